Context: an optimization exercise on an open-source flow, tuned for a short achievable clock period, few clock cycles per item and low power. The choices shown serve that exercise and are no tape-out recipe. At most, simulation tests tie the RTL to the original design; equivalence was not proved. The runs stand in the order in which they began. Some may have run side by side, so a run need not build on the results above it, and the first need not be the original design. Some runs may be left out. An edit can pass the tests and still lose a function that they never use. Only the layout flow was run in run 2; the RTL was not checked for function there. Power and IR drop assume default switching activity.

<file path="design/flow/run.sh">
#!/bin/bash
# synth_recipe.tcl (not shown) runs the flow's synth.tcl, then flattens the netlist and writes it again
# the make line also repeats each setting of config.mk as NAME=value (left out here)
make -C /OpenROAD-flow-scripts/flow DESIGN_CONFIG=/design/flow/config.mk WORK_HOME=/design/flow/orfs CLKGATE_MAP_FILE= SYNTH_SCRIPT=/design/flow/synth_recipe.tcl finish
</file>
<file path="design/flow/config.mk">
export PLATFORM = sky130hd
export DESIGN_NAME = exec_stage
export DESIGN_NICKNAME = exec_stage
export VERILOG_FILES = /design/flow/design.v
export SDC_FILE = /design/flow/constraint.sdc
export NUM_CORES = 4
export LEC_CHECK = 0
export CAP_MARGIN = 20
export CORE_MARGIN = 2
export CORE_UTILIZATION = 40
export SLEW_MARGIN = 20
</file>
<file path="design/flow/constraint.sdc">
create_clock -name core_clock -period 11.0 [get_ports {clk}]
set_input_delay 2.2000 -clock core_clock [delete_from_list [all_inputs] [get_ports {clk}]]
set_output_delay 2.2000 -clock core_clock [all_outputs]
set_load 0.01 [all_outputs]
</file>
<file path="design/flow/design.v">
package arm_pkg;
    typedef enum logic [3:0] {
        OP_AND  = 4'h0,
        OP_EOR  = 4'h1,
        OP_SUB  = 4'h2,
        OP_RSB  = 4'h3,
        OP_ADD  = 4'h4,
        OP_ADC  = 4'h5,
        OP_SBC  = 4'h6,
        OP_ORR  = 4'h7,
        OP_MOV  = 4'h8,
        OP_MVN  = 4'h9,
        OP_BIC  = 4'hA,
        OP_CMP  = 4'hB,
        OP_CMN  = 4'hC,
        OP_TST  = 4'hD,
        OP_MUL  = 4'hE,
        OP_UDIV = 4'hF
    } opcode_e;
    localparam int NZCV_N = 3;
    localparam int NZCV_Z = 2;
    localparam int NZCV_C = 1;
    localparam int NZCV_V = 0;
    typedef enum logic {
        ST_IDLE = 1'b0,
        ST_DIV  = 1'b1
    } state_e;
endpackage
module arm_udiv #(
    parameter int W = 32
) (
    input  logic         clk,
    input  logic         rst,
    input  logic         start,
    input  logic         abort,
    input  logic [W-1:0] dividend,
    input  logic [W-1:0] divisor,
    output logic         busy,
    output logic         done,
    output logic [W-1:0] quotient
);
    localparam int CW = $clog2(W + 1);
    logic [W-1:0]  rem;
    logic [W-1:0]  quo;
    logic [W-1:0]  dvs;
    logic [CW-1:0] count;
    logic [W:0]    rem_sh;
    logic [W:0]    diff;
    logic [W-1:0]  rem_next;
    logic [W-1:0]  quo_next;
    always_comb begin
        rem_sh   = {rem, quo[W-1]};
        diff     = rem_sh - {1'b0, dvs};
        quo_next = {quo[W-2:0], ~diff[W]};
        rem_next = diff[W] ? rem_sh[W-1:0] : diff[W-1:0];
    end
    assign done     = busy && (count == CW'(1));
    assign quotient = quo_next;
    always_ff @(posedge clk or negedge rst) begin
        if (!rst) begin
            rem   <= '0;
            quo   <= '0;
            dvs   <= '0;
            count <= '0;
            busy  <= 1'b0;
        end else if (abort) begin
            busy  <= 1'b0;
        end else if (start) begin
            rem   <= '0;
            quo   <= dividend;
            dvs   <= divisor;
            count <= CW'(W);
            busy  <= 1'b1;
        end else if (busy) begin
            rem   <= rem_next;
            quo   <= quo_next;
            count <= count - CW'(1);
            if (done) begin
                busy <= 1'b0;
            end
        end
    end
endmodule
module exec_stage #(
    parameter int W = 32
) (
    input  logic         clk,
    input  logic         rst,
    input  logic         in_valid,
    output logic         in_ready,
    input  logic         flush,
    input  logic [3:0]   opcode,
    input  logic [W-1:0] oprand1,
    input  logic [W-1:0] oprand2,
    input  logic [3:0]   rd_addr,
    input  logic         set_flags,
    input  logic         carry_in,
    input  logic [3:0]   nzcv_in,
    output logic         out_valid,
    output logic [W-1:0] result,
    output logic [3:0]   wb_addr,
    output logic         wb_en,
    output logic [3:0]   nzcv_out,
    output logic         flags_en,
    output logic         undef
);
    arm_pkg::opcode_e      op;
    logic         accept;
    logic [W-1:0] add_x;
    logic [W-1:0] add_y;
    logic         add_cin;
    logic [W:0]   sum;
    logic         add_v;
    logic [W-1:0] alu_res;
    logic         alu_c;
    logic         alu_v;
    logic         flags_req;
    logic         wb_req;
    logic         undef_op;
    logic         start_div;
    logic [3:0]   nzcv_calc;
    logic         div_done;
    logic [W-1:0] div_q;
    logic [3:0]   div_rd;
    assign op     = arm_pkg::opcode_e'(opcode);
    assign accept = in_valid && in_ready && !flush;
    always_comb begin
        add_x   = oprand1;
        add_y   = oprand2;
        add_cin = 1'b0;
        case (op)
            arm_pkg::OP_SUB, arm_pkg::OP_CMP: begin
                add_y   = ~oprand2;
                add_cin = 1'b1;
            end
            arm_pkg::OP_RSB: begin
                add_x   = oprand2;
                add_y   = ~oprand1;
                add_cin = 1'b1;
            end
            arm_pkg::OP_ADC: add_cin = nzcv_in[arm_pkg::NZCV_C];
            arm_pkg::OP_SBC: begin
                add_y   = ~oprand2;
                add_cin = nzcv_in[arm_pkg::NZCV_C];
            end
            default: ;
        endcase
    end
    assign sum   = {1'b0, add_x} + {1'b0, add_y} + {{W{1'b0}}, add_cin};
    assign add_v = (add_x[W-1] == add_y[W-1]) && (sum[W-1] != add_x[W-1]);
    always_comb begin
        alu_res   = '0;
        alu_c     = carry_in;
        alu_v     = nzcv_in[arm_pkg::NZCV_V];
        flags_req = set_flags;
        wb_req    = 1'b1;
        undef_op  = 1'b0;
        start_div = 1'b0;
        case (op)
            arm_pkg::OP_AND: alu_res = oprand1 & oprand2;
            arm_pkg::OP_EOR: alu_res = oprand1 ^ oprand2;
            arm_pkg::OP_ORR: alu_res = oprand1 | oprand2;
            arm_pkg::OP_MOV: alu_res = oprand2;
            arm_pkg::OP_MVN: alu_res = ~oprand2;
            arm_pkg::OP_BIC: alu_res = oprand1 & ~oprand2;
            arm_pkg::OP_TST: begin
                alu_res   = oprand1 & oprand2;
                flags_req = 1'b1;
                wb_req    = 1'b0;
            end
            arm_pkg::OP_SUB, arm_pkg::OP_RSB, arm_pkg::OP_ADD, arm_pkg::OP_ADC, arm_pkg::OP_SBC: begin
                alu_res = sum[W-1:0];
                alu_c   = sum[W];
                alu_v   = add_v;
            end
            arm_pkg::OP_CMP, arm_pkg::OP_CMN: begin
                alu_res   = sum[W-1:0];
                alu_c     = sum[W];
                alu_v     = add_v;
                flags_req = 1'b1;
                wb_req    = 1'b0;
            end
            arm_pkg::OP_MUL: begin
                alu_res = oprand1 * oprand2;
                alu_c   = nzcv_in[arm_pkg::NZCV_C];
            end
            arm_pkg::OP_UDIV: begin
                flags_req = 1'b0;
                start_div = (oprand2 != '0);
            end
            default: ;
        endcase
    end
    assign nzcv_calc = {alu_res[W-1], (alu_res == '0), alu_c, alu_v};
    arm_pkg::state_e state;
    arm_pkg::state_e next_state;
    logic   div_busy;
    always_ff @(posedge clk or negedge rst) begin
        if (!rst) begin
            state <= arm_pkg::ST_IDLE;
        end else begin
            state <= next_state;
        end
    end
    always_comb begin
        next_state = state;
        case (state)
            arm_pkg::ST_IDLE: if (accept && start_div) next_state = arm_pkg::ST_DIV;
            arm_pkg::ST_DIV:  if (flush || div_done || !div_busy) next_state = arm_pkg::ST_IDLE;
            default: next_state = arm_pkg::ST_IDLE;
        endcase
    end
    assign in_ready = (state == arm_pkg::ST_IDLE);
    always_ff @(posedge clk or negedge rst) begin
        if (!rst) begin
            div_rd <= '0;
        end else if (accept && start_div) begin
            div_rd <= rd_addr;
        end
    end
    arm_udiv #(.W(W)) u_udiv (
        .clk      (clk),
        .rst      (rst),
        .start    (accept && start_div),
        .abort    (flush && (state == arm_pkg::ST_DIV)),
        .dividend (oprand1),
        .divisor  (oprand2),
        .busy     (div_busy),
        .done     (div_done),
        .quotient (div_q)
    );
    always_ff @(posedge clk or negedge rst) begin
        if (!rst) begin
            out_valid <= 1'b0;
            result    <= '0;
            wb_addr   <= '0;
            wb_en     <= 1'b0;
            nzcv_out  <= '0;
            flags_en  <= 1'b0;
            undef     <= 1'b0;
        end else begin
            out_valid <= 1'b0;
            wb_en     <= 1'b0;
            flags_en  <= 1'b0;
            undef     <= 1'b0;
            if (div_done && !flush) begin
                out_valid <= 1'b1;
                result    <= div_q;
                wb_addr   <= div_rd;
                wb_en     <= 1'b1;
                nzcv_out  <= nzcv_in;
            end else if (accept && !start_div) begin
                out_valid <= 1'b1;
                result    <= alu_res;
                wb_addr   <= rd_addr;
                wb_en     <= wb_req;
                flags_en  <= flags_req;
                nzcv_out  <= flags_req ? nzcv_calc : nzcv_in;
                undef     <= undef_op;
            end
        end
    end
endmodule
</file>
==> flow_summary.json, run 1 <==
{
  "maxSlewViolCount": 0,
  "worstPathMaxFanout": 13,
  "grt_pass1_vias": 26300,
  "synth_edf_count": 0,
  "track_usage": 0.305,
  "avgSynthCellArea_sq_um": 7.96,
  "vias_per_cell": 5.71,
  "cts_buffers": 17,
  "worst_pin_slew_ns": 1.06,
  "antenna_found_initial": 8,
  "vias": 26800,
  "arrival_ns": 10.77,
  "synth-async-reset-ratio": 1.00,
  "wl_per_cell_microns": 24.0,
  "dp_hpwl_mm": 88.5,
  "yosys_warnings": 2,
  "post_cts_buffers": 0,
  "grt_max_degree": 89,
  "ios": 127,
  "fin_skew_ns": 0.0114,
  "fin_crit_ns": 10.40,
  "final-hold-violation-count": 0,
  "max_stage_delay_ns": 0.65,
  "fp.dieH_microns": 274,
  "gp_congestion": 0.974,
  "drc": 0,
  "postSynthRegisterBits": 151,
  "htree_levels": 4,
  "crit_path_top_delay_cell": "fa_1",
  "die_area_sq_mm": 0.0750,
  "diodes": 0,
  "drt_iter0_markers": 2706,
  "hold_path_depth": 2,
  "routed_wl_mm": 113,
  "finalSetupViolations": 0,
  "crit_required_ns": 11.37,
  "syn_nets": 4393,
  "grt_setup_unrepaired": "no",
  "clk_latency_ns": 0.44,
  "final_layout_size_suffix_gt1_frac": 0.0638,
  "cts_sinks": 151,
  "netlist_instances": 3664,
  "rows": 98,
  "cts-root-buf": "clkbuf_16",
  "maxCapViolations": 0,
  "ys_types": 101,
  "grt_pass1_wl_mm": 171,
  "post_cts_resized": 0,
  "drtPass1Iterations": 6,
  "post_dp_cell_area_sq_mm": 0.0319,
  "cp_num_cells": 25,
  "stdcell_area_sq_mm": 0.0325,
  "fin_nets": 4460,
  "hold_buffers": 0,
  "status": "complete, no violations",
  "numPortBuffers": 125,
  "reg2reg_depth": 16,
  "cts_tree": "built",
  "synth_area_sq_mm": 0.0291,
  "worstSetupStartpointType": "input port",
  "overflow": 0,
  "cp-end-kind": "flop",
  "ant_nets": 0,
  "max_freq_mhz": 96.1,
  "hp-class": "reg2reg",
  "crit_family": "adder cells",
  "synth_ff_type": "dfrtp_1",
  "clk_pin_slew_ns": 0.07,
  "synthToLayoutAreaGrowth_pct": 11.6,
  "critPathMostFrequentCell": "fa_1",
  "critPathBufInv": 5,
  "cts_max_path_buffers": 2,
  "coreArea_sq_mm": 0.0719,
  "start_util": 0.406,
  "setup_tns_ns": 0,
  "fin_crit_sh": 0.946,
  "synth_seq_area_share": 0.130,
  "maxSlewHeadroom": 0.290,
  "die_w_microns": 274,
  "criticalPathCategory": "in2reg"
}
-- worst register-to-register path, stage by stage, from the launching register on --
cell	delay, ns
dfrtp_1	0.35
inv_1	0.07
ha_1	0.21
fa_1	0.44
nor2b_4	0.14
o31a_2	0.17
o221ai_2	0.12
o21a_2	0.27
o31ai_4	0.34
a21o_1	0.21
o41a_4	0.16
a31oi_4	0.12
o21ai_4	0.27
xnor2_4	0.14
buf_4	0.45
a2111oi_1	0.15
a211o_1	0.32
-- stage by stage --
| step | utilization | std cells | hold WS (ns) | setup slack (ns) |
|---|---|---|---|---|
| after floorplan | - | 3664 | 0.446 | 1.07 |
| after global placement | 0.445 | 4662 | 0.458 | 0.358 |
| after detailed placement | 0.445 | 4662 | 0.467 | 0.287 |
| after CTS | 0.453 | 4694 | 0.486 | 0.716 |
| after global routing | 0.453 | 4694 | 0.503 | 0.203 |
| final | 0.453 | 4694 | 0.484 | 0.595 |
-- placed cells by master (no fill, tap or decap), types with 14 or more instances in the layout --
master           count
ha_1               236
mux2i_1             29
nor3_1              38
inv_1              496
nand4_1             27
nand2_1            521
clkbuf_16           17
nor4_1              14
nand3_1             54
o311ai_1            16
buf_4              162
xnor2_1             78
a211oi_1            23
fa_1               411
a31oi_1             43
xor2_1              41
a21o_1              31
a21oi_1            130
clkdlybuf4s50_1    122
nand2b_1            19
o211ai_1            14
dfrtp_1            151
o21ai_0            277
o21a_1              24
o22ai_1             15
a22oi_1             40
nor2_1             447
-- final cells by class --
type | instances | area, sq um
clock buffers | 17 | 425
clock inverters | 15 | 154
flip-flops and latches | 151 | 3780
repair buffers | 289 | 2500
fillers | 7334 | 39300
multi-input cells | 2762 | 22600
well taps | 950 | 1190
inverters | 510 | 1910
-- kinds of logic after synthesis --
family / share of synthesized area
AOI/OAI and AO/OA: 0.168
xor gates and xnor gates: 0.0376
adders and majority gates: 0.384
buffers and inverters: 0.0981
DFF: 0.130
muxes: 0.0109
other: 0.000129
and+or+nand+nor: 0.172
-- synth_stat cells, drive strengths merged, types with 11 or more instances --
master	count	area [sq um]
a21o	31	233
xnor2	79	699
nor2b	15	101
a211o	11	97.6
nor2	449	1690
fa	411	8230
a22oi	40	300
nor4	14	87.6
mux2i	29	290
a22o	11	96.3
o31ai	13	116
nand2	521	1960
a211oi	26	210
ha	236	2950
or3	12	75.1
and3	12	75.1
nor3	39	195
inv	498	1870
o211ai	14	105
a21oi	131	656
a31oi	44	290
xor2	42	375
o22ai	15	93.8
nand2b	19	119
nand3	55	275
dfrtp	151	3780
o21a	26	196
clkinv	12	45.0
clkbuf	195	733
o21ai	285	1440
nand4	27	169
o311ai	21	184
buf	46	211
-- worst paths after layout --
path,startpoint,end,slack (ns)
setup reg to reg,u_udiv.quo[31]$_DFFE_PN0P_,u_udiv.rem[3]$_DFFE_PN0P_,6.96
max in group asynchronous,rst,result[4]$_DFFE_PN0P_,7.81
hold / removal,div_rd[1]$_DFFE_PN0P_,div_rd[1]$_DFFE_PN0P_,0.48
min in group asynchronous,rst,u_udiv.quo[29]$_DFFE_PN0P_,1.85
setup / recovery,oprand1[9],nzcv_out[2]$_DFFE_PN0P_,0.60
hold reg to reg,div_rd[1]$_DFFE_PN0P_,div_rd[1]$_DFFE_PN0P_,0.48
-- registers in the layout (all words and copies together), names as in the netlist --
| signal | cells |
|---|---|
| div_rd | 4 |
| u_udiv.dvs | 32 |
| u_udiv.rem | 32 |
| nzcv_out | 4 |
| wb_addr | 4 |
| u_udiv.busy | 1 |
| wb_en | 1 |
| out_valid | 1 |
| u_udiv.count | 6 |
| result | 32 |
| state | 1 |
| flags_en | 1 |
| u_udiv.quo | 32 |
-- per-layer routing --
| layer | up-vias | track usage | wire length (microns) |
|---|---|---|---|
| li1 | 12100 | - | - |
| met1 | 13200 | 0.432 | 48500 |
| met2 | 1307 | 0.455 | 47900 |
| met3 | 217 | 0.0683 | 11800 |
| met4 | 16 | 0.110 | 4550 |
| met5 | - | 0 | 98 |
Testbench counts, summed over its fixed seeds: cycles 33,224, items 16,000.
Power of run 1 is not shown: default switching activity piles up to over one toggle a cycle in this logic, so the estimate is an artifact.
==> run 2: changes to the inputs <==
==> design/flow/design.v (replaced) <==
package arm_pkg;
    typedef enum logic [3:0] {
        OP_AND  = 4'h0,
        OP_EOR  = 4'h1,
        OP_SUB  = 4'h2,
        OP_RSB  = 4'h3,
        OP_ADD  = 4'h4,
        OP_ADC  = 4'h5,
        OP_SBC  = 4'h6,
        OP_ORR  = 4'h7,
        OP_MOV  = 4'h8,
        OP_MVN  = 4'h9,
        OP_BIC  = 4'hA,
        OP_CMP  = 4'hB,
        OP_CMN  = 4'hC,
        OP_TST  = 4'hD,
        OP_MUL  = 4'hE,
        OP_UDIV = 4'hF
    } opcode_e;
    localparam int NZCV_N = 3;
    localparam int NZCV_Z = 2;
    localparam int NZCV_C = 1;
    localparam int NZCV_V = 0;
endpackage
module arm_mul_csa (
    input  logic [31:0] a,
    input  logic [31:0] b,
    output logic [31:0] s,
    output logic [31:0] c
);
    logic [31:0] pp [32];
    always_comb begin
        for (int i = 0; i < 32; i++)
            for (int j = 0; j < 32; j++)
                pp[i][j] = a[j] & b[i];
    end
    logic ct0, cs0, cc0, co0;
    logic ct1, cs1, cc1, co1;
    logic ct2, cs2, cc2, co2;
    logic ct3, cs3, cc3, co3;
    logic ct4, cs4, cc4, co4;
    logic ct5, cs5, cc5, co5;
    logic ct6, cs6, cc6, co6;
    logic ct7, cs7, cc7, co7;
    logic ct8, cs8, cc8, co8;
    logic ct9, cs9, cc9, co9;
    logic ct10, cs10, cc10, co10;
    logic ct11, cs11, cc11, co11;
    logic ct12, cs12, cc12, co12;
    logic ct13, cs13, cc13, co13;
    logic ct14, cs14, cc14, co14;
    logic ct15, cs15, cc15, co15;
    logic ct16, cs16, cc16, co16;
    logic ct17, cs17, cc17, co17;
    logic ct18, cs18, cc18, co18;
    logic ct19, cs19, cc19, co19;
    logic ct20, cs20, cc20, co20;
    logic ct21, cs21, cc21, co21;
    logic ct22, cs22, cc22, co22;
    logic ct23, cs23, cc23, co23;
    logic ct24, cs24, cc24, co24;
    logic ct25, cs25, cc25, co25;
    logic ct26, cs26, cc26, co26;
    logic ct27, cs27, cc27, co27;
    logic ct28, cs28, cc28, co28;
    logic ct29, cs29, cc29, co29;
    logic ct30, cs30, cc30, co30;
    logic ct31, cs31, cc31, co31;
    logic ct32, cs32, cc32, co32;
    logic ct33, cs33, cc33, co33;
    logic ct34, cs34, cc34, co34;
    logic ct35, cs35, cc35, co35;
    logic ct36, cs36, cc36, co36;
    logic ct37, cs37, cc37, co37;
    logic ct38, cs38, cc38, co38;
    logic ct39, cs39, cc39, co39;
    logic ct40, cs40, cc40, co40;
    logic ct41, cs41, cc41, co41;
    logic ct42, cs42, cc42, co42;
    logic ct43, cs43, cc43, co43;
    logic ct44, cs44, cc44, co44;
    logic ct45, cs45, cc45, co45;
    logic ct46, cs46, cc46, co46;
    logic ct47, cs47, cc47, co47;
    logic ct48, cs48, cc48, co48;
    logic ct49, cs49, cc49, co49;
    logic ct50, cs50, cc50, co50;
    logic ct51, cs51, cc51, co51;
    logic ct52, cs52, cc52, co52;
    logic ct53, cs53, cc53, co53;
    logic ct54, cs54, cc54, co54;
    logic ct55, cs55, cc55, co55;
    logic ct56, cs56, cc56, co56;
    logic ct57, cs57, cc57, co57;
    logic ct58, cs58, cc58, co58;
    logic ct59, cs59, cc59, co59;
    logic ct60, cs60, cc60, co60;
    logic ct61, cs61, cc61, co61;
    logic ct62, cs62, cc62, co62;
    logic ct63, cs63, cc63, co63;
    logic ct64, cs64, cc64, co64;
    logic ct65, cs65, cc65, co65;
    logic ct66, cs66, cc66, co66;
    logic ct67, cs67, cc67, co67;
    logic ct68, cs68, cc68, co68;
    logic ct69, cs69, cc69, co69;
    logic ct70, cs70, cc70, co70;
    logic ct71, cs71, cc71, co71;
    logic ct72, cs72, cc72, co72;
    logic ct73, cs73, cc73, co73;
    logic ct74, cs74, cc74, co74;
    logic ct75, cs75, cc75, co75;
    logic ct76, cs76, cc76, co76;
    logic ct77, cs77, cc77, co77;
    logic ct78, cs78, cc78, co78;
    logic ct79, cs79, cc79, co79;
    logic ct80, cs80, cc80, co80;
    logic ct81, cs81, cc81, co81;
    logic ct82, cs82, cc82, co82;
    logic ct83, cs83, cc83, co83;
    logic ct84, cs84, cc84, co84;
    logic ct85, cs85, cc85, co85;
    logic ct86, cs86, cc86, co86;
    logic ct87, cs87, cc87, co87;
    logic ct88, cs88, cc88, co88;
    logic ct89, cs89, cc89, co89;
    logic ct90, cs90, cc90, co90;
    logic ct91, cs91, cc91, co91;
    logic ct92, cs92, cc92, co92;
    logic ct93, cs93, cc93, co93;
    logic ct94, cs94, cc94, co94;
    logic ct95, cs95, cc95, co95;
    logic ct96, cs96, cc96, co96;
    logic ct97, cs97, cc97, co97;
    logic ct98, cs98, cc98, co98;
    logic ct99, cs99, cc99, co99;
    logic ct100, cs100, cc100, co100;
    logic ct101, cs101, cc101, co101;
    logic ct102, cs102, cc102, co102;
    logic ct103, cs103, cc103, co103;
    logic ct104, cs104, cc104, co104;
    logic ct105, cs105, cc105, co105;
    logic ct106, cs106, cc106, co106;
    logic ct107, cs107, cc107, co107;
    logic ct108, cs108, cc108, co108;
    logic ct109, cs109, cc109, co109;
    logic ct110, cs110, cc110, co110;
    logic ct111, cs111, cc111, co111;
    logic ct112, cs112, cc112, co112;
    logic ct113, cs113, cc113, co113;
    logic ct114, cs114, cc114, co114;
    logic ct115, cs115, cc115, co115;
    logic ct116, cs116, cc116, co116;
    logic ct117, cs117, cc117, co117;
    logic ct118, cs118, cc118, co118;
    logic ct119, cs119, cc119, co119;
    logic ct120, cs120, cc120, co120;
    logic ct121, cs121, cc121, co121;
    logic ct122, cs122, cc122, co122;
    logic ct123, cs123, cc123, co123;
    logic ct124, cs124, cc124, co124;
    logic ct125, cs125, cc125, co125;
    logic ct126, cs126, cc126, co126;
    logic ct127, cs127, cc127, co127;
    logic ct128, cs128, cc128, co128;
    logic ct129, cs129, cc129, co129;
    logic ct130, cs130, cc130, co130;
    logic ct131, cs131, cc131, co131;
    logic ct132, cs132, cc132, co132;
    logic ct133, cs133, cc133, co133;
    logic ct134, cs134, cc134, co134;
    logic ct135, cs135, cc135, co135;
    logic ct136, cs136, cc136, co136;
    logic ct137, cs137, cc137, co137;
    logic ct138, cs138, cc138, co138;
    logic ct139, cs139, cc139, co139;
    logic ct140, cs140, cc140, co140;
    logic ct141, cs141, cc141, co141;
    logic ct142, cs142, cc142, co142;
    logic ct143, cs143, cc143, co143;
    logic ct144, cs144, cc144, co144;
    logic ct145, cs145, cc145, co145;
    logic ct146, cs146, cc146, co146;
    logic ct147, cs147, cc147, co147;
    logic ct148, cs148, cc148, co148;
    logic ct149, cs149, cc149, co149;
    logic ct150, cs150, cc150, co150;
    logic ct151, cs151, cc151, co151;
    logic ct152, cs152, cc152, co152;
    logic ct153, cs153, cc153, co153;
    logic ct154, cs154, cc154, co154;
    logic ct155, cs155, cc155, co155;
    logic ct156, cs156, cc156, co156;
    logic ct157, cs157, cc157, co157;
    logic ct158, cs158, cc158, co158;
    logic ct159, cs159, cc159, co159;
    logic ct160, cs160, cc160, co160;
    logic ct161, cs161, cc161, co161;
    logic ct162, cs162, cc162, co162;
    logic ct163, cs163, cc163, co163;
    logic ct164, cs164, cc164, co164;
    logic ct165, cs165, cc165, co165;
    logic ct166, cs166, cc166, co166;
    logic ct167, cs167, cc167, co167;
    logic ct168, cs168, cc168, co168;
    logic ct169, cs169, cc169, co169;
    logic ct170, cs170, cc170, co170;
    logic ct171, cs171, cc171, co171;
    logic ct172, cs172, cc172, co172;
    logic ct173, cs173, cc173, co173;
    logic ct174, cs174, cc174, co174;
    logic ct175, cs175, cc175, co175;
    logic ct176, cs176, cc176, co176;
    logic ct177, cs177, cc177, co177;
    logic ct178, cs178, cc178, co178;
    logic ct179, cs179, cc179, co179;
    logic ct180, cs180, cc180, co180;
    logic ct181, cs181, cc181, co181;
    logic ct182, cs182, cc182, co182;
    logic ct183, cs183, cc183, co183;
    logic ct184, cs184, cc184, co184;
    logic ct185, cs185, cc185, co185;
    logic ct186, cs186, cc186, co186;
    logic ct187, cs187, cc187, co187;
    logic ct188, cs188, cc188, co188;
    logic ct189, cs189, cc189, co189;
    logic ct190, cs190, cc190, co190;
    logic ct191, cs191, cc191, co191;
    logic ct192, cs192, cc192, co192;
    logic ct193, cs193, cc193, co193;
    logic ct194, cs194, cc194, co194;
    logic ct195, cs195, cc195, co195;
    logic ct196, cs196, cc196, co196;
    logic ct197, cs197, cc197, co197;
    logic ct198, cs198, cc198, co198;
    logic ct199, cs199, cc199, co199;
    logic ct200, cs200, cc200, co200;
    logic ct201, cs201, cc201, co201;
    logic ct202, cs202, cc202, co202;
    logic ct203, cs203, cc203, co203;
    logic ct204, cs204, cc204, co204;
    logic ct205, cs205, cc205, co205;
    logic ct206, cs206, cc206, co206;
    logic ct207, cs207, cc207, co207;
    logic ct208, cs208, cc208, co208;
    logic ct209, cs209, cc209, co209;
    logic ct210, cs210, cc210, co210;
    logic ct211, cs211, cc211, co211;
    logic ct212, cs212, cc212, co212;
    logic ct213, cs213, cc213, co213;
    logic ct214, cs214, cc214, co214;
    logic ct215, cs215, cc215, co215;
    logic ct216, cs216, cc216, co216;
    logic ct217, cs217, cc217, co217;
    logic ct218, cs218, cc218, co218;
    logic ct219, cs219, cc219, co219;
    logic ct220, cs220, cc220, co220;
    logic ct221, cs221, cc221, co221;
    logic ct222, cs222, cc222, co222;
    logic ct223, cs223, cc223, co223;
    logic ct224, cs224, cc224, co224;
    logic hs0, hc0;
    logic hs1, hc1;
    logic hs2, hc2;
    logic hs3, hc3;
    logic hs4, hc4;
    logic hs5, hc5;
    logic hs6, hc6;
    logic hs7, hc7;
    logic hs8, hc8;
    logic hs9, hc9;
    logic hs10, hc10;
    logic hs11, hc11;
    logic hs12, hc12;
    logic hs13, hc13;
    logic hs14, hc14;
    assign hs0 = pp[0][16] ^ pp[1][15];
    assign hc0 = pp[0][16] & pp[1][15];
    assign co0 = (pp[0][17] & pp[1][16]) | (pp[0][17] & pp[2][15]) | (pp[1][16] & pp[2][15]);
    assign ct0 = (pp[0][17] ^ pp[1][16]) ^ (pp[2][15] ^ pp[3][14]);
    assign cs0 = ct0;
    assign cc0 = ~ct0 & pp[3][14];
    assign co1 = (pp[0][18] & pp[1][17]) | (pp[0][18] & pp[2][16]) | (pp[1][17] & pp[2][16]);
    assign ct1 = (pp[0][18] ^ pp[1][17]) ^ (pp[2][16] ^ pp[3][15]);
    assign cs1 = ct1 ^ co0;
    assign cc1 = ct1 ? co0 : pp[3][15];
    assign hs1 = pp[4][14] ^ pp[5][13];
    assign hc1 = pp[4][14] & pp[5][13];
    assign co2 = (pp[0][19] & pp[1][18]) | (pp[0][19] & pp[2][17]) | (pp[1][18] & pp[2][17]);
    assign ct2 = (pp[0][19] ^ pp[1][18]) ^ (pp[2][17] ^ pp[3][16]);
    assign cs2 = ct2 ^ co1;
    assign cc2 = ct2 ? co1 : pp[3][16];
    assign co3 = (pp[4][15] & pp[5][14]) | (pp[4][15] & pp[6][13]) | (pp[5][14] & pp[6][13]);
    assign ct3 = (pp[4][15] ^ pp[5][14]) ^ (pp[6][13] ^ pp[7][12]);
    assign cs3 = ct3;
    assign cc3 = ~ct3 & pp[7][12];
    assign co4 = (pp[0][20] & pp[1][19]) | (pp[0][20] & pp[2][18]) | (pp[1][19] & pp[2][18]);
    assign ct4 = (pp[0][20] ^ pp[1][19]) ^ (pp[2][18] ^ pp[3][17]);
    assign cs4 = ct4 ^ co2;
    assign cc4 = ct4 ? co2 : pp[3][17];
    assign co5 = (pp[4][16] & pp[5][15]) | (pp[4][16] & pp[6][14]) | (pp[5][15] & pp[6][14]);
    assign ct5 = (pp[4][16] ^ pp[5][15]) ^ (pp[6][14] ^ pp[7][13]);
    assign cs5 = ct5 ^ co3;
    assign cc5 = ct5 ? co3 : pp[7][13];
    assign hs2 = pp[8][12] ^ pp[9][11];
    assign hc2 = pp[8][12] & pp[9][11];
    assign co6 = (pp[0][21] & pp[1][20]) | (pp[0][21] & pp[2][19]) | (pp[1][20] & pp[2][19]);
    assign ct6 = (pp[0][21] ^ pp[1][20]) ^ (pp[2][19] ^ pp[3][18]);
    assign cs6 = ct6 ^ co4;
    assign cc6 = ct6 ? co4 : pp[3][18];
    assign co7 = (pp[4][17] & pp[5][16]) | (pp[4][17] & pp[6][15]) | (pp[5][16] & pp[6][15]);
    assign ct7 = (pp[4][17] ^ pp[5][16]) ^ (pp[6][15] ^ pp[7][14]);
    assign cs7 = ct7 ^ co5;
    assign cc7 = ct7 ? co5 : pp[7][14];
    assign co8 = (pp[8][13] & pp[9][12]) | (pp[8][13] & pp[10][11]) | (pp[9][12] & pp[10][11]);
    assign ct8 = (pp[8][13] ^ pp[9][12]) ^ (pp[10][11] ^ pp[11][10]);
    assign cs8 = ct8;
    assign cc8 = ~ct8 & pp[11][10];
    assign co9 = (pp[0][22] & pp[1][21]) | (pp[0][22] & pp[2][20]) | (pp[1][21] & pp[2][20]);
    assign ct9 = (pp[0][22] ^ pp[1][21]) ^ (pp[2][20] ^ pp[3][19]);
    assign cs9 = ct9 ^ co6;
    assign cc9 = ct9 ? co6 : pp[3][19];
    assign co10 = (pp[4][18] & pp[5][17]) | (pp[4][18] & pp[6][16]) | (pp[5][17] & pp[6][16]);
    assign ct10 = (pp[4][18] ^ pp[5][17]) ^ (pp[6][16] ^ pp[7][15]);
    assign cs10 = ct10 ^ co7;
    assign cc10 = ct10 ? co7 : pp[7][15];
    assign co11 = (pp[8][14] & pp[9][13]) | (pp[8][14] & pp[10][12]) | (pp[9][13] & pp[10][12]);
    assign ct11 = (pp[8][14] ^ pp[9][13]) ^ (pp[10][12] ^ pp[11][11]);
    assign cs11 = ct11 ^ co8;
    assign cc11 = ct11 ? co8 : pp[11][11];
    assign hs3 = pp[12][10] ^ pp[13][9];
    assign hc3 = pp[12][10] & pp[13][9];
    assign co12 = (pp[0][23] & pp[1][22]) | (pp[0][23] & pp[2][21]) | (pp[1][22] & pp[2][21]);
    assign ct12 = (pp[0][23] ^ pp[1][22]) ^ (pp[2][21] ^ pp[3][20]);
    assign cs12 = ct12 ^ co9;
    assign cc12 = ct12 ? co9 : pp[3][20];
    assign co13 = (pp[4][19] & pp[5][18]) | (pp[4][19] & pp[6][17]) | (pp[5][18] & pp[6][17]);
    assign ct13 = (pp[4][19] ^ pp[5][18]) ^ (pp[6][17] ^ pp[7][16]);
    assign cs13 = ct13 ^ co10;
    assign cc13 = ct13 ? co10 : pp[7][16];
    assign co14 = (pp[8][15] & pp[9][14]) | (pp[8][15] & pp[10][13]) | (pp[9][14] & pp[10][13]);
    assign ct14 = (pp[8][15] ^ pp[9][14]) ^ (pp[10][13] ^ pp[11][12]);
    assign cs14 = ct14 ^ co11;
    assign cc14 = ct14 ? co11 : pp[11][12];
    assign co15 = (pp[12][11] & pp[13][10]) | (pp[12][11] & pp[14][9]) | (pp[13][10] & pp[14][9]);
    assign ct15 = (pp[12][11] ^ pp[13][10]) ^ (pp[14][9] ^ pp[15][8]);
    assign cs15 = ct15;
    assign cc15 = ~ct15 & pp[15][8];
    assign co16 = (pp[0][24] & pp[1][23]) | (pp[0][24] & pp[2][22]) | (pp[1][23] & pp[2][22]);
    assign ct16 = (pp[0][24] ^ pp[1][23]) ^ (pp[2][22] ^ pp[3][21]);
    assign cs16 = ct16 ^ co12;
    assign cc16 = ct16 ? co12 : pp[3][21];
    assign co17 = (pp[4][20] & pp[5][19]) | (pp[4][20] & pp[6][18]) | (pp[5][19] & pp[6][18]);
    assign ct17 = (pp[4][20] ^ pp[5][19]) ^ (pp[6][18] ^ pp[7][17]);
    assign cs17 = ct17 ^ co13;
    assign cc17 = ct17 ? co13 : pp[7][17];
    assign co18 = (pp[8][16] & pp[9][15]) | (pp[8][16] & pp[10][14]) | (pp[9][15] & pp[10][14]);
    assign ct18 = (pp[8][16] ^ pp[9][15]) ^ (pp[10][14] ^ pp[11][13]);
    assign cs18 = ct18 ^ co14;
    assign cc18 = ct18 ? co14 : pp[11][13];
    assign co19 = (pp[12][12] & pp[13][11]) | (pp[12][12] & pp[14][10]) | (pp[13][11] & pp[14][10]);
    assign ct19 = (pp[12][12] ^ pp[13][11]) ^ (pp[14][10] ^ pp[15][9]);
    assign cs19 = ct19 ^ co15;
    assign cc19 = ct19 ? co15 : pp[15][9];
    assign hs4 = pp[16][8] ^ pp[17][7];
    assign hc4 = pp[16][8] & pp[17][7];
    assign co20 = (pp[0][25] & pp[1][24]) | (pp[0][25] & pp[2][23]) | (pp[1][24] & pp[2][23]);
    assign ct20 = (pp[0][25] ^ pp[1][24]) ^ (pp[2][23] ^ pp[3][22]);
    assign cs20 = ct20 ^ co16;
    assign cc20 = ct20 ? co16 : pp[3][22];
    assign co21 = (pp[4][21] & pp[5][20]) | (pp[4][21] & pp[6][19]) | (pp[5][20] & pp[6][19]);
    assign ct21 = (pp[4][21] ^ pp[5][20]) ^ (pp[6][19] ^ pp[7][18]);
    assign cs21 = ct21 ^ co17;
    assign cc21 = ct21 ? co17 : pp[7][18];
    assign co22 = (pp[8][17] & pp[9][16]) | (pp[8][17] & pp[10][15]) | (pp[9][16] & pp[10][15]);
    assign ct22 = (pp[8][17] ^ pp[9][16]) ^ (pp[10][15] ^ pp[11][14]);
    assign cs22 = ct22 ^ co18;
    assign cc22 = ct22 ? co18 : pp[11][14];
    assign co23 = (pp[12][13] & pp[13][12]) | (pp[12][13] & pp[14][11]) | (pp[13][12] & pp[14][11]);
    assign ct23 = (pp[12][13] ^ pp[13][12]) ^ (pp[14][11] ^ pp[15][10]);
    assign cs23 = ct23 ^ co19;
    assign cc23 = ct23 ? co19 : pp[15][10];
    assign co24 = (pp[16][9] & pp[17][8]) | (pp[16][9] & pp[18][7]) | (pp[17][8] & pp[18][7]);
    assign ct24 = (pp[16][9] ^ pp[17][8]) ^ (pp[18][7] ^ pp[19][6]);
    assign cs24 = ct24;
    assign cc24 = ~ct24 & pp[19][6];
    assign co25 = (pp[0][26] & pp[1][25]) | (pp[0][26] & pp[2][24]) | (pp[1][25] & pp[2][24]);
    assign ct25 = (pp[0][26] ^ pp[1][25]) ^ (pp[2][24] ^ pp[3][23]);
    assign cs25 = ct25 ^ co20;
    assign cc25 = ct25 ? co20 : pp[3][23];
    assign co26 = (pp[4][22] & pp[5][21]) | (pp[4][22] & pp[6][20]) | (pp[5][21] & pp[6][20]);
    assign ct26 = (pp[4][22] ^ pp[5][21]) ^ (pp[6][20] ^ pp[7][19]);
    assign cs26 = ct26 ^ co21;
    assign cc26 = ct26 ? co21 : pp[7][19];
    assign co27 = (pp[8][18] & pp[9][17]) | (pp[8][18] & pp[10][16]) | (pp[9][17] & pp[10][16]);
    assign ct27 = (pp[8][18] ^ pp[9][17]) ^ (pp[10][16] ^ pp[11][15]);
    assign cs27 = ct27 ^ co22;
    assign cc27 = ct27 ? co22 : pp[11][15];
    assign co28 = (pp[12][14] & pp[13][13]) | (pp[12][14] & pp[14][12]) | (pp[13][13] & pp[14][12]);
    assign ct28 = (pp[12][14] ^ pp[13][13]) ^ (pp[14][12] ^ pp[15][11]);
    assign cs28 = ct28 ^ co23;
    assign cc28 = ct28 ? co23 : pp[15][11];
    assign co29 = (pp[16][10] & pp[17][9]) | (pp[16][10] & pp[18][8]) | (pp[17][9] & pp[18][8]);
    assign ct29 = (pp[16][10] ^ pp[17][9]) ^ (pp[18][8] ^ pp[19][7]);
    assign cs29 = ct29 ^ co24;
    assign cc29 = ct29 ? co24 : pp[19][7];
    assign hs5 = pp[20][6] ^ pp[21][5];
    assign hc5 = pp[20][6] & pp[21][5];
    assign co30 = (pp[0][27] & pp[1][26]) | (pp[0][27] & pp[2][25]) | (pp[1][26] & pp[2][25]);
    assign ct30 = (pp[0][27] ^ pp[1][26]) ^ (pp[2][25] ^ pp[3][24]);
    assign cs30 = ct30 ^ co25;
    assign cc30 = ct30 ? co25 : pp[3][24];
    assign co31 = (pp[4][23] & pp[5][22]) | (pp[4][23] & pp[6][21]) | (pp[5][22] & pp[6][21]);
    assign ct31 = (pp[4][23] ^ pp[5][22]) ^ (pp[6][21] ^ pp[7][20]);
    assign cs31 = ct31 ^ co26;
    assign cc31 = ct31 ? co26 : pp[7][20];
    assign co32 = (pp[8][19] & pp[9][18]) | (pp[8][19] & pp[10][17]) | (pp[9][18] & pp[10][17]);
    assign ct32 = (pp[8][19] ^ pp[9][18]) ^ (pp[10][17] ^ pp[11][16]);
    assign cs32 = ct32 ^ co27;
    assign cc32 = ct32 ? co27 : pp[11][16];
    assign co33 = (pp[12][15] & pp[13][14]) | (pp[12][15] & pp[14][13]) | (pp[13][14] & pp[14][13]);
    assign ct33 = (pp[12][15] ^ pp[13][14]) ^ (pp[14][13] ^ pp[15][12]);
    assign cs33 = ct33 ^ co28;
    assign cc33 = ct33 ? co28 : pp[15][12];
    assign co34 = (pp[16][11] & pp[17][10]) | (pp[16][11] & pp[18][9]) | (pp[17][10] & pp[18][9]);
    assign ct34 = (pp[16][11] ^ pp[17][10]) ^ (pp[18][9] ^ pp[19][8]);
    assign cs34 = ct34 ^ co29;
    assign cc34 = ct34 ? co29 : pp[19][8];
    assign co35 = (pp[20][7] & pp[21][6]) | (pp[20][7] & pp[22][5]) | (pp[21][6] & pp[22][5]);
    assign ct35 = (pp[20][7] ^ pp[21][6]) ^ (pp[22][5] ^ pp[23][4]);
    assign cs35 = ct35;
    assign cc35 = ~ct35 & pp[23][4];
    assign co36 = (pp[0][28] & pp[1][27]) | (pp[0][28] & pp[2][26]) | (pp[1][27] & pp[2][26]);
    assign ct36 = (pp[0][28] ^ pp[1][27]) ^ (pp[2][26] ^ pp[3][25]);
    assign cs36 = ct36 ^ co30;
    assign cc36 = ct36 ? co30 : pp[3][25];
    assign co37 = (pp[4][24] & pp[5][23]) | (pp[4][24] & pp[6][22]) | (pp[5][23] & pp[6][22]);
    assign ct37 = (pp[4][24] ^ pp[5][23]) ^ (pp[6][22] ^ pp[7][21]);
    assign cs37 = ct37 ^ co31;
    assign cc37 = ct37 ? co31 : pp[7][21];
    assign co38 = (pp[8][20] & pp[9][19]) | (pp[8][20] & pp[10][18]) | (pp[9][19] & pp[10][18]);
    assign ct38 = (pp[8][20] ^ pp[9][19]) ^ (pp[10][18] ^ pp[11][17]);
    assign cs38 = ct38 ^ co32;
    assign cc38 = ct38 ? co32 : pp[11][17];
    assign co39 = (pp[12][16] & pp[13][15]) | (pp[12][16] & pp[14][14]) | (pp[13][15] & pp[14][14]);
    assign ct39 = (pp[12][16] ^ pp[13][15]) ^ (pp[14][14] ^ pp[15][13]);
    assign cs39 = ct39 ^ co33;
    assign cc39 = ct39 ? co33 : pp[15][13];
    assign co40 = (pp[16][12] & pp[17][11]) | (pp[16][12] & pp[18][10]) | (pp[17][11] & pp[18][10]);
    assign ct40 = (pp[16][12] ^ pp[17][11]) ^ (pp[18][10] ^ pp[19][9]);
    assign cs40 = ct40 ^ co34;
    assign cc40 = ct40 ? co34 : pp[19][9];
    assign co41 = (pp[20][8] & pp[21][7]) | (pp[20][8] & pp[22][6]) | (pp[21][7] & pp[22][6]);
    assign ct41 = (pp[20][8] ^ pp[21][7]) ^ (pp[22][6] ^ pp[23][5]);
    assign cs41 = ct41 ^ co35;
    assign cc41 = ct41 ? co35 : pp[23][5];
    assign hs6 = pp[24][4] ^ pp[25][3];
    assign hc6 = pp[24][4] & pp[25][3];
    assign co42 = (pp[0][29] & pp[1][28]) | (pp[0][29] & pp[2][27]) | (pp[1][28] & pp[2][27]);
    assign ct42 = (pp[0][29] ^ pp[1][28]) ^ (pp[2][27] ^ pp[3][26]);
    assign cs42 = ct42 ^ co36;
    assign cc42 = ct42 ? co36 : pp[3][26];
    assign co43 = (pp[4][25] & pp[5][24]) | (pp[4][25] & pp[6][23]) | (pp[5][24] & pp[6][23]);
    assign ct43 = (pp[4][25] ^ pp[5][24]) ^ (pp[6][23] ^ pp[7][22]);
    assign cs43 = ct43 ^ co37;
    assign cc43 = ct43 ? co37 : pp[7][22];
    assign co44 = (pp[8][21] & pp[9][20]) | (pp[8][21] & pp[10][19]) | (pp[9][20] & pp[10][19]);
    assign ct44 = (pp[8][21] ^ pp[9][20]) ^ (pp[10][19] ^ pp[11][18]);
    assign cs44 = ct44 ^ co38;
    assign cc44 = ct44 ? co38 : pp[11][18];
    assign co45 = (pp[12][17] & pp[13][16]) | (pp[12][17] & pp[14][15]) | (pp[13][16] & pp[14][15]);
    assign ct45 = (pp[12][17] ^ pp[13][16]) ^ (pp[14][15] ^ pp[15][14]);
    assign cs45 = ct45 ^ co39;
    assign cc45 = ct45 ? co39 : pp[15][14];
    assign co46 = (pp[16][13] & pp[17][12]) | (pp[16][13] & pp[18][11]) | (pp[17][12] & pp[18][11]);
    assign ct46 = (pp[16][13] ^ pp[17][12]) ^ (pp[18][11] ^ pp[19][10]);
    assign cs46 = ct46 ^ co40;
    assign cc46 = ct46 ? co40 : pp[19][10];
    assign co47 = (pp[20][9] & pp[21][8]) | (pp[20][9] & pp[22][7]) | (pp[21][8] & pp[22][7]);
    assign ct47 = (pp[20][9] ^ pp[21][8]) ^ (pp[22][7] ^ pp[23][6]);
    assign cs47 = ct47 ^ co41;
    assign cc47 = ct47 ? co41 : pp[23][6];
    assign co48 = (pp[24][5] & pp[25][4]) | (pp[24][5] & pp[26][3]) | (pp[25][4] & pp[26][3]);
    assign ct48 = (pp[24][5] ^ pp[25][4]) ^ (pp[26][3] ^ pp[27][2]);
    assign cs48 = ct48;
    assign cc48 = ~ct48 & pp[27][2];
    assign co49 = (pp[0][30] & pp[1][29]) | (pp[0][30] & pp[2][28]) | (pp[1][29] & pp[2][28]);
    assign ct49 = (pp[0][30] ^ pp[1][29]) ^ (pp[2][28] ^ pp[3][27]);
    assign cs49 = ct49 ^ co42;
    assign cc49 = ct49 ? co42 : pp[3][27];
    assign co50 = (pp[4][26] & pp[5][25]) | (pp[4][26] & pp[6][24]) | (pp[5][25] & pp[6][24]);
    assign ct50 = (pp[4][26] ^ pp[5][25]) ^ (pp[6][24] ^ pp[7][23]);
    assign cs50 = ct50 ^ co43;
    assign cc50 = ct50 ? co43 : pp[7][23];
    assign co51 = (pp[8][22] & pp[9][21]) | (pp[8][22] & pp[10][20]) | (pp[9][21] & pp[10][20]);
    assign ct51 = (pp[8][22] ^ pp[9][21]) ^ (pp[10][20] ^ pp[11][19]);
    assign cs51 = ct51 ^ co44;
    assign cc51 = ct51 ? co44 : pp[11][19];
    assign co52 = (pp[12][18] & pp[13][17]) | (pp[12][18] & pp[14][16]) | (pp[13][17] & pp[14][16]);
    assign ct52 = (pp[12][18] ^ pp[13][17]) ^ (pp[14][16] ^ pp[15][15]);
    assign cs52 = ct52 ^ co45;
    assign cc52 = ct52 ? co45 : pp[15][15];
    assign co53 = (pp[16][14] & pp[17][13]) | (pp[16][14] & pp[18][12]) | (pp[17][13] & pp[18][12]);
    assign ct53 = (pp[16][14] ^ pp[17][13]) ^ (pp[18][12] ^ pp[19][11]);
    assign cs53 = ct53 ^ co46;
    assign cc53 = ct53 ? co46 : pp[19][11];
    assign co54 = (pp[20][10] & pp[21][9]) | (pp[20][10] & pp[22][8]) | (pp[21][9] & pp[22][8]);
    assign ct54 = (pp[20][10] ^ pp[21][9]) ^ (pp[22][8] ^ pp[23][7]);
    assign cs54 = ct54 ^ co47;
    assign cc54 = ct54 ? co47 : pp[23][7];
    assign co55 = (pp[24][6] & pp[25][5]) | (pp[24][6] & pp[26][4]) | (pp[25][5] & pp[26][4]);
    assign ct55 = (pp[24][6] ^ pp[25][5]) ^ (pp[26][4] ^ pp[27][3]);
    assign cs55 = ct55 ^ co48;
    assign cc55 = ct55 ? co48 : pp[27][3];
    assign hs7 = pp[28][2] ^ pp[29][1];
    assign hc7 = pp[28][2] & pp[29][1];
    assign co56 = (pp[0][31] & pp[1][30]) | (pp[0][31] & pp[2][29]) | (pp[1][30] & pp[2][29]);
    assign ct56 = (pp[0][31] ^ pp[1][30]) ^ (pp[2][29] ^ pp[3][28]);
    assign cs56 = ct56 ^ co49;
    assign cc56 = ct56 ? co49 : pp[3][28];
    assign co57 = (pp[4][27] & pp[5][26]) | (pp[4][27] & pp[6][25]) | (pp[5][26] & pp[6][25]);
    assign ct57 = (pp[4][27] ^ pp[5][26]) ^ (pp[6][25] ^ pp[7][24]);
    assign cs57 = ct57 ^ co50;
    assign cc57 = ct57 ? co50 : pp[7][24];
    assign co58 = (pp[8][23] & pp[9][22]) | (pp[8][23] & pp[10][21]) | (pp[9][22] & pp[10][21]);
    assign ct58 = (pp[8][23] ^ pp[9][22]) ^ (pp[10][21] ^ pp[11][20]);
    assign cs58 = ct58 ^ co51;
    assign cc58 = ct58 ? co51 : pp[11][20];
    assign co59 = (pp[12][19] & pp[13][18]) | (pp[12][19] & pp[14][17]) | (pp[13][18] & pp[14][17]);
    assign ct59 = (pp[12][19] ^ pp[13][18]) ^ (pp[14][17] ^ pp[15][16]);
    assign cs59 = ct59 ^ co52;
    assign cc59 = ct59 ? co52 : pp[15][16];
    assign co60 = (pp[16][15] & pp[17][14]) | (pp[16][15] & pp[18][13]) | (pp[17][14] & pp[18][13]);
    assign ct60 = (pp[16][15] ^ pp[17][14]) ^ (pp[18][13] ^ pp[19][12]);
    assign cs60 = ct60 ^ co53;
    assign cc60 = ct60 ? co53 : pp[19][12];
    assign co61 = (pp[20][11] & pp[21][10]) | (pp[20][11] & pp[22][9]) | (pp[21][10] & pp[22][9]);
    assign ct61 = (pp[20][11] ^ pp[21][10]) ^ (pp[22][9] ^ pp[23][8]);
    assign cs61 = ct61 ^ co54;
    assign cc61 = ct61 ? co54 : pp[23][8];
    assign co62 = (pp[24][7] & pp[25][6]) | (pp[24][7] & pp[26][5]) | (pp[25][6] & pp[26][5]);
    assign ct62 = (pp[24][7] ^ pp[25][6]) ^ (pp[26][5] ^ pp[27][4]);
    assign cs62 = ct62 ^ co55;
    assign cc62 = ct62 ? co55 : pp[27][4];
    assign co63 = (pp[28][3] & pp[29][2]) | (pp[28][3] & pp[30][1]) | (pp[29][2] & pp[30][1]);
    assign ct63 = (pp[28][3] ^ pp[29][2]) ^ (pp[30][1] ^ pp[31][0]);
    assign cs63 = ct63;
    assign cc63 = ~ct63 & pp[31][0];
    assign hs8 = pp[0][8] ^ pp[1][7];
    assign hc8 = pp[0][8] & pp[1][7];
    assign co64 = (pp[0][9] & pp[1][8]) | (pp[0][9] & pp[2][7]) | (pp[1][8] & pp[2][7]);
    assign ct64 = (pp[0][9] ^ pp[1][8]) ^ (pp[2][7] ^ pp[3][6]);
    assign cs64 = ct64;
    assign cc64 = ~ct64 & pp[3][6];
    assign co65 = (pp[0][10] & pp[1][9]) | (pp[0][10] & pp[2][8]) | (pp[1][9] & pp[2][8]);
    assign ct65 = (pp[0][10] ^ pp[1][9]) ^ (pp[2][8] ^ pp[3][7]);
    assign cs65 = ct65 ^ co64;
    assign cc65 = ct65 ? co64 : pp[3][7];
    assign hs9 = pp[4][6] ^ pp[5][5];
    assign hc9 = pp[4][6] & pp[5][5];
    assign co66 = (pp[0][11] & pp[1][10]) | (pp[0][11] & pp[2][9]) | (pp[1][10] & pp[2][9]);
    assign ct66 = (pp[0][11] ^ pp[1][10]) ^ (pp[2][9] ^ pp[3][8]);
    assign cs66 = ct66 ^ co65;
    assign cc66 = ct66 ? co65 : pp[3][8];
    assign co67 = (pp[4][7] & pp[5][6]) | (pp[4][7] & pp[6][5]) | (pp[5][6] & pp[6][5]);
    assign ct67 = (pp[4][7] ^ pp[5][6]) ^ (pp[6][5] ^ pp[7][4]);
    assign cs67 = ct67;
    assign cc67 = ~ct67 & pp[7][4];
    assign co68 = (pp[0][12] & pp[1][11]) | (pp[0][12] & pp[2][10]) | (pp[1][11] & pp[2][10]);
    assign ct68 = (pp[0][12] ^ pp[1][11]) ^ (pp[2][10] ^ pp[3][9]);
    assign cs68 = ct68 ^ co66;
    assign cc68 = ct68 ? co66 : pp[3][9];
    assign co69 = (pp[4][8] & pp[5][7]) | (pp[4][8] & pp[6][6]) | (pp[5][7] & pp[6][6]);
    assign ct69 = (pp[4][8] ^ pp[5][7]) ^ (pp[6][6] ^ pp[7][5]);
    assign cs69 = ct69 ^ co67;
    assign cc69 = ct69 ? co67 : pp[7][5];
    assign hs10 = pp[8][4] ^ pp[9][3];
    assign hc10 = pp[8][4] & pp[9][3];
    assign co70 = (pp[0][13] & pp[1][12]) | (pp[0][13] & pp[2][11]) | (pp[1][12] & pp[2][11]);
    assign ct70 = (pp[0][13] ^ pp[1][12]) ^ (pp[2][11] ^ pp[3][10]);
    assign cs70 = ct70 ^ co68;
    assign cc70 = ct70 ? co68 : pp[3][10];
    assign co71 = (pp[4][9] & pp[5][8]) | (pp[4][9] & pp[6][7]) | (pp[5][8] & pp[6][7]);
    assign ct71 = (pp[4][9] ^ pp[5][8]) ^ (pp[6][7] ^ pp[7][6]);
    assign cs71 = ct71 ^ co69;
    assign cc71 = ct71 ? co69 : pp[7][6];
    assign co72 = (pp[8][5] & pp[9][4]) | (pp[8][5] & pp[10][3]) | (pp[9][4] & pp[10][3]);
    assign ct72 = (pp[8][5] ^ pp[9][4]) ^ (pp[10][3] ^ pp[11][2]);
    assign cs72 = ct72;
    assign cc72 = ~ct72 & pp[11][2];
    assign co73 = (pp[0][14] & pp[1][13]) | (pp[0][14] & pp[2][12]) | (pp[1][13] & pp[2][12]);
    assign ct73 = (pp[0][14] ^ pp[1][13]) ^ (pp[2][12] ^ pp[3][11]);
    assign cs73 = ct73 ^ co70;
    assign cc73 = ct73 ? co70 : pp[3][11];
    assign co74 = (pp[4][10] & pp[5][9]) | (pp[4][10] & pp[6][8]) | (pp[5][9] & pp[6][8]);
    assign ct74 = (pp[4][10] ^ pp[5][9]) ^ (pp[6][8] ^ pp[7][7]);
    assign cs74 = ct74 ^ co71;
    assign cc74 = ct74 ? co71 : pp[7][7];
    assign co75 = (pp[8][6] & pp[9][5]) | (pp[8][6] & pp[10][4]) | (pp[9][5] & pp[10][4]);
    assign ct75 = (pp[8][6] ^ pp[9][5]) ^ (pp[10][4] ^ pp[11][3]);
    assign cs75 = ct75 ^ co72;
    assign cc75 = ct75 ? co72 : pp[11][3];
    assign hs11 = pp[12][2] ^ pp[13][1];
    assign hc11 = pp[12][2] & pp[13][1];
    assign co76 = (pp[0][15] & pp[1][14]) | (pp[0][15] & pp[2][13]) | (pp[1][14] & pp[2][13]);
    assign ct76 = (pp[0][15] ^ pp[1][14]) ^ (pp[2][13] ^ pp[3][12]);
    assign cs76 = ct76 ^ co73;
    assign cc76 = ct76 ? co73 : pp[3][12];
    assign co77 = (pp[4][11] & pp[5][10]) | (pp[4][11] & pp[6][9]) | (pp[5][10] & pp[6][9]);
    assign ct77 = (pp[4][11] ^ pp[5][10]) ^ (pp[6][9] ^ pp[7][8]);
    assign cs77 = ct77 ^ co74;
    assign cc77 = ct77 ? co74 : pp[7][8];
    assign co78 = (pp[8][7] & pp[9][6]) | (pp[8][7] & pp[10][5]) | (pp[9][6] & pp[10][5]);
    assign ct78 = (pp[8][7] ^ pp[9][6]) ^ (pp[10][5] ^ pp[11][4]);
    assign cs78 = ct78 ^ co75;
    assign cc78 = ct78 ? co75 : pp[11][4];
    assign co79 = (pp[12][3] & pp[13][2]) | (pp[12][3] & pp[14][1]) | (pp[13][2] & pp[14][1]);
    assign ct79 = (pp[12][3] ^ pp[13][2]) ^ (pp[14][1] ^ pp[15][0]);
    assign cs79 = ct79;
    assign cc79 = ~ct79 & pp[15][0];
    assign co80 = (pp[2][14] & pp[3][13]) | (pp[2][14] & pp[4][12]) | (pp[3][13] & pp[4][12]);
    assign ct80 = (pp[2][14] ^ pp[3][13]) ^ (pp[4][12] ^ pp[5][11]);
    assign cs80 = ct80 ^ co76;
    assign cc80 = ct80 ? co76 : pp[5][11];
    assign co81 = (pp[6][10] & pp[7][9]) | (pp[6][10] & pp[8][8]) | (pp[7][9] & pp[8][8]);
    assign ct81 = (pp[6][10] ^ pp[7][9]) ^ (pp[8][8] ^ pp[9][7]);
    assign cs81 = ct81 ^ co77;
    assign cc81 = ct81 ? co77 : pp[9][7];
    assign co82 = (pp[10][6] & pp[11][5]) | (pp[10][6] & pp[12][4]) | (pp[11][5] & pp[12][4]);
    assign ct82 = (pp[10][6] ^ pp[11][5]) ^ (pp[12][4] ^ pp[13][3]);
    assign cs82 = ct82 ^ co78;
    assign cc82 = ct82 ? co78 : pp[13][3];
    assign co83 = (pp[14][2] & pp[15][1]) | (pp[14][2] & pp[16][0]) | (pp[15][1] & pp[16][0]);
    assign ct83 = (pp[14][2] ^ pp[15][1]) ^ (pp[16][0] ^ hs0);
    assign cs83 = ct83 ^ co79;
    assign cc83 = ct83 ? co79 : hs0;
    assign co84 = (pp[4][13] & pp[5][12]) | (pp[4][13] & pp[6][11]) | (pp[5][12] & pp[6][11]);
    assign ct84 = (pp[4][13] ^ pp[5][12]) ^ (pp[6][11] ^ pp[7][10]);
    assign cs84 = ct84 ^ co80;
    assign cc84 = ct84 ? co80 : pp[7][10];
    assign co85 = (pp[8][9] & pp[9][8]) | (pp[8][9] & pp[10][7]) | (pp[9][8] & pp[10][7]);
    assign ct85 = (pp[8][9] ^ pp[9][8]) ^ (pp[10][7] ^ pp[11][6]);
    assign cs85 = ct85 ^ co81;
    assign cc85 = ct85 ? co81 : pp[11][6];
    assign co86 = (pp[12][5] & pp[13][4]) | (pp[12][5] & pp[14][3]) | (pp[13][4] & pp[14][3]);
    assign ct86 = (pp[12][5] ^ pp[13][4]) ^ (pp[14][3] ^ pp[15][2]);
    assign cs86 = ct86 ^ co82;
    assign cc86 = ct86 ? co82 : pp[15][2];
    assign co87 = (pp[16][1] & pp[17][0]) | (pp[16][1] & hc0) | (pp[17][0] & hc0);
    assign ct87 = (pp[16][1] ^ pp[17][0]) ^ (hc0 ^ cs0);
    assign cs87 = ct87 ^ co83;
    assign cc87 = ct87 ? co83 : cs0;
    assign co88 = (pp[6][12] & pp[7][11]) | (pp[6][12] & pp[8][10]) | (pp[7][11] & pp[8][10]);
    assign ct88 = (pp[6][12] ^ pp[7][11]) ^ (pp[8][10] ^ pp[9][9]);
    assign cs88 = ct88 ^ co84;
    assign cc88 = ct88 ? co84 : pp[9][9];
    assign co89 = (pp[10][8] & pp[11][7]) | (pp[10][8] & pp[12][6]) | (pp[11][7] & pp[12][6]);
    assign ct89 = (pp[10][8] ^ pp[11][7]) ^ (pp[12][6] ^ pp[13][5]);
    assign cs89 = ct89 ^ co85;
    assign cc89 = ct89 ? co85 : pp[13][5];
    assign co90 = (pp[14][4] & pp[15][3]) | (pp[14][4] & pp[16][2]) | (pp[15][3] & pp[16][2]);
    assign ct90 = (pp[14][4] ^ pp[15][3]) ^ (pp[16][2] ^ pp[17][1]);
    assign cs90 = ct90 ^ co86;
    assign cc90 = ct90 ? co86 : pp[17][1];
    assign co91 = (pp[18][0] & cc0) | (pp[18][0] & cs1) | (cc0 & cs1);
    assign ct91 = (pp[18][0] ^ cc0) ^ (cs1 ^ hs1);
    assign cs91 = ct91 ^ co87;
    assign cc91 = ct91 ? co87 : hs1;
    assign co92 = (pp[8][11] & pp[9][10]) | (pp[8][11] & pp[10][9]) | (pp[9][10] & pp[10][9]);
    assign ct92 = (pp[8][11] ^ pp[9][10]) ^ (pp[10][9] ^ pp[11][8]);
    assign cs92 = ct92 ^ co88;
    assign cc92 = ct92 ? co88 : pp[11][8];
    assign co93 = (pp[12][7] & pp[13][6]) | (pp[12][7] & pp[14][5]) | (pp[13][6] & pp[14][5]);
    assign ct93 = (pp[12][7] ^ pp[13][6]) ^ (pp[14][5] ^ pp[15][4]);
    assign cs93 = ct93 ^ co89;
    assign cc93 = ct93 ? co89 : pp[15][4];
    assign co94 = (pp[16][3] & pp[17][2]) | (pp[16][3] & pp[18][1]) | (pp[17][2] & pp[18][1]);
    assign ct94 = (pp[16][3] ^ pp[17][2]) ^ (pp[18][1] ^ pp[19][0]);
    assign cs94 = ct94 ^ co90;
    assign cc94 = ct94 ? co90 : pp[19][0];
    assign co95 = (cc1 & hc1) | (cc1 & cs2) | (hc1 & cs2);
    assign ct95 = (cc1 ^ hc1) ^ (cs2 ^ cs3);
    assign cs95 = ct95 ^ co91;
    assign cc95 = ct95 ? co91 : cs3;
    assign co96 = (pp[10][10] & pp[11][9]) | (pp[10][10] & pp[12][8]) | (pp[11][9] & pp[12][8]);
    assign ct96 = (pp[10][10] ^ pp[11][9]) ^ (pp[12][8] ^ pp[13][7]);
    assign cs96 = ct96 ^ co92;
    assign cc96 = ct96 ? co92 : pp[13][7];
    assign co97 = (pp[14][6] & pp[15][5]) | (pp[14][6] & pp[16][4]) | (pp[15][5] & pp[16][4]);
    assign ct97 = (pp[14][6] ^ pp[15][5]) ^ (pp[16][4] ^ pp[17][3]);
    assign cs97 = ct97 ^ co93;
    assign cc97 = ct97 ? co93 : pp[17][3];
    assign co98 = (pp[18][2] & pp[19][1]) | (pp[18][2] & pp[20][0]) | (pp[19][1] & pp[20][0]);
    assign ct98 = (pp[18][2] ^ pp[19][1]) ^ (pp[20][0] ^ cc2);
    assign cs98 = ct98 ^ co94;
    assign cc98 = ct98 ? co94 : cc2;
    assign co99 = (cc3 & cs4) | (cc3 & cs5) | (cs4 & cs5);
    assign ct99 = (cc3 ^ cs4) ^ (cs5 ^ hs2);
    assign cs99 = ct99 ^ co95;
    assign cc99 = ct99 ? co95 : hs2;
    assign co100 = (pp[12][9] & pp[13][8]) | (pp[12][9] & pp[14][7]) | (pp[13][8] & pp[14][7]);
    assign ct100 = (pp[12][9] ^ pp[13][8]) ^ (pp[14][7] ^ pp[15][6]);
    assign cs100 = ct100 ^ co96;
    assign cc100 = ct100 ? co96 : pp[15][6];
    assign co101 = (pp[16][5] & pp[17][4]) | (pp[16][5] & pp[18][3]) | (pp[17][4] & pp[18][3]);
    assign ct101 = (pp[16][5] ^ pp[17][4]) ^ (pp[18][3] ^ pp[19][2]);
    assign cs101 = ct101 ^ co97;
    assign cc101 = ct101 ? co97 : pp[19][2];
    assign co102 = (pp[20][1] & pp[21][0]) | (pp[20][1] & cc4) | (pp[21][0] & cc4);
    assign ct102 = (pp[20][1] ^ pp[21][0]) ^ (cc4 ^ cc5);
    assign cs102 = ct102 ^ co98;
    assign cc102 = ct102 ? co98 : cc5;
    assign co103 = (hc2 & cs6) | (hc2 & cs7) | (cs6 & cs7);
    assign ct103 = (hc2 ^ cs6) ^ (cs7 ^ cs8);
    assign cs103 = ct103 ^ co99;
    assign cc103 = ct103 ? co99 : cs8;
    assign co104 = (pp[14][8] & pp[15][7]) | (pp[14][8] & pp[16][6]) | (pp[15][7] & pp[16][6]);
    assign ct104 = (pp[14][8] ^ pp[15][7]) ^ (pp[16][6] ^ pp[17][5]);
    assign cs104 = ct104 ^ co100;
    assign cc104 = ct104 ? co100 : pp[17][5];
    assign co105 = (pp[18][4] & pp[19][3]) | (pp[18][4] & pp[20][2]) | (pp[19][3] & pp[20][2]);
    assign ct105 = (pp[18][4] ^ pp[19][3]) ^ (pp[20][2] ^ pp[21][1]);
    assign cs105 = ct105 ^ co101;
    assign cc105 = ct105 ? co101 : pp[21][1];
    assign co106 = (pp[22][0] & cc6) | (pp[22][0] & cc7) | (cc6 & cc7);
    assign ct106 = (pp[22][0] ^ cc6) ^ (cc7 ^ cc8);
    assign cs106 = ct106 ^ co102;
    assign cc106 = ct106 ? co102 : cc8;
    assign co107 = (cs9 & cs10) | (cs9 & cs11) | (cs10 & cs11);
    assign ct107 = (cs9 ^ cs10) ^ (cs11 ^ hs3);
    assign cs107 = ct107 ^ co103;
    assign cc107 = ct107 ? co103 : hs3;
    assign co108 = (pp[16][7] & pp[17][6]) | (pp[16][7] & pp[18][5]) | (pp[17][6] & pp[18][5]);
    assign ct108 = (pp[16][7] ^ pp[17][6]) ^ (pp[18][5] ^ pp[19][4]);
    assign cs108 = ct108 ^ co104;
    assign cc108 = ct108 ? co104 : pp[19][4];
    assign co109 = (pp[20][3] & pp[21][2]) | (pp[20][3] & pp[22][1]) | (pp[21][2] & pp[22][1]);
    assign ct109 = (pp[20][3] ^ pp[21][2]) ^ (pp[22][1] ^ pp[23][0]);
    assign cs109 = ct109 ^ co105;
    assign cc109 = ct109 ? co105 : pp[23][0];
    assign co110 = (cc9 & cc10) | (cc9 & cc11) | (cc10 & cc11);
    assign ct110 = (cc9 ^ cc10) ^ (cc11 ^ hc3);
    assign cs110 = ct110 ^ co106;
    assign cc110 = ct110 ? co106 : hc3;
    assign co111 = (cs12 & cs13) | (cs12 & cs14) | (cs13 & cs14);
    assign ct111 = (cs12 ^ cs13) ^ (cs14 ^ cs15);
    assign cs111 = ct111 ^ co107;
    assign cc111 = ct111 ? co107 : cs15;
    assign co112 = (pp[18][6] & pp[19][5]) | (pp[18][6] & pp[20][4]) | (pp[19][5] & pp[20][4]);
    assign ct112 = (pp[18][6] ^ pp[19][5]) ^ (pp[20][4] ^ pp[21][3]);
    assign cs112 = ct112 ^ co108;
    assign cc112 = ct112 ? co108 : pp[21][3];
    assign co113 = (pp[22][2] & pp[23][1]) | (pp[22][2] & pp[24][0]) | (pp[23][1] & pp[24][0]);
    assign ct113 = (pp[22][2] ^ pp[23][1]) ^ (pp[24][0] ^ cc12);
    assign cs113 = ct113 ^ co109;
    assign cc113 = ct113 ? co109 : cc12;
    assign co114 = (cc13 & cc14) | (cc13 & cc15) | (cc14 & cc15);
    assign ct114 = (cc13 ^ cc14) ^ (cc15 ^ cs16);
    assign cs114 = ct114 ^ co110;
    assign cc114 = ct114 ? co110 : cs16;
    assign co115 = (cs17 & cs18) | (cs17 & cs19) | (cs18 & cs19);
    assign ct115 = (cs17 ^ cs18) ^ (cs19 ^ hs4);
    assign cs115 = ct115 ^ co111;
    assign cc115 = ct115 ? co111 : hs4;
    assign co116 = (pp[20][5] & pp[21][4]) | (pp[20][5] & pp[22][3]) | (pp[21][4] & pp[22][3]);
    assign ct116 = (pp[20][5] ^ pp[21][4]) ^ (pp[22][3] ^ pp[23][2]);
    assign cs116 = ct116 ^ co112;
    assign cc116 = ct116 ? co112 : pp[23][2];
    assign co117 = (pp[24][1] & pp[25][0]) | (pp[24][1] & cc16) | (pp[25][0] & cc16);
    assign ct117 = (pp[24][1] ^ pp[25][0]) ^ (cc16 ^ cc17);
    assign cs117 = ct117 ^ co113;
    assign cc117 = ct117 ? co113 : cc17;
    assign co118 = (cc18 & cc19) | (cc18 & hc4) | (cc19 & hc4);
    assign ct118 = (cc18 ^ cc19) ^ (hc4 ^ cs20);
    assign cs118 = ct118 ^ co114;
    assign cc118 = ct118 ? co114 : cs20;
    assign co119 = (cs21 & cs22) | (cs21 & cs23) | (cs22 & cs23);
    assign ct119 = (cs21 ^ cs22) ^ (cs23 ^ cs24);
    assign cs119 = ct119 ^ co115;
    assign cc119 = ct119 ? co115 : cs24;
    assign co120 = (pp[22][4] & pp[23][3]) | (pp[22][4] & pp[24][2]) | (pp[23][3] & pp[24][2]);
    assign ct120 = (pp[22][4] ^ pp[23][3]) ^ (pp[24][2] ^ pp[25][1]);
    assign cs120 = ct120 ^ co116;
    assign cc120 = ct120 ? co116 : pp[25][1];
    assign co121 = (pp[26][0] & cc20) | (pp[26][0] & cc21) | (cc20 & cc21);
    assign ct121 = (pp[26][0] ^ cc20) ^ (cc21 ^ cc22);
    assign cs121 = ct121 ^ co117;
    assign cc121 = ct121 ? co117 : cc22;
    assign co122 = (cc23 & cc24) | (cc23 & cs25) | (cc24 & cs25);
    assign ct122 = (cc23 ^ cc24) ^ (cs25 ^ cs26);
    assign cs122 = ct122 ^ co118;
    assign cc122 = ct122 ? co118 : cs26;
    assign co123 = (cs27 & cs28) | (cs27 & cs29) | (cs28 & cs29);
    assign ct123 = (cs27 ^ cs28) ^ (cs29 ^ hs5);
    assign cs123 = ct123 ^ co119;
    assign cc123 = ct123 ? co119 : hs5;
    assign co124 = (pp[24][3] & pp[25][2]) | (pp[24][3] & pp[26][1]) | (pp[25][2] & pp[26][1]);
    assign ct124 = (pp[24][3] ^ pp[25][2]) ^ (pp[26][1] ^ pp[27][0]);
    assign cs124 = ct124 ^ co120;
    assign cc124 = ct124 ? co120 : pp[27][0];
    assign co125 = (cc25 & cc26) | (cc25 & cc27) | (cc26 & cc27);
    assign ct125 = (cc25 ^ cc26) ^ (cc27 ^ cc28);
    assign cs125 = ct125 ^ co121;
    assign cc125 = ct125 ? co121 : cc28;
    assign co126 = (cc29 & hc5) | (cc29 & cs30) | (hc5 & cs30);
    assign ct126 = (cc29 ^ hc5) ^ (cs30 ^ cs31);
    assign cs126 = ct126 ^ co122;
    assign cc126 = ct126 ? co122 : cs31;
    assign co127 = (cs32 & cs33) | (cs32 & cs34) | (cs33 & cs34);
    assign ct127 = (cs32 ^ cs33) ^ (cs34 ^ cs35);
    assign cs127 = ct127 ^ co123;
    assign cc127 = ct127 ? co123 : cs35;
    assign co128 = (pp[26][2] & pp[27][1]) | (pp[26][2] & pp[28][0]) | (pp[27][1] & pp[28][0]);
    assign ct128 = (pp[26][2] ^ pp[27][1]) ^ (pp[28][0] ^ cc30);
    assign cs128 = ct128 ^ co124;
    assign cc128 = ct128 ? co124 : cc30;
    assign co129 = (cc31 & cc32) | (cc31 & cc33) | (cc32 & cc33);
    assign ct129 = (cc31 ^ cc32) ^ (cc33 ^ cc34);
    assign cs129 = ct129 ^ co125;
    assign cc129 = ct129 ? co125 : cc34;
    assign co130 = (cc35 & cs36) | (cc35 & cs37) | (cs36 & cs37);
    assign ct130 = (cc35 ^ cs36) ^ (cs37 ^ cs38);
    assign cs130 = ct130 ^ co126;
    assign cc130 = ct130 ? co126 : cs38;
    assign co131 = (cs39 & cs40) | (cs39 & cs41) | (cs40 & cs41);
    assign ct131 = (cs39 ^ cs40) ^ (cs41 ^ hs6);
    assign cs131 = ct131 ^ co127;
    assign cc131 = ct131 ? co127 : hs6;
    assign co132 = (pp[28][1] & pp[29][0]) | (pp[28][1] & cc36) | (pp[29][0] & cc36);
    assign ct132 = (pp[28][1] ^ pp[29][0]) ^ (cc36 ^ cc37);
    assign cs132 = ct132 ^ co128;
    assign cc132 = ct132 ? co128 : cc37;
    assign co133 = (cc38 & cc39) | (cc38 & cc40) | (cc39 & cc40);
    assign ct133 = (cc38 ^ cc39) ^ (cc40 ^ cc41);
    assign cs133 = ct133 ^ co129;
    assign cc133 = ct133 ? co129 : cc41;
    assign co134 = (hc6 & cs42) | (hc6 & cs43) | (cs42 & cs43);
    assign ct134 = (hc6 ^ cs42) ^ (cs43 ^ cs44);
    assign cs134 = ct134 ^ co130;
    assign cc134 = ct134 ? co130 : cs44;
    assign co135 = (cs45 & cs46) | (cs45 & cs47) | (cs46 & cs47);
    assign ct135 = (cs45 ^ cs46) ^ (cs47 ^ cs48);
    assign cs135 = ct135 ^ co131;
    assign cc135 = ct135 ? co131 : cs48;
    assign co136 = (pp[30][0] & cc42) | (pp[30][0] & cc43) | (cc42 & cc43);
    assign ct136 = (pp[30][0] ^ cc42) ^ (cc43 ^ cc44);
    assign cs136 = ct136 ^ co132;
    assign cc136 = ct136 ? co132 : cc44;
    assign co137 = (cc45 & cc46) | (cc45 & cc47) | (cc46 & cc47);
    assign ct137 = (cc45 ^ cc46) ^ (cc47 ^ cc48);
    assign cs137 = ct137 ^ co133;
    assign cc137 = ct137 ? co133 : cc48;
    assign co138 = (cs49 & cs50) | (cs49 & cs51) | (cs50 & cs51);
    assign ct138 = (cs49 ^ cs50) ^ (cs51 ^ cs52);
    assign cs138 = ct138 ^ co134;
    assign cc138 = ct138 ? co134 : cs52;
    assign co139 = (cs53 & cs54) | (cs53 & cs55) | (cs54 & cs55);
    assign ct139 = (cs53 ^ cs54) ^ (cs55 ^ hs7);
    assign cs139 = ct139 ^ co135;
    assign cc139 = ct139 ? co135 : hs7;
    assign co140 = (cc49 & cc50) | (cc49 & cc51) | (cc50 & cc51);
    assign ct140 = (cc49 ^ cc50) ^ (cc51 ^ cc52);
    assign cs140 = ct140 ^ co136;
    assign cc140 = ct140 ? co136 : cc52;
    assign co141 = (cc53 & cc54) | (cc53 & cc55) | (cc54 & cc55);
    assign ct141 = (cc53 ^ cc54) ^ (cc55 ^ hc7);
    assign cs141 = ct141 ^ co137;
    assign cc141 = ct141 ? co137 : hc7;
    assign co142 = (cs56 & cs57) | (cs56 & cs58) | (cs57 & cs58);
    assign ct142 = (cs56 ^ cs57) ^ (cs58 ^ cs59);
    assign cs142 = ct142 ^ co138;
    assign cc142 = ct142 ? co138 : cs59;
    assign co143 = (cs60 & cs61) | (cs60 & cs62) | (cs61 & cs62);
    assign ct143 = (cs60 ^ cs61) ^ (cs62 ^ cs63);
    assign cs143 = ct143 ^ co139;
    assign cc143 = ct143 ? co139 : cs63;
    assign hs12 = pp[0][4] ^ pp[1][3];
    assign hc12 = pp[0][4] & pp[1][3];
    assign co144 = (pp[0][5] & pp[1][4]) | (pp[0][5] & pp[2][3]) | (pp[1][4] & pp[2][3]);
    assign ct144 = (pp[0][5] ^ pp[1][4]) ^ (pp[2][3] ^ pp[3][2]);
    assign cs144 = ct144;
    assign cc144 = ~ct144 & pp[3][2];
    assign co145 = (pp[0][6] & pp[1][5]) | (pp[0][6] & pp[2][4]) | (pp[1][5] & pp[2][4]);
    assign ct145 = (pp[0][6] ^ pp[1][5]) ^ (pp[2][4] ^ pp[3][3]);
    assign cs145 = ct145 ^ co144;
    assign cc145 = ct145 ? co144 : pp[3][3];
    assign hs13 = pp[4][2] ^ pp[5][1];
    assign hc13 = pp[4][2] & pp[5][1];
    assign co146 = (pp[0][7] & pp[1][6]) | (pp[0][7] & pp[2][5]) | (pp[1][6] & pp[2][5]);
    assign ct146 = (pp[0][7] ^ pp[1][6]) ^ (pp[2][5] ^ pp[3][4]);
    assign cs146 = ct146 ^ co145;
    assign cc146 = ct146 ? co145 : pp[3][4];
    assign co147 = (pp[4][3] & pp[5][2]) | (pp[4][3] & pp[6][1]) | (pp[5][2] & pp[6][1]);
    assign ct147 = (pp[4][3] ^ pp[5][2]) ^ (pp[6][1] ^ pp[7][0]);
    assign cs147 = ct147;
    assign cc147 = ~ct147 & pp[7][0];
    assign co148 = (pp[2][6] & pp[3][5]) | (pp[2][6] & pp[4][4]) | (pp[3][5] & pp[4][4]);
    assign ct148 = (pp[2][6] ^ pp[3][5]) ^ (pp[4][4] ^ pp[5][3]);
    assign cs148 = ct148 ^ co146;
    assign cc148 = ct148 ? co146 : pp[5][3];
    assign co149 = (pp[6][2] & pp[7][1]) | (pp[6][2] & pp[8][0]) | (pp[7][1] & pp[8][0]);
    assign ct149 = (pp[6][2] ^ pp[7][1]) ^ (pp[8][0] ^ hs8);
    assign cs149 = ct149 ^ co147;
    assign cc149 = ct149 ? co147 : hs8;
    assign co150 = (pp[4][5] & pp[5][4]) | (pp[4][5] & pp[6][3]) | (pp[5][4] & pp[6][3]);
    assign ct150 = (pp[4][5] ^ pp[5][4]) ^ (pp[6][3] ^ pp[7][2]);
    assign cs150 = ct150 ^ co148;
    assign cc150 = ct150 ? co148 : pp[7][2];
    assign co151 = (pp[8][1] & pp[9][0]) | (pp[8][1] & hc8) | (pp[9][0] & hc8);
    assign ct151 = (pp[8][1] ^ pp[9][0]) ^ (hc8 ^ cs64);
    assign cs151 = ct151 ^ co149;
    assign cc151 = ct151 ? co149 : cs64;
    assign co152 = (pp[6][4] & pp[7][3]) | (pp[6][4] & pp[8][2]) | (pp[7][3] & pp[8][2]);
    assign ct152 = (pp[6][4] ^ pp[7][3]) ^ (pp[8][2] ^ pp[9][1]);
    assign cs152 = ct152 ^ co150;
    assign cc152 = ct152 ? co150 : pp[9][1];
    assign co153 = (pp[10][0] & cc64) | (pp[10][0] & cs65) | (cc64 & cs65);
    assign ct153 = (pp[10][0] ^ cc64) ^ (cs65 ^ hs9);
    assign cs153 = ct153 ^ co151;
    assign cc153 = ct153 ? co151 : hs9;
    assign co154 = (pp[8][3] & pp[9][2]) | (pp[8][3] & pp[10][1]) | (pp[9][2] & pp[10][1]);
    assign ct154 = (pp[8][3] ^ pp[9][2]) ^ (pp[10][1] ^ pp[11][0]);
    assign cs154 = ct154 ^ co152;
    assign cc154 = ct154 ? co152 : pp[11][0];
    assign co155 = (cc65 & hc9) | (cc65 & cs66) | (hc9 & cs66);
    assign ct155 = (cc65 ^ hc9) ^ (cs66 ^ cs67);
    assign cs155 = ct155 ^ co153;
    assign cc155 = ct155 ? co153 : cs67;
    assign co156 = (pp[10][2] & pp[11][1]) | (pp[10][2] & pp[12][0]) | (pp[11][1] & pp[12][0]);
    assign ct156 = (pp[10][2] ^ pp[11][1]) ^ (pp[12][0] ^ cc66);
    assign cs156 = ct156 ^ co154;
    assign cc156 = ct156 ? co154 : cc66;
    assign co157 = (cc67 & cs68) | (cc67 & cs69) | (cs68 & cs69);
    assign ct157 = (cc67 ^ cs68) ^ (cs69 ^ hs10);
    assign cs157 = ct157 ^ co155;
    assign cc157 = ct157 ? co155 : hs10;
    assign co158 = (pp[12][1] & pp[13][0]) | (pp[12][1] & cc68) | (pp[13][0] & cc68);
    assign ct158 = (pp[12][1] ^ pp[13][0]) ^ (cc68 ^ cc69);
    assign cs158 = ct158 ^ co156;
    assign cc158 = ct158 ? co156 : cc69;
    assign co159 = (hc10 & cs70) | (hc10 & cs71) | (cs70 & cs71);
    assign ct159 = (hc10 ^ cs70) ^ (cs71 ^ cs72);
    assign cs159 = ct159 ^ co157;
    assign cc159 = ct159 ? co157 : cs72;
    assign co160 = (pp[14][0] & cc70) | (pp[14][0] & cc71) | (cc70 & cc71);
    assign ct160 = (pp[14][0] ^ cc70) ^ (cc71 ^ cc72);
    assign cs160 = ct160 ^ co158;
    assign cc160 = ct160 ? co158 : cc72;
    assign co161 = (cs73 & cs74) | (cs73 & cs75) | (cs74 & cs75);
    assign ct161 = (cs73 ^ cs74) ^ (cs75 ^ hs11);
    assign cs161 = ct161 ^ co159;
    assign cc161 = ct161 ? co159 : hs11;
    assign co162 = (cc73 & cc74) | (cc73 & cc75) | (cc74 & cc75);
    assign ct162 = (cc73 ^ cc74) ^ (cc75 ^ hc11);
    assign cs162 = ct162 ^ co160;
    assign cc162 = ct162 ? co160 : hc11;
    assign co163 = (cs76 & cs77) | (cs76 & cs78) | (cs77 & cs78);
    assign ct163 = (cs76 ^ cs77) ^ (cs78 ^ cs79);
    assign cs163 = ct163 ^ co161;
    assign cc163 = ct163 ? co161 : cs79;
    assign co164 = (cc76 & cc77) | (cc76 & cc78) | (cc77 & cc78);
    assign ct164 = (cc76 ^ cc77) ^ (cc78 ^ cc79);
    assign cs164 = ct164 ^ co162;
    assign cc164 = ct164 ? co162 : cc79;
    assign co165 = (cs80 & cs81) | (cs80 & cs82) | (cs81 & cs82);
    assign ct165 = (cs80 ^ cs81) ^ (cs82 ^ cs83);
    assign cs165 = ct165 ^ co163;
    assign cc165 = ct165 ? co163 : cs83;
    assign co166 = (cc80 & cc81) | (cc80 & cc82) | (cc81 & cc82);
    assign ct166 = (cc80 ^ cc81) ^ (cc82 ^ cc83);
    assign cs166 = ct166 ^ co164;
    assign cc166 = ct166 ? co164 : cc83;
    assign co167 = (cs84 & cs85) | (cs84 & cs86) | (cs85 & cs86);
    assign ct167 = (cs84 ^ cs85) ^ (cs86 ^ cs87);
    assign cs167 = ct167 ^ co165;
    assign cc167 = ct167 ? co165 : cs87;
    assign co168 = (cc84 & cc85) | (cc84 & cc86) | (cc85 & cc86);
    assign ct168 = (cc84 ^ cc85) ^ (cc86 ^ cc87);
    assign cs168 = ct168 ^ co166;
    assign cc168 = ct168 ? co166 : cc87;
    assign co169 = (cs88 & cs89) | (cs88 & cs90) | (cs89 & cs90);
    assign ct169 = (cs88 ^ cs89) ^ (cs90 ^ cs91);
    assign cs169 = ct169 ^ co167;
    assign cc169 = ct169 ? co167 : cs91;
    assign co170 = (cc88 & cc89) | (cc88 & cc90) | (cc89 & cc90);
    assign ct170 = (cc88 ^ cc89) ^ (cc90 ^ cc91);
    assign cs170 = ct170 ^ co168;
    assign cc170 = ct170 ? co168 : cc91;
    assign co171 = (cs92 & cs93) | (cs92 & cs94) | (cs93 & cs94);
    assign ct171 = (cs92 ^ cs93) ^ (cs94 ^ cs95);
    assign cs171 = ct171 ^ co169;
    assign cc171 = ct171 ? co169 : cs95;
    assign co172 = (cc92 & cc93) | (cc92 & cc94) | (cc93 & cc94);
    assign ct172 = (cc92 ^ cc93) ^ (cc94 ^ cc95);
    assign cs172 = ct172 ^ co170;
    assign cc172 = ct172 ? co170 : cc95;
    assign co173 = (cs96 & cs97) | (cs96 & cs98) | (cs97 & cs98);
    assign ct173 = (cs96 ^ cs97) ^ (cs98 ^ cs99);
    assign cs173 = ct173 ^ co171;
    assign cc173 = ct173 ? co171 : cs99;
    assign co174 = (cc96 & cc97) | (cc96 & cc98) | (cc97 & cc98);
    assign ct174 = (cc96 ^ cc97) ^ (cc98 ^ cc99);
    assign cs174 = ct174 ^ co172;
    assign cc174 = ct174 ? co172 : cc99;
    assign co175 = (cs100 & cs101) | (cs100 & cs102) | (cs101 & cs102);
    assign ct175 = (cs100 ^ cs101) ^ (cs102 ^ cs103);
    assign cs175 = ct175 ^ co173;
    assign cc175 = ct175 ? co173 : cs103;
    assign co176 = (cc100 & cc101) | (cc100 & cc102) | (cc101 & cc102);
    assign ct176 = (cc100 ^ cc101) ^ (cc102 ^ cc103);
    assign cs176 = ct176 ^ co174;
    assign cc176 = ct176 ? co174 : cc103;
    assign co177 = (cs104 & cs105) | (cs104 & cs106) | (cs105 & cs106);
    assign ct177 = (cs104 ^ cs105) ^ (cs106 ^ cs107);
    assign cs177 = ct177 ^ co175;
    assign cc177 = ct177 ? co175 : cs107;
    assign co178 = (cc104 & cc105) | (cc104 & cc106) | (cc105 & cc106);
    assign ct178 = (cc104 ^ cc105) ^ (cc106 ^ cc107);
    assign cs178 = ct178 ^ co176;
    assign cc178 = ct178 ? co176 : cc107;
    assign co179 = (cs108 & cs109) | (cs108 & cs110) | (cs109 & cs110);
    assign ct179 = (cs108 ^ cs109) ^ (cs110 ^ cs111);
    assign cs179 = ct179 ^ co177;
    assign cc179 = ct179 ? co177 : cs111;
    assign co180 = (cc108 & cc109) | (cc108 & cc110) | (cc109 & cc110);
    assign ct180 = (cc108 ^ cc109) ^ (cc110 ^ cc111);
    assign cs180 = ct180 ^ co178;
    assign cc180 = ct180 ? co178 : cc111;
    assign co181 = (cs112 & cs113) | (cs112 & cs114) | (cs113 & cs114);
    assign ct181 = (cs112 ^ cs113) ^ (cs114 ^ cs115);
    assign cs181 = ct181 ^ co179;
    assign cc181 = ct181 ? co179 : cs115;
    assign co182 = (cc112 & cc113) | (cc112 & cc114) | (cc113 & cc114);
    assign ct182 = (cc112 ^ cc113) ^ (cc114 ^ cc115);
    assign cs182 = ct182 ^ co180;
    assign cc182 = ct182 ? co180 : cc115;
    assign co183 = (cs116 & cs117) | (cs116 & cs118) | (cs117 & cs118);
    assign ct183 = (cs116 ^ cs117) ^ (cs118 ^ cs119);
    assign cs183 = ct183 ^ co181;
    assign cc183 = ct183 ? co181 : cs119;
    assign co184 = (cc116 & cc117) | (cc116 & cc118) | (cc117 & cc118);
    assign ct184 = (cc116 ^ cc117) ^ (cc118 ^ cc119);
    assign cs184 = ct184 ^ co182;
    assign cc184 = ct184 ? co182 : cc119;
    assign co185 = (cs120 & cs121) | (cs120 & cs122) | (cs121 & cs122);
    assign ct185 = (cs120 ^ cs121) ^ (cs122 ^ cs123);
    assign cs185 = ct185 ^ co183;
    assign cc185 = ct185 ? co183 : cs123;
    assign co186 = (cc120 & cc121) | (cc120 & cc122) | (cc121 & cc122);
    assign ct186 = (cc120 ^ cc121) ^ (cc122 ^ cc123);
    assign cs186 = ct186 ^ co184;
    assign cc186 = ct186 ? co184 : cc123;
    assign co187 = (cs124 & cs125) | (cs124 & cs126) | (cs125 & cs126);
    assign ct187 = (cs124 ^ cs125) ^ (cs126 ^ cs127);
    assign cs187 = ct187 ^ co185;
    assign cc187 = ct187 ? co185 : cs127;
    assign co188 = (cc124 & cc125) | (cc124 & cc126) | (cc125 & cc126);
    assign ct188 = (cc124 ^ cc125) ^ (cc126 ^ cc127);
    assign cs188 = ct188 ^ co186;
    assign cc188 = ct188 ? co186 : cc127;
    assign co189 = (cs128 & cs129) | (cs128 & cs130) | (cs129 & cs130);
    assign ct189 = (cs128 ^ cs129) ^ (cs130 ^ cs131);
    assign cs189 = ct189 ^ co187;
    assign cc189 = ct189 ? co187 : cs131;
    assign co190 = (cc128 & cc129) | (cc128 & cc130) | (cc129 & cc130);
    assign ct190 = (cc128 ^ cc129) ^ (cc130 ^ cc131);
    assign cs190 = ct190 ^ co188;
    assign cc190 = ct190 ? co188 : cc131;
    assign co191 = (cs132 & cs133) | (cs132 & cs134) | (cs133 & cs134);
    assign ct191 = (cs132 ^ cs133) ^ (cs134 ^ cs135);
    assign cs191 = ct191 ^ co189;
    assign cc191 = ct191 ? co189 : cs135;
    assign co192 = (cc132 & cc133) | (cc132 & cc134) | (cc133 & cc134);
    assign ct192 = (cc132 ^ cc133) ^ (cc134 ^ cc135);
    assign cs192 = ct192 ^ co190;
    assign cc192 = ct192 ? co190 : cc135;
    assign co193 = (cs136 & cs137) | (cs136 & cs138) | (cs137 & cs138);
    assign ct193 = (cs136 ^ cs137) ^ (cs138 ^ cs139);
    assign cs193 = ct193 ^ co191;
    assign cc193 = ct193 ? co191 : cs139;
    assign co194 = (cc136 & cc137) | (cc136 & cc138) | (cc137 & cc138);
    assign ct194 = (cc136 ^ cc137) ^ (cc138 ^ cc139);
    assign cs194 = ct194 ^ co192;
    assign cc194 = ct194 ? co192 : cc139;
    assign co195 = (cs140 & cs141) | (cs140 & cs142) | (cs141 & cs142);
    assign ct195 = (cs140 ^ cs141) ^ (cs142 ^ cs143);
    assign cs195 = ct195 ^ co193;
    assign cc195 = ct195 ? co193 : cs143;
    assign hs14 = pp[0][2] ^ pp[1][1];
    assign hc14 = pp[0][2] & pp[1][1];
    assign co196 = (pp[0][3] & pp[1][2]) | (pp[0][3] & pp[2][1]) | (pp[1][2] & pp[2][1]);
    assign ct196 = (pp[0][3] ^ pp[1][2]) ^ (pp[2][1] ^ pp[3][0]);
    assign cs196 = ct196;
    assign cc196 = ~ct196 & pp[3][0];
    assign co197 = (pp[2][2] & pp[3][1]) | (pp[2][2] & pp[4][0]) | (pp[3][1] & pp[4][0]);
    assign ct197 = (pp[2][2] ^ pp[3][1]) ^ (pp[4][0] ^ hs12);
    assign cs197 = ct197 ^ co196;
    assign cc197 = ct197 ? co196 : hs12;
    assign co198 = (pp[4][1] & pp[5][0]) | (pp[4][1] & hc12) | (pp[5][0] & hc12);
    assign ct198 = (pp[4][1] ^ pp[5][0]) ^ (hc12 ^ cs144);
    assign cs198 = ct198 ^ co197;
    assign cc198 = ct198 ? co197 : cs144;
    assign co199 = (pp[6][0] & cc144) | (pp[6][0] & cs145) | (cc144 & cs145);
    assign ct199 = (pp[6][0] ^ cc144) ^ (cs145 ^ hs13);
    assign cs199 = ct199 ^ co198;
    assign cc199 = ct199 ? co198 : hs13;
    assign co200 = (cc145 & hc13) | (cc145 & cs146) | (hc13 & cs146);
    assign ct200 = (cc145 ^ hc13) ^ (cs146 ^ cs147);
    assign cs200 = ct200 ^ co199;
    assign cc200 = ct200 ? co199 : cs147;
    assign co201 = (cc146 & cc147) | (cc146 & cs148) | (cc147 & cs148);
    assign ct201 = (cc146 ^ cc147) ^ (cs148 ^ cs149);
    assign cs201 = ct201 ^ co200;
    assign cc201 = ct201 ? co200 : cs149;
    assign co202 = (cc148 & cc149) | (cc148 & cs150) | (cc149 & cs150);
    assign ct202 = (cc148 ^ cc149) ^ (cs150 ^ cs151);
    assign cs202 = ct202 ^ co201;
    assign cc202 = ct202 ? co201 : cs151;
    assign co203 = (cc150 & cc151) | (cc150 & cs152) | (cc151 & cs152);
    assign ct203 = (cc150 ^ cc151) ^ (cs152 ^ cs153);
    assign cs203 = ct203 ^ co202;
    assign cc203 = ct203 ? co202 : cs153;
    assign co204 = (cc152 & cc153) | (cc152 & cs154) | (cc153 & cs154);
    assign ct204 = (cc152 ^ cc153) ^ (cs154 ^ cs155);
    assign cs204 = ct204 ^ co203;
    assign cc204 = ct204 ? co203 : cs155;
    assign co205 = (cc154 & cc155) | (cc154 & cs156) | (cc155 & cs156);
    assign ct205 = (cc154 ^ cc155) ^ (cs156 ^ cs157);
    assign cs205 = ct205 ^ co204;
    assign cc205 = ct205 ? co204 : cs157;
    assign co206 = (cc156 & cc157) | (cc156 & cs158) | (cc157 & cs158);
    assign ct206 = (cc156 ^ cc157) ^ (cs158 ^ cs159);
    assign cs206 = ct206 ^ co205;
    assign cc206 = ct206 ? co205 : cs159;
    assign co207 = (cc158 & cc159) | (cc158 & cs160) | (cc159 & cs160);
    assign ct207 = (cc158 ^ cc159) ^ (cs160 ^ cs161);
    assign cs207 = ct207 ^ co206;
    assign cc207 = ct207 ? co206 : cs161;
    assign co208 = (cc160 & cc161) | (cc160 & cs162) | (cc161 & cs162);
    assign ct208 = (cc160 ^ cc161) ^ (cs162 ^ cs163);
    assign cs208 = ct208 ^ co207;
    assign cc208 = ct208 ? co207 : cs163;
    assign co209 = (cc162 & cc163) | (cc162 & cs164) | (cc163 & cs164);
    assign ct209 = (cc162 ^ cc163) ^ (cs164 ^ cs165);
    assign cs209 = ct209 ^ co208;
    assign cc209 = ct209 ? co208 : cs165;
    assign co210 = (cc164 & cc165) | (cc164 & cs166) | (cc165 & cs166);
    assign ct210 = (cc164 ^ cc165) ^ (cs166 ^ cs167);
    assign cs210 = ct210 ^ co209;
    assign cc210 = ct210 ? co209 : cs167;
    assign co211 = (cc166 & cc167) | (cc166 & cs168) | (cc167 & cs168);
    assign ct211 = (cc166 ^ cc167) ^ (cs168 ^ cs169);
    assign cs211 = ct211 ^ co210;
    assign cc211 = ct211 ? co210 : cs169;
    assign co212 = (cc168 & cc169) | (cc168 & cs170) | (cc169 & cs170);
    assign ct212 = (cc168 ^ cc169) ^ (cs170 ^ cs171);
    assign cs212 = ct212 ^ co211;
    assign cc212 = ct212 ? co211 : cs171;
    assign co213 = (cc170 & cc171) | (cc170 & cs172) | (cc171 & cs172);
    assign ct213 = (cc170 ^ cc171) ^ (cs172 ^ cs173);
    assign cs213 = ct213 ^ co212;
    assign cc213 = ct213 ? co212 : cs173;
    assign co214 = (cc172 & cc173) | (cc172 & cs174) | (cc173 & cs174);
    assign ct214 = (cc172 ^ cc173) ^ (cs174 ^ cs175);
    assign cs214 = ct214 ^ co213;
    assign cc214 = ct214 ? co213 : cs175;
    assign co215 = (cc174 & cc175) | (cc174 & cs176) | (cc175 & cs176);
    assign ct215 = (cc174 ^ cc175) ^ (cs176 ^ cs177);
    assign cs215 = ct215 ^ co214;
    assign cc215 = ct215 ? co214 : cs177;
    assign co216 = (cc176 & cc177) | (cc176 & cs178) | (cc177 & cs178);
    assign ct216 = (cc176 ^ cc177) ^ (cs178 ^ cs179);
    assign cs216 = ct216 ^ co215;
    assign cc216 = ct216 ? co215 : cs179;
    assign co217 = (cc178 & cc179) | (cc178 & cs180) | (cc179 & cs180);
    assign ct217 = (cc178 ^ cc179) ^ (cs180 ^ cs181);
    assign cs217 = ct217 ^ co216;
    assign cc217 = ct217 ? co216 : cs181;
    assign co218 = (cc180 & cc181) | (cc180 & cs182) | (cc181 & cs182);
    assign ct218 = (cc180 ^ cc181) ^ (cs182 ^ cs183);
    assign cs218 = ct218 ^ co217;
    assign cc218 = ct218 ? co217 : cs183;
    assign co219 = (cc182 & cc183) | (cc182 & cs184) | (cc183 & cs184);
    assign ct219 = (cc182 ^ cc183) ^ (cs184 ^ cs185);
    assign cs219 = ct219 ^ co218;
    assign cc219 = ct219 ? co218 : cs185;
    assign co220 = (cc184 & cc185) | (cc184 & cs186) | (cc185 & cs186);
    assign ct220 = (cc184 ^ cc185) ^ (cs186 ^ cs187);
    assign cs220 = ct220 ^ co219;
    assign cc220 = ct220 ? co219 : cs187;
    assign co221 = (cc186 & cc187) | (cc186 & cs188) | (cc187 & cs188);
    assign ct221 = (cc186 ^ cc187) ^ (cs188 ^ cs189);
    assign cs221 = ct221 ^ co220;
    assign cc221 = ct221 ? co220 : cs189;
    assign co222 = (cc188 & cc189) | (cc188 & cs190) | (cc189 & cs190);
    assign ct222 = (cc188 ^ cc189) ^ (cs190 ^ cs191);
    assign cs222 = ct222 ^ co221;
    assign cc222 = ct222 ? co221 : cs191;
    assign co223 = (cc190 & cc191) | (cc190 & cs192) | (cc191 & cs192);
    assign ct223 = (cc190 ^ cc191) ^ (cs192 ^ cs193);
    assign cs223 = ct223 ^ co222;
    assign cc223 = ct223 ? co222 : cs193;
    assign co224 = (cc192 & cc193) | (cc192 & cs194) | (cc193 & cs194);
    assign ct224 = (cc192 ^ cc193) ^ (cs194 ^ cs195);
    assign cs224 = ct224 ^ co223;
    assign cc224 = ct224 ? co223 : cs195;
    assign s[0] = pp[0][0];
    assign c[0] = 1'b0;
    assign s[1] = pp[0][1];
    assign c[1] = pp[1][0];
    assign s[2] = pp[2][0];
    assign c[2] = hs14;
    assign s[3] = hc14;
    assign c[3] = cs196;
    assign s[4] = cc196;
    assign c[4] = cs197;
    assign s[5] = cc197;
    assign c[5] = cs198;
    assign s[6] = cc198;
    assign c[6] = cs199;
    assign s[7] = cc199;
    assign c[7] = cs200;
    assign s[8] = cc200;
    assign c[8] = cs201;
    assign s[9] = cc201;
    assign c[9] = cs202;
    assign s[10] = cc202;
    assign c[10] = cs203;
    assign s[11] = cc203;
    assign c[11] = cs204;
    assign s[12] = cc204;
    assign c[12] = cs205;
    assign s[13] = cc205;
    assign c[13] = cs206;
    assign s[14] = cc206;
    assign c[14] = cs207;
    assign s[15] = cc207;
    assign c[15] = cs208;
    assign s[16] = cc208;
    assign c[16] = cs209;
    assign s[17] = cc209;
    assign c[17] = cs210;
    assign s[18] = cc210;
    assign c[18] = cs211;
    assign s[19] = cc211;
    assign c[19] = cs212;
    assign s[20] = cc212;
    assign c[20] = cs213;
    assign s[21] = cc213;
    assign c[21] = cs214;
    assign s[22] = cc214;
    assign c[22] = cs215;
    assign s[23] = cc215;
    assign c[23] = cs216;
    assign s[24] = cc216;
    assign c[24] = cs217;
    assign s[25] = cc217;
    assign c[25] = cs218;
    assign s[26] = cc218;
    assign c[26] = cs219;
    assign s[27] = cc219;
    assign c[27] = cs220;
    assign s[28] = cc220;
    assign c[28] = cs221;
    assign s[29] = cc221;
    assign c[29] = cs222;
    assign s[30] = cc222;
    assign c[30] = cs223;
    assign s[31] = cc223;
    assign c[31] = cs224;
endmodule
module arm_udiv_setup (
    input  logic [31:0] a,
    input  logic [31:0] b,
    output logic [31:0] rem,
    output logic [31:0] quo,
    output logic [5:0]  iters,
    output logic        zero_q
);
    logic [5:0] clz_a;
    logic [4:0] msb_b;
    logic [6:0] s;
    logic [63:0] sh;
    always_comb begin
        clz_a = 6'd32;
        for (int i = 0; i < 32; i++) begin
            if (a[i]) clz_a = 31 - i;
        end
        msb_b = 5'd0;
        for (int i = 0; i < 32; i++) begin
            if (b[i]) msb_b = i;
        end
    end
    assign s      = {1'b0, clz_a} + {2'b0, msb_b};
    assign zero_q = (b == '0) || s[6] || s[5];
    assign sh     = {32'b0, a} << s[4:0];
    assign rem    = sh[63:32];
    assign quo    = sh[31:0];
    assign iters  = 6'd32 - {1'b0, s[4:0]};
endmodule
module arm_udiv_step (
    input  logic [31:0] rem,
    input  logic [31:0] quo,
    input  logic [31:0] dvs,
    output logic [31:0] rem_next,
    output logic [31:0] quo_next
);
    logic [32:0] rem_sh;
    logic [32:0] diff;
    assign rem_sh   = {rem, quo[31]};
    assign diff     = rem_sh - {1'b0, dvs};
    assign quo_next = {quo[30:0], ~diff[32]};
    assign rem_next = diff[32] ? rem_sh[31:0] : diff[31:0];
endmodule
module exec_stage #(
    parameter int W = 32
) (
    input  logic         clk,
    input  logic         rst,
    input  logic         in_valid,
    output logic         in_ready,
    input  logic         flush,
    input  logic [3:0]   opcode,
    input  logic [W-1:0] oprand1,
    input  logic [W-1:0] oprand2,
    input  logic [3:0]   rd_addr,
    input  logic         set_flags,
    input  logic         carry_in,
    input  logic [3:0]   nzcv_in,
    output logic         out_valid,
    output logic [W-1:0] result,
    output logic [3:0]   wb_addr,
    output logic         wb_en,
    output logic [3:0]   nzcv_out,
    output logic         flags_en,
    output logic         undef
);
    logic         rdy;        
    logic [3:0]   a_op;
    logic [31:0]  a_x;        
    logic [31:0]  a_y;        
    logic [3:0]   a_rd;
    logic         a_s;
    logic         a_cin;
    logic [3:0]   a_nz;
    logic         f_alu;      
    logic         f_log;      
    logic         f_add;      
    logic         f_m1;       
    logic         f_m2;       
    logic         f_ds;       
    logic         dbusy;      
    logic [5:0]   dcnt;       
    assign in_ready = rdy;
    logic op_arith, op_nowb;
    always_comb begin
        op_arith = 1'b0;
        op_nowb  = 1'b0;
        case (a_op)
            arm_pkg::OP_SUB, arm_pkg::OP_RSB, arm_pkg::OP_ADD, arm_pkg::OP_ADC,
            arm_pkg::OP_SBC: op_arith = 1'b1;
            arm_pkg::OP_CMP, arm_pkg::OP_CMN: begin
                op_arith = 1'b1;
                op_nowb  = 1'b1;
            end
            arm_pkg::OP_TST: op_nowb = 1'b1;
            default: ;
        endcase
    end
    logic e_dlast;
    assign e_dlast = dbusy && (dcnt == 6'd1);
    logic [31:0] mul_s, mul_c;
    arm_mul_csa u_mul (
        .a (a_x & {32{f_m1}}),
        .b (a_y & {32{f_m1}}),
        .s (mul_s),
        .c (mul_c)
    );
    logic        add_en;
    logic [31:0] add_x, add_y;
    logic        add_cin;
    logic [32:0] sum;
    logic        add_v;
    assign add_en = f_add;
    always_comb begin
        add_x   = a_x;
        add_y   = a_y;
        add_cin = 1'b0;
        case (a_op)
            arm_pkg::OP_SUB, arm_pkg::OP_CMP: begin
                add_y   = ~a_y;
                add_cin = 1'b1;
            end
            arm_pkg::OP_RSB: begin
                add_x   = a_y;
                add_y   = ~a_x;
                add_cin = 1'b1;
            end
            arm_pkg::OP_ADC: add_cin = a_nz[arm_pkg::NZCV_C];
            arm_pkg::OP_SBC: begin
                add_y   = ~a_y;
                add_cin = a_nz[arm_pkg::NZCV_C];
            end
            default: ;
        endcase
        add_x   = add_x & {32{add_en}};
        add_y   = add_y & {32{add_en}};
        add_cin = add_cin & add_en;
    end
    assign sum   = {1'b0, add_x} + {1'b0, add_y} + {32'b0, add_cin};
    assign add_v = (add_x[31] == add_y[31]) && (sum[31] != add_x[31]);
    logic [31:0] log_res, lx, ly;
    assign lx = a_x & {32{f_log}};
    assign ly = a_y & {32{f_log}};
    always_comb begin
        case (a_op)
            arm_pkg::OP_EOR: log_res = lx ^ ly;
            arm_pkg::OP_ORR: log_res = lx | ly;
            arm_pkg::OP_MOV: log_res = ly;
            arm_pkg::OP_MVN: log_res = ~ly;
            arm_pkg::OP_BIC: log_res = lx & ~ly;
            default:         log_res = lx & ly;
        endcase
    end
    logic [31:0] alu_res;
    logic        alu_c, alu_v;
    assign alu_res = add_en ? sum[31:0] : log_res;
    assign alu_c   = op_arith ? sum[32] : f_m2 ? a_nz[arm_pkg::NZCV_C] : a_cin;
    assign alu_v   = op_arith ? add_v : a_nz[arm_pkg::NZCV_V];
    logic        d_gate_s, d_gate_i;
    logic [31:0] ds_rem, ds_quo;
    logic [5:0]  ds_iters;
    logic        ds_zero;
    logic [31:0] di_rem, di_quo;
    assign d_gate_s = f_ds;
    assign d_gate_i = dbusy;
    arm_udiv_setup u_dsetup (
        .a      (a_x & {32{d_gate_s}}),
        .b      (a_y & {32{d_gate_s}}),
        .rem    (ds_rem),
        .quo    (ds_quo),
        .iters  (ds_iters),
        .zero_q (ds_zero)
    );
    arm_udiv_step u_dstep (
        .rem      (result & {32{d_gate_i}}),
        .quo      (a_x & {32{d_gate_i}}),
        .dvs      (a_y & {32{d_gate_i}}),
        .rem_next (di_rem),
        .quo_next (di_quo)
    );
    logic in_mul, in_div, in_arith, in_log;
    always_comb begin
        in_mul   = (opcode == arm_pkg::OP_MUL);
        in_div   = (opcode == arm_pkg::OP_UDIV);
        in_arith = 1'b0;
        case (opcode)
            arm_pkg::OP_SUB, arm_pkg::OP_RSB, arm_pkg::OP_ADD, arm_pkg::OP_ADC,
            arm_pkg::OP_SBC, arm_pkg::OP_CMP, arm_pkg::OP_CMN: in_arith = 1'b1;
            default: ;
        endcase
        in_log = !in_mul && !in_div && !in_arith;
    end
    always_ff @(posedge clk or negedge rst) begin
        if (!rst) begin
            rdy   <= 1'b1;
            f_alu <= 1'b0;
            f_log <= 1'b0;
            f_add <= 1'b0;
            f_m1  <= 1'b0;
            f_m2  <= 1'b0;
            f_ds  <= 1'b0;
            dbusy <= 1'b0;
        end else if (flush) begin
            rdy   <= 1'b1;
            f_alu <= 1'b0;
            f_log <= 1'b0;
            f_add <= 1'b0;
            f_m1  <= 1'b0;
            f_m2  <= 1'b0;
            f_ds  <= 1'b0;
            dbusy <= 1'b0;
        end else if (rdy) begin
            rdy   <= !(in_valid && (in_mul || in_div));
            f_alu <= in_valid && !in_mul && !in_div;
            f_log <= in_valid && in_log;
            f_add <= in_valid && in_arith;
            f_m1  <= in_valid && in_mul;
            f_m2  <= 1'b0;
            f_ds  <= in_valid && in_div;
            dbusy <= 1'b0;
        end else if (f_m1) begin
            rdy   <= 1'b1;
            f_add <= 1'b1;
            f_m1  <= 1'b0;
            f_m2  <= 1'b1;
        end else if (f_ds) begin
            rdy   <= ds_zero || (ds_iters == 6'd1);
            f_ds  <= 1'b0;
            dbusy <= !ds_zero;
        end else begin
            rdy   <= (dcnt == 6'd2);
        end
    end
    always_ff @(posedge clk) begin
        if (rdy) begin
            a_op  <= opcode;
            a_x   <= oprand1;
            a_y   <= oprand2;
            a_rd  <= rd_addr;
            a_s   <= set_flags;
            a_cin <= carry_in;
            a_nz  <= nzcv_in;
        end else if (f_m1) begin
            a_x   <= mul_s;
            a_y   <= mul_c;
        end else if (f_ds) begin
            a_x   <= ds_quo;
        end else begin
            a_x   <= di_quo;
        end
    end
    always_ff @(posedge clk) begin
        if (f_ds) begin
            dcnt <= ds_iters;
        end else begin
            dcnt <= dcnt - 6'd1;
        end
    end
    always_ff @(posedge clk or negedge rst) begin
        if (!rst) begin
            out_valid <= 1'b0;
            wb_en     <= 1'b0;
            flags_en  <= 1'b0;
        end else begin
            out_valid <= !flush && (f_alu || f_m2 || f_ds && ds_zero || e_dlast);
            wb_en     <= !flush && ((f_alu && !op_nowb) || f_m2 || f_ds && ds_zero || e_dlast);
            flags_en  <= !flush && ((f_alu && (a_s || op_nowb)) || (f_m2 && a_s));
        end
    end
    always_ff @(posedge clk) begin
        wb_addr  <= a_rd;
        nzcv_out <= {alu_res[31], (alu_res == '0), alu_c, alu_v};
        if (f_ds) begin
            result <= ds_zero ? 32'b0 : ds_rem;
        end else if (dbusy) begin
            result <= (dcnt == 6'd1) ? di_quo : di_rem;
        end else begin
            result <= alu_res;
        end
    end
    assign undef = 1'b0;
endmodule
==> flow_summary.json, run 2 <==
{
  "status": "complete, no violations",
  "clk_latency_ns": 0.53,
  "hold_buffers": 0,
  "grt_max_degree": 195,
  "yosys_warnings": 4,
  "vias": 37500,
  "worstSetupStartpointType": "flop",
  "post-place-cells": 5901,
  "maxSlewHeadroom": 0.224,
  "cts-root-buf": "clkbuf_16",
  "worst_pin_slew_ns": 1.16,
  "coreArea_sq_mm": 0.0872,
  "route.met3.wl_mm": 19.5,
  "drtPass1Iterations": 8,
  "post_dp_cell_area_sq_mm": 0.0373,
  "cts_max_path_buffers": 2,
  "cp-end-kind": "flop",
  "wl_met2_mm": 60.6,
  "routed_wl_mm": 152,
  "clk_pin_slew_ns": 0.07,
  "synth_area_sq_mm": 0.0353,
  "fin_nets": 5182,
  "fin_skew_ns": 0.0292,
  "yosysTopAreaCellShare": 0.117,
  "fin_crit_ns": 6.75,
  "post_cts_resized": 0,
  "post_cts_buffers": 0,
  "top_regs": "a_x x32, a_y x32, result x32",
  "syn_nets": 5331,
  "synth_seq_area_share": 0.0907,
  "final_common_cell": "nand2_1",
  "critPathMostFrequentCell": "buf_4",
  "wl_per_cell_microns": 25.6,
  "die_w_microns": 301,
  "synthToLayoutAreaGrowth_pct": 7.29,
  "instances_no_fill": 5938,
  "finalSetupViolations": 0,
  "fin_crit_sh": 0.614,
  "postSynthRegisterBits": 135,
  "track_usage": 0.326,
  "yosysMostFrequentCell": "nand2_1",
  "route.top_layer_used": "met5",
  "netlist_instances": 4915,
  "crit_chain": "buf_4, nand2_1, nor3_2, buf_4, a21oi_2, buf_4, a21oi_1, nor2_1, fa_1, inv_1, fa_1, nor2b_1, o21ai_0, a21boi_0, o21a_1, o21a_1, o31ai_2, a21oi_1, nor4b_1, o32ai_1, o2111ai_1, nor4_1, nand3_1, nor4_1",
  "dp_hpwl_mm": 105,
  "arrival_ns": 7.14,
  "final-hold-violation-count": 0,
  "antenna_found_initial": 8,
  "reg2reg_depth": 24,
  "power_mw": 2.20,
  "ios": 127,
  "setup_ws_ns": 4.25,
  "rows": 108,
  "setup_tns_ns": 0,
  "leakagePower_nw": 17.2,
  "ant_nets": 0,
  "hp-class": "reg2reg",
  "start_util": 0.405,
  "cts_buffers": 17,
  "final_layout_size_suffix_gt1_frac": 0.0703,
  "yosys-top-cells-area": "ha_1 12%, xnor2_1 9.7%, xor2_1 7.3%",
  "numPortBuffers": 123,
  "hold_ws_ns": 0.345,
  "cts_tree": "built",
  "dp_slack_ns": 4.37,
  "maxCapViolations": 0,
  "hold_path_depth": 0,
  "wl_met1_mm": 63.7,
  "synth_area_leader_cell": "ha_1",
  "synth_ff_type": "dfxtp_1",
  "yosys-top-cells-count": "617 x nand2_1, 391 x xnor2_1, 369 x nor2_1, 330 x ha_1",
  "fp.dieH_microns": 301,
  "power.density_mw_per_mm2": 58.0,
  "cts_sinks": 135,
  "worstPathMaxFanout": 49,
  "avgSynthCellArea_sq_um": 7.18,
  "post-route-util": 0.434,
  "crit_path_top_delay_cell": "o32ai_1",
  "max_stage_delay_ns": 0.87,
  "drt_iter0_markers": 4842,
  "htree_levels": 4,
  "stdcell_area_sq_mm": 0.0379,
  "mostFrequentLayoutCells": "616 x nand2_1, 388 x xnor2_1, 368 x nor2_1",
  "crit_required_ns": 11.39,
  "criticalPathCategory": "reg2reg",
  "synth_edf_count": 44,
  "max-vdd-ir-drop_mv": 0.139,
  "grt_setup_unrepaired": "no",
  "max_freq_mhz": 148,
  "overflow": 0,
  "gp_congestion": 0.963,
  "synth-async-reset-ratio": 0.0815,
  "maxSlewViolCount": 0,
  "die_area_sq_mm": 0.0906,
  "vias_per_cell": 6.32,
  "ys_types": 109,
  "grt_pass1_wl_mm": 221,
  "grt_pass1_vias": 33800,
  "drc": 0
}
-- run 2: cell types whose count changed after synthesis, moves of 89 or more --
cell / delta
maj3_1: +111
xor2_1: +252
nand2_1: +96
a21oi_1: +188
xnor2_1: +313
dfrtp_1: -141
clkbuf_1: +125
ha_1: +94
and3_1: +254
nand3_1: +89
inv_1: -347
fa_1: -407
-- run 2: kinds of logic (layout without fill, tap and decap cells) --
kind of cell / Yosys count / in the layout / synth area share
AO/OA/AOI/OAI: 1191 / 1191 / 0.224
XOR/XNOR: 725 / 725 / 0.196
adder cells (fa/ha/maj): 457 / 457 / 0.155
buffers and inverters: 558 / 422 / 0.0636
flip-flops: 135 / 135 / 0.0907
multiplexers: 92 / 92 / 0.0357
other: 1 / 5 / 0.000106
AND/OR/NAND/NOR: 1756 / 1756 / 0.236
-- run 2: worst paths after layout --
check / from / end / slack [ns]
max: a_op[0]$_DFFE_PP_ / nzcv_out[2]$_DFF_P_ / 4.25
min: a_rd[2]$_DFFE_PP_ / wb_addr[2]$_DFF_P_ / 0.35
max reg2reg: a_op[0]$_DFFE_PP_ / nzcv_out[2]$_DFF_P_ / 4.25
min reg2reg: a_rd[2]$_DFFE_PP_ / wb_addr[2]$_DFF_P_ / 0.35
max in group asynchronous: rst / f_m1$_DFF_PN0_ / 8.48
min in group asynchronous: rst / out_valid$_DFF_PN0_ / 2.07
-- run 2: power by group --
group          leakage [nW]  switching (mW)  internal (mW)
Sequential             1.27          0.0769          0.572
Combinational          15.7           0.643          0.307
Clock                 0.261           0.301          0.296
-- run 2: final cells by class --
| cell class | count | area [sq um] |
|---|---|---|
| fill | 8954 | 49300 |
| timing repair buffer | 241 | 2130 |
| tap | 1155 | 1450 |
| antenna | 4 | 10.0 |
| clock buffer | 17 | 425 |
| inverter | 149 | 559 |
| clock inverter | 15 | 138 |
| multi-input combinational | 4222 | 29900 |
| sequential | 135 | 3220 |
-- run 2: critical path, delay by kind of cell (launching register included) --
kind            cells  cell delay [ns]
flops               1             0.32
simple gates        8             1.69
buf+inv             4             1.32
compound gates     10             2.60
fa+ha+maj           2             0.65
-- run 2: metal layers --
| metal | vias up | GRT usage |
|---|---|---|
| met4 | 6 | 0.151 |
| met3 | 450 | 0.0944 |
| met5 | - | 0 |
| li1 | 17100 | - |
| met1 | 17800 | 0.451 |
| met2 | 2149 | 0.461 |
==> run 3: changes to the inputs <==
--- a/design/flow/design.v
+++ b/design/flow/design.v
@@ -1271,2 +1271,38 @@
 endmodule
+module arm_clz32 (
+    input  logic [31:0] x,
+    output logic [5:0]  n
+);
+    logic [15:0]      z1;
+    logic [15:0]      c1;
+    logic [7:0]       z2;
+    logic [7:0][1:0]  c2;
+    logic [3:0]       z3;
+    logic [3:0][2:0]  c3;
+    logic [1:0]       z4;
+    logic [1:0][3:0]  c4;
+    always_comb begin
+        for (int i = 0; i < 16; i++) begin
+            z1[i] = !(x[2*i+1] || x[2*i]);
+            c1[i] = !x[2*i+1];
+        end
+        for (int i = 0; i < 8; i++) begin
+            z2[i] = z1[2*i+1] && z1[2*i];
+            c2[i] = z1[2*i+1] ? {1'b1, c1[2*i]} : {1'b0, c1[2*i+1]};
+        end
+        for (int i = 0; i < 4; i++) begin
+            z3[i] = z2[2*i+1] && z2[2*i];
+            c3[i] = z2[2*i+1] ? {1'b1, c2[2*i]} : {1'b0, c2[2*i+1]};
+        end
+        for (int i = 0; i < 2; i++) begin
+            z4[i] = z3[2*i+1] && z3[2*i];
+            c4[i] = z3[2*i+1] ? {1'b1, c3[2*i]} : {1'b0, c3[2*i+1]};
+        end
+        if (z4[1] && z4[0]) begin
+            n = 6'd32;
+        end else begin
+            n = z4[1] ? {2'b01, c4[0]} : {2'b00, c4[1]};
+        end
+    end
+endmodule
 module arm_udiv_setup (
@@ -1280,17 +1316,9 @@
     logic [5:0] clz_a;
-    logic [4:0] msb_b;
+    logic [5:0] clz_b;
     logic [6:0] s;
     logic [63:0] sh;
-    always_comb begin
-        clz_a = 6'd32;
-        for (int i = 0; i < 32; i++) begin
-            if (a[i]) clz_a = 31 - i;
-        end
-        msb_b = 5'd0;
-        for (int i = 0; i < 32; i++) begin
-            if (b[i]) msb_b = i;
-        end
-    end
-    assign s      = {1'b0, clz_a} + {2'b0, msb_b};
-    assign zero_q = (b == '0) || s[6] || s[5];
+    arm_clz32 u_clz_a (.x(a), .n(clz_a));
+    arm_clz32 u_clz_b (.x(b), .n(clz_b));
+    assign s      = {1'b0, clz_a} + {2'b0, ~clz_b[4:0]};
+    assign zero_q = clz_b[5] || s[6] || s[5];
     assign sh     = {32'b0, a} << s[4:0];
@@ -1337,4 +1365,42 @@
 );
+    logic in_mul, in_div, in_arith, in_log, in_nowb, in_cin;
+    logic in_xa, in_rsb, in_yb, in_ynb;
+    logic in_and, in_eor, in_orr, in_mov, in_mvn, in_bic;
+    always_comb begin
+        in_mul   = 1'b0;
+        in_div   = 1'b0;
+        in_nowb  = 1'b0;
+        in_cin   = 1'b0;
+        in_xa    = 1'b0;    
+        in_rsb   = 1'b0;    
+        in_yb    = 1'b0;    
+        in_ynb   = 1'b0;    
+        in_and   = 1'b0;
+        in_eor   = 1'b0;
+        in_orr   = 1'b0;
+        in_mov   = 1'b0;
+        in_mvn   = 1'b0;
+        in_bic   = 1'b0;
+        case (opcode)
+            arm_pkg::OP_AND: in_and = 1'b1;
+            arm_pkg::OP_EOR: in_eor = 1'b1;
+            arm_pkg::OP_SUB: begin in_xa = 1'b1; in_ynb = 1'b1; in_cin = 1'b1; end
+            arm_pkg::OP_RSB: begin in_rsb = 1'b1; in_cin = 1'b1; end
+            arm_pkg::OP_ADD: begin in_xa = 1'b1; in_yb = 1'b1; end
+            arm_pkg::OP_ADC: begin in_xa = 1'b1; in_yb = 1'b1; in_cin = nzcv_in[arm_pkg::NZCV_C]; end
+            arm_pkg::OP_SBC: begin in_xa = 1'b1; in_ynb = 1'b1; in_cin = nzcv_in[arm_pkg::NZCV_C]; end
+            arm_pkg::OP_ORR: in_orr = 1'b1;
+            arm_pkg::OP_MOV: in_mov = 1'b1;
+            arm_pkg::OP_MVN: in_mvn = 1'b1;
+            arm_pkg::OP_BIC: in_bic = 1'b1;
+            arm_pkg::OP_CMP: begin in_xa = 1'b1; in_ynb = 1'b1; in_cin = 1'b1; in_nowb = 1'b1; end
+            arm_pkg::OP_CMN: begin in_xa = 1'b1; in_yb = 1'b1; in_nowb = 1'b1; end
+            arm_pkg::OP_TST: begin in_and = 1'b1; in_nowb = 1'b1; end
+            arm_pkg::OP_MUL: in_mul = 1'b1;
+            default:         in_div = 1'b1;
+        endcase
+        in_arith = in_xa || in_rsb;
+        in_log   = in_and || in_eor || in_orr || in_mov || in_mvn || in_bic;
+    end
     logic         rdy;        
-    logic [3:0]   a_op;
     logic [31:0]  a_x;        
@@ -1342,8 +1408,9 @@
     logic [3:0]   a_rd;
-    logic         a_s;
-    logic         a_cin;
-    logic [3:0]   a_nz;
-    logic         f_alu;      
-    logic         f_log;      
-    logic         f_add;      
+    logic         a_cin;      
+    logic         a_c;        
+    logic         a_v;        
+    logic         a_fe;       
+    logic         a_we;       
+    logic         f_ar;       
+    logic         f_lg;       
     logic         f_m1;       
@@ -1353,18 +1420,5 @@
     logic [5:0]   dcnt;       
+    logic         g_xa, g_rsb, g_yb, g_ynb;                  
+    logic         l_and, l_eor, l_orr, l_mov, l_mvn, l_bic;   
     assign in_ready = rdy;
-    logic op_arith, op_nowb;
-    always_comb begin
-        op_arith = 1'b0;
-        op_nowb  = 1'b0;
-        case (a_op)
-            arm_pkg::OP_SUB, arm_pkg::OP_RSB, arm_pkg::OP_ADD, arm_pkg::OP_ADC,
-            arm_pkg::OP_SBC: op_arith = 1'b1;
-            arm_pkg::OP_CMP, arm_pkg::OP_CMN: begin
-                op_arith = 1'b1;
-                op_nowb  = 1'b1;
-            end
-            arm_pkg::OP_TST: op_nowb = 1'b1;
-            default: ;
-        endcase
-    end
     logic e_dlast;
@@ -1378,54 +1432,27 @@
     );
-    logic        add_en;
-    logic [31:0] add_x, add_y;
-    logic        add_cin;
-    logic [32:0] sum;
-    logic        add_v;
-    assign add_en = f_add;
-    always_comb begin
-        add_x   = a_x;
-        add_y   = a_y;
-        add_cin = 1'b0;
-        case (a_op)
-            arm_pkg::OP_SUB, arm_pkg::OP_CMP: begin
-                add_y   = ~a_y;
-                add_cin = 1'b1;
-            end
-            arm_pkg::OP_RSB: begin
-                add_x   = a_y;
-                add_y   = ~a_x;
-                add_cin = 1'b1;
-            end
-            arm_pkg::OP_ADC: add_cin = a_nz[arm_pkg::NZCV_C];
-            arm_pkg::OP_SBC: begin
-                add_y   = ~a_y;
-                add_cin = a_nz[arm_pkg::NZCV_C];
-            end
-            default: ;
-        endcase
-        add_x   = add_x & {32{add_en}};
-        add_y   = add_y & {32{add_en}};
-        add_cin = add_cin & add_en;
-    end
-    assign sum   = {1'b0, add_x} + {1'b0, add_y} + {32'b0, add_cin};
-    assign add_v = (add_x[31] == add_y[31]) && (sum[31] != add_x[31]);
-    logic [31:0] log_res, lx, ly;
-    assign lx = a_x & {32{f_log}};
-    assign ly = a_y & {32{f_log}};
-    always_comb begin
-        case (a_op)
-            arm_pkg::OP_EOR: log_res = lx ^ ly;
-            arm_pkg::OP_ORR: log_res = lx | ly;
-            arm_pkg::OP_MOV: log_res = ly;
-            arm_pkg::OP_MVN: log_res = ~ly;
-            arm_pkg::OP_BIC: log_res = lx & ~ly;
-            default:         log_res = lx & ly;
-        endcase
-    end
+    logic [31:0] add_x, add_y, add_k;
+    logic [33:0] sum;
+    logic        add_v, add_z;
+    assign add_x = ({32{g_xa}} & a_x) | ({32{g_rsb}} & a_y);
+    assign add_y = ({32{g_yb}} & a_y) | ({32{g_ynb}} & ~a_y) | ({32{g_rsb}} & ~a_x);
+    assign sum   = {1'b0, add_x, 1'b1} + {1'b0, add_y, a_cin};
+    assign add_v = (add_x[31] == add_y[31]) && (sum[32] != add_x[31]);
+    assign add_k = {add_x[30:0] | add_y[30:0], a_cin};
+    assign add_z = ((add_x ^ add_y) == add_k);
+    logic [31:0] lx, ly, log_res;
+    assign lx      = a_x & {32{f_lg}};
+    assign ly      = a_y & {32{f_lg}};
+    assign log_res = ({32{l_and}} & (lx & ly))
+                   | ({32{l_eor}} & (lx ^ ly))
+                   | ({32{l_orr}} & (lx | ly))
+                   | ({32{l_mov}} & ly)
+                   | ({32{l_mvn}} & ~ly)
+                   | ({32{l_bic}} & (lx & ~ly));
     logic [31:0] alu_res;
-    logic        alu_c, alu_v;
-    assign alu_res = add_en ? sum[31:0] : log_res;
-    assign alu_c   = op_arith ? sum[32] : f_m2 ? a_nz[arm_pkg::NZCV_C] : a_cin;
-    assign alu_v   = op_arith ? add_v : a_nz[arm_pkg::NZCV_V];
-    logic        d_gate_s, d_gate_i;
+    logic        alu_n, alu_z, alu_c, alu_v;
+    assign alu_res = sum[32:1] | log_res;
+    assign alu_n   = alu_res[31];
+    assign alu_z   = add_z && (log_res == '0);
+    assign alu_c   = f_ar ? sum[33] : a_c;
+    assign alu_v   = f_ar ? add_v : a_v;
     logic [31:0] ds_rem, ds_quo;
@@ -1434,7 +1461,5 @@
     logic [31:0] di_rem, di_quo;
-    assign d_gate_s = f_ds;
-    assign d_gate_i = dbusy;
     arm_udiv_setup u_dsetup (
-        .a      (a_x & {32{d_gate_s}}),
-        .b      (a_y & {32{d_gate_s}}),
+        .a      (a_x & {32{f_ds}}),
+        .b      (a_y & {32{f_ds}}),
         .rem    (ds_rem),
@@ -1445,5 +1470,5 @@
     arm_udiv_step u_dstep (
-        .rem      (result & {32{d_gate_i}}),
-        .quo      (a_x & {32{d_gate_i}}),
-        .dvs      (a_y & {32{d_gate_i}}),
+        .rem      (result & {32{dbusy}}),
+        .quo      (a_x & {32{dbusy}}),
+        .dvs      (a_y & {32{dbusy}}),
         .rem_next (di_rem),
@@ -1451,14 +1476,2 @@
     );
-    logic in_mul, in_div, in_arith, in_log;
-    always_comb begin
-        in_mul   = (opcode == arm_pkg::OP_MUL);
-        in_div   = (opcode == arm_pkg::OP_UDIV);
-        in_arith = 1'b0;
-        case (opcode)
-            arm_pkg::OP_SUB, arm_pkg::OP_RSB, arm_pkg::OP_ADD, arm_pkg::OP_ADC,
-            arm_pkg::OP_SBC, arm_pkg::OP_CMP, arm_pkg::OP_CMN: in_arith = 1'b1;
-            default: ;
-        endcase
-        in_log = !in_mul && !in_div && !in_arith;
-    end
     always_ff @(posedge clk or negedge rst) begin
@@ -1466,5 +1479,4 @@
             rdy   <= 1'b1;
-            f_alu <= 1'b0;
-            f_log <= 1'b0;
-            f_add <= 1'b0;
+            f_ar  <= 1'b0;
+            f_lg  <= 1'b0;
             f_m1  <= 1'b0;
@@ -1473,7 +1485,16 @@
             dbusy <= 1'b0;
+            g_xa  <= 1'b0;
+            g_rsb <= 1'b0;
+            g_yb  <= 1'b0;
+            g_ynb <= 1'b0;
+            l_and <= 1'b0;
+            l_eor <= 1'b0;
+            l_orr <= 1'b0;
+            l_mov <= 1'b0;
+            l_mvn <= 1'b0;
+            l_bic <= 1'b0;
         end else if (flush) begin
             rdy   <= 1'b1;
-            f_alu <= 1'b0;
-            f_log <= 1'b0;
-            f_add <= 1'b0;
+            f_ar  <= 1'b0;
+            f_lg  <= 1'b0;
             f_m1  <= 1'b0;
@@ -1482,7 +1503,16 @@
             dbusy <= 1'b0;
+            g_xa  <= 1'b0;
+            g_rsb <= 1'b0;
+            g_yb  <= 1'b0;
+            g_ynb <= 1'b0;
+            l_and <= 1'b0;
+            l_eor <= 1'b0;
+            l_orr <= 1'b0;
+            l_mov <= 1'b0;
+            l_mvn <= 1'b0;
+            l_bic <= 1'b0;
         end else if (rdy) begin
             rdy   <= !(in_valid && (in_mul || in_div));
-            f_alu <= in_valid && !in_mul && !in_div;
-            f_log <= in_valid && in_log;
-            f_add <= in_valid && in_arith;
+            f_ar  <= in_valid && in_arith;
+            f_lg  <= in_valid && in_log;
             f_m1  <= in_valid && in_mul;
@@ -1491,7 +1521,18 @@
             dbusy <= 1'b0;
+            g_xa  <= in_valid && in_xa;
+            g_rsb <= in_valid && in_rsb;
+            g_yb  <= in_valid && in_yb;
+            g_ynb <= in_valid && in_ynb;
+            l_and <= in_valid && in_and;
+            l_eor <= in_valid && in_eor;
+            l_orr <= in_valid && in_orr;
+            l_mov <= in_valid && in_mov;
+            l_mvn <= in_valid && in_mvn;
+            l_bic <= in_valid && in_bic;
         end else if (f_m1) begin
             rdy   <= 1'b1;
-            f_add <= 1'b1;
             f_m1  <= 1'b0;
             f_m2  <= 1'b1;
+            g_xa  <= 1'b1;
+            g_yb  <= 1'b1;
         end else if (f_ds) begin
@@ -1506,3 +1547,2 @@
         if (rdy) begin
-            a_op  <= opcode;
             a_x   <= oprand1;
@@ -1510,5 +1550,7 @@
             a_rd  <= rd_addr;
-            a_s   <= set_flags;
-            a_cin <= carry_in;
-            a_nz  <= nzcv_in;
+            a_cin <= in_cin;
+            a_c   <= in_mul ? nzcv_in[arm_pkg::NZCV_C] : carry_in;
+            a_v   <= nzcv_in[arm_pkg::NZCV_V];
+            a_fe  <= set_flags || in_nowb;
+            a_we  <= !in_nowb;
         end else if (f_m1) begin
@@ -1525,6 +1567,10 @@
             dcnt <= ds_iters;
-        end else begin
+        end else if (dbusy) begin
             dcnt <= dcnt - 6'd1;
+        end else begin
+            dcnt <= 6'd0;
         end
     end
+    logic f_res;
+    assign f_res = f_ar || f_lg || f_m2;
     always_ff @(posedge clk or negedge rst) begin
@@ -1535,17 +1581,15 @@
         end else begin
-            out_valid <= !flush && (f_alu || f_m2 || f_ds && ds_zero || e_dlast);
-            wb_en     <= !flush && ((f_alu && !op_nowb) || f_m2 || f_ds && ds_zero || e_dlast);
-            flags_en  <= !flush && ((f_alu && (a_s || op_nowb)) || (f_m2 && a_s));
+            out_valid <= !flush && (f_res || f_ds && ds_zero || e_dlast);
+            wb_en     <= !flush && (f_res && a_we || f_ds && ds_zero || e_dlast);
+            flags_en  <= !flush && f_res && a_fe;
         end
     end
+    logic        d_sel;
+    logic [31:0] d_val;
+    assign d_sel = f_ds || dbusy;
+    assign d_val = f_ds ? (ds_zero ? 32'b0 : ds_rem) : (dcnt == 6'd1) ? di_quo : di_rem;
     always_ff @(posedge clk) begin
         wb_addr  <= a_rd;
-        nzcv_out <= {alu_res[31], (alu_res == '0), alu_c, alu_v};
-        if (f_ds) begin
-            result <= ds_zero ? 32'b0 : ds_rem;
-        end else if (dbusy) begin
-            result <= (dcnt == 6'd1) ? di_quo : di_rem;
-        end else begin
-            result <= alu_res;
-        end
+        nzcv_out <= {alu_n, alu_z, alu_c, alu_v};
+        result   <= d_sel ? d_val : alu_res;
     end
--- a/design/flow/config.mk
+++ b/design/flow/config.mk
@@ -9,3 +9,7 @@
 export CORE_MARGIN = 2
-export CORE_UTILIZATION = 40
+export CORE_UTILIZATION = 65
+export PLACE_DENSITY = 0.75
+export SETUP_SLACK_MARGIN = 5
 export SLEW_MARGIN = 20
+export SYNTH_HIERARCHICAL = 1
+export SYNTH_MINIMUM_KEEP_SIZE = 0
==> flow_summary.json, run 3 <==
{
  "grt_most_used_layer": "met2",
  "worst_pin_slew_ns": 1.05,
  "maxSlewViolCount": 0,
  "fin_crit_sh": 0.531,
  "synth_area_sq_mm": 0.0390,
  "maxSlewHeadroom": 0.300,
  "track_usage": 0.409,
  "p_int_mw": 1.31,
  "post-place-cells": 5766,
  "setup_ws_ns": 5.15,
  "finalSetupViolations": 0,
  "dp_slack_ns": 4.38,
  "syn_nets": 5725,
  "instances_no_fill": 5812,
  "synth_ff_type": "dfxtp_1",
  "worstPathMaxFanout": 18,
  "final-hold-violation-count": 0,
  "synth_mux_area_frac": 0.0588,
  "vias_per_cell": 6.37,
  "cts_buffers": 17,
  "clock_power_share": 0.270,
  "p_switching_mw": 1.09,
  "routed_wl_mm": 130,
  "hp-class": "reg2reg",
  "fillers": 5171,
  "die_w_microns": 249,
  "die_area_sq_mm": 0.0619,
  "criticalPathCategory": "reg2reg",
  "yosys_warnings": 10,
  "arrival_ns": 6.15,
  "crit_chain": "and2_1, and2_1, ha_1, xor2_1, maj3_1, inv_1, ha_1, xnor3_1, nor2_1, o31ai_1, xor2_1, inv_1, maj3_2, ha_1, or2_0, o22a_1, maj3_2, a21oi_1, o21ai_0",
  "grt_util_met2": 0.671,
  "yosys-top-cells-area": "ha_1 14%, and2_1 9.1%, xnor2_1 7.8%",
  "start_util": 0.659,
  "max-vdd-ir-drop_mv": 0.127,
  "critPathMostFrequentCell": "ha_1",
  "worstSetupStartpointType": "flop",
  "fin_skew_ns": 0.0212,
  "synth_xor_area_frac": 0.177,
  "drtPass1Iterations": 6,
  "crit_required_ns": 11.31,
  "numPortBuffers": 123,
  "mostFrequentLayoutCells": "610 x nand2_1, 560 x and2_1, 425 x ha_1",
  "grt_setup_unrepaired": "no",
  "htree_levels": 4,
  "critPathBufInv": 2,
  "swShare": 0.454,
  "gp_congestion": 1.04,
  "grtUsageMet1": 0.509,
  "status": "complete, no violations",
  "synthToLayoutAreaGrowth_pct": 3.82,
  "cts_sinks": 139,
  "yosys-top-cells-count": "610 x nand2_1, 567 x and2_1, 426 x ha_1, 346 x xnor2_1, 310 x nor2_1",
  "power.density_mw_per_mm2": 59.5,
  "ios": 127,
  "ant_nets": 0,
  "seq_power_share": 0.270,
  "netlist_instances": 5215,
  "maxCapViolations": 0,
  "synth-async-reset-ratio": 0.144,
  "yosysTopAreaCellShare": 0.137,
  "grt_max_degree": 83,
  "cp-end-kind": "flop",
  "grt_pass1_wl_mm": 200,
  "max_stage_delay_ns": 0.78,
  "synth_area_leader_cell": "ha_1",
  "overflow": 0,
  "grt_pass1_vias": 35000,
  "leakagePower_nw": 18.8,
  "post-route-util": 0.684,
  "dp_hpwl_mm": 97.5,
  "pwr-share-comb": 0.460,
  "ys_types": 118,
  "synth_seq_area_share": 0.0846,
  "met3_usage": 0.0565,
  "setup_tns_ns": 0,
  "synth_edf_count": 41,
  "coreArea_sq_mm": 0.0591,
  "cts-root-buf": "clkbuf_16",
  "top_regs": "a_x x32, a_y x32, result x32",
  "yosysMostFrequentCell": "nand2_1",
  "final_common_cell": "nand2_1",
  "synth_comb_area_leader": "simple AND/OR/NAND/NOR gates",
  "clk_pin_slew_ns": 0.07,
  "drt_iter0_markers": 3952,
  "fp.dieH_microns": 249,
  "hold_ws_ns": 0.344,
  "clk_latency_ns": 0.47,
  "final_layout_size_suffix_gt1_frac": 0.0772,
  "antenna_found_initial": 6,
  "crit_family": "adder cells",
  "wl_per_cell_microns": 22.4,
  "fin_crit_ns": 5.85,
  "vias": 37000,
  "synth_compound_area_frac": 0.185,
  "avgSynthCellArea_sq_um": 7.47,
  "crit_path_top_delay_cell": "and2_1",
  "rows": 89,
  "max_freq_mhz": 171,
  "drc": 0,
  "cts_tree": "built",
  "fin_nets": 5534,
  "postSynthRegisterBits": 139,
  "synthAdderAreaFrac": 0.172,
  "cts_max_path_buffers": 2,
  "synth-simple-area-share": 0.238
}
## run 3: cell types whose count changed after synthesis, moves of 61 or more
cell	change
and2_1	+493
and3_1	-249
inv_1	+125
clkbuf_1	-112
buf_4	+98
ha_1	+96
nand3_1	-90
mux2i_1	+86
mux2_2	+61
## run 3: routing by layer
metal / vias to the layer above / part of all wire
met3: 428 / 0.085
met5: - / 0.00038
met4: 8 / 0.065
met1: 17500 / 0.40
li1: 17300 / -
met2: 1731 / 0.45
## run 3: Yosys stat by module (local to each module, per instance)
module	area, sq um	copies in the design
arm_clz32	408	2
arm_mul_csa	18700	1
arm_udiv_setup	2440	1
arm_udiv_step	2420	1
exec_stage	14600	1
## run 3: final cells by class
cell class | instances | area (sq um) | share of cell area
inverter | 275 | 1030 | 0.0256
timing repair buffer | 207 | 1960 | 0.0485
clock inverter | 12 | 153 | 0.00377
antenna | 2 | 5.00 | 0.000124
multi-input combinational | 4384 | 32500 | 0.805
tap | 773 | 967 | 0.0239
sequential | 139 | 3310 | 0.0820
clock buffer | 20 | 468 | 0.0116
## run 3: stage by stage
| stage | power, mW | cell area (sq um) |
|---|---|---|
| 6_report | 2.41 | 40400 |
| 5_1_grt | 2.49 | 40400 |
| 4_1_cts | 2.34 | 40300 |
| 3_5_place_dp | 1.70 | 39600 |
| 3_3_place_gp | 1.69 | 39600 |
| 2_1_floorplan | 1.34 | 39000 |
## run 3: power by group through the flow
stage                     Sequential, mW  Clock (mW)  Combinational (mW)
after CTS                          0.648       0.647                1.05
after global routing               0.649       0.664                1.17
after detailed placement           0.660           0                1.04
final                              0.650       0.649                1.11
after global placement             0.660           0                1.03
after floorplan                    0.617           0               0.723
## run 3: repair_timing
action | in CTS | in global routing
setup endpoints to repair | 16 | 49
hold buffers | 0 | 0
setup buffers | 2 | 10
gates resized for setup | 9 | 22
## run 3: path summary, 6_finish.rpt
check                             startpoint                   to  slack, ns  cells after the start
max in group asynchronous                rst    dbusy$_DFFE_PN0P_       8.16                      1
max reg2reg                a_y[17]$_DFFE_PP_      a_x[31]$_DFF_P_       5.15                     19
min in group asynchronous                rst  out_valid$_DFF_PN0_       2.21                      1
max                        a_y[17]$_DFFE_PP_      a_x[31]$_DFF_P_       5.15                     19
min reg2reg                a_rd[0]$_DFFE_PP_   wb_addr[0]$_DFF_P_       0.34                      0
min                        a_rd[0]$_DFFE_PP_   wb_addr[0]$_DFF_P_       0.34                      0
## run 3: cells by family after synthesis
| family | after synthesis |
|---|---|
| buffers and inverters | 692 |
| xor gates and xnor gates | 705 |
| AOI/OAI and AO/OA | 1052 |
| and+or+nand+nor | 1849 |
| muxes | 216 |
| DFF | 139 |
| other | 3 |
| adders and majority gates | 559 |
Testbench counts for the RTL of run 3, summed over its fixed seeds: cycles 21,676, items 16,000.
==> run 4: changes to the inputs <==
--- a/design/flow/config.mk
+++ b/design/flow/config.mk
@@ -13,3 +13 @@
 export SLEW_MARGIN = 20
-export SYNTH_HIERARCHICAL = 1
-export SYNTH_MINIMUM_KEEP_SIZE = 0
==> flow_summary.json, run 4 <==
{
  "status": "complete, no violations",
  "fin_skew_ns": 0.0255,
  "hold_ws_ns": 0.335,
  "setup_ws_ns": 5.23,
  "hold_path_depth": 0,
  "fp.dieH_microns": 243,
  "ant_nets": 0,
  "synth_seq_area_share": 0.0888,
  "clk_latency_ns": 0.51,
  "drt_iter0_markers": 5347,
  "max_freq_mhz": 173,
  "rows": 87,
  "htree_levels": 4,
  "post_dp_cell_area_sq_mm": 0.0385,
  "dp_hpwl_mm": 95.5,
  "dp_slack_ns": 4.89,
  "yosys-top-cells-area": "ha_1 14%, xnor2_1 8.6%, xor2_1 7.5%",
  "maxSlewViolCount": 0,
  "die_area_sq_mm": 0.0590,
  "vias_per_cell": 6.82,
  "yosys-top-cells-count": "574 x nand2_1, 426 x ha_1, 365 x xnor2_1, 319 x xor2_1, 312 x nor2_1",
  "critPathMostFrequentCell": "a21oi_1",
  "syn_nets": 5519,
  "drc": 0,
  "ys_types": 108,
  "final_common_cell": "nand2_1",
  "grt_setup_unrepaired": "no",
  "die_w_microns": 243,
  "ios": 127,
  "worst_pin_slew_ns": 1.26,
  "maxCapViolations": 0,
  "rr_endpoint": "a_x[6]$_DFF_P_",
  "synth_ff_type": "dfxtp_1",
  "setup_tns_ns": 0,
  "leakagePower_nw": 18.7,
  "min_to": "wb_addr[1]$_DFF_P_",
  "criticalPathCategory": "reg2reg",
  "cts_buffers": 17,
  "drtPass1Iterations": 10,
  "grt_max_degree": 128,
  "finalSetupViolations": 0,
  "final_layout_size_suffix_gt1_frac": 0.0703,
  "power.density_mw_per_mm2": 57.1,
  "critPathBufInv": 2,
  "mostFrequentLayoutCells": "573 x nand2_1, 422 x ha_1, 360 x xnor2_1",
  "crit_path_top_delay_cell": "o21ai_0",
  "max_stage_delay_ns": 0.67,
  "maxSlewHeadroom": 0.152,
  "coreArea_sq_mm": 0.0564,
  "fin_crit_ns": 5.77,
  "gp_congestion": 1.00,
  "reg2reg_depth": 18,
  "wl_per_cell_microns": 25.0,
  "hp-class": "reg2reg",
  "avgSynthCellArea_sq_um": 7.41,
  "crit_family": "compound AO/OA/AOI/OAI gates",
  "fin_crit_sh": 0.525,
  "yosysMostFrequentCell": "nand2_1",
  "crit_required_ns": 11.42,
  "clk_pin_slew_ns": 0.06,
  "stdcell_area_sq_mm": 0.0391,
  "post-route-util": 0.693,
  "synth_area_leader_cell": "ha_1",
  "numPortBuffers": 123,
  "netlist_instances": 5008,
  "yosysTopAreaCellShare": 0.144,
  "track_usage": 0.461,
  "timing.rr.start": "f_ds$_DFFE_PN0P_",
  "fin_nets": 5352,
  "cts_sinks": 139,
  "cts_tree": "built",
  "final-hold-violation-count": 0,
  "post-place-cells": 5576,
  "arrival_ns": 6.19,
  "cts-root-buf": "clkbuf_16",
  "synthToLayoutAreaGrowth_pct": 5.40,
  "postSynthRegisterBits": 139,
  "cts_max_path_buffers": 2,
  "yosys_warnings": 4,
  "worstSetupStartpointType": "flop",
  "instances_no_fill": 5610,
  "routed_wl_mm": 140,
  "overflow": 0,
  "power_mw": 2.23,
  "antenna_found_initial": 5,
  "max-vdd-ir-drop_mv": 0.143,
  "rrSetupSlack_ns": 5.23,
  "crit_chain": "clkinvlp_4, a21oi_1, a21oi_1, nand3_1, nor2_1, a31oi_1, a21oi_1, ha_2, fa_2, a21o_1, a21oi_1, xnor2_2, buf_4, nor2_2, nand2_1, o21ai_0, o21ai_0, o21ai_0",
  "start_util": 0.658,
  "synth_area_sq_mm": 0.0371,
  "top_regs": "a_x x32, a_y x32, result x32",
  "worstPathMaxFanout": 26,
  "grt_pass1_vias": 34800,
  "cp-end-kind": "flop",
  "synth-async-reset-ratio": 0.144,
  "synth_edf_count": 41,
  "vias": 38300,
  "hp-start": "a_rd[1]$_DFFE_PP_",
  "grt_pass1_wl_mm": 209
}
## run 4: changes by cell type after synthesis, sizes merged, moves of 52 or more
cell	previous run	this run
clkbuf	220	293
and3	17	293
buf	197	127
and2	569	98
mux2	72	20
a21oi	268	203
## run 4: cell families (layout without fill, tap and decap cells)
family                   count (synthesis)  in the layout  share of synthesized area
AND/OR/NAND/NOR                       1652           1652                      0.217
AO/OA/AOI/OAI                         1118           1118                      0.205
XOR/XNOR                               727            727                      0.187
buffers and inverters                  669            514                     0.0741
adder cells (fa/ha/maj)                541            541                      0.176
multiplexers                           161            161                     0.0529
flip-flops                             139            139                     0.0888
other                                    1              2                   0.000101
## run 4: timing repair
item	in CTS	in global routing
hold buffers	0	0
setup buffers	0	1
resized for setup	1	13
cloned	1	0
endpoints found under the setup margin	7	15
hold endpoints to repair	0	0
## run 4: worst reg2reg max path: stages (launching register included)
cell and delay (ns):
dfrtp_2 0.62, clkinvlp_4 0.60, a21oi_1 0.37, a21oi_1 0.13, nand3_1 0.24, nor2_1 0.07, a31oi_1 0.17, a21oi_1 0.09
ha_2 0.21, fa_2 0.39, a21o_1 0.21, a21oi_1 0.30, xnor2_2 0.09, buf_4 0.24, nor2_2 0.45, nand2_1 0.33
o21ai_0 0.68, o21ai_0 0.33, o21ai_0 0.20
## run 4: metal layers
metal  share of wire  GRT usage
met3            0.16      0.155
met2            0.39      0.649
met4           0.056      0.223
met5        0.000093          0
met1            0.39      0.625
## run 4: cell type report
| class | count | area, sq um |
|---|---|---|
| fillers | 4935 | 17300 |
| inverters | 249 | 941 |
| clock inverters | 8 | 62.6 |
| clock buffers | 23 | 478 |
| multi-input cells | 4200 | 31200 |
| diodes | 1 | 2.50 |
| well taps | 756 | 946 |
| repair buffers | 234 | 2130 |
| flip-flops and latches | 139 | 3310 |
## run 4: how the worst max path moves through the flow
stage | start | cells past startpoint | slack [ns] | endpoint
5_1_grt | a_y[18]$_DFFE_PP_ | 25 | 5.04 | a_x[31]$_DFF_P_
3_5_place_dp | f_m1$_DFF_PN0_ | 17 | 4.89 | a_y[27]$_DFFE_PP_
6_report | f_ds$_DFFE_PN0P_ | 18 | 5.23 | a_x[6]$_DFF_P_
2_1_floorplan | f_m1$_DFF_PN0_ | 30 | 5.01 | a_y[30]$_DFFE_PP_
4_1_cts | f_m1$_DFF_PN0_ | 17 | 5.19 | a_x[28]$_DFF_P_
3_3_place_gp | f_m1$_DFF_PN0_ | 17 | 4.98 | a_y[27]$_DFFE_PP_
## run 4: where the power goes
part / switching [mW] / internal, mW
sequential: 0.0370 / 0.570
combinational: 0.697 / 0.345
clock: 0.278 / 0.306
==> run 5: changes to the inputs <==
==> design/flow/design.v (replaced) <==
package arm_pkg;
    typedef enum logic [3:0] {
        OP_AND  = 4'h0,
        OP_EOR  = 4'h1,
        OP_SUB  = 4'h2,
        OP_RSB  = 4'h3,
        OP_ADD  = 4'h4,
        OP_ADC  = 4'h5,
        OP_SBC  = 4'h6,
        OP_ORR  = 4'h7,
        OP_MOV  = 4'h8,
        OP_MVN  = 4'h9,
        OP_BIC  = 4'hA,
        OP_CMP  = 4'hB,
        OP_CMN  = 4'hC,
        OP_TST  = 4'hD,
        OP_MUL  = 4'hE,
        OP_UDIV = 4'hF
    } opcode_e;
    localparam int NZCV_N = 3;
    localparam int NZCV_Z = 2;
    localparam int NZCV_C = 1;
    localparam int NZCV_V = 0;
endpackage
module arm_mul_csa (
    input  logic [31:0] a,
    input  logic [31:0] b,
    output logic [31:0] s,
    output logic [31:0] c
);
    logic [31:0] pp [32];
    always_comb begin
        for (int i = 0; i < 32; i++)
            for (int j = 0; j < 32; j++)
                pp[i][j] = a[j] & b[i];
    end
    logic cs0, cc0, co0;
    logic cs1, cc1, co1;
    logic cs2, cc2, co2;
    logic cs3, cc3, co3;
    logic cs4, cc4, co4;
    logic cs5, cc5, co5;
    logic cs6, cc6, co6;
    logic cs7, cc7, co7;
    logic cs8, cc8, co8;
    logic cs9, cc9, co9;
    logic cs10, cc10, co10;
    logic cs11, cc11, co11;
    logic cs12, cc12, co12;
    logic cs13, cc13, co13;
    logic cs14, cc14, co14;
    logic cs15, cc15, co15;
    logic cs16, cc16, co16;
    logic cs17, cc17, co17;
    logic cs18, cc18, co18;
    logic cs19, cc19, co19;
    logic cs20, cc20, co20;
    logic cs21, cc21, co21;
    logic cs22, cc22, co22;
    logic cs23, cc23, co23;
    logic cs24, cc24, co24;
    logic cs25, cc25, co25;
    logic cs26, cc26, co26;
    logic cs27, cc27, co27;
    logic cs28, cc28, co28;
    logic cs29, cc29, co29;
    logic cs30, cc30, co30;
    logic cs31, cc31, co31;
    logic cs32, cc32, co32;
    logic cs33, cc33, co33;
    logic cs34, cc34, co34;
    logic cs35, cc35, co35;
    logic cs36, cc36, co36;
    logic cs37, cc37, co37;
    logic cs38, cc38, co38;
    logic cs39, cc39, co39;
    logic cs40, cc40, co40;
    logic cs41, cc41, co41;
    logic cs42, cc42, co42;
    logic cs43, cc43, co43;
    logic cs44, cc44, co44;
    logic cs45, cc45, co45;
    logic cs46, cc46, co46;
    logic cs47, cc47, co47;
    logic cs48, cc48, co48;
    logic cs49, cc49, co49;
    logic cs50, cc50, co50;
    logic cs51, cc51, co51;
    logic cs52, cc52, co52;
    logic cs53, cc53, co53;
    logic cs54, cc54, co54;
    logic cs55, cc55, co55;
    logic cs56, cc56, co56;
    logic cs57, cc57, co57;
    logic cs58, cc58, co58;
    logic cs59, cc59, co59;
    logic cs60, cc60, co60;
    logic cs61, cc61, co61;
    logic cs62, cc62, co62;
    logic cs63, cc63, co63;
    logic cs64, cc64, co64;
    logic cs65, cc65, co65;
    logic cs66, cc66, co66;
    logic cs67, cc67, co67;
    logic cs68, cc68, co68;
    logic cs69, cc69, co69;
    logic cs70, cc70, co70;
    logic cs71, cc71, co71;
    logic cs72, cc72, co72;
    logic cs73, cc73, co73;
    logic cs74, cc74, co74;
    logic cs75, cc75, co75;
    logic cs76, cc76, co76;
    logic cs77, cc77, co77;
    logic cs78, cc78, co78;
    logic cs79, cc79, co79;
    logic cs80, cc80, co80;
    logic cs81, cc81, co81;
    logic cs82, cc82, co82;
    logic cs83, cc83, co83;
    logic cs84, cc84, co84;
    logic cs85, cc85, co85;
    logic cs86, cc86, co86;
    logic cs87, cc87, co87;
    logic cs88, cc88, co88;
    logic cs89, cc89, co89;
    logic cs90, cc90, co90;
    logic cs91, cc91, co91;
    logic cs92, cc92, co92;
    logic cs93, cc93, co93;
    logic cs94, cc94, co94;
    logic cs95, cc95, co95;
    logic cs96, cc96, co96;
    logic cs97, cc97, co97;
    logic cs98, cc98, co98;
    logic cs99, cc99, co99;
    logic cs100, cc100, co100;
    logic cs101, cc101, co101;
    logic cs102, cc102, co102;
    logic cs103, cc103, co103;
    logic cs104, cc104, co104;
    logic cs105, cc105, co105;
    logic cs106, cc106, co106;
    logic cs107, cc107, co107;
    logic cs108, cc108, co108;
    logic cs109, cc109, co109;
    logic cs110, cc110, co110;
    logic cs111, cc111, co111;
    logic cs112, cc112, co112;
    logic cs113, cc113, co113;
    logic cs114, cc114, co114;
    logic cs115, cc115, co115;
    logic cs116, cc116, co116;
    logic cs117, cc117, co117;
    logic cs118, cc118, co118;
    logic cs119, cc119, co119;
    logic cs120, cc120, co120;
    logic cs121, cc121, co121;
    logic cs122, cc122, co122;
    logic cs123, cc123, co123;
    logic cs124, cc124, co124;
    logic cs125, cc125, co125;
    logic cs126, cc126, co126;
    logic cs127, cc127, co127;
    logic cs128, cc128, co128;
    logic cs129, cc129, co129;
    logic cs130, cc130, co130;
    logic cs131, cc131, co131;
    logic cs132, cc132, co132;
    logic cs133, cc133, co133;
    logic cs134, cc134, co134;
    logic cs135, cc135, co135;
    logic cs136, cc136, co136;
    logic cs137, cc137, co137;
    logic cs138, cc138, co138;
    logic cs139, cc139, co139;
    logic cs140, cc140, co140;
    logic cs141, cc141, co141;
    logic cs142, cc142, co142;
    logic cs143, cc143, co143;
    logic cs144, cc144, co144;
    logic cs145, cc145, co145;
    logic cs146, cc146, co146;
    logic cs147, cc147, co147;
    logic cs148, cc148, co148;
    logic cs149, cc149, co149;
    logic cs150, cc150, co150;
    logic cs151, cc151, co151;
    logic cs152, cc152, co152;
    logic cs153, cc153, co153;
    logic cs154, cc154, co154;
    logic cs155, cc155, co155;
    logic cs156, cc156, co156;
    logic cs157, cc157, co157;
    logic cs158, cc158, co158;
    logic cs159, cc159, co159;
    logic cs160, cc160, co160;
    logic cs161, cc161, co161;
    logic cs162, cc162, co162;
    logic cs163, cc163, co163;
    logic cs164, cc164, co164;
    logic cs165, cc165, co165;
    logic cs166, cc166, co166;
    logic cs167, cc167, co167;
    logic cs168, cc168, co168;
    logic cs169, cc169, co169;
    logic cs170, cc170, co170;
    logic cs171, cc171, co171;
    logic cs172, cc172, co172;
    logic cs173, cc173, co173;
    logic cs174, cc174, co174;
    logic cs175, cc175, co175;
    logic cs176, cc176, co176;
    logic cs177, cc177, co177;
    logic cs178, cc178, co178;
    logic cs179, cc179, co179;
    logic cs180, cc180, co180;
    logic cs181, cc181, co181;
    logic cs182, cc182, co182;
    logic cs183, cc183, co183;
    logic cs184, cc184, co184;
    logic cs185, cc185, co185;
    logic cs186, cc186, co186;
    logic cs187, cc187, co187;
    logic cs188, cc188, co188;
    logic cs189, cc189, co189;
    logic cs190, cc190, co190;
    logic cs191, cc191, co191;
    logic cs192, cc192, co192;
    logic cs193, cc193, co193;
    logic cs194, cc194, co194;
    logic cs195, cc195, co195;
    logic cs196, cc196, co196;
    logic cs197, cc197, co197;
    logic cs198, cc198, co198;
    logic cs199, cc199, co199;
    logic cs200, cc200, co200;
    logic cs201, cc201, co201;
    logic cs202, cc202, co202;
    logic cs203, cc203, co203;
    logic cs204, cc204, co204;
    logic cs205, cc205, co205;
    logic cs206, cc206, co206;
    logic cs207, cc207, co207;
    logic cs208, cc208, co208;
    logic cs209, cc209, co209;
    logic cs210, cc210, co210;
    logic cs211, cc211, co211;
    logic cs212, cc212, co212;
    logic cs213, cc213, co213;
    logic cs214, cc214, co214;
    logic cs215, cc215, co215;
    logic cs216, cc216, co216;
    logic cs217, cc217, co217;
    logic cs218, cc218, co218;
    logic cs219, cc219, co219;
    logic cs220, cc220, co220;
    logic cs221, cc221, co221;
    logic cs222, cc222, co222;
    logic cs223, cc223, co223;
    logic cs224, cc224, co224;
    logic hs0, hc0;
    logic hs1, hc1;
    logic hs2, hc2;
    logic hs3, hc3;
    logic hs4, hc4;
    logic hs5, hc5;
    logic hs6, hc6;
    logic hs7, hc7;
    logic hs8, hc8;
    logic hs9, hc9;
    logic hs10, hc10;
    logic hs11, hc11;
    logic hs12, hc12;
    logic hs13, hc13;
    logic hs14, hc14;
    assign hs0 = pp[0][16] ^ pp[1][15];
    assign hc0 = pp[0][16] & pp[1][15];
    arm_c42z u_c0 (.x0(pp[0][17]), .x1(pp[1][16]), .x2(pp[2][15]), .x3(pp[3][14]), .s(cs0), .c(cc0), .co(co0));
    arm_c42 u_c1 (.x0(pp[0][18]), .x1(pp[1][17]), .x2(pp[2][16]), .x3(pp[3][15]), .cin(co0), .s(cs1), .c(cc1), .co(co1));
    assign hs1 = pp[4][14] ^ pp[5][13];
    assign hc1 = pp[4][14] & pp[5][13];
    arm_c42 u_c2 (.x0(pp[0][19]), .x1(pp[1][18]), .x2(pp[2][17]), .x3(pp[3][16]), .cin(co1), .s(cs2), .c(cc2), .co(co2));
    arm_c42z u_c3 (.x0(pp[4][15]), .x1(pp[5][14]), .x2(pp[6][13]), .x3(pp[7][12]), .s(cs3), .c(cc3), .co(co3));
    arm_c42 u_c4 (.x0(pp[0][20]), .x1(pp[1][19]), .x2(pp[2][18]), .x3(pp[3][17]), .cin(co2), .s(cs4), .c(cc4), .co(co4));
    arm_c42 u_c5 (.x0(pp[4][16]), .x1(pp[5][15]), .x2(pp[6][14]), .x3(pp[7][13]), .cin(co3), .s(cs5), .c(cc5), .co(co5));
    assign hs2 = pp[8][12] ^ pp[9][11];
    assign hc2 = pp[8][12] & pp[9][11];
    arm_c42 u_c6 (.x0(pp[0][21]), .x1(pp[1][20]), .x2(pp[2][19]), .x3(pp[3][18]), .cin(co4), .s(cs6), .c(cc6), .co(co6));
    arm_c42 u_c7 (.x0(pp[4][17]), .x1(pp[5][16]), .x2(pp[6][15]), .x3(pp[7][14]), .cin(co5), .s(cs7), .c(cc7), .co(co7));
    arm_c42z u_c8 (.x0(pp[8][13]), .x1(pp[9][12]), .x2(pp[10][11]), .x3(pp[11][10]), .s(cs8), .c(cc8), .co(co8));
    arm_c42 u_c9 (.x0(pp[0][22]), .x1(pp[1][21]), .x2(pp[2][20]), .x3(pp[3][19]), .cin(co6), .s(cs9), .c(cc9), .co(co9));
    arm_c42 u_c10 (.x0(pp[4][18]), .x1(pp[5][17]), .x2(pp[6][16]), .x3(pp[7][15]), .cin(co7), .s(cs10), .c(cc10), .co(co10));
    arm_c42 u_c11 (.x0(pp[8][14]), .x1(pp[9][13]), .x2(pp[10][12]), .x3(pp[11][11]), .cin(co8), .s(cs11), .c(cc11), .co(co11));
    assign hs3 = pp[12][10] ^ pp[13][9];
    assign hc3 = pp[12][10] & pp[13][9];
    arm_c42 u_c12 (.x0(pp[0][23]), .x1(pp[1][22]), .x2(pp[2][21]), .x3(pp[3][20]), .cin(co9), .s(cs12), .c(cc12), .co(co12));
    arm_c42 u_c13 (.x0(pp[4][19]), .x1(pp[5][18]), .x2(pp[6][17]), .x3(pp[7][16]), .cin(co10), .s(cs13), .c(cc13), .co(co13));
    arm_c42 u_c14 (.x0(pp[8][15]), .x1(pp[9][14]), .x2(pp[10][13]), .x3(pp[11][12]), .cin(co11), .s(cs14), .c(cc14), .co(co14));
    arm_c42z u_c15 (.x0(pp[12][11]), .x1(pp[13][10]), .x2(pp[14][9]), .x3(pp[15][8]), .s(cs15), .c(cc15), .co(co15));
    arm_c42 u_c16 (.x0(pp[0][24]), .x1(pp[1][23]), .x2(pp[2][22]), .x3(pp[3][21]), .cin(co12), .s(cs16), .c(cc16), .co(co16));
    arm_c42 u_c17 (.x0(pp[4][20]), .x1(pp[5][19]), .x2(pp[6][18]), .x3(pp[7][17]), .cin(co13), .s(cs17), .c(cc17), .co(co17));
    arm_c42 u_c18 (.x0(pp[8][16]), .x1(pp[9][15]), .x2(pp[10][14]), .x3(pp[11][13]), .cin(co14), .s(cs18), .c(cc18), .co(co18));
    arm_c42 u_c19 (.x0(pp[12][12]), .x1(pp[13][11]), .x2(pp[14][10]), .x3(pp[15][9]), .cin(co15), .s(cs19), .c(cc19), .co(co19));
    assign hs4 = pp[16][8] ^ pp[17][7];
    assign hc4 = pp[16][8] & pp[17][7];
    arm_c42 u_c20 (.x0(pp[0][25]), .x1(pp[1][24]), .x2(pp[2][23]), .x3(pp[3][22]), .cin(co16), .s(cs20), .c(cc20), .co(co20));
    arm_c42 u_c21 (.x0(pp[4][21]), .x1(pp[5][20]), .x2(pp[6][19]), .x3(pp[7][18]), .cin(co17), .s(cs21), .c(cc21), .co(co21));
    arm_c42 u_c22 (.x0(pp[8][17]), .x1(pp[9][16]), .x2(pp[10][15]), .x3(pp[11][14]), .cin(co18), .s(cs22), .c(cc22), .co(co22));
    arm_c42 u_c23 (.x0(pp[12][13]), .x1(pp[13][12]), .x2(pp[14][11]), .x3(pp[15][10]), .cin(co19), .s(cs23), .c(cc23), .co(co23));
    arm_c42z u_c24 (.x0(pp[16][9]), .x1(pp[17][8]), .x2(pp[18][7]), .x3(pp[19][6]), .s(cs24), .c(cc24), .co(co24));
    arm_c42 u_c25 (.x0(pp[0][26]), .x1(pp[1][25]), .x2(pp[2][24]), .x3(pp[3][23]), .cin(co20), .s(cs25), .c(cc25), .co(co25));
    arm_c42 u_c26 (.x0(pp[4][22]), .x1(pp[5][21]), .x2(pp[6][20]), .x3(pp[7][19]), .cin(co21), .s(cs26), .c(cc26), .co(co26));
    arm_c42 u_c27 (.x0(pp[8][18]), .x1(pp[9][17]), .x2(pp[10][16]), .x3(pp[11][15]), .cin(co22), .s(cs27), .c(cc27), .co(co27));
    arm_c42 u_c28 (.x0(pp[12][14]), .x1(pp[13][13]), .x2(pp[14][12]), .x3(pp[15][11]), .cin(co23), .s(cs28), .c(cc28), .co(co28));
    arm_c42 u_c29 (.x0(pp[16][10]), .x1(pp[17][9]), .x2(pp[18][8]), .x3(pp[19][7]), .cin(co24), .s(cs29), .c(cc29), .co(co29));
    assign hs5 = pp[20][6] ^ pp[21][5];
    assign hc5 = pp[20][6] & pp[21][5];
    arm_c42 u_c30 (.x0(pp[0][27]), .x1(pp[1][26]), .x2(pp[2][25]), .x3(pp[3][24]), .cin(co25), .s(cs30), .c(cc30), .co(co30));
    arm_c42 u_c31 (.x0(pp[4][23]), .x1(pp[5][22]), .x2(pp[6][21]), .x3(pp[7][20]), .cin(co26), .s(cs31), .c(cc31), .co(co31));
    arm_c42 u_c32 (.x0(pp[8][19]), .x1(pp[9][18]), .x2(pp[10][17]), .x3(pp[11][16]), .cin(co27), .s(cs32), .c(cc32), .co(co32));
    arm_c42 u_c33 (.x0(pp[12][15]), .x1(pp[13][14]), .x2(pp[14][13]), .x3(pp[15][12]), .cin(co28), .s(cs33), .c(cc33), .co(co33));
    arm_c42 u_c34 (.x0(pp[16][11]), .x1(pp[17][10]), .x2(pp[18][9]), .x3(pp[19][8]), .cin(co29), .s(cs34), .c(cc34), .co(co34));
    arm_c42z u_c35 (.x0(pp[20][7]), .x1(pp[21][6]), .x2(pp[22][5]), .x3(pp[23][4]), .s(cs35), .c(cc35), .co(co35));
    arm_c42 u_c36 (.x0(pp[0][28]), .x1(pp[1][27]), .x2(pp[2][26]), .x3(pp[3][25]), .cin(co30), .s(cs36), .c(cc36), .co(co36));
    arm_c42 u_c37 (.x0(pp[4][24]), .x1(pp[5][23]), .x2(pp[6][22]), .x3(pp[7][21]), .cin(co31), .s(cs37), .c(cc37), .co(co37));
    arm_c42 u_c38 (.x0(pp[8][20]), .x1(pp[9][19]), .x2(pp[10][18]), .x3(pp[11][17]), .cin(co32), .s(cs38), .c(cc38), .co(co38));
    arm_c42 u_c39 (.x0(pp[12][16]), .x1(pp[13][15]), .x2(pp[14][14]), .x3(pp[15][13]), .cin(co33), .s(cs39), .c(cc39), .co(co39));
    arm_c42 u_c40 (.x0(pp[16][12]), .x1(pp[17][11]), .x2(pp[18][10]), .x3(pp[19][9]), .cin(co34), .s(cs40), .c(cc40), .co(co40));
    arm_c42 u_c41 (.x0(pp[20][8]), .x1(pp[21][7]), .x2(pp[22][6]), .x3(pp[23][5]), .cin(co35), .s(cs41), .c(cc41), .co(co41));
    assign hs6 = pp[24][4] ^ pp[25][3];
    assign hc6 = pp[24][4] & pp[25][3];
    arm_c42 u_c42 (.x0(pp[0][29]), .x1(pp[1][28]), .x2(pp[2][27]), .x3(pp[3][26]), .cin(co36), .s(cs42), .c(cc42), .co(co42));
    arm_c42 u_c43 (.x0(pp[4][25]), .x1(pp[5][24]), .x2(pp[6][23]), .x3(pp[7][22]), .cin(co37), .s(cs43), .c(cc43), .co(co43));
    arm_c42 u_c44 (.x0(pp[8][21]), .x1(pp[9][20]), .x2(pp[10][19]), .x3(pp[11][18]), .cin(co38), .s(cs44), .c(cc44), .co(co44));
    arm_c42 u_c45 (.x0(pp[12][17]), .x1(pp[13][16]), .x2(pp[14][15]), .x3(pp[15][14]), .cin(co39), .s(cs45), .c(cc45), .co(co45));
    arm_c42 u_c46 (.x0(pp[16][13]), .x1(pp[17][12]), .x2(pp[18][11]), .x3(pp[19][10]), .cin(co40), .s(cs46), .c(cc46), .co(co46));
    arm_c42 u_c47 (.x0(pp[20][9]), .x1(pp[21][8]), .x2(pp[22][7]), .x3(pp[23][6]), .cin(co41), .s(cs47), .c(cc47), .co(co47));
    arm_c42z u_c48 (.x0(pp[24][5]), .x1(pp[25][4]), .x2(pp[26][3]), .x3(pp[27][2]), .s(cs48), .c(cc48), .co(co48));
    arm_c42 u_c49 (.x0(pp[0][30]), .x1(pp[1][29]), .x2(pp[2][28]), .x3(pp[3][27]), .cin(co42), .s(cs49), .c(cc49), .co(co49));
    arm_c42 u_c50 (.x0(pp[4][26]), .x1(pp[5][25]), .x2(pp[6][24]), .x3(pp[7][23]), .cin(co43), .s(cs50), .c(cc50), .co(co50));
    arm_c42 u_c51 (.x0(pp[8][22]), .x1(pp[9][21]), .x2(pp[10][20]), .x3(pp[11][19]), .cin(co44), .s(cs51), .c(cc51), .co(co51));
    arm_c42 u_c52 (.x0(pp[12][18]), .x1(pp[13][17]), .x2(pp[14][16]), .x3(pp[15][15]), .cin(co45), .s(cs52), .c(cc52), .co(co52));
    arm_c42 u_c53 (.x0(pp[16][14]), .x1(pp[17][13]), .x2(pp[18][12]), .x3(pp[19][11]), .cin(co46), .s(cs53), .c(cc53), .co(co53));
    arm_c42 u_c54 (.x0(pp[20][10]), .x1(pp[21][9]), .x2(pp[22][8]), .x3(pp[23][7]), .cin(co47), .s(cs54), .c(cc54), .co(co54));
    arm_c42 u_c55 (.x0(pp[24][6]), .x1(pp[25][5]), .x2(pp[26][4]), .x3(pp[27][3]), .cin(co48), .s(cs55), .c(cc55), .co(co55));
    assign hs7 = pp[28][2] ^ pp[29][1];
    assign hc7 = pp[28][2] & pp[29][1];
    arm_c42 u_c56 (.x0(pp[0][31]), .x1(pp[1][30]), .x2(pp[2][29]), .x3(pp[3][28]), .cin(co49), .s(cs56), .c(cc56), .co(co56));
    arm_c42 u_c57 (.x0(pp[4][27]), .x1(pp[5][26]), .x2(pp[6][25]), .x3(pp[7][24]), .cin(co50), .s(cs57), .c(cc57), .co(co57));
    arm_c42 u_c58 (.x0(pp[8][23]), .x1(pp[9][22]), .x2(pp[10][21]), .x3(pp[11][20]), .cin(co51), .s(cs58), .c(cc58), .co(co58));
    arm_c42 u_c59 (.x0(pp[12][19]), .x1(pp[13][18]), .x2(pp[14][17]), .x3(pp[15][16]), .cin(co52), .s(cs59), .c(cc59), .co(co59));
    arm_c42 u_c60 (.x0(pp[16][15]), .x1(pp[17][14]), .x2(pp[18][13]), .x3(pp[19][12]), .cin(co53), .s(cs60), .c(cc60), .co(co60));
    arm_c42 u_c61 (.x0(pp[20][11]), .x1(pp[21][10]), .x2(pp[22][9]), .x3(pp[23][8]), .cin(co54), .s(cs61), .c(cc61), .co(co61));
    arm_c42 u_c62 (.x0(pp[24][7]), .x1(pp[25][6]), .x2(pp[26][5]), .x3(pp[27][4]), .cin(co55), .s(cs62), .c(cc62), .co(co62));
    arm_c42z u_c63 (.x0(pp[28][3]), .x1(pp[29][2]), .x2(pp[30][1]), .x3(pp[31][0]), .s(cs63), .c(cc63), .co(co63));
    assign hs8 = pp[0][8] ^ pp[1][7];
    assign hc8 = pp[0][8] & pp[1][7];
    arm_c42z u_c64 (.x0(pp[0][9]), .x1(pp[1][8]), .x2(pp[2][7]), .x3(pp[3][6]), .s(cs64), .c(cc64), .co(co64));
    arm_c42 u_c65 (.x0(pp[0][10]), .x1(pp[1][9]), .x2(pp[2][8]), .x3(pp[3][7]), .cin(co64), .s(cs65), .c(cc65), .co(co65));
    assign hs9 = pp[4][6] ^ pp[5][5];
    assign hc9 = pp[4][6] & pp[5][5];
    arm_c42 u_c66 (.x0(pp[0][11]), .x1(pp[1][10]), .x2(pp[2][9]), .x3(pp[3][8]), .cin(co65), .s(cs66), .c(cc66), .co(co66));
    arm_c42z u_c67 (.x0(pp[4][7]), .x1(pp[5][6]), .x2(pp[6][5]), .x3(pp[7][4]), .s(cs67), .c(cc67), .co(co67));
    arm_c42 u_c68 (.x0(pp[0][12]), .x1(pp[1][11]), .x2(pp[2][10]), .x3(pp[3][9]), .cin(co66), .s(cs68), .c(cc68), .co(co68));
    arm_c42 u_c69 (.x0(pp[4][8]), .x1(pp[5][7]), .x2(pp[6][6]), .x3(pp[7][5]), .cin(co67), .s(cs69), .c(cc69), .co(co69));
    assign hs10 = pp[8][4] ^ pp[9][3];
    assign hc10 = pp[8][4] & pp[9][3];
    arm_c42 u_c70 (.x0(pp[0][13]), .x1(pp[1][12]), .x2(pp[2][11]), .x3(pp[3][10]), .cin(co68), .s(cs70), .c(cc70), .co(co70));
    arm_c42 u_c71 (.x0(pp[4][9]), .x1(pp[5][8]), .x2(pp[6][7]), .x3(pp[7][6]), .cin(co69), .s(cs71), .c(cc71), .co(co71));
    arm_c42z u_c72 (.x0(pp[8][5]), .x1(pp[9][4]), .x2(pp[10][3]), .x3(pp[11][2]), .s(cs72), .c(cc72), .co(co72));
    arm_c42 u_c73 (.x0(pp[0][14]), .x1(pp[1][13]), .x2(pp[2][12]), .x3(pp[3][11]), .cin(co70), .s(cs73), .c(cc73), .co(co73));
    arm_c42 u_c74 (.x0(pp[4][10]), .x1(pp[5][9]), .x2(pp[6][8]), .x3(pp[7][7]), .cin(co71), .s(cs74), .c(cc74), .co(co74));
    arm_c42 u_c75 (.x0(pp[8][6]), .x1(pp[9][5]), .x2(pp[10][4]), .x3(pp[11][3]), .cin(co72), .s(cs75), .c(cc75), .co(co75));
    assign hs11 = pp[12][2] ^ pp[13][1];
    assign hc11 = pp[12][2] & pp[13][1];
    arm_c42 u_c76 (.x0(pp[0][15]), .x1(pp[1][14]), .x2(pp[2][13]), .x3(pp[3][12]), .cin(co73), .s(cs76), .c(cc76), .co(co76));
    arm_c42 u_c77 (.x0(pp[4][11]), .x1(pp[5][10]), .x2(pp[6][9]), .x3(pp[7][8]), .cin(co74), .s(cs77), .c(cc77), .co(co77));
    arm_c42 u_c78 (.x0(pp[8][7]), .x1(pp[9][6]), .x2(pp[10][5]), .x3(pp[11][4]), .cin(co75), .s(cs78), .c(cc78), .co(co78));
    arm_c42z u_c79 (.x0(pp[12][3]), .x1(pp[13][2]), .x2(pp[14][1]), .x3(pp[15][0]), .s(cs79), .c(cc79), .co(co79));
    arm_c42 u_c80 (.x0(pp[2][14]), .x1(pp[3][13]), .x2(pp[4][12]), .x3(pp[5][11]), .cin(co76), .s(cs80), .c(cc80), .co(co80));
    arm_c42 u_c81 (.x0(pp[6][10]), .x1(pp[7][9]), .x2(pp[8][8]), .x3(pp[9][7]), .cin(co77), .s(cs81), .c(cc81), .co(co81));
    arm_c42 u_c82 (.x0(pp[10][6]), .x1(pp[11][5]), .x2(pp[12][4]), .x3(pp[13][3]), .cin(co78), .s(cs82), .c(cc82), .co(co82));
    arm_c42 u_c83 (.x0(pp[14][2]), .x1(pp[15][1]), .x2(pp[16][0]), .x3(hs0), .cin(co79), .s(cs83), .c(cc83), .co(co83));
    arm_c42 u_c84 (.x0(pp[4][13]), .x1(pp[5][12]), .x2(pp[6][11]), .x3(pp[7][10]), .cin(co80), .s(cs84), .c(cc84), .co(co84));
    arm_c42 u_c85 (.x0(pp[8][9]), .x1(pp[9][8]), .x2(pp[10][7]), .x3(pp[11][6]), .cin(co81), .s(cs85), .c(cc85), .co(co85));
    arm_c42 u_c86 (.x0(pp[12][5]), .x1(pp[13][4]), .x2(pp[14][3]), .x3(pp[15][2]), .cin(co82), .s(cs86), .c(cc86), .co(co86));
    arm_c42 u_c87 (.x0(pp[16][1]), .x1(pp[17][0]), .x2(hc0), .x3(cs0), .cin(co83), .s(cs87), .c(cc87), .co(co87));
    arm_c42 u_c88 (.x0(pp[6][12]), .x1(pp[7][11]), .x2(pp[8][10]), .x3(pp[9][9]), .cin(co84), .s(cs88), .c(cc88), .co(co88));
    arm_c42 u_c89 (.x0(pp[10][8]), .x1(pp[11][7]), .x2(pp[12][6]), .x3(pp[13][5]), .cin(co85), .s(cs89), .c(cc89), .co(co89));
    arm_c42 u_c90 (.x0(pp[14][4]), .x1(pp[15][3]), .x2(pp[16][2]), .x3(pp[17][1]), .cin(co86), .s(cs90), .c(cc90), .co(co90));
    arm_c42 u_c91 (.x0(pp[18][0]), .x1(cc0), .x2(cs1), .x3(hs1), .cin(co87), .s(cs91), .c(cc91), .co(co91));
    arm_c42 u_c92 (.x0(pp[8][11]), .x1(pp[9][10]), .x2(pp[10][9]), .x3(pp[11][8]), .cin(co88), .s(cs92), .c(cc92), .co(co92));
    arm_c42 u_c93 (.x0(pp[12][7]), .x1(pp[13][6]), .x2(pp[14][5]), .x3(pp[15][4]), .cin(co89), .s(cs93), .c(cc93), .co(co93));
    arm_c42 u_c94 (.x0(pp[16][3]), .x1(pp[17][2]), .x2(pp[18][1]), .x3(pp[19][0]), .cin(co90), .s(cs94), .c(cc94), .co(co94));
    arm_c42 u_c95 (.x0(cc1), .x1(hc1), .x2(cs2), .x3(cs3), .cin(co91), .s(cs95), .c(cc95), .co(co95));
    arm_c42 u_c96 (.x0(pp[10][10]), .x1(pp[11][9]), .x2(pp[12][8]), .x3(pp[13][7]), .cin(co92), .s(cs96), .c(cc96), .co(co96));
    arm_c42 u_c97 (.x0(pp[14][6]), .x1(pp[15][5]), .x2(pp[16][4]), .x3(pp[17][3]), .cin(co93), .s(cs97), .c(cc97), .co(co97));
    arm_c42 u_c98 (.x0(pp[18][2]), .x1(pp[19][1]), .x2(pp[20][0]), .x3(cc2), .cin(co94), .s(cs98), .c(cc98), .co(co98));
    arm_c42 u_c99 (.x0(cc3), .x1(cs4), .x2(cs5), .x3(hs2), .cin(co95), .s(cs99), .c(cc99), .co(co99));
    arm_c42 u_c100 (.x0(pp[12][9]), .x1(pp[13][8]), .x2(pp[14][7]), .x3(pp[15][6]), .cin(co96), .s(cs100), .c(cc100), .co(co100));
    arm_c42 u_c101 (.x0(pp[16][5]), .x1(pp[17][4]), .x2(pp[18][3]), .x3(pp[19][2]), .cin(co97), .s(cs101), .c(cc101), .co(co101));
    arm_c42 u_c102 (.x0(pp[20][1]), .x1(pp[21][0]), .x2(cc4), .x3(cc5), .cin(co98), .s(cs102), .c(cc102), .co(co102));
    arm_c42 u_c103 (.x0(hc2), .x1(cs6), .x2(cs7), .x3(cs8), .cin(co99), .s(cs103), .c(cc103), .co(co103));
    arm_c42 u_c104 (.x0(pp[14][8]), .x1(pp[15][7]), .x2(pp[16][6]), .x3(pp[17][5]), .cin(co100), .s(cs104), .c(cc104), .co(co104));
    arm_c42 u_c105 (.x0(pp[18][4]), .x1(pp[19][3]), .x2(pp[20][2]), .x3(pp[21][1]), .cin(co101), .s(cs105), .c(cc105), .co(co105));
    arm_c42 u_c106 (.x0(pp[22][0]), .x1(cc6), .x2(cc7), .x3(cc8), .cin(co102), .s(cs106), .c(cc106), .co(co106));
    arm_c42 u_c107 (.x0(cs9), .x1(cs10), .x2(cs11), .x3(hs3), .cin(co103), .s(cs107), .c(cc107), .co(co107));
    arm_c42 u_c108 (.x0(pp[16][7]), .x1(pp[17][6]), .x2(pp[18][5]), .x3(pp[19][4]), .cin(co104), .s(cs108), .c(cc108), .co(co108));
    arm_c42 u_c109 (.x0(pp[20][3]), .x1(pp[21][2]), .x2(pp[22][1]), .x3(pp[23][0]), .cin(co105), .s(cs109), .c(cc109), .co(co109));
    arm_c42 u_c110 (.x0(cc9), .x1(cc10), .x2(cc11), .x3(hc3), .cin(co106), .s(cs110), .c(cc110), .co(co110));
    arm_c42 u_c111 (.x0(cs12), .x1(cs13), .x2(cs14), .x3(cs15), .cin(co107), .s(cs111), .c(cc111), .co(co111));
    arm_c42 u_c112 (.x0(pp[18][6]), .x1(pp[19][5]), .x2(pp[20][4]), .x3(pp[21][3]), .cin(co108), .s(cs112), .c(cc112), .co(co112));
    arm_c42 u_c113 (.x0(pp[22][2]), .x1(pp[23][1]), .x2(pp[24][0]), .x3(cc12), .cin(co109), .s(cs113), .c(cc113), .co(co113));
    arm_c42 u_c114 (.x0(cc13), .x1(cc14), .x2(cc15), .x3(cs16), .cin(co110), .s(cs114), .c(cc114), .co(co114));
    arm_c42 u_c115 (.x0(cs17), .x1(cs18), .x2(cs19), .x3(hs4), .cin(co111), .s(cs115), .c(cc115), .co(co115));
    arm_c42 u_c116 (.x0(pp[20][5]), .x1(pp[21][4]), .x2(pp[22][3]), .x3(pp[23][2]), .cin(co112), .s(cs116), .c(cc116), .co(co116));
    arm_c42 u_c117 (.x0(pp[24][1]), .x1(pp[25][0]), .x2(cc16), .x3(cc17), .cin(co113), .s(cs117), .c(cc117), .co(co117));
    arm_c42 u_c118 (.x0(cc18), .x1(cc19), .x2(hc4), .x3(cs20), .cin(co114), .s(cs118), .c(cc118), .co(co118));
    arm_c42 u_c119 (.x0(cs21), .x1(cs22), .x2(cs23), .x3(cs24), .cin(co115), .s(cs119), .c(cc119), .co(co119));
    arm_c42 u_c120 (.x0(pp[22][4]), .x1(pp[23][3]), .x2(pp[24][2]), .x3(pp[25][1]), .cin(co116), .s(cs120), .c(cc120), .co(co120));
    arm_c42 u_c121 (.x0(pp[26][0]), .x1(cc20), .x2(cc21), .x3(cc22), .cin(co117), .s(cs121), .c(cc121), .co(co121));
    arm_c42 u_c122 (.x0(cc23), .x1(cc24), .x2(cs25), .x3(cs26), .cin(co118), .s(cs122), .c(cc122), .co(co122));
    arm_c42 u_c123 (.x0(cs27), .x1(cs28), .x2(cs29), .x3(hs5), .cin(co119), .s(cs123), .c(cc123), .co(co123));
    arm_c42 u_c124 (.x0(pp[24][3]), .x1(pp[25][2]), .x2(pp[26][1]), .x3(pp[27][0]), .cin(co120), .s(cs124), .c(cc124), .co(co124));
    arm_c42 u_c125 (.x0(cc25), .x1(cc26), .x2(cc27), .x3(cc28), .cin(co121), .s(cs125), .c(cc125), .co(co125));
    arm_c42 u_c126 (.x0(cc29), .x1(hc5), .x2(cs30), .x3(cs31), .cin(co122), .s(cs126), .c(cc126), .co(co126));
    arm_c42 u_c127 (.x0(cs32), .x1(cs33), .x2(cs34), .x3(cs35), .cin(co123), .s(cs127), .c(cc127), .co(co127));
    arm_c42 u_c128 (.x0(pp[26][2]), .x1(pp[27][1]), .x2(pp[28][0]), .x3(cc30), .cin(co124), .s(cs128), .c(cc128), .co(co128));
    arm_c42 u_c129 (.x0(cc31), .x1(cc32), .x2(cc33), .x3(cc34), .cin(co125), .s(cs129), .c(cc129), .co(co129));
    arm_c42 u_c130 (.x0(cc35), .x1(cs36), .x2(cs37), .x3(cs38), .cin(co126), .s(cs130), .c(cc130), .co(co130));
    arm_c42 u_c131 (.x0(cs39), .x1(cs40), .x2(cs41), .x3(hs6), .cin(co127), .s(cs131), .c(cc131), .co(co131));
    arm_c42 u_c132 (.x0(pp[28][1]), .x1(pp[29][0]), .x2(cc36), .x3(cc37), .cin(co128), .s(cs132), .c(cc132), .co(co132));
    arm_c42 u_c133 (.x0(cc38), .x1(cc39), .x2(cc40), .x3(cc41), .cin(co129), .s(cs133), .c(cc133), .co(co133));
    arm_c42 u_c134 (.x0(hc6), .x1(cs42), .x2(cs43), .x3(cs44), .cin(co130), .s(cs134), .c(cc134), .co(co134));
    arm_c42 u_c135 (.x0(cs45), .x1(cs46), .x2(cs47), .x3(cs48), .cin(co131), .s(cs135), .c(cc135), .co(co135));
    arm_c42 u_c136 (.x0(pp[30][0]), .x1(cc42), .x2(cc43), .x3(cc44), .cin(co132), .s(cs136), .c(cc136), .co(co136));
    arm_c42 u_c137 (.x0(cc45), .x1(cc46), .x2(cc47), .x3(cc48), .cin(co133), .s(cs137), .c(cc137), .co(co137));
    arm_c42 u_c138 (.x0(cs49), .x1(cs50), .x2(cs51), .x3(cs52), .cin(co134), .s(cs138), .c(cc138), .co(co138));
    arm_c42 u_c139 (.x0(cs53), .x1(cs54), .x2(cs55), .x3(hs7), .cin(co135), .s(cs139), .c(cc139), .co(co139));
    arm_c42 u_c140 (.x0(cc49), .x1(cc50), .x2(cc51), .x3(cc52), .cin(co136), .s(cs140), .c(cc140), .co(co140));
    arm_c42 u_c141 (.x0(cc53), .x1(cc54), .x2(cc55), .x3(hc7), .cin(co137), .s(cs141), .c(cc141), .co(co141));
    arm_c42 u_c142 (.x0(cs56), .x1(cs57), .x2(cs58), .x3(cs59), .cin(co138), .s(cs142), .c(cc142), .co(co142));
    arm_c42 u_c143 (.x0(cs60), .x1(cs61), .x2(cs62), .x3(cs63), .cin(co139), .s(cs143), .c(cc143), .co(co143));
    assign hs12 = pp[0][4] ^ pp[1][3];
    assign hc12 = pp[0][4] & pp[1][3];
    arm_c42z u_c144 (.x0(pp[0][5]), .x1(pp[1][4]), .x2(pp[2][3]), .x3(pp[3][2]), .s(cs144), .c(cc144), .co(co144));
    arm_c42 u_c145 (.x0(pp[0][6]), .x1(pp[1][5]), .x2(pp[2][4]), .x3(pp[3][3]), .cin(co144), .s(cs145), .c(cc145), .co(co145));
    assign hs13 = pp[4][2] ^ pp[5][1];
    assign hc13 = pp[4][2] & pp[5][1];
    arm_c42 u_c146 (.x0(pp[0][7]), .x1(pp[1][6]), .x2(pp[2][5]), .x3(pp[3][4]), .cin(co145), .s(cs146), .c(cc146), .co(co146));
    arm_c42z u_c147 (.x0(pp[4][3]), .x1(pp[5][2]), .x2(pp[6][1]), .x3(pp[7][0]), .s(cs147), .c(cc147), .co(co147));
    arm_c42 u_c148 (.x0(pp[2][6]), .x1(pp[3][5]), .x2(pp[4][4]), .x3(pp[5][3]), .cin(co146), .s(cs148), .c(cc148), .co(co148));
    arm_c42 u_c149 (.x0(pp[6][2]), .x1(pp[7][1]), .x2(pp[8][0]), .x3(hs8), .cin(co147), .s(cs149), .c(cc149), .co(co149));
    arm_c42 u_c150 (.x0(pp[4][5]), .x1(pp[5][4]), .x2(pp[6][3]), .x3(pp[7][2]), .cin(co148), .s(cs150), .c(cc150), .co(co150));
    arm_c42 u_c151 (.x0(pp[8][1]), .x1(pp[9][0]), .x2(hc8), .x3(cs64), .cin(co149), .s(cs151), .c(cc151), .co(co151));
    arm_c42 u_c152 (.x0(pp[6][4]), .x1(pp[7][3]), .x2(pp[8][2]), .x3(pp[9][1]), .cin(co150), .s(cs152), .c(cc152), .co(co152));
    arm_c42 u_c153 (.x0(pp[10][0]), .x1(cc64), .x2(cs65), .x3(hs9), .cin(co151), .s(cs153), .c(cc153), .co(co153));
    arm_c42 u_c154 (.x0(pp[8][3]), .x1(pp[9][2]), .x2(pp[10][1]), .x3(pp[11][0]), .cin(co152), .s(cs154), .c(cc154), .co(co154));
    arm_c42 u_c155 (.x0(cc65), .x1(hc9), .x2(cs66), .x3(cs67), .cin(co153), .s(cs155), .c(cc155), .co(co155));
    arm_c42 u_c156 (.x0(pp[10][2]), .x1(pp[11][1]), .x2(pp[12][0]), .x3(cc66), .cin(co154), .s(cs156), .c(cc156), .co(co156));
    arm_c42 u_c157 (.x0(cc67), .x1(cs68), .x2(cs69), .x3(hs10), .cin(co155), .s(cs157), .c(cc157), .co(co157));
    arm_c42 u_c158 (.x0(pp[12][1]), .x1(pp[13][0]), .x2(cc68), .x3(cc69), .cin(co156), .s(cs158), .c(cc158), .co(co158));
    arm_c42 u_c159 (.x0(hc10), .x1(cs70), .x2(cs71), .x3(cs72), .cin(co157), .s(cs159), .c(cc159), .co(co159));
    arm_c42 u_c160 (.x0(pp[14][0]), .x1(cc70), .x2(cc71), .x3(cc72), .cin(co158), .s(cs160), .c(cc160), .co(co160));
    arm_c42 u_c161 (.x0(cs73), .x1(cs74), .x2(cs75), .x3(hs11), .cin(co159), .s(cs161), .c(cc161), .co(co161));
    arm_c42 u_c162 (.x0(cc73), .x1(cc74), .x2(cc75), .x3(hc11), .cin(co160), .s(cs162), .c(cc162), .co(co162));
    arm_c42 u_c163 (.x0(cs76), .x1(cs77), .x2(cs78), .x3(cs79), .cin(co161), .s(cs163), .c(cc163), .co(co163));
    arm_c42 u_c164 (.x0(cc76), .x1(cc77), .x2(cc78), .x3(cc79), .cin(co162), .s(cs164), .c(cc164), .co(co164));
    arm_c42 u_c165 (.x0(cs80), .x1(cs81), .x2(cs82), .x3(cs83), .cin(co163), .s(cs165), .c(cc165), .co(co165));
    arm_c42 u_c166 (.x0(cc80), .x1(cc81), .x2(cc82), .x3(cc83), .cin(co164), .s(cs166), .c(cc166), .co(co166));
    arm_c42 u_c167 (.x0(cs84), .x1(cs85), .x2(cs86), .x3(cs87), .cin(co165), .s(cs167), .c(cc167), .co(co167));
    arm_c42 u_c168 (.x0(cc84), .x1(cc85), .x2(cc86), .x3(cc87), .cin(co166), .s(cs168), .c(cc168), .co(co168));
    arm_c42 u_c169 (.x0(cs88), .x1(cs89), .x2(cs90), .x3(cs91), .cin(co167), .s(cs169), .c(cc169), .co(co169));
    arm_c42 u_c170 (.x0(cc88), .x1(cc89), .x2(cc90), .x3(cc91), .cin(co168), .s(cs170), .c(cc170), .co(co170));
    arm_c42 u_c171 (.x0(cs92), .x1(cs93), .x2(cs94), .x3(cs95), .cin(co169), .s(cs171), .c(cc171), .co(co171));
    arm_c42 u_c172 (.x0(cc92), .x1(cc93), .x2(cc94), .x3(cc95), .cin(co170), .s(cs172), .c(cc172), .co(co172));
    arm_c42 u_c173 (.x0(cs96), .x1(cs97), .x2(cs98), .x3(cs99), .cin(co171), .s(cs173), .c(cc173), .co(co173));
    arm_c42 u_c174 (.x0(cc96), .x1(cc97), .x2(cc98), .x3(cc99), .cin(co172), .s(cs174), .c(cc174), .co(co174));
    arm_c42 u_c175 (.x0(cs100), .x1(cs101), .x2(cs102), .x3(cs103), .cin(co173), .s(cs175), .c(cc175), .co(co175));
    arm_c42 u_c176 (.x0(cc100), .x1(cc101), .x2(cc102), .x3(cc103), .cin(co174), .s(cs176), .c(cc176), .co(co176));
    arm_c42 u_c177 (.x0(cs104), .x1(cs105), .x2(cs106), .x3(cs107), .cin(co175), .s(cs177), .c(cc177), .co(co177));
    arm_c42 u_c178 (.x0(cc104), .x1(cc105), .x2(cc106), .x3(cc107), .cin(co176), .s(cs178), .c(cc178), .co(co178));
    arm_c42 u_c179 (.x0(cs108), .x1(cs109), .x2(cs110), .x3(cs111), .cin(co177), .s(cs179), .c(cc179), .co(co179));
    arm_c42 u_c180 (.x0(cc108), .x1(cc109), .x2(cc110), .x3(cc111), .cin(co178), .s(cs180), .c(cc180), .co(co180));
    arm_c42 u_c181 (.x0(cs112), .x1(cs113), .x2(cs114), .x3(cs115), .cin(co179), .s(cs181), .c(cc181), .co(co181));
    arm_c42 u_c182 (.x0(cc112), .x1(cc113), .x2(cc114), .x3(cc115), .cin(co180), .s(cs182), .c(cc182), .co(co182));
    arm_c42 u_c183 (.x0(cs116), .x1(cs117), .x2(cs118), .x3(cs119), .cin(co181), .s(cs183), .c(cc183), .co(co183));
    arm_c42 u_c184 (.x0(cc116), .x1(cc117), .x2(cc118), .x3(cc119), .cin(co182), .s(cs184), .c(cc184), .co(co184));
    arm_c42 u_c185 (.x0(cs120), .x1(cs121), .x2(cs122), .x3(cs123), .cin(co183), .s(cs185), .c(cc185), .co(co185));
    arm_c42 u_c186 (.x0(cc120), .x1(cc121), .x2(cc122), .x3(cc123), .cin(co184), .s(cs186), .c(cc186), .co(co186));
    arm_c42 u_c187 (.x0(cs124), .x1(cs125), .x2(cs126), .x3(cs127), .cin(co185), .s(cs187), .c(cc187), .co(co187));
    arm_c42 u_c188 (.x0(cc124), .x1(cc125), .x2(cc126), .x3(cc127), .cin(co186), .s(cs188), .c(cc188), .co(co188));
    arm_c42 u_c189 (.x0(cs128), .x1(cs129), .x2(cs130), .x3(cs131), .cin(co187), .s(cs189), .c(cc189), .co(co189));
    arm_c42 u_c190 (.x0(cc128), .x1(cc129), .x2(cc130), .x3(cc131), .cin(co188), .s(cs190), .c(cc190), .co(co190));
    arm_c42 u_c191 (.x0(cs132), .x1(cs133), .x2(cs134), .x3(cs135), .cin(co189), .s(cs191), .c(cc191), .co(co191));
    arm_c42 u_c192 (.x0(cc132), .x1(cc133), .x2(cc134), .x3(cc135), .cin(co190), .s(cs192), .c(cc192), .co(co192));
    arm_c42 u_c193 (.x0(cs136), .x1(cs137), .x2(cs138), .x3(cs139), .cin(co191), .s(cs193), .c(cc193), .co(co193));
    arm_c42 u_c194 (.x0(cc136), .x1(cc137), .x2(cc138), .x3(cc139), .cin(co192), .s(cs194), .c(cc194), .co(co194));
    arm_c42 u_c195 (.x0(cs140), .x1(cs141), .x2(cs142), .x3(cs143), .cin(co193), .s(cs195), .c(cc195), .co(co195));
    assign hs14 = pp[0][2] ^ pp[1][1];
    assign hc14 = pp[0][2] & pp[1][1];
    arm_c42z u_c196 (.x0(pp[0][3]), .x1(pp[1][2]), .x2(pp[2][1]), .x3(pp[3][0]), .s(cs196), .c(cc196), .co(co196));
    arm_c42 u_c197 (.x0(pp[2][2]), .x1(pp[3][1]), .x2(pp[4][0]), .x3(hs12), .cin(co196), .s(cs197), .c(cc197), .co(co197));
    arm_c42 u_c198 (.x0(pp[4][1]), .x1(pp[5][0]), .x2(hc12), .x3(cs144), .cin(co197), .s(cs198), .c(cc198), .co(co198));
    arm_c42 u_c199 (.x0(pp[6][0]), .x1(cc144), .x2(cs145), .x3(hs13), .cin(co198), .s(cs199), .c(cc199), .co(co199));
    arm_c42 u_c200 (.x0(cc145), .x1(hc13), .x2(cs146), .x3(cs147), .cin(co199), .s(cs200), .c(cc200), .co(co200));
    arm_c42 u_c201 (.x0(cc146), .x1(cc147), .x2(cs148), .x3(cs149), .cin(co200), .s(cs201), .c(cc201), .co(co201));
    arm_c42 u_c202 (.x0(cc148), .x1(cc149), .x2(cs150), .x3(cs151), .cin(co201), .s(cs202), .c(cc202), .co(co202));
    arm_c42 u_c203 (.x0(cc150), .x1(cc151), .x2(cs152), .x3(cs153), .cin(co202), .s(cs203), .c(cc203), .co(co203));
    arm_c42 u_c204 (.x0(cc152), .x1(cc153), .x2(cs154), .x3(cs155), .cin(co203), .s(cs204), .c(cc204), .co(co204));
    arm_c42 u_c205 (.x0(cc154), .x1(cc155), .x2(cs156), .x3(cs157), .cin(co204), .s(cs205), .c(cc205), .co(co205));
    arm_c42 u_c206 (.x0(cc156), .x1(cc157), .x2(cs158), .x3(cs159), .cin(co205), .s(cs206), .c(cc206), .co(co206));
    arm_c42 u_c207 (.x0(cc158), .x1(cc159), .x2(cs160), .x3(cs161), .cin(co206), .s(cs207), .c(cc207), .co(co207));
    arm_c42 u_c208 (.x0(cc160), .x1(cc161), .x2(cs162), .x3(cs163), .cin(co207), .s(cs208), .c(cc208), .co(co208));
    arm_c42 u_c209 (.x0(cc162), .x1(cc163), .x2(cs164), .x3(cs165), .cin(co208), .s(cs209), .c(cc209), .co(co209));
    arm_c42 u_c210 (.x0(cc164), .x1(cc165), .x2(cs166), .x3(cs167), .cin(co209), .s(cs210), .c(cc210), .co(co210));
    arm_c42 u_c211 (.x0(cc166), .x1(cc167), .x2(cs168), .x3(cs169), .cin(co210), .s(cs211), .c(cc211), .co(co211));
    arm_c42 u_c212 (.x0(cc168), .x1(cc169), .x2(cs170), .x3(cs171), .cin(co211), .s(cs212), .c(cc212), .co(co212));
    arm_c42 u_c213 (.x0(cc170), .x1(cc171), .x2(cs172), .x3(cs173), .cin(co212), .s(cs213), .c(cc213), .co(co213));
    arm_c42 u_c214 (.x0(cc172), .x1(cc173), .x2(cs174), .x3(cs175), .cin(co213), .s(cs214), .c(cc214), .co(co214));
    arm_c42 u_c215 (.x0(cc174), .x1(cc175), .x2(cs176), .x3(cs177), .cin(co214), .s(cs215), .c(cc215), .co(co215));
    arm_c42 u_c216 (.x0(cc176), .x1(cc177), .x2(cs178), .x3(cs179), .cin(co215), .s(cs216), .c(cc216), .co(co216));
    arm_c42 u_c217 (.x0(cc178), .x1(cc179), .x2(cs180), .x3(cs181), .cin(co216), .s(cs217), .c(cc217), .co(co217));
    arm_c42 u_c218 (.x0(cc180), .x1(cc181), .x2(cs182), .x3(cs183), .cin(co217), .s(cs218), .c(cc218), .co(co218));
    arm_c42 u_c219 (.x0(cc182), .x1(cc183), .x2(cs184), .x3(cs185), .cin(co218), .s(cs219), .c(cc219), .co(co219));
    arm_c42 u_c220 (.x0(cc184), .x1(cc185), .x2(cs186), .x3(cs187), .cin(co219), .s(cs220), .c(cc220), .co(co220));
    arm_c42 u_c221 (.x0(cc186), .x1(cc187), .x2(cs188), .x3(cs189), .cin(co220), .s(cs221), .c(cc221), .co(co221));
    arm_c42 u_c222 (.x0(cc188), .x1(cc189), .x2(cs190), .x3(cs191), .cin(co221), .s(cs222), .c(cc222), .co(co222));
    arm_c42 u_c223 (.x0(cc190), .x1(cc191), .x2(cs192), .x3(cs193), .cin(co222), .s(cs223), .c(cc223), .co(co223));
    arm_c42 u_c224 (.x0(cc192), .x1(cc193), .x2(cs194), .x3(cs195), .cin(co223), .s(cs224), .c(cc224), .co(co224));
    assign s[0] = pp[0][0];
    assign c[0] = 1'b0;
    assign s[1] = pp[0][1];
    assign c[1] = pp[1][0];
    assign s[2] = pp[2][0];
    assign c[2] = hs14;
    assign s[3] = hc14;
    assign c[3] = cs196;
    assign s[4] = cc196;
    assign c[4] = cs197;
    assign s[5] = cc197;
    assign c[5] = cs198;
    assign s[6] = cc198;
    assign c[6] = cs199;
    assign s[7] = cc199;
    assign c[7] = cs200;
    assign s[8] = cc200;
    assign c[8] = cs201;
    assign s[9] = cc201;
    assign c[9] = cs202;
    assign s[10] = cc202;
    assign c[10] = cs203;
    assign s[11] = cc203;
    assign c[11] = cs204;
    assign s[12] = cc204;
    assign c[12] = cs205;
    assign s[13] = cc205;
    assign c[13] = cs206;
    assign s[14] = cc206;
    assign c[14] = cs207;
    assign s[15] = cc207;
    assign c[15] = cs208;
    assign s[16] = cc208;
    assign c[16] = cs209;
    assign s[17] = cc209;
    assign c[17] = cs210;
    assign s[18] = cc210;
    assign c[18] = cs211;
    assign s[19] = cc211;
    assign c[19] = cs212;
    assign s[20] = cc212;
    assign c[20] = cs213;
    assign s[21] = cc213;
    assign c[21] = cs214;
    assign s[22] = cc214;
    assign c[22] = cs215;
    assign s[23] = cc215;
    assign c[23] = cs216;
    assign s[24] = cc216;
    assign c[24] = cs217;
    assign s[25] = cc217;
    assign c[25] = cs218;
    assign s[26] = cc218;
    assign c[26] = cs219;
    assign s[27] = cc219;
    assign c[27] = cs220;
    assign s[28] = cc220;
    assign c[28] = cs221;
    assign s[29] = cc221;
    assign c[29] = cs222;
    assign s[30] = cc222;
    assign c[30] = cs223;
    assign s[31] = cc223;
    assign c[31] = cs224;
endmodule
module arm_c42 (
    input  logic x0,
    input  logic x1,
    input  logic x2,
    input  logic x3,
    input  logic cin,
    output logic s,
    output logic c,
    output logic co
);
    logic t;
    assign co = (x0 & x1) | (x0 & x2) | (x1 & x2);
    assign t  = (x0 ^ x1) ^ (x2 ^ x3);
    assign s  = t ^ cin;
    assign c  = t ? cin : x3;
endmodule
module arm_c42z (
    input  logic x0,
    input  logic x1,
    input  logic x2,
    input  logic x3,
    output logic s,
    output logic c,
    output logic co
);
    logic t;
    assign co = (x0 & x1) | (x0 & x2) | (x1 & x2);
    assign t  = (x0 ^ x1) ^ (x2 ^ x3);
    assign s  = t;
    assign c  = ~t & x3;
endmodule
module arm_clz32 (
    input  logic [31:0] x,
    output logic [5:0]  n
);
    logic [15:0]      z1;
    logic [15:0]      c1;
    logic [7:0]       z2;
    logic [7:0][1:0]  c2;
    logic [3:0]       z3;
    logic [3:0][2:0]  c3;
    logic [1:0]       z4;
    logic [1:0][3:0]  c4;
    always_comb begin
        for (int i = 0; i < 16; i++) begin
            z1[i] = !(x[2*i+1] || x[2*i]);
            c1[i] = !x[2*i+1];
        end
        for (int i = 0; i < 8; i++) begin
            z2[i] = z1[2*i+1] && z1[2*i];
            c2[i] = z1[2*i+1] ? {1'b1, c1[2*i]} : {1'b0, c1[2*i+1]};
        end
        for (int i = 0; i < 4; i++) begin
            z3[i] = z2[2*i+1] && z2[2*i];
            c3[i] = z2[2*i+1] ? {1'b1, c2[2*i]} : {1'b0, c2[2*i+1]};
        end
        for (int i = 0; i < 2; i++) begin
            z4[i] = z3[2*i+1] && z3[2*i];
            c4[i] = z3[2*i+1] ? {1'b1, c3[2*i]} : {1'b0, c3[2*i+1]};
        end
        if (z4[1] && z4[0]) begin
            n = 6'd32;
        end else begin
            n = z4[1] ? {2'b01, c4[0]} : {2'b00, c4[1]};
        end
    end
endmodule
module arm_udiv_pre (
    input  logic [31:0] a,
    input  logic [31:0] b,
    output logic [31:0] dvs,
    output logic [5:0]  iters,
    output logic        zero_q
);
    logic [5:0] clz_a;
    logic [5:0] clz_b;
    logic [5:0] i0;
    arm_clz32 u_clz_a (.x(a), .n(clz_a));
    arm_clz32 u_clz_b (.x(b), .n(clz_b));
    assign i0     = clz_b - clz_a;
    assign zero_q = clz_b[5] || (clz_b < clz_a);
    assign iters  = {1'b0, i0[4:0]} + 6'd1;
    assign dvs    = b << i0[4:0];
endmodule
module arm_udiv_step (
    input  logic [31:0] rem,
    input  logic [31:0] dvs,
    input  logic [31:0] quo,
    output logic [31:0] rem_next,
    output logic [31:0] dvs_next,
    output logic [31:0] quo_next
);
    logic [32:0] diff;
    logic        q;
    assign diff     = {1'b0, rem} - {1'b0, dvs};
    assign q        = !diff[32];
    assign rem_next = q ? diff[31:0] : rem;
    assign dvs_next = {1'b0, dvs[31:1]};
    assign quo_next = {quo[30:0], q};
endmodule
module exec_stage #(
    parameter int W = 32
) (
    input  logic         clk,
    input  logic         rst,
    input  logic         in_valid,
    output logic         in_ready,
    input  logic         flush,
    input  logic [3:0]   opcode,
    input  logic [W-1:0] oprand1,
    input  logic [W-1:0] oprand2,
    input  logic [3:0]   rd_addr,
    input  logic         set_flags,
    input  logic         carry_in,
    input  logic [3:0]   nzcv_in,
    output logic         out_valid,
    output logic [W-1:0] result,
    output logic [3:0]   wb_addr,
    output logic         wb_en,
    output logic [3:0]   nzcv_out,
    output logic         flags_en,
    output logic         undef
);
    logic in_mul, in_div, in_arith, in_log, in_nowb, in_cin;
    logic in_xa, in_rsb, in_yb, in_ynb;
    logic in_and, in_eor, in_orr, in_mov, in_mvn, in_bic;
    always_comb begin
        in_mul   = 1'b0;
        in_div   = 1'b0;
        in_nowb  = 1'b0;
        in_cin   = 1'b0;
        in_xa    = 1'b0;    
        in_rsb   = 1'b0;    
        in_yb    = 1'b0;    
        in_ynb   = 1'b0;    
        in_and   = 1'b0;
        in_eor   = 1'b0;
        in_orr   = 1'b0;
        in_mov   = 1'b0;
        in_mvn   = 1'b0;
        in_bic   = 1'b0;
        case (opcode)
            arm_pkg::OP_AND: in_and = 1'b1;
            arm_pkg::OP_EOR: in_eor = 1'b1;
            arm_pkg::OP_SUB: begin in_xa = 1'b1; in_ynb = 1'b1; in_cin = 1'b1; end
            arm_pkg::OP_RSB: begin in_rsb = 1'b1; in_cin = 1'b1; end
            arm_pkg::OP_ADD: begin in_xa = 1'b1; in_yb = 1'b1; end
            arm_pkg::OP_ADC: begin in_xa = 1'b1; in_yb = 1'b1; in_cin = nzcv_in[arm_pkg::NZCV_C]; end
            arm_pkg::OP_SBC: begin in_xa = 1'b1; in_ynb = 1'b1; in_cin = nzcv_in[arm_pkg::NZCV_C]; end
            arm_pkg::OP_ORR: in_orr = 1'b1;
            arm_pkg::OP_MOV: in_mov = 1'b1;
            arm_pkg::OP_MVN: in_mvn = 1'b1;
            arm_pkg::OP_BIC: in_bic = 1'b1;
            arm_pkg::OP_CMP: begin in_xa = 1'b1; in_ynb = 1'b1; in_cin = 1'b1; in_nowb = 1'b1; end
            arm_pkg::OP_CMN: begin in_xa = 1'b1; in_yb = 1'b1; in_nowb = 1'b1; end
            arm_pkg::OP_TST: begin in_and = 1'b1; in_nowb = 1'b1; end
            arm_pkg::OP_MUL: in_mul = 1'b1;
            default:         in_div = 1'b1;
        endcase
        in_arith = in_xa || in_rsb;
        in_log   = in_and || in_eor || in_orr || in_mov || in_mvn || in_bic;
    end
    logic         rdy;        
    logic [31:0]  a_x;        
    logic [31:0]  a_y;        
    logic [3:0]   a_rd;
    logic         a_cin;      
    logic         a_c;        
    logic         a_v;        
    logic         a_fe;       
    logic         a_we;       
    logic         f_ar;       
    logic         f_lg;       
    logic         f_m2;       
    logic         f_dz;       
    logic         f_dv;       
    logic         dbusy;      
    logic [5:0]   dcnt;       
    logic         g_xa, g_rsb, g_yb, g_ynb;                  
    logic         l_and, l_eor, l_orr, l_mov, l_mvn, l_bic;   
    assign in_ready = rdy;
    logic e_dlast;
    assign e_dlast = (f_dv || dbusy) && (dcnt == 6'd1);
    logic        gin_mul;
    logic [31:0] mul_s, mul_c;
    assign gin_mul = in_valid && in_mul;
    arm_mul_csa u_mul (
        .a (oprand1 & {32{gin_mul}}),
        .b (oprand2 & {32{gin_mul}}),
        .s (mul_s),
        .c (mul_c)
    );
    logic [31:0] add_x, add_y, add_k;
    logic [33:0] sum;
    logic        add_v, add_z;
    assign add_x = ({32{g_xa}} & a_x) | ({32{g_rsb}} & a_y);
    assign add_y = ({32{g_yb}} & a_y) | ({32{g_ynb}} & ~a_y) | ({32{g_rsb}} & ~a_x);
    assign sum   = {1'b0, add_x, 1'b1} + {1'b0, add_y, a_cin};
    assign add_v = (add_x[31] == add_y[31]) && (sum[32] != add_x[31]);
    assign add_k = {add_x[30:0] | add_y[30:0], a_cin};
    assign add_z = ((add_x ^ add_y) == add_k);
    logic [31:0] lx, ly, log_res;
    assign lx      = a_x & {32{f_lg}};
    assign ly      = a_y & {32{f_lg}};
    assign log_res = ({32{l_and}} & (lx & ly))
                   | ({32{l_eor}} & (lx ^ ly))
                   | ({32{l_orr}} & (lx | ly))
                   | ({32{l_mov}} & ly)
                   | ({32{l_mvn}} & ~ly)
                   | ({32{l_bic}} & (lx & ~ly));
    logic [31:0] alu_res;
    logic        alu_n, alu_z, alu_c, alu_v;
    assign alu_res = sum[32:1] | log_res;
    assign alu_n   = alu_res[31];
    assign alu_z   = add_z && (log_res == '0);
    assign alu_c   = f_ar ? sum[33] : a_c;
    assign alu_v   = f_ar ? add_v : a_v;
    logic        gin_div;
    logic [31:0] pre_dvs;
    logic [5:0]  pre_iters;
    logic        pre_zero;
    logic        d_act;
    logic [31:0] di_rem, di_quo;
    logic [31:0] di_dvs;
    assign gin_div = in_valid && in_div;
    assign d_act   = f_dv || dbusy;
    arm_udiv_pre u_dpre (
        .a      (oprand1 & {32{gin_div}}),
        .b      (oprand2 & {32{gin_div}}),
        .dvs    (pre_dvs),
        .iters  (pre_iters),
        .zero_q (pre_zero)
    );
    arm_udiv_step u_dstep (
        .rem      (a_x & {32{d_act}}),
        .dvs      (a_y & {32{d_act}}),
        .quo      (result & {32{dbusy}}),
        .rem_next (di_rem),
        .dvs_next (di_dvs),
        .quo_next (di_quo)
    );
    always_ff @(posedge clk or negedge rst) begin
        if (!rst) begin
            rdy   <= 1'b1;
            f_ar  <= 1'b0;
            f_lg  <= 1'b0;
            f_m2  <= 1'b0;
            f_dz  <= 1'b0;
            f_dv  <= 1'b0;
            dbusy <= 1'b0;
            g_xa  <= 1'b0;
            g_rsb <= 1'b0;
            g_yb  <= 1'b0;
            g_ynb <= 1'b0;
            l_and <= 1'b0;
            l_eor <= 1'b0;
            l_orr <= 1'b0;
            l_mov <= 1'b0;
            l_mvn <= 1'b0;
            l_bic <= 1'b0;
        end else if (flush) begin
            rdy   <= 1'b1;
            f_ar  <= 1'b0;
            f_lg  <= 1'b0;
            f_m2  <= 1'b0;
            f_dz  <= 1'b0;
            f_dv  <= 1'b0;
            dbusy <= 1'b0;
            g_xa  <= 1'b0;
            g_rsb <= 1'b0;
            g_yb  <= 1'b0;
            g_ynb <= 1'b0;
            l_and <= 1'b0;
            l_eor <= 1'b0;
            l_orr <= 1'b0;
            l_mov <= 1'b0;
            l_mvn <= 1'b0;
            l_bic <= 1'b0;
        end else if (rdy) begin
            rdy   <= !(gin_div && !pre_zero && (pre_iters != 6'd1));
            f_ar  <= in_valid && in_arith;
            f_lg  <= in_valid && in_log;
            f_m2  <= gin_mul;
            f_dz  <= gin_div && pre_zero;
            f_dv  <= gin_div && !pre_zero;
            dbusy <= 1'b0;
            g_xa  <= in_valid && (in_xa || in_mul);
            g_rsb <= in_valid && in_rsb;
            g_yb  <= in_valid && (in_yb || in_mul);
            g_ynb <= in_valid && in_ynb;
            l_and <= in_valid && in_and;
            l_eor <= in_valid && in_eor;
            l_orr <= in_valid && in_orr;
            l_mov <= in_valid && in_mov;
            l_mvn <= in_valid && in_mvn;
            l_bic <= in_valid && in_bic;
        end else begin
            rdy   <= (dcnt == 6'd2);
            f_dv  <= 1'b0;
            dbusy <= 1'b1;
        end
    end
    always_ff @(posedge clk) begin
        if (rdy) begin
            a_x   <= in_mul ? mul_s : oprand1;
            a_y   <= in_mul ? mul_c : in_div ? pre_dvs : oprand2;
            a_rd  <= rd_addr;
            a_cin <= in_cin;
            a_c   <= in_mul ? nzcv_in[arm_pkg::NZCV_C] : carry_in;
            a_v   <= nzcv_in[arm_pkg::NZCV_V];
            a_fe  <= set_flags || in_nowb;
            a_we  <= !in_nowb;
        end else begin
            a_x   <= di_rem;
            a_y   <= di_dvs;
        end
    end
    always_ff @(posedge clk) begin
        if (rdy) begin
            dcnt <= (gin_div && !pre_zero) ? pre_iters : 6'd0;
        end else if (d_act) begin
            dcnt <= dcnt - 6'd1;
        end else begin
            dcnt <= 6'd0;
        end
    end
    logic f_res;
    assign f_res = f_ar || f_lg || f_m2;
    always_ff @(posedge clk or negedge rst) begin
        if (!rst) begin
            out_valid <= 1'b0;
            wb_en     <= 1'b0;
            flags_en  <= 1'b0;
        end else begin
            out_valid <= !flush && (f_res || f_dz || e_dlast);
            wb_en     <= !flush && (f_res && a_we || f_dz || e_dlast);
            flags_en  <= !flush && f_res && a_fe;
        end
    end
    always_ff @(posedge clk) begin
        wb_addr  <= a_rd;
        nzcv_out <= {alu_n, alu_z, alu_c, alu_v};
        result   <= d_act ? di_quo : alu_res;
    end
    assign undef = 1'b0;
endmodule
--- a/design/flow/config.mk
+++ b/design/flow/config.mk
@@ -10,2 +10,3 @@
 export CORE_UTILIZATION = 65
+export CTS_BUF_LIST = sky130_fd_sc_hd__clkbuf_8
 export PLACE_DENSITY = 0.75
@@ -13 +14,3 @@
 export SLEW_MARGIN = 20
+export SYNTH_HIERARCHICAL = 1
+export SYNTH_MINIMUM_KEEP_SIZE = 0
==> flow_summary.json, run 5 <==
{
  "status": "complete, no violations",
  "finalSetupViolations": 0,
  "crit_chain": "buf_12, buf_4, buf_6, nor2_4, buf_12, and3_4, buf_4, and3_2, and2_1, xor2_1, maj3_2, ha_4, xor2_2, maj3_2, xor2_2, maj3_2, ha_4, nand2b_1, xnor2_1, xnor2_1, nand2_1, o21ai_2, mux2_4",
  "power.density_mw_per_mm2": 57.0,
  "vias": 36200,
  "fin_nets": 5443,
  "post_dp_cell_area_sq_mm": 0.0385,
  "synth_area_sq_mm": 0.0371,
  "antenna_found_initial": 13,
  "overflow": 0,
  "coreArea_sq_mm": 0.0564,
  "leakagePower_nw": 21.2,
  "fin_crit_sh": 0.621,
  "fp.dieH_microns": 243,
  "fillers": 4056,
  "crit_path_top_delay_cell": "and3_2",
  "final_common_cell": "and2_1",
  "worstPathMaxFanout": 18,
  "grt_pass1_wl_mm": 193,
  "maxSlewHeadroom": 0.163,
  "mostFrequentLayoutCells": "607 x and2_1, 409 x xnor2_1, 377 x ha_1",
  "wl_per_cell_microns": 24.3,
  "hold_ws_ns": 0.350,
  "dp_hpwl_mm": 89.2,
  "cts_max_path_buffers": 2,
  "numPortBuffers": 123,
  "top_regs": "a_x x32, a_y x32, result x32",
  "grt_setup_unrepaired": "yes",
  "synthToLayoutAreaGrowth_pct": 18.7,
  "instances_no_fill": 5693,
  "post-place-cells": 5410,
  "post-route-util": 0.781,
  "fin_skew_ns": 0.0266,
  "hold_path_depth": 0,
  "avgSynthCellArea_sq_um": 7.62,
  "start_util": 0.658,
  "worst_pin_slew_ns": 1.24,
  "arrival_ns": 7.25,
  "syn_nets": 5394,
  "maxSlewViolCount": 0,
  "routed_wl_mm": 138,
  "critPathBufInv": 5,
  "cp-end-kind": "flop",
  "fin_crit_ns": 6.83,
  "maxCapViolations": 0,
  "critPathMostFrequentCell": "maj3_2",
  "final_layout_size_suffix_gt1_frac": 0.230,
  "hp-class": "reg2reg",
  "criticalPathCategory": "in2reg",
  "htree_levels": 4,
  "setup_tns_ns": 0,
  "vias_per_cell": 6.36,
  "grt_pass1_vias": 33200,
  "hold_buffers": 0,
  "track_usage": 0.419,
  "crit_family": "simple AND/OR/NAND/NOR gates",
  "cts_buffers": 17,
  "max_stage_delay_ns": 0.57,
  "clk_pin_slew_ns": 0.09,
  "max-vdd-ir-drop_mv": 0.156,
  "ant_nets": 0,
  "ios": 127,
  "stdcell_area_sq_mm": 0.0440,
  "gp_congestion": 1.04,
  "reg2reg_depth": 14,
  "netlist_instances": 4868,
  "cts_sinks": 139,
  "grt_max_degree": 84,
  "clk_latency_ns": 0.52,
  "yosys_warnings": 11,
  "final-hold-violation-count": 0,
  "die_w_microns": 243,
  "cts-root-buf": "clkbuf_8",
  "max_freq_mhz": 146,
  "rows": 87,
  "cp_num_cells": 23,
  "worstSetupStartpointType": "input port",
  "drtPass1Iterations": 6,
  "die_area_sq_mm": 0.0590,
  "crit_required_ns": 11.42,
  "drt_iter0_markers": 3565,
  "cts_tree": "built",
  "drc": 0
}
## run 5: stage by stage
step / worst slack (ns) / power, mW
6_report: 4.17 / 2.51
5_1_grt: 4.03 / 2.61
4_1_cts: 4.47 / 2.29
3_5_place_dp: 1.62 / 1.63
3_3_place_gp: 1.64 / 1.62
2_1_floorplan: 4.22 / 1.37
## run 5: power breakdown
part	switching, mW	internal (mW)	total (mW)
clock	0.237	0.182	0.418
combinational	0.831	0.667	1.50
sequential	0.0439	0.549	0.593
## run 5: final timing paths
kind	startpoint	endpoint	slack [ns]
max	opcode[0]	a_y[28]$_DFF_P_	4.17
min	a_rd[3]$_DFFE_PP_	wb_addr[3]$_DFF_P_	0.35
max reg2reg	dbusy$_DFF_PN0_	a_x[11]$_DFF_P_	5.80
min reg2reg	a_rd[3]$_DFFE_PP_	wb_addr[3]$_DFF_P_	0.35
max in group asynchronous	rst	g_yb$_DFFE_PN0N_	8.16
min in group asynchronous	rst	f_dv$_DFF_PN0_	2.20
## run 5: timing repair
item	4_1_cts	5_1_grt
endpoints found under the setup margin	68	60
gates resized for setup	298	317
pin swaps	91	138
setup buffers	126	82
gates cloned	27	8
## run 5: metal layers
layer	track usage	vias to the layer above	part of all wire
li1	-	16400	-
met1	0.501	17100	0.37
met2	0.696	1964	0.44
met3	0.0529	715	0.089
met4	0.301	14	0.10
met5	0	-	0.00067
## run 5: worst reg2reg max path: stages (launching register included)
cell      delay, ns
dfrtp_1        0.90
or2_2          0.63
and2_1         0.28
inv_1          0.06
ha_1           0.43
nand4_1        0.23
or3_1          0.44
a211oi_1       0.35
nor2_2         0.14
a31oi_2        0.27
a311oi_4       0.22
inv_2          0.58
mux2_4         0.39
nor2_1         0.08
a31oi_1        0.05
## run 5: cell type report
cell class / instances / area [sq um] / share of cell area
repair buffers: 391 / 4100 / 0.0931
multi-input cells: 4138 / 34700 / 0.789
well taps: 756 / 946 / 0.0215
flip-flops and latches: 139 / 2980 / 0.0677
diodes: 7 / 17.5 / 0.000398
clock buffers: 17 / 234 / 0.00531
clock inverters: 15 / 138 / 0.00313
inverters: 230 / 886 / 0.0201
Testbench counts for the RTL of run 5, summed over its fixed seeds: cycles 19,024, items 16,000.
==> run 6: changes to the inputs <==
--- a/design/flow/config.mk
+++ b/design/flow/config.mk
@@ -9,5 +9,5 @@
 export CORE_MARGIN = 2
-export CORE_UTILIZATION = 65
+export CORE_UTILIZATION = 70
 export CTS_BUF_LIST = sky130_fd_sc_hd__clkbuf_8
-export PLACE_DENSITY = 0.75
+export PLACE_DENSITY = 0.78
 export SETUP_SLACK_MARGIN = 5
==> flow_summary.json, run 6 <==
{
  "final-hold-violation-count": 0,
  "cts_max_path_buffers": 2,
  "avgSynthCellArea_sq_um": 7.62,
  "htree_levels": 4,
  "fin_crit_ns": 7.02,
  "worstSetupStartpointType": "input port",
  "crit_required_ns": 11.40,
  "worstPathMaxFanout": 8,
  "timing.rr.start": "dbusy$_DFF_PN0_",
  "overflow": 0,
  "min_to": "wb_addr[2]$_DFF_P_",
  "fin_skew_ns": 0.0198,
  "ant_nets": 0,
  "leakagePower_nw": 20.9,
  "clk_pin_slew_ns": 0.09,
  "dp_hpwl_mm": 88.6,
  "maxCapViolations": 0,
  "fp.dieH_microns": 234,
  "hp-class": "reg2reg",
  "arrival_ns": 7.42,
  "crit_family": "multiplexers",
  "final_layout_size_suffix_gt1_frac": 0.213,
  "hold_buffers": 0,
  "mostFrequentLayoutCells": "597 x and2_1, 424 x xnor2_1, 389 x ha_1",
  "hold_path_depth": 0,
  "cts_sinks": 139,
  "post_dp_cell_area_sq_mm": 0.0384,
  "start_util": 0.707,
  "drt_iter0_markers": 3643,
  "antenna_found_initial": 22,
  "max_stage_delay_ns": 0.68,
  "numPortBuffers": 123,
  "wl_per_cell_microns": 25.0,
  "cts-root-buf": "clkbuf_8",
  "power.density_mw_per_mm2": 60.2,
  "gp_congestion": 1.04,
  "drc": 0,
  "fin_crit_sh": 0.638,
  "vias_per_cell": 6.63,
  "rr_endpoint": "a_x[11]$_DFF_P_",
  "max_freq_mhz": 142,
  "crit_chain": "buf_12, nand4_1, buf_6, buf_6, nor2_4, and2_4, or4_4, a2111oi_4, and3_1, a211o_1, ha_4, inv_4, fa_2, buf_12, mux4_2, nand2_2, o21ai_2, mux2i_1, mux2i_1, mux2i_2, o21ai_2, mux2_2",
  "synthToLayoutAreaGrowth_pct": 15.6,
  "cts_tree": "built",
  "grt_setup_unrepaired": "yes",
  "status": "complete, no violations",
  "grt_pass1_wl_mm": 193,
  "critPathBufInv": 5,
  "finalSetupViolations": 0,
  "reg2reg_depth": 15,
  "ios": 127,
  "syn_nets": 5394,
  "grt_pass1_vias": 33900,
  "track_usage": 0.461,
  "vias": 37100,
  "maxSlewHeadroom": 0.370,
  "instances_no_fill": 5604,
  "final_common_cell": "and2_1",
  "netlist_instances": 4868,
  "grt_max_degree": 77,
  "die_area_sq_mm": 0.0549,
  "criticalPathCategory": "in2reg",
  "die_w_microns": 234,
  "yosys_warnings": 11,
  "top_regs": "a_x x32, a_y x32, result x32",
  "hp-start": "a_rd[2]$_DFFE_PP_",
  "coreArea_sq_mm": 0.0524,
  "clk_latency_ns": 0.51,
  "drtPass1Iterations": 10,
  "max-vdd-ir-drop_mv": 0.0898,
  "cp-end-kind": "flop",
  "crit_path_top_delay_cell": "fa_2",
  "fin_nets": 5413,
  "maxSlewViolCount": 0,
  "setup_tns_ns": 0,
  "rows": 84,
  "synth_area_sq_mm": 0.0371,
  "routed_wl_mm": 140,
  "stdcell_area_sq_mm": 0.0429,
  "post-place-cells": 5340,
  "rrSetupSlack_ns": 5.59,
  "worst_pin_slew_ns": 0.941,
  "cts_buffers": 17
}
-- run 6: routing by layer --
layer | track usage | part of all wire | vias up
li1 | - | - | 16400
met5 | 0 | 0.00074 | -
met4 | 0.391 | 0.11 | 16
met3 | 0.113 | 0.11 | 934
met2 | 0.751 | 0.43 | 2401
met1 | 0.504 | 0.35 | 17400
-- run 6: where the power goes --
group | total, mW | internal (mW) | leakage, nW | switching [mW]
sequential | 0.591 | 0.549 | 1.28 | 0.0412
clock | 0.439 | 0.194 | 0.198 | 0.245
combinational | 1.55 | 0.674 | 19.4 | 0.881
total | 2.58 | 1.42 | 20.9 | 1.17
-- run 6: area by class of cell --
cell class	count	area, sq um
Inverter	230	877
Sequential cell	139	2980
Multi-Input combinational cell	4139	34100
Timing Repair Buffer	360	3610
Tap cell	688	861
Fill cell	3397	9550
Antenna cell	16	40.0
Clock inverter	14	154
Clock buffer	18	248
-- run 6: how the worst max path moves through the flow --
stage | from | end | slack [ns] | depth (start not counted)
2_1_floorplan | opcode[3] | a_y[31]$_DFF_P_ | 4.22 | 26
3_3_place_gp | opcode[1] | a_y[26]$_DFF_P_ | 1.77 | 20
3_5_place_dp | opcode[0] | a_y[26]$_DFF_P_ | 1.79 | 20
4_1_cts | opcode[1] | a_y[28]$_DFF_P_ | 4.32 | 21
5_1_grt | opcode[3] | a_y[24]$_DFF_P_ | 3.96 | 22
6_report | opcode[3] | a_y[24]$_DFF_P_ | 3.98 | 22
-- run 6: timing repair --
| action | CTS | global route |
|---|---|---|
| setup buffers | 123 | 63 |
| pin swaps | 66 | 87 |
| gates cloned | 24 | 6 |
| endpoints found under the setup margin | 69 | 59 |
| resized for setup | 280 | 232 |
| hold endpoints to repair | 0 | 0 |
-- run 6: worst register-to-register path: stages, from the launching register on --
cell and delay (ns):
dfrtp_1 0.87, or2_2 0.68, and2_1 0.29, inv_1 0.06, ha_1 0.41, nand4_1 0.25, or3_1 0.43, a211oi_1 0.34
nor2_2 0.15, a31oi_2 0.31, a311oi_4 0.14, buf_4 0.26, inv_2 0.57, mux2_4 0.38, nor2_1 0.09, a31oi_1 0.05
-- run 6: stage by stage --
step	hold slack [ns]	power, mW	util	worst slack, ns
2_1_floorplan	0.323	1.37	-	4.22
3_3_place_gp	0.325	1.62	0.733	1.77
3_5_place_dp	0.327	1.63	0.733	1.79
4_1_cts	0.349	2.34	0.782	4.32
5_1_grt	0.356	2.67	0.817	3.96
6_report	0.347	2.58	0.818	3.98
==> run 7: changes to the inputs <==
==> design/flow/design.v: back to that of run 3 <==
--- a/design/flow/config.mk
+++ b/design/flow/config.mk
@@ -9,8 +9,6 @@
 export CORE_MARGIN = 2
-export CORE_UTILIZATION = 70
+export CORE_UTILIZATION = 65
 export CTS_BUF_LIST = sky130_fd_sc_hd__clkbuf_8
-export PLACE_DENSITY = 0.78
+export PLACE_DENSITY = 0.75
 export SETUP_SLACK_MARGIN = 5
 export SLEW_MARGIN = 20
-export SYNTH_HIERARCHICAL = 1
-export SYNTH_MINIMUM_KEEP_SIZE = 0
==> flow_summary.json, run 7 <==
{
  "max-vdd-ir-drop_mv": 0.127,
  "fin_crit_sh": 0.524,
  "fin_skew_ns": 0.0408,
  "grt_pass1_wl_mm": 209,
  "maxCapViolations": 0,
  "grt_pass1_vias": 34700,
  "post-place-cells": 5576,
  "ys_types": 108,
  "drtPass1Iterations": 12,
  "avgSynthCellArea_sq_um": 7.41,
  "cts_buffers": 17,
  "synth_ff_type": "dfxtp_1",
  "min_to": "wb_addr[1]$_DFF_P_",
  "finalSetupViolations": 0,
  "netlist_instances": 5008,
  "hp-start": "a_rd[1]$_DFFE_PP_",
  "mostFrequentLayoutCells": "573 x nand2_1, 422 x ha_1, 360 x xnor2_1",
  "clock_power_share": 0.208,
  "timing.rr.start": "f_ds$_DFFE_PN0P_",
  "p_int_mw": 1.09,
  "max_freq_mhz": 173,
  "seq_power_share": 0.292,
  "gp_congestion": 1.00,
  "hp-class": "reg2reg",
  "ios": 127,
  "drc": 0,
  "cts_sinks": 139,
  "syn_nets": 5519,
  "hold_path_depth": 0,
  "fin_nets": 5352,
  "die_area_sq_mm": 0.0590,
  "cts_tree": "built",
  "reg2reg_depth": 19,
  "arrival_ns": 6.17,
  "power.density_mw_per_mm2": 53.4,
  "yosys_warnings": 4,
  "htree_levels": 4,
  "hold_buffers": 0,
  "cp-end-kind": "flop",
  "yosys-top-cells-count": "574 x nand2_1, 426 x ha_1, 365 x xnor2_1, 319 x xor2_1, 312 x nor2_1",
  "crit_path_top_delay_cell": "dfrtp_2",
  "swShare": 0.477,
  "fillers": 4960,
  "clk_latency_ns": 0.59,
  "track_usage": 0.460,
  "fp.dieH_microns": 243,
  "wl_per_cell_microns": 25.0,
  "die_w_microns": 243,
  "rr_endpoint": "a_x[31]$_DFF_P_",
  "synth_area_sq_mm": 0.0371,
  "coreArea_sq_mm": 0.0564,
  "overflow": 0,
  "criticalPathCategory": "reg2reg",
  "cts-root-buf": "clkbuf_8",
  "leakagePower_nw": 18.6,
  "antenna_found_initial": 6,
  "drt_iter0_markers": 5175,
  "worstSetupStartpointType": "flop",
  "final_common_cell": "nand2_1",
  "numPortBuffers": 123,
  "instances_no_fill": 5609,
  "synth-async-reset-ratio": 0.144,
  "yosysTopAreaCellShare": 0.144,
  "crit_chain": "clkinvlp_4, a21oi_1, a21oi_1, nand3_1, nor2_1, a31oi_1, a21oi_1, ha_2, fa_2, buf_6, o21ai_0, nand2_1, o21ai_0, a31oi_2, nand2_1, o21ai_0, nor2_1, a221oi_1, o221ai_1",
  "rrSetupSlack_ns": 5.23,
  "crit_required_ns": 11.40,
  "synth_area_leader_cell": "ha_1",
  "final_layout_size_suffix_gt1_frac": 0.0703,
  "top_regs": "a_x x32, a_y x32, result x32",
  "synth_edf_count": 41,
  "worst_pin_slew_ns": 1.28,
  "cts_max_path_buffers": 2,
  "max_stage_delay_ns": 0.62,
  "vias": 38200,
  "yosys-top-cells-area": "ha_1 14%, xnor2_1 8.6%, xor2_1 7.5%",
  "clk_pin_slew_ns": 0.09,
  "worstPathMaxFanout": 40,
  "pwr-share-comb": 0.500,
  "rows": 87,
  "synth_seq_area_share": 0.0888,
  "synthToLayoutAreaGrowth_pct": 4.87,
  "setup_tns_ns": 0,
  "maxSlewHeadroom": 0.141,
  "p_switching_uw": 991,
  "vias_per_cell": 6.81,
  "status": "complete, no violations",
  "dp_hpwl_mm": 95.5,
  "final-hold-violation-count": 0,
  "start_util": 0.658,
  "maxSlewViolCount": 0,
  "ant_nets": 0,
  "fin_crit_ns": 5.77,
  "diodes": 0,
  "postSynthRegisterBits": 139,
  "grt_setup_unrepaired": "no",
  "grt_max_degree": 128,
  "routed_wl_mm": 140,
  "yosysMostFrequentCell": "nand2_1"
}
-- run 7: what timing repair did --
action / 4_1_cts / 5_1_grt
cloned: 1 / 0
resized for setup: 1 / 13
endpoints found under the setup margin: 7 / 15
setup buffers: 0 / 1
-- run 7: critical path: cells and delay by family (launching register included) --
family,cells,cell delay (ns)
and+or+nand+nor,5,0.66
adders and majority gates,2,0.75
DFF,1,0.62
buffers and inverters,2,0.91
AOI/OAI and AO/OA,10,2.67
-- run 7: layout make-up --
class | count | area, sq um | area share
clock buffers | 20 | 275 | 0.00708
clock inverters | 11 | 73.8 | 0.00190
inverters | 249 | 941 | 0.0242
multi-input cells | 4200 | 31200 | 0.803
flip-flops and latches | 139 | 3310 | 0.0851
well taps | 756 | 946 | 0.0243
repair buffers | 234 | 2130 | 0.0548
-- run 7: power groups by stage --
stage,registers (mW),clock network [mW],logic (mW)
after detailed placement,0.615,0,0.977
after global placement,0.615,0,0.968
after global routing,0.609,0.450,1.07
after CTS,0.604,0.435,0.981
after floorplan,0.605,0,0.624
final,0.606,0.431,1.04
-- run 7: kinds of logic (layout without fill, tap and decap cells) --
logic type / count (synthesis) / in the layout / share of synthesized area
AO/OA/AOI/OAI: 1118 / 1118 / 0.205
multiplexers: 161 / 161 / 0.0529
XOR/XNOR: 727 / 727 / 0.187
adder cells (fa/ha/maj): 541 / 541 / 0.176
AND/OR/NAND/NOR: 1652 / 1652 / 0.217
other: 1 / 1 / 0.000101
buffers and inverters: 669 / 514 / 0.0741
flip-flops: 139 / 139 / 0.0888
-- run 7: worst max-delay path by stage --
| stage | startpoint | endpoint | cells past startpoint |
|---|---|---|---|
| detailed placement | f_m1$_DFF_PN0_ | a_y[27]$_DFFE_PP_ | 17 |
| CTS | f_m1$_DFF_PN0_ | a_x[28]$_DFF_P_ | 17 |
| global route | a_y[18]$_DFFE_PP_ | a_x[31]$_DFF_P_ | 25 |
| global placement | f_m1$_DFF_PN0_ | a_y[27]$_DFFE_PP_ | 17 |
| finish | f_ds$_DFFE_PN0P_ | a_x[31]$_DFF_P_ | 19 |
| floorplan | f_m1$_DFF_PN0_ | a_y[30]$_DFFE_PP_ | 30 |
-- run 7: routing by layer --
layer  GRT usage  wire, microns
met1       0.624          55400
met2       0.648          54400
met3       0.150          21700
met4       0.224           8290
met5      0.0131            166
-- run 7: per-stage QoR --
stage / total power, mW / hold WS [ns] / setup slack, ns / area, sq um / utilization
after floorplan: 1.23 / 0.323 / 5.01 / 37200 / -
after global placement: 1.58 / 0.325 / 4.98 / 38500 / 0.682
after detailed placement: 1.59 / 0.328 / 4.89 / 38500 / 0.682
after CTS: 2.02 / 0.339 / 5.18 / 38800 / 0.689
after global routing: 2.13 / 0.343 / 5.01 / 38900 / 0.690
final: 2.08 / 0.332 / 5.23 / 38900 / 0.690
Testbench counts for the RTL of run 7, summed over its fixed seeds: cycles 21,676, items 16,000.
==> run 8: changes to the inputs <==
--- a/design/flow/design.v
+++ b/design/flow/design.v
@@ -1307,8 +1307,6 @@
 endmodule
-module arm_udiv_setup (
+module arm_udiv_norm (
     input  logic [31:0] a,
     input  logic [31:0] b,
-    output logic [31:0] rem,
-    output logic [31:0] quo,
-    output logic [5:0]  iters,
+    output logic [4:0]  s,
     output logic        zero_q
@@ -1317,12 +1315,19 @@
     logic [5:0] clz_b;
-    logic [6:0] s;
-    logic [63:0] sh;
+    logic [6:0] sum;
     arm_clz32 u_clz_a (.x(a), .n(clz_a));
     arm_clz32 u_clz_b (.x(b), .n(clz_b));
-    assign s      = {1'b0, clz_a} + {2'b0, ~clz_b[4:0]};
-    assign zero_q = clz_b[5] || s[6] || s[5];
-    assign sh     = {32'b0, a} << s[4:0];
-    assign rem    = sh[63:32];
-    assign quo    = sh[31:0];
-    assign iters  = 6'd32 - {1'b0, s[4:0]};
+    assign sum    = {1'b0, clz_a} + {2'b0, ~clz_b[4:0]};
+    assign zero_q = clz_b[5] || sum[6] || sum[5];
+    assign s      = sum[4:0];
+endmodule
+module arm_udiv_shift (
+    input  logic [31:0] a,
+    input  logic [4:0]  s,
+    output logic [31:0] rem,
+    output logic [31:0] quo
+);
+    logic [63:0] sh;
+    assign sh  = {32'b0, a} << s;
+    assign rem = sh[63:32];
+    assign quo = sh[31:0];
 endmodule
@@ -1417,2 +1422,3 @@
     logic         f_m2;       
+    logic         f_dz;       
     logic         f_ds;       
@@ -1424,3 +1430,3 @@
     logic e_dlast;
-    assign e_dlast = dbusy && (dcnt == 6'd1);
+    assign e_dlast = f_ds && (dcnt[4:0] == 5'd31) || dbusy && (dcnt == 6'd1);
     logic [31:0] mul_s, mul_c;
@@ -1457,18 +1463,22 @@
     assign alu_v   = f_ar ? add_v : a_v;
-    logic [31:0] ds_rem, ds_quo;
-    logic [5:0]  ds_iters;
-    logic        ds_zero;
+    logic [4:0]  dn_s;
+    logic        dn_zero;
+    logic [31:0] dh_rem, dh_quo;
     logic [31:0] di_rem, di_quo;
-    arm_udiv_setup u_dsetup (
-        .a      (a_x & {32{f_ds}}),
-        .b      (a_y & {32{f_ds}}),
-        .rem    (ds_rem),
-        .quo    (ds_quo),
-        .iters  (ds_iters),
-        .zero_q (ds_zero)
+    arm_udiv_norm u_dnorm (
+        .a      (oprand1),
+        .b      (oprand2),
+        .s      (dn_s),
+        .zero_q (dn_zero)
+    );
+    arm_udiv_shift u_dshift (
+        .a   (a_x & {32{f_ds}}),
+        .s   (dcnt[4:0]),
+        .rem (dh_rem),
+        .quo (dh_quo)
     );
     arm_udiv_step u_dstep (
-        .rem      (result & {32{dbusy}}),
-        .quo      (a_x & {32{dbusy}}),
-        .dvs      (a_y & {32{dbusy}}),
+        .rem      (dh_rem | (result & {32{dbusy}})),
+        .quo      (dh_quo | (a_x & {32{dbusy}})),
+        .dvs      (a_y & {32{f_ds || dbusy}}),
         .rem_next (di_rem),
@@ -1483,2 +1493,3 @@
             f_m2  <= 1'b0;
+            f_dz  <= 1'b0;
             f_ds  <= 1'b0;
@@ -1501,2 +1512,3 @@
             f_m2  <= 1'b0;
+            f_dz  <= 1'b0;
             f_ds  <= 1'b0;
@@ -1514,3 +1526,3 @@
         end else if (rdy) begin
-            rdy   <= !(in_valid && (in_mul || in_div));
+            rdy   <= !(in_valid && (in_mul || in_div && !dn_zero && (dn_s != 5'd31)));
             f_ar  <= in_valid && in_arith;
@@ -1519,3 +1531,4 @@
             f_m2  <= 1'b0;
-            f_ds  <= in_valid && in_div;
+            f_dz  <= in_valid && in_div && dn_zero;
+            f_ds  <= in_valid && in_div && !dn_zero;
             dbusy <= 1'b0;
@@ -1538,5 +1551,5 @@
         end else if (f_ds) begin
-            rdy   <= ds_zero || (ds_iters == 6'd1);
+            rdy   <= (dcnt[4:0] == 5'd30);
             f_ds  <= 1'b0;
-            dbusy <= !ds_zero;
+            dbusy <= 1'b1;
         end else begin
@@ -1558,4 +1571,2 @@
             a_y   <= mul_c;
-        end else if (f_ds) begin
-            a_x   <= ds_quo;
         end else begin
@@ -1565,4 +1576,6 @@
     always_ff @(posedge clk) begin
-        if (f_ds) begin
-            dcnt <= ds_iters;
+        if (rdy) begin
+            dcnt <= (in_valid && in_div && !dn_zero) ? {1'b0, dn_s} : 6'd0;
+        end else if (f_ds) begin
+            dcnt <= {1'b0, ~dcnt[4:0]};
         end else if (dbusy) begin
@@ -1581,4 +1594,4 @@
         end else begin
-            out_valid <= !flush && (f_res || f_ds && ds_zero || e_dlast);
-            wb_en     <= !flush && (f_res && a_we || f_ds && ds_zero || e_dlast);
+            out_valid <= !flush && (f_res || f_dz || e_dlast);
+            wb_en     <= !flush && (f_res && a_we || f_dz || e_dlast);
             flags_en  <= !flush && f_res && a_fe;
@@ -1589,3 +1602,3 @@
     assign d_sel = f_ds || dbusy;
-    assign d_val = f_ds ? (ds_zero ? 32'b0 : ds_rem) : (dcnt == 6'd1) ? di_quo : di_rem;
+    assign d_val = e_dlast ? di_quo : di_rem;
     always_ff @(posedge clk) begin
==> flow_summary.json, run 8 <==
{
  "grt_setup_unrepaired": "no",
  "setup_ws_ns": 5.14,
  "synthToLayoutAreaGrowth_pct": 6.37,
  "netlist_instances": 4977,
  "pwr-share-comb": 0.448,
  "syn_nets": 5486,
  "track_usage": 0.487,
  "cts_sinks": 140,
  "crit_path_top_delay_cell": "edfxtp_1",
  "post-place-cells": 5565,
  "die_area_sq_mm": 0.0583,
  "crit_required_ns": 11.24,
  "worst_pin_slew_ns": 1.42,
  "criticalPathCategory": "reg2reg",
  "post-route-util": 0.695,
  "cp-end-kind": "flop",
  "overflow": 0,
  "final_layout_size_suffix_gt1_frac": 0.0694,
  "coreArea_sq_mm": 0.0561,
  "yosysMostFrequentCell": "nand2_1",
  "instances_no_fill": 5613,
  "power.density_mw_per_mm2": 52.2,
  "top_regs": "a_x x32, a_y x32, result x32",
  "antenna_found_initial": 9,
  "drtPass1Iterations": 9,
  "synth_seq_area_share": 0.0906,
  "dp_hpwl_mm": 104,
  "cts_buffers": 17,
  "cts-root-buf": "clkbuf_8",
  "hold_buffers": 0,
  "yosys-top-cells-count": "609 x nand2_1, 424 x ha_1, 404 x xnor2_1, 322 x clkbuf_1, 296 x nor2_1",
  "fin_crit_sh": 0.533,
  "hp-class": "reg2reg",
  "start_util": 0.654,
  "leakagePower_nw": 18.9,
  "dp_slack_ns": 3.68,
  "fin_crit_ns": 5.86,
  "ios": 127,
  "setup_tns_ns": 0,
  "clk_pin_slew_ns": 0.09,
  "fin_nets": 5351,
  "status": "complete, no violations",
  "avgSynthCellArea_sq_um": 7.36,
  "clk_latency_ns": 0.54,
  "synth_edf_count": 41,
  "cts_max_path_buffers": 2,
  "ys_types": 100,
  "postSynthRegisterBits": 140,
  "vias_per_cell": 6.83,
  "p_switching_uw": 926,
  "yosys-top-cells-area": "ha_1 14%, xnor2_1 9.7%, xor2_1 6.7%",
  "gp_congestion": 1.05,
  "grt_max_degree": 190,
  "finalSetupViolations": 0,
  "synth-async-reset-ratio": 0.150,
  "routed_wl_mm": 147,
  "fin_skew_ns": 0.0271,
  "synth_area_leader_cell": "ha_1",
  "yosys_warnings": 4,
  "cts_tree": "built",
  "final_common_cell": "nand2_1",
  "htree_levels": 4,
  "worstSetupStartpointType": "flop",
  "wl_per_cell_microns": 26.1,
  "synth_area_sq_mm": 0.0367,
  "max_stage_delay_ns": 0.74,
  "hold_ws_ns": 0.350,
  "worstPathMaxFanout": 29,
  "maxSlewHeadroom": 0.0428,
  "max-vdd-ir-drop_mv": 0.0691,
  "drc": 0,
  "maxSlewViolCount": 0,
  "p_int_mw": 1.11,
  "maxCapViolations": 0,
  "crit_chain": "buf_6, nand2_1, nor2_1, o31ai_1, o21ai_1, ha_1, xnor2_1, xnor3_1, ha_1, xnor3_1, maj3_1, ha_1, xnor2_2, xnor2_1, xnor2_1, o21ai_0",
  "final-hold-violation-count": 0,
  "rows": 87,
  "max_freq_mhz": 171,
  "die_w_microns": 241,
  "grt_pass1_wl_mm": 212,
  "yosysTopAreaCellShare": 0.145,
  "clock_power_share": 0.225,
  "fp.dieH_microns": 241,
  "seq_power_share": 0.327,
  "grt_pass1_vias": 34600,
  "mostFrequentLayoutCells": "607 x nand2_1, 423 x ha_1, 400 x xnor2_1",
  "ant_nets": 0,
  "vias": 38300,
  "drt_iter0_markers": 5380,
  "synth_ff_type": "dfxtp_1",
  "swShare": 0.455,
  "arrival_ns": 6.10,
  "numPortBuffers": 123
}
-- run 8: cell types whose count changed after synthesis, moves of 14 or more --
cell	before	now
xor2_1	319	281
buf_2	75	26
clkbuf_1	291	322
or2_2	42	57
o211ai_1	30	16
o22ai_1	42	28
nand2_1	574	609
nor2_1	312	296
xnor2_1	365	404
mux2i_1	115	99
-- run 8: cell families (layout without fill, tap and decap cells) --
group | after synthesis | in the layout | synth area share
flops | 140 | 140 | 0.0906
xor+xnor | 727 | 727 | 0.190
simple gates | 1648 | 1648 | 0.217
other cells | 1 | 3 | 0.000102
fa+ha+maj | 545 | 545 | 0.179
mux | 146 | 146 | 0.0474
compound gates | 1126 | 1126 | 0.207
buf+inv | 644 | 522 | 0.0691
-- run 8: layout make-up --
cell class                 instances  area [sq um]
antenna                            2          5.00
clock buffer                      17           234
tap                              756           946
timing repair buffer             233          2200
multi-input combinational       4193         31100
fill                            4956         17100
inverter                         257           971
clock inverter                    15           156
sequential                       140          3340
-- run 8: power by group through the flow --
| stage | Sequential [mW] | Clock, mW | Combinational, mW |
|---|---|---|---|
| 6_report | 0.666 | 0.458 | 0.910 |
| 5_1_grt | 0.663 | 0.470 | 0.939 |
| 4_1_cts | 0.659 | 0.452 | 0.844 |
| 3_5_place_dp | 0.670 | 0 | 0.838 |
| 3_3_place_gp | 0.670 | 0 | 0.830 |
| 2_1_floorplan | 0.614 | 0 | 0.532 |
-- run 8: path summary, 6_finish.rpt --
path,slack (ns),to,cells past startpoint,startpoint
worst max-delay path,5.14,a_y[27]$_DFFE_PP_,16,a_y[2]$_DFFE_PP_
worst min-delay path,0.35,wb_addr[3]$_DFF_P_,0,a_rd[3]$_DFFE_PP_
worst max register to register,5.14,a_y[27]$_DFFE_PP_,16,a_y[2]$_DFFE_PP_
worst min register to register,0.35,wb_addr[3]$_DFF_P_,0,a_rd[3]$_DFFE_PP_
max in group asynchronous,8.92,f_m1$_DFF_PN0_,1,rst
min in group asynchronous,1.66,dbusy$_DFFE_PN0P_,1,rst
-- run 8: layer usage --
layer	up-vias	share of wire	GRT usage
met5	-	0.00033	0
met4	8	0.074	0.301
met3	609	0.16	0.171
met2	2752	0.39	0.687
met1	17800	0.38	0.630
li1	17200	-	-
-- run 8: worst max-delay path: cells and delay by family, from the launching register on --
family          cells  cell delay [ns]
buf+inv             1             0.42
xor+xnor            6             1.82
fa+ha+maj           4             1.27
simple gates        2             0.83
flops               1             0.74
compound gates      3             0.49
-- run 8: metrics by stage --
stage	total power, mW	cell area [sq um]
final	2.03	39000
after global routing	2.07	39000
after CTS	1.95	38500
after detailed placement	1.51	38100
after global placement	1.50	38100
after floorplan	1.15	36700
-- run 8: what timing repair did --
item | CTS | global route
endpoints found under the setup margin | 28 | 51
resized for setup | 14 | 73
hold endpoints to repair | 0 | 0
cloned | 0 | 1
setup buffers | 1 | 11
pin swaps | 0 | 12
Testbench counts for the RTL of run 8, summed over its fixed seeds: cycles 21,138, items 16,000.
==> run 9: changes to the inputs <==
--- a/design/flow/config.mk
+++ b/design/flow/config.mk
@@ -12,3 +12,2 @@
 export PLACE_DENSITY = 0.75
-export SETUP_SLACK_MARGIN = 5
 export SLEW_MARGIN = 20
==> flow_summary.json, run 9 <==
{
  "netlist_instances": 4977,
  "wl_per_cell_microns": 25.7,
  "fin_crit_sh": 0.638,
  "avgSynthCellArea_sq_um": 7.36,
  "yosysTopAreaCellShare": 0.145,
  "maxSlewViolCount": 0,
  "hold_ws_ns": 0.356,
  "clk_pin_slew_ns": 0.11,
  "synth_area_sq_mm": 0.0367,
  "leakagePower_nw": 18.7,
  "fillers": 4954,
  "yosysMostFrequentCell": "nand2_1",
  "cts_sinks": 140,
  "post-route-util": 0.686,
  "failed_checks": "capacitance limit",
  "fin_crit_ns": 7.02,
  "grt_setup_unrepaired": "no",
  "max_freq_mhz": 143,
  "cts_max_path_buffers": 2,
  "maxCapViolations": 1,
  "ant_nets": 0,
  "synthToLayoutAreaGrowth_pct": 4.84,
  "clk_latency_ns": 0.51,
  "gp_congestion": 1.06,
  "worstPathMaxFanout": 7,
  "yosys_warnings": 4,
  "cts-root-buf": "clkbuf_8",
  "arrival_ns": 7.44,
  "post_cts_resized": 0,
  "overflow": 0,
  "synth_area_leader_cell": "ha_1",
  "routed_wl_mm": 144,
  "start_util": 0.654,
  "top_regs": "a_x x32, a_y x32, result x32",
  "finalSetupViolations": 0,
  "status": "complete, but fails checks",
  "criticalPathCategory": "in2reg",
  "stdcell_area_sq_mm": 0.0384,
  "worstSetupStartpointType": "input port",
  "drtPass1Iterations": 8,
  "cts_tree": "built",
  "maxSlewHeadroom": 0.0211,
  "syn_nets": 5486,
  "crit_required_ns": 11.43,
  "multiInputGateArea_sq_mm": 0.0308,
  "dp_hpwl_mm": 103,
  "grt_pass1_wl_mm": 210,
  "setup_tns_ns": 0,
  "yosys-top-cells-area": "ha_1 14%, xnor2_1 9.7%, xor2_1 6.7%",
  "cts_buffers": 17,
  "worst_pin_slew_ns": 1.45,
  "ys_types": 100,
  "vias_per_cell": 6.79,
  "synth_ff_type": "dfxtp_1",
  "grt_pass1_vias": 34000,
  "yosys-top-cells-count": "609 x nand2_1, 424 x ha_1, 404 x xnor2_1, 322 x clkbuf_1, 296 x nor2_1",
  "fin_skew_ns": 0.0262,
  "die_w_microns": 241,
  "seq_area_sq_mm": 0.00334,
  "post_cts_buffers": 0,
  "grt_max_degree": 95,
  "rows": 87,
  "max-vdd-ir-drop_mv": 0.0823,
  "vias": 38000,
  "antenna_found_initial": 10,
  "ios": 127,
  "post_dp_cell_area_sq_mm": 0.0380,
  "coreArea_sq_mm": 0.0561,
  "final_layout_size_suffix_gt1_frac": 0.0586,
  "final_common_cell": "nand2_1",
  "power.density_mw_per_mm2": 52.2,
  "mostFrequentLayoutCells": "609 x nand2_1, 424 x ha_1, 404 x xnor2_1",
  "cp-end-kind": "flop",
  "synth_edf_count": 41,
  "synth-async-reset-ratio": 0.150,
  "hp-class": "reg2reg",
  "numPortBuffers": 123,
  "track_usage": 0.481,
  "final-hold-violation-count": 0,
  "hold_buffers": 0,
  "htree_levels": 4,
  "drc": 0,
  "die_area_sq_mm": 0.0583,
  "synth_seq_area_share": 0.0906,
  "fin_nets": 5339,
  "fp.dieH_microns": 241,
  "drt_iter0_markers": 5453,
  "postSynthRegisterBits": 140
}
run 9: cell counts after synthesis:
No cell type changed its count.
run 9: worst paths after layout:
check	from	end	slack, ns	cells after the start
hold reg to reg	a_rd[0]$_DFFE_PP_	wb_addr[0]$_DFF_P_	0.36	0
min in group asynchronous	rst	flags_en$_DFF_PN0_	1.68	1
hold / removal	a_rd[0]$_DFFE_PP_	wb_addr[0]$_DFF_P_	0.36	0
max in group asynchronous	rst	f_m1$_DFF_PN0_	8.92	1
setup / recovery	oprand2[27]	rdy$_DFF_PN1_	3.98	17
setup reg to reg	dcnt[1]$_DFF_P_	result[16]$_DFF_P_	4.27	23
run 9: critical path, cell delays in order:
cell and delay, ns:
clkdlybuf4s50_1 0.55, nor4_1 0.62, nand2_1 0.22, nor2_1 0.42, nor4b_1 0.78, o21ai_0 0.33, ha_1 0.36, a21o_1 0.15
a21oi_1 0.21, nor2b_1 0.09, o21a_1 0.17, o22ai_1 0.12, nand3b_1 0.23, nor4_1 0.42, buf_4 0.24, o21ai_0 0.12
a21o_1 0.17
run 9: routing by layer:
layer	share of wire	vias to the layer above	global-route usage	routed length, microns
li1	-	17100	-	-
met3	0.15	553	0.158	22200
met5	0.00027	-	0	39
met4	0.070	6	0.281	10100
met2	0.39	2618	0.677	56200
met1	0.38	17700	0.636	55300
run 9: report_power, final:
part	switching [mW]	total [mW]	internal, mW
combinational	0.576	0.884	0.307
clock	0.246	0.454	0.208
sequential	0.0941	0.670	0.576
run 9: logic make-up (layout without fill, tap and decap cells):
logic type,Yosys count,after routing,share of synthesized area
AO/OA/AOI/OAI,1126,1126,0.207
XOR/XNOR,727,727,0.190
adder cells (fa/ha/maj),545,545,0.179
buffers and inverters,644,510,0.0691
flip-flops,140,140,0.0906
multiplexers,146,146,0.0474
other,1,3,0.000102
AND/OR/NAND/NOR,1648,1648,0.217
run 9: layout make-up:
type | count | share of cell area
multi-input cells | 4193 | 0.802
flip-flops and latches | 140 | 0.0868
repair buffers | 221 | 0.0510
inverters | 257 | 0.0251
well taps | 756 | 0.0246
clock buffers | 18 | 0.00645
clock inverters | 14 | 0.00378
diodes | 2 | 0.000130
run 9: metrics by stage:
stage | setup WS (ns) | power [mW] | std cells
final | 3.98 | 2.01 | 5601
after global routing | 3.91 | 2.05 | 5599
after CTS | 4.34 | 1.95 | 5599
after detailed placement | 3.82 | 1.50 | 5567
after global placement | 3.90 | 1.49 | 5567
after floorplan | 4.48 | 1.15 | 4977
==> run 10: changes to the inputs <==
--- a/design/flow/config.mk
+++ b/design/flow/config.mk
@@ -11,3 +11,4 @@
 export CTS_BUF_LIST = sky130_fd_sc_hd__clkbuf_8
-export PLACE_DENSITY = 0.75
+export PLACE_DENSITY = 0.85
+export SETUP_SLACK_MARGIN = 5
 export SLEW_MARGIN = 20
==> flow_summary.json, run 10 <==
{
  "grt_pass1_wl_mm": 212,
  "setup_ws_ns": 5.04,
  "hold_buffers": 0,
  "synth_seq_area_share": 0.0906,
  "grt_max_degree": 233,
  "fin_crit_sh": 0.542,
  "crit_family": "simple AND/OR/NAND/NOR gates",
  "critPathBufInv": 3,
  "criticalPathCategory": "in2reg",
  "cp-end-kind": "flop",
  "overflow": 0,
  "synth_edf_count": 41,
  "status": "complete, no violations",
  "htree_levels": 4,
  "coreArea_sq_mm": 0.0561,
  "yosys_warnings": 4,
  "drtPass1Iterations": 9,
  "routed_wl_mm": 145,
  "cts-root-buf": "clkbuf_8",
  "final-hold-violation-count": 0,
  "max_stage_delay_ns": 0.62,
  "synth_area_sq_mm": 0.0367,
  "max-vdd-ir-drop_mv": 0.0845,
  "start_util": 0.654,
  "finalSetupViolations": 0,
  "worst_pin_slew_ns": 1.31,
  "drc": 0,
  "ant_nets": 0,
  "yosys-top-cells-area": "ha_1 14%, xnor2_1 9.7%, xor2_1 6.7%",
  "dp_slack_ns": 3.58,
  "crit_path_top_delay_cell": "nor2_1",
  "postSynthRegisterBits": 140,
  "fin_crit_ns": 5.96,
  "antenna_found_initial": 13,
  "final_common_cell": "nand2_1",
  "hp-class": "reg2reg",
  "fin_skew_ns": 0.0284,
  "power.density_mw_per_mm2": 52.5,
  "vias": 39200,
  "post-place-cells": 5560,
  "crit_required_ns": 11.47,
  "drt_iter0_markers": 6210,
  "clk_pin_slew_ns": 0.11,
  "synth_area_leader_cell": "ha_1",
  "synth-async-reset-ratio": 0.150,
  "yosys-top-cells-count": "609 x nand2_1, 424 x ha_1, 404 x xnor2_1, 322 x clkbuf_1, 296 x nor2_1",
  "dp_hpwl_mm": 101,
  "gp_congestion": 1.08,
  "worstSetupStartpointType": "input port",
  "maxSlewViolCount": 0,
  "crit_chain": "clkdlybuf4s50_1, nor2_1, nand4b_1, buf_4, nand2b_1, o22ai_1, ha_1, fa_1, a21o_1, nand2_1, nand4_1, o21a_1, o22ai_1, nand3b_1, nor4_2, buf_4, o21ai_0, a21o_1",
  "avgSynthCellArea_sq_um": 7.36,
  "grt_pass1_vias": 35900,
  "worstPathMaxFanout": 7,
  "grt_setup_unrepaired": "yes",
  "leakagePower_nw": 18.8,
  "numPortBuffers": 123,
  "clk_latency_ns": 0.54,
  "ios": 127,
  "maxSlewHeadroom": 0.125,
  "yosysMostFrequentCell": "nand2_1",
  "top_regs": "a_x x32, a_y x32, result x32",
  "track_usage": 0.481,
  "hold_ws_ns": 0.356,
  "final_layout_size_suffix_gt1_frac": 0.0650,
  "synth_ff_type": "dfxtp_1",
  "instances_no_fill": 5610,
  "rows": 87,
  "cts_sinks": 140,
  "cts_buffers": 17,
  "ys_types": 100,
  "fp.dieH_microns": 241,
  "setup_tns_ns": 0,
  "cts_max_path_buffers": 2,
  "max_freq_mhz": 168,
  "maxCapViolations": 0,
  "synthToLayoutAreaGrowth_pct": 6.07,
  "netlist_instances": 4977,
  "die_area_sq_mm": 0.0583,
  "cts_tree": "built",
  "fin_nets": 5343,
  "vias_per_cell": 6.99,
  "mostFrequentLayoutCells": "608 x nand2_1, 423 x ha_1, 400 x xnor2_1",
  "syn_nets": 5486,
  "die_w_microns": 241,
  "wl_per_cell_microns": 25.9,
  "arrival_ns": 6.43,
  "post-route-util": 0.694,
  "yosysTopAreaCellShare": 0.145
}
==> run 10: cell counts after synthesis <==
Identical to the previous run, type by type.
==> run 10: through the flow <==
| stage | total power, mW | instance area [sq um] |
|---|---|---|
| floorplan | 1.15 | 36700 |
| global placement | 1.48 | 38000 |
| detailed placement | 1.50 | 38000 |
| CTS | 1.96 | 38500 |
| global route | 2.07 | 38900 |
| finish | 2.04 | 38900 |
==> run 10: timing repair <==
action,CTS,global route
endpoints found under the setup margin,26,51
pin swaps,0,7
setup buffers,2,8
cloned,0,1
resized for setup,14,48
==> run 10: final cells by class <==
type,count,area [sq um]
Antenna cell,7,17.5
Clock buffer,18,248
Clock inverter,14,156
Fill cell,4652,17200
Inverter,257,967
Multi-Input combinational cell,4193,31100
Sequential cell,140,3330
Tap cell,756,946
Timing Repair Buffer,225,2120
==> run 10: final timing paths <==
check	slack, ns	cells after the start	to	start
min	0.36	0	wb_addr[3]$_DFF_P_	a_rd[3]$_DFFE_PP_
max in group asynchronous	8.67	2	rdy$_DFF_PN1_	rst
max reg2reg	5.11	16	a_y[27]$_DFFE_PP_	a_y[2]$_DFFE_PP_
min in group asynchronous	2.05	2	f_ds$_DFFE_PN0P_	rst
min reg2reg	0.36	0	wb_addr[3]$_DFF_P_	a_rd[3]$_DFFE_PP_
max	5.04	18	rdy$_DFF_PN1_	oprand1[17]
==> run 10: power breakdown <==
group	switching, mW	internal [mW]	total (mW)
logic	0.589	0.312	0.902
registers	0.0934	0.576	0.669
clock network	0.258	0.212	0.470
total	0.941	1.10	2.04
==> run 10: kinds of logic after synthesis <==
kind of cell             after synthesis  share of synthesized area
AND/OR/NAND/NOR                     1648                      0.217
other                                  1                   0.000102
buffers and inverters                644                     0.0691
multiplexers                         146                     0.0474
flip-flops                           140                     0.0906
adder cells (fa/ha/maj)              545                      0.179
XOR/XNOR                             727                      0.190
AO/OA/AOI/OAI                       1126                      0.207
==> run 10: layer usage <==
metal / global-route usage / vias to the layer above / part of all wire
met1: 0.597 / 18200 / 0.36
met3: 0.204 / 815 / 0.17
met2: 0.666 / 3085 / 0.39
met4: 0.328 / 16 / 0.081
li1: - / 17200 / -
met5: 0.0463 / - / 0.0030

[what the ideal ports hide]
The flow's constraints put no driver on any port. The routed layouts listed below were extracted and timed again, unchanged, in two steps.
Step 1 sets driving cells, clkbuf_16 on the clock port and buf_2 on the other inputs (assumed; they add their load-dependent delay and slew).
Step 2 times the ports against the registers' clock, not the clock port: input delays grow and output delays shrink by t, the midpoint of the rising clock arrivals with the driver on.
Slacks: no drivers / after step 1 / after step 2; pairs: no drivers / after step 1.
run | shift t [ns] | setup slack, ns | worst setup path after step 2 | pins driven straight from the clock port
run 1 | 0.484 | 0.595 / 0.615 / 0.131 | input to register | 1
run 2 | 0.585 | 4.250 / 4.250 / 4.250 | register to register | 1
run 3 | 0.512 | 5.154 / 5.154 / 5.154 | register to register | 1
run 4 | 0.559 | 5.225 / 5.225 / 5.225 | register to register | 1
run 5 | 0.555 | 4.166 / 4.164 / 3.608 | input to register | 1
run 6 | 0.547 | 3.980 / 3.973 / 3.426 | input to register | 1
run 7 | 0.629 | 5.232 / 5.232 / 5.232 | register to register | 1
run 8 | 0.579 | 5.142 / 5.142 / 4.601 | input to register | 1
run 9 | 0.548 | 3.984 / 4.014 / 3.466 | input to register | 1
run 10 | 0.574 | 5.036 / 5.063 / 4.489 | input to register | 1
For run 5, which loses most, drivers alone change the setup slack by -0.002 ns; drivers and shift together by -0.558 ns.
